This design comes from an exercise in tuning for small area, a short achievable clock period and few clock cycles per item on the open sky130 flow, not from production work.
Only simulation tests tie the RTL to the original design; equivalence was not proved.
The runs stand in the order in which they began. Some may have run side by side, so a run need not build on the results above it, and the first need not be the original design.
Some runs may be left out. An edit can pass the tests and still lose a function that they never use.

**design/flow/run.sh**
```bash
#!/bin/bash
# synth_recipe.tcl (not shown) runs the flow's synth.tcl, then flattens the netlist and writes it again
# the make line also repeats each setting of config.mk as NAME=value (left out here)
make -C /OpenROAD-flow-scripts/flow DESIGN_CONFIG=/design/flow/config.mk WORK_HOME=/design/flow/orfs CLKGATE_MAP_FILE= SYNTH_SCRIPT=/design/flow/synth_recipe.tcl finish
```
**design/flow/config.mk**
```make
export PLATFORM = sky130hd
export DESIGN_NAME = soc_mem_top
export DESIGN_NICKNAME = soc_mem_top
export VERILOG_FILES = /design/flow/design.v
export SDC_FILE = /design/flow/constraint.sdc
export NUM_CORES = 8
export LEC_CHECK = 0
export CAP_MARGIN = 20
export CORE_MARGIN = 2
export CORE_UTILIZATION = 45
export PLACE_DENSITY = 0.6
export SLEW_MARGIN = 20
export SYNTH_MEMORY_MAX_BITS = 16384
```
**design/flow/constraint.sdc**
```tcl
create_clock -name core_clock -period 6.0 [get_ports {clk_i}]
set_input_delay 1.2000 -clock core_clock [delete_from_list [all_inputs] [get_ports {clk_i}]]
set_output_delay 1.2000 -clock core_clock [all_outputs]
set_load 0.01 [all_outputs]
```
**design/flow/design.v**
```verilog
`timescale 1ns/1ps
package axil_pkg;
  localparam int unsigned AddrWidth = 32;
  localparam int unsigned DataWidth = 32;
  localparam int unsigned StrbWidth = DataWidth / 8;
  typedef logic [AddrWidth-1:0] addr_t;
  typedef logic [DataWidth-1:0] data_t;
  typedef logic [StrbWidth-1:0] strb_t;
  typedef enum logic [1:0] {
    OKAY   = 2'b00,
    SLVERR = 2'b10,
    DECERR = 2'b11
  } resp_e;
  typedef enum logic [2:0] {
    IDLE,
    RD_ACCESS,
    RD_RESP,
    WR_ACCESS,
    WR_RESP
  } slave_state_e;
endpackage
`timescale 1ns/1ps
package soc_map_pkg;
  localparam logic [3:0] TagRom  = 4'h1;
  localparam logic [3:0] TagExit = 4'h2;
  localparam logic [3:0] TagRam  = 4'h8;
  localparam int unsigned RomWords      = 16;
  localparam int unsigned RamWords      = 256;
  localparam int unsigned RamIndexWidth = $clog2(RamWords);
  localparam logic [15:0] RomMarker = 16'hB007;  
  localparam int unsigned DebugHoldCycles = 24;
  localparam int unsigned HoldCntWidth    = $clog2(DebugHoldCycles + 1);
  typedef struct packed {
    logic [3:0]  tag;
    logic [27:0] offset;
  } region_view_t;
  typedef struct packed {
    logic [29-RamIndexWidth:0]  upper;
    logic [RamIndexWidth-1:0]   index;  
    logic [1:0]                 lane;   
  } word_view_t;
  typedef union packed {
    region_view_t region;
    word_view_t   word;
  } addr_word_u;
endpackage
`timescale 1ns/1ps
module ram_store (
  input  logic                                  clk_i,
  input  logic                                  req_i,
  input  logic                                  we_i,
  input  logic [soc_map_pkg::RamIndexWidth-1:0] index_i,
  input  axil_pkg::data_t                       wdata_i,
  input  axil_pkg::strb_t                       strb_i,
  output axil_pkg::data_t                       rdata_o
);
  axil_pkg::data_t words_q [soc_map_pkg::RamWords];
  axil_pkg::data_t rdata_q;
  always_ff @(posedge clk_i) begin
    if (req_i) begin
      rdata_q <= words_q[index_i];
      if (we_i) begin
        for (int i = 0; i < axil_pkg::StrbWidth; i++) begin
          if (strb_i[i]) begin
            words_q[index_i][8*i +: 8] <= wdata_i[8*i +: 8];  
          end
        end
      end
    end
  end
  assign rdata_o = rdata_q;
endmodule
`timescale 1ns/1ps
module debug_holdoff (
  input  logic clk_i,
  input  logic rst_ni,
  input  logic debug_req_i,
  input  logic debug_en_i,
  output logic debug_req_o
);
  logic [soc_map_pkg::HoldCntWidth-1:0] cnt_d;
  logic [soc_map_pkg::HoldCntWidth-1:0] cnt_q;
  assign cnt_d = (cnt_q != '0) ? cnt_q - 1'b1 : '0;
  always_ff @(posedge clk_i or negedge rst_ni) begin
    if (!rst_ni) begin
      cnt_q <= soc_map_pkg::HoldCntWidth'(soc_map_pkg::DebugHoldCycles);
    end else begin
      cnt_q <= cnt_d;
    end
  end
  assign debug_req_o = (cnt_q == '0) && debug_en_i && debug_req_i;
endmodule
`timescale 1ns/1ps
module region_router (
  input  logic                                 clk_i,
  input  logic                                 rst_ni,
  input  logic                                 mem_req_i,
  input  logic                                 mem_we_i,
  input  soc_map_pkg::addr_word_u              mem_addr_i,
  input  axil_pkg::data_t                      mem_wdata_i,
  input  axil_pkg::strb_t                      mem_strb_i,
  output axil_pkg::data_t                      mem_rdata_o,
  output axil_pkg::resp_e                      mem_resp_o,
  output logic                                 ram_req_o,
  output logic                                 ram_we_o,
  output logic [soc_map_pkg::RamIndexWidth-1:0] ram_index_o,
  output axil_pkg::data_t                      ram_wdata_o,
  output axil_pkg::strb_t                      ram_strb_o,
  input  axil_pkg::data_t                      ram_rdata_i,
  output axil_pkg::data_t                      exit_o
);
  logic            hit_rom;
  logic            hit_ram;
  logic            hit_exit;
  axil_pkg::resp_e resp_d;
  axil_pkg::resp_e resp_q;
  axil_pkg::data_t rdata_d;
  axil_pkg::data_t rdata_q;
  axil_pkg::data_t exit_q;
  logic            ram_rd_q;  
  assign hit_rom  = (mem_addr_i.region.tag == soc_map_pkg::TagRom) &&
                    (mem_addr_i.region.offset < 28'(soc_map_pkg::RomWords * 4));
  assign hit_ram  = (mem_addr_i.region.tag == soc_map_pkg::TagRam) &&
                    (mem_addr_i.region.offset < 28'(soc_map_pkg::RamWords * 4));
  assign hit_exit = (mem_addr_i.region.tag == soc_map_pkg::TagExit) &&
                    (mem_addr_i.region.offset == '0);
  always_comb begin
    resp_d  = axil_pkg::DECERR;  
    rdata_d = '0;
    if (hit_rom) begin
      if (mem_we_i) begin
        resp_d = axil_pkg::SLVERR;
      end else begin
        resp_d  = axil_pkg::OKAY;
        rdata_d = {soc_map_pkg::RomMarker, 8'h00, mem_addr_i.word.index};
      end
    end else if (hit_ram) begin
      resp_d = axil_pkg::OKAY;
    end else if (hit_exit) begin
      resp_d  = axil_pkg::OKAY;
      rdata_d = exit_q;
    end
  end
  assign ram_req_o   = mem_req_i && hit_ram;
  assign ram_we_o    = mem_we_i;
  assign ram_index_o = mem_addr_i.word.index;
  assign ram_wdata_o = mem_wdata_i;
  assign ram_strb_o  = mem_strb_i;
  always_ff @(posedge clk_i or negedge rst_ni) begin
    if (!rst_ni) begin
      ram_rd_q <= 1'b0;
      resp_q   <= axil_pkg::OKAY;
      exit_q   <= '0;
    end else if (mem_req_i) begin
      ram_rd_q <= hit_ram && !mem_we_i;
      resp_q   <= resp_d;
      if (hit_exit && mem_we_i) begin
        exit_q <= mem_wdata_i;
      end
    end
  end
  always_ff @(posedge clk_i) begin
    if (mem_req_i) begin
      rdata_q <= rdata_d;
    end
  end
  assign mem_rdata_o = ram_rd_q ? ram_rdata_i : rdata_q;
  assign mem_resp_o  = resp_q;
  assign exit_o    = exit_q;
endmodule
`timescale 1ns/1ps
module axil_slave_fsm (
  input  logic            clk_i,
  input  logic            rst_ni,
  input  logic            awvalid_i,
  output logic            awready_o,
  input  axil_pkg::addr_t awaddr_i,
  input  logic            wvalid_i,
  output logic            wready_o,
  input  axil_pkg::data_t wdata_i,
  input  axil_pkg::strb_t wstrb_i,
  output logic            bvalid_o,
  input  logic            bready_i,
  output axil_pkg::resp_e bresp_o,
  input  logic            arvalid_i,
  output logic            arready_o,
  input  axil_pkg::addr_t araddr_i,
  output logic            rvalid_o,
  input  logic            rready_i,
  output axil_pkg::data_t rdata_o,
  output axil_pkg::resp_e rresp_o,
  output logic                    mem_req_o,
  output logic                    mem_we_o,
  output soc_map_pkg::addr_word_u mem_addr_o,
  output axil_pkg::data_t         mem_wdata_o,
  output axil_pkg::strb_t         mem_strb_o,
  input  axil_pkg::data_t         mem_rdata_i,
  input  axil_pkg::resp_e         mem_resp_i
);
  axil_pkg::slave_state_e state_d;
  axil_pkg::slave_state_e state_q;
  axil_pkg::addr_t        addr_q;
  axil_pkg::data_t        wdata_q;
  axil_pkg::strb_t        strb_q;
  axil_pkg::data_t        rdata_q;
  axil_pkg::resp_e        resp_q;
  axil_pkg::resp_e        resp_sel;
  logic                   ack_q;   
  logic                   aw_hs;
  assign arready_o = (state_q == axil_pkg::IDLE) && arvalid_i;
  assign aw_hs     = (state_q == axil_pkg::IDLE) && !arvalid_i && awvalid_i && wvalid_i;
  assign awready_o = aw_hs;
  assign wready_o  = aw_hs;  
  always_comb begin
    state_d = state_q;
    case (state_q)
      axil_pkg::IDLE: begin
        if (arready_o) begin
          state_d = axil_pkg::RD_ACCESS;
        end else if (aw_hs) begin
          state_d = axil_pkg::WR_ACCESS;
        end
      end
      axil_pkg::RD_ACCESS: state_d = axil_pkg::RD_RESP;
      axil_pkg::WR_ACCESS: state_d = axil_pkg::WR_RESP;
      axil_pkg::RD_RESP:   if (rready_i) state_d = axil_pkg::IDLE;
      axil_pkg::WR_RESP:   if (bready_i) state_d = axil_pkg::IDLE;
      default:             state_d = axil_pkg::IDLE;
    endcase
  end
  always_ff @(posedge clk_i or negedge rst_ni) begin
    if (!rst_ni) begin
      state_q <= axil_pkg::IDLE;
      ack_q   <= 1'b0;
    end else begin
      state_q <= state_d;
      ack_q   <= mem_req_o;
    end
  end
  always_ff @(posedge clk_i) begin
    if (arready_o) begin
      addr_q <= araddr_i;
    end else if (aw_hs) begin
      addr_q  <= awaddr_i;
      wdata_q <= wdata_i;
      strb_q  <= wstrb_i;
    end
    if (ack_q) begin
      rdata_q <= mem_rdata_i;
      resp_q  <= mem_resp_i;
    end
  end
  assign mem_req_o   = (state_q == axil_pkg::RD_ACCESS) || (state_q == axil_pkg::WR_ACCESS);
  assign mem_we_o    = (state_q == axil_pkg::WR_ACCESS);
  assign mem_addr_o  = addr_q;
  assign mem_wdata_o = wdata_q;
  assign mem_strb_o  = strb_q;
  assign resp_sel = ack_q ? mem_resp_i : resp_q;  
  assign rdata_o  = ack_q ? mem_rdata_i : rdata_q;
  assign rresp_o  = resp_sel;
  assign bresp_o  = resp_sel;
  assign rvalid_o = (state_q == axil_pkg::RD_RESP);
  assign bvalid_o = (state_q == axil_pkg::WR_RESP);
endmodule
`timescale 1ns/1ps
module soc_mem_top (
  input  logic            clk_i,
  input  logic            rst_ni,
  input  logic            awvalid_i,
  output logic            awready_o,
  input  axil_pkg::addr_t awaddr_i,
  input  logic            wvalid_i,
  output logic            wready_o,
  input  axil_pkg::data_t wdata_i,
  input  axil_pkg::strb_t wstrb_i,
  output logic            bvalid_o,
  input  logic            bready_i,
  output axil_pkg::resp_e bresp_o,
  input  logic            arvalid_i,
  output logic            arready_o,
  input  axil_pkg::addr_t araddr_i,
  output logic            rvalid_o,
  input  logic            rready_i,
  output axil_pkg::data_t rdata_o,
  output axil_pkg::resp_e rresp_o,
  input  logic            debug_req_i,
  input  logic            debug_en_i,
  output logic            debug_req_o,
  output axil_pkg::data_t exit_o
);
  logic                                  ram_req;
  logic                                  ram_we;
  logic [soc_map_pkg::RamIndexWidth-1:0] ram_index;
  axil_pkg::data_t                       ram_wdata;
  axil_pkg::strb_t                       ram_strb;
  axil_pkg::data_t                       ram_rdata;
  logic                    mem_req;
  logic                    mem_we;
  soc_map_pkg::addr_word_u mem_addr;
  axil_pkg::data_t         mem_wdata;
  axil_pkg::strb_t         mem_strb;
  axil_pkg::data_t         mem_rdata;
  axil_pkg::resp_e         mem_resp;
  axil_slave_fsm i_axil_slave_fsm (
    .clk_i     ( clk_i     ),
    .rst_ni    ( rst_ni    ),
    .awvalid_i ( awvalid_i ),
    .awready_o ( awready_o ),
    .awaddr_i  ( awaddr_i  ),
    .wvalid_i  ( wvalid_i  ),
    .wready_o  ( wready_o  ),
    .wdata_i   ( wdata_i   ),
    .wstrb_i   ( wstrb_i   ),
    .bvalid_o  ( bvalid_o  ),
    .bready_i  ( bready_i  ),
    .bresp_o   ( bresp_o   ),
    .arvalid_i ( arvalid_i ),
    .arready_o ( arready_o ),
    .araddr_i  ( araddr_i  ),
    .rvalid_o  ( rvalid_o  ),
    .rready_i  ( rready_i  ),
    .rdata_o   ( rdata_o   ),
    .rresp_o   ( rresp_o   ),
    .mem_req_o   ( mem_req   ),
    .mem_we_o    ( mem_we    ),
    .mem_addr_o  ( mem_addr  ),
    .mem_wdata_o ( mem_wdata ),
    .mem_strb_o  ( mem_strb  ),
    .mem_rdata_i ( mem_rdata ),
    .mem_resp_i  ( mem_resp  )
  );
  region_router i_region_router (
    .clk_i       ( clk_i     ),
    .rst_ni      ( rst_ni    ),
    .mem_req_i   ( mem_req   ),
    .mem_we_i    ( mem_we    ),
    .mem_addr_i  ( mem_addr  ),
    .mem_wdata_i ( mem_wdata ),
    .mem_strb_i  ( mem_strb  ),
    .mem_rdata_o ( mem_rdata ),
    .mem_resp_o  ( mem_resp  ),
    .ram_req_o   ( ram_req   ),
    .ram_we_o    ( ram_we    ),
    .ram_index_o ( ram_index ),
    .ram_wdata_o ( ram_wdata ),
    .ram_strb_o  ( ram_strb  ),
    .ram_rdata_i ( ram_rdata ),
    .exit_o      ( exit_o    )
  );
  ram_store i_ram_store (
    .clk_i   ( clk_i     ),
    .req_i   ( ram_req   ),
    .we_i    ( ram_we    ),
    .index_i ( ram_index ),
    .wdata_i ( ram_wdata ),
    .strb_i  ( ram_strb  ),
    .rdata_o ( ram_rdata )
  );
  debug_holdoff i_debug_holdoff (
    .clk_i       ( clk_i       ),
    .rst_ni      ( rst_ni      ),
    .debug_req_i ( debug_req_i ),
    .debug_en_i  ( debug_en_i  ),
    .debug_req_o ( debug_req_o )
  );
endmodule
```
==> summary.md, run 1 <==
| Metric | Value |
|---|---|
| Worst Path Arrival | `around 3.9 ns` |
| Register area share after synthesis | `78.49%` |
| Register area | `approximately 250000 sq um` |
| Top cell type's share of synthesized area | `77.94%` |
| Synth cell types | `42` |
| Setup bufs post-CTS | `0` |
| Worst-path fanout max | `17` |
| Height of the die | `roughly 850 microns` |
| Port bufs | `roughly 180` |
| Dpl hpwl | `approximately 600 mm` |
| Final hold viol count | `0` |
| HP Class | `input port to asynchronous set/reset pin` |
| Drt via density | `between 6 and 7` |
| Worst Skew | `0.1370 ns` |
| Max clock buf depth | `4` |
| Slew of the pin with the lowest slew margin | `about 1.3 ns` |
| Gr ovfl total | `0` |
| Largest net degree at the start of global routing | `138` |
| WL met2 | `between 400 and 500 mm` |
| Post-Syn Instances | `around 15000` |
| Area Growth Syn to Fin | `13.91%` |
| Area of the multi-input gates | `66090 sq um` |
| Layout net count | `approximately 15000` |
| Final setup fails | `0` |
| Drt drc | `0` |
| Core ar. | `~700000 sq um` |
| Total number of vias | `around 160k` |
| Crit path time final | `5.083 ns` |
| Die ar. | `just over 700000 sq um` |
| CTS tree | `done` |
| Mapped cell area | `around 320000 sq um` |
| Vias in the first global route | `157900` |
| Clock root buffer | `clkbuf_16` |
| Cts repair resizes | `0` |
| Status | `finished clean` |
| FFs w/ async S/R, synth | `0.5237%` |
| Leading cell type in the layout, fill and taps excluded | `edfxtp_1` |
| Crit path launch type | `flip-flop` |
| Highest metal used | `met5` |
| H-tree Lvls | `6` |
| Final ANT Viol Nets | `0` |
| Tot GR Track Use | `between 20% and 30%` |
| Rows | `310` |
| Gp weighted congestion | `roughly 0.86` |
| Synth top area cells | `edfxtp_1 78%, mux4_2 14%, a22oi_1 2.4%` |
| Setup CP Type | `flip-flop to output pin` |
| Synth Net Count | `around 15000` |
| Clock-pin slew on the worst setup and hold paths | `around 0.060 ns` |
| Worst setup EP type | `output pin` |
| Routed WL per cell | `between 30 and 40 microns` |
| Initial Util | `a little under half` |
| Max-cap violations | `0` |
| IO Pins | `183` |
| Slew Viols, Final | `0` |
| Most frequent cells in the layout | `8324 x edfxtp_1, 2048 x mux4_2, 1059 x nor2_1, 1024 x a22oi_1, 839 x clkbuf_16` |
| Crit-path max cell delay | `1.09 ns` |
| Clk latency of the worst-skew pair | `1.18 ns` |
| Global-route wire length before repair | `1275 mm` |
| Total wire length | `a little over 900 mm` |
| CP max-delay cell | `mux2i_1` |
| Setup TNS | `0 ns` |
| Initial antenna violation count | `70` |
| Area leader, netlist | `edfxtp_1` |
| RSZ-0062 raised after global routing | `no` |
| Worst-path cell chain | `mux2i_1, a21oi_1, clkdlybuf4s50_1` |
| DRT iter0 DRCs | `~23000` |
| Share of cells above drive strength 1 | `25.26%` |
| Fin crit share | `a little over four fifths` |
| Clock sink count | `8402` |
| Ys flop type | `edfxtp_1` |
| Post-synthesis sequential element count | `8402` |
| Post-synth EDFFs | `8324` |
| Synthesized area per cell | `between 20 and 25 sq um` |
| Routed wl met3 | `~93 mm` |
| Router iterations before antenna repair | `9` |
| Ys Warns | `4` |
| FMAX | `196.7 MHz` |
| Routed met1 length | `~360 mm` |
| WP data required | `4.80 ns` |
| Fill cells | `between 50000 and 60000` |
| Max_slew headroom | `between 10% and 20%` |
| Die width | `about 850 microns` |
| CTS Buf Count | `833` |
[through the flow]
step	hold WS [ns]	cells	instance area, sq um	utilization (%)	setup WS (ns)
floorplan	0.4265	14670	320700	-	0.6514
CTS	0.3770	25590	365100	51.33	0.9793
detailed placement	0.4534	24060	338200	47.54	0.9620
global placement	0.4456	24050	337800	47.49	0.02785
global route	0.4632	25600	365200	51.34	0.8524
finish	0.4538	25650	365300	51.36	0.9167
[area by class of cell]
type	instances	share of cell area, %
flip-flops and latches	8402	68.91
multi-input cells	5336	18.09
clock buffers	1015	5.955
well taps	9516	3.259
repair buffers	808	2.312
clock inverters	509	1.423
diodes	61	0.04178
inverters	4	0.004795
[cell usage after synthesis (10+ instances only)]
cell and number:
buf_2 151, a21oi_1 544, o41ai_1 128, buf_1 108, mux2_1 10, nor2_1 1092
mux2i_1 32, mux2_2 56, mux4_2 2048, buf_4 41, dfrtp_1 42, nand2_1 280
dfxtp_1 34, clkbuf_1 575, buf_6 56, edfxtp_1 8324, a22oi_1 1024, nand4_1 36
and2_1 26
[metal layers]
metal | up-vias | global-route usage, %
met4 | 40 | 9.139
li1 | 63510 | -
met2 | 8585 | 39.14
met3 | 1322 | 5.524
met1 | 86010 | 35.55
met5 | - | 0.1124
[logic make-up after synthesis]
| logic type | synth area share (%) |
|---|---|
| DFF | 78.49 |
| AOI/OAI and AO/OA | 3.619 |
| and+or+nand+nor | 1.833 |
| adders and majority gates | 0.003901 |
| xor gates and xnor gates | 0.005463 |
| muxes | 14.71 |
| buffers and inverters | 1.332 |
[critical path, delay by kind of cell (launching register included)]
family	cells	cell delay, ns
buffers and inverters	1	0.55
flip-flops	1	0.78
multiplexers	1	1.09
AO/OA/AOI/OAI	1	0.21
[final timing paths]
path,startpoint,endpoint,slack (ns),cells past startpoint
max,i_region_router.ram_rd_q,rdata_o[5],0.92,3
min,rst_ni,i_region_router.exit_q[22],0.45,2
max reg2reg,i_axil_slave_fsm.addr_q[3],i_ram_store.rdata_q[22],0.98,9
min reg2reg,i_debug_holdoff.cnt_q[0],i_debug_holdoff.cnt_q[0],0.46,1
max in group asynchronous,rst_ni,i_region_router.ram_rd_q,4.33,3
min in group core_clock,i_debug_holdoff.cnt_q[0],i_debug_holdoff.cnt_q[0],0.46,1
[flip-flops by register name, indices dropped and copies added, names as in the netlist, 2 cells and up]
register / cells
i_axil_slave_fsm.state_q: 3
i_region_router.exit_q: 32
i_axil_slave_fsm.resp_q: 2
i_region_router.resp_q: 2
i_ram_store.rdata_q: 32
i_debug_holdoff.cnt_q: 5
i_axil_slave_fsm.strb_q: 4
i_ram_store.words_q: 8192
i_axil_slave_fsm.rdata_q: 32
i_axil_slave_fsm.wdata_q: 32
i_axil_slave_fsm.addr_q: 32
i_region_router.rdata_q: 32
[repair_timing]
item / CTS / global route
hold endpoints to repair: 11 / 0
hold buffers: 1 / 0
endpoints found under the setup margin: 0 / 0
Testbench counts, summed over its fixed seeds: cycles 72,000, items 24,000.
Power of run 1 is not shown: the default activity estimate is doubtful for this run.
==> inputs of run 2 (changes only) <==
==> design/flow/design.v (replaced) <==
`timescale 1ns/1ps
package axil_pkg;
  localparam int unsigned AddrWidth = 32;
  localparam int unsigned DataWidth = 32;
  localparam int unsigned StrbWidth = DataWidth / 8;
  typedef logic [AddrWidth-1:0] addr_t;
  typedef logic [DataWidth-1:0] data_t;
  typedef logic [StrbWidth-1:0] strb_t;
  typedef enum logic [1:0] {
    OKAY   = 2'b00,
    SLVERR = 2'b10,
    DECERR = 2'b11
  } resp_e;
endpackage
`timescale 1ns/1ps
package soc_map_pkg;
  localparam logic [3:0] TagRom  = 4'h1;
  localparam logic [3:0] TagExit = 4'h2;
  localparam logic [3:0] TagRam  = 4'h8;
  localparam int unsigned RomWords      = 16;
  localparam int unsigned RamWords      = 256;
  localparam int unsigned RamIndexWidth = $clog2(RamWords);
  localparam logic [15:0] RomMarker = 16'hB007;  
  localparam int unsigned DebugHoldCycles = 24;
  localparam int unsigned HoldCntWidth    = $clog2(DebugHoldCycles + 1);
endpackage
`timescale 1ns/1ps
module ram_word (
  input  logic                                  clk_i,
  input  logic                                  col_n_i,    
  input  logic [axil_pkg::StrbWidth-1:0]        lane_n_i,   
  input  axil_pkg::data_t                       wdata_i,
  output axil_pkg::data_t                       q_o
);
  axil_pkg::data_t word_q;
  for (genvar b = 0; b < axil_pkg::StrbWidth; b++) begin : g_lane
    always_ff @(posedge clk_i) begin
      if (!(col_n_i || lane_n_i[b])) begin
        word_q[8*b +: 8] <= wdata_i[8*b +: 8];
      end
    end
  end
  assign q_o = word_q;
endmodule
module ram_rd_and_or3 (
  input  logic [2:0] d_i,
  input  logic [2:0] sel_i,
  output logic       y_n_o
);
  assign y_n_o = !(|(d_i & sel_i));
endmodule
module ram_rd_and_or1 (
  input  logic d_i,
  input  logic sel_i,
  output logic y_n_o
);
  assign y_n_o = !(d_i && sel_i);
endmodule
module ram_rd_or_n #(
  parameter int unsigned N = 4
) (
  input  logic [N-1:0] a_n_i,
  output logic         y_o
);
  assign y_o = !(&a_n_i);
endmodule
module ram_rd_nor #(
  parameter int unsigned N = 2
) (
  input  logic [N-1:0] a_i,
  output logic         y_n_o
);
  assign y_n_o = !(|a_i);
endmodule
module ram_rd_bit (
  input  logic [soc_map_pkg::RamWords-1:0] d_i,
  input  logic [soc_map_pkg::RamWords-1:0] sel_i,
  output logic                             y_o
);
  localparam int unsigned Words = soc_map_pkg::RamWords;
  localparam int unsigned L0 = Words / 3 + 1;    
  localparam int unsigned L1 = (L0 + 3) / 4;     
  localparam int unsigned L2 = (L1 + 1) / 2;     
  localparam int unsigned L3 = (L2 + 3) / 4;     
  logic [L0-1:0] l0_n;
  logic [L1-1:0] l1;
  logic [L2-1:0] l2_n;
  logic [L3-1:0] l3;
  for (genvar g = 0; g < L0 - 1; g++) begin : g_l0
    ram_rd_and_or3 i_node (
      .d_i   ( d_i[3*g +: 3]   ),
      .sel_i ( sel_i[3*g +: 3] ),
      .y_n_o ( l0_n[g]         )
    );
  end
  ram_rd_and_or1 i_l0_last (
    .d_i   ( d_i[Words-1]   ),
    .sel_i ( sel_i[Words-1] ),
    .y_n_o ( l0_n[L0-1]     )
  );
  for (genvar g = 0; g < L1; g++) begin : g_l1
    localparam int unsigned N = (4*g + 4 <= L0) ? 4 : L0 - 4*g;
    ram_rd_or_n #(.N(N)) i_node (
      .a_n_i ( l0_n[4*g +: N] ),
      .y_o   ( l1[g]          )
    );
  end
  for (genvar g = 0; g < L2; g++) begin : g_l2
    localparam int unsigned N = (2*g + 2 <= L1) ? 2 : L1 - 2*g;
    ram_rd_nor #(.N(N)) i_node (
      .a_i   ( l1[2*g +: N] ),
      .y_n_o ( l2_n[g]      )
    );
  end
  for (genvar g = 0; g < L3; g++) begin : g_l3
    localparam int unsigned N = (4*g + 4 <= L2) ? 4 : L2 - 4*g;
    ram_rd_or_n #(.N(N)) i_node (
      .a_n_i ( l2_n[4*g +: N] ),
      .y_o   ( l3[g]          )
    );
  end
  assign y_o = |l3;
endmodule
module ram_store (
  input  logic                                  clk_i,
  input  logic                                  we_i,
  input  logic [soc_map_pkg::RamIndexWidth-1:0] wr_index_i,
  input  axil_pkg::data_t                       wdata_i,
  input  axil_pkg::strb_t                       strb_i,
  input  logic [soc_map_pkg::RamIndexWidth-1:0] rd_index_i,
  output axil_pkg::data_t                       rdata_o
);
  localparam int unsigned Words  = soc_map_pkg::RamWords;
  localparam int unsigned Rows   = 16;             
  localparam int unsigned Cols   = Words / Rows;   
  localparam int unsigned Lanes  = axil_pkg::StrbWidth;
  logic [Cols-1:0]        wcol_n;
  logic [Lanes-1:0]       wrow_n [Rows];
  for (genvar c = 0; c < Cols; c++) begin : g_wcol
    assign wcol_n[c] = !(wr_index_i[3:0] == 4'(c));
  end
  for (genvar r = 0; r < Rows; r++) begin : g_wrow
    for (genvar b = 0; b < Lanes; b++) begin : g_lane
      assign wrow_n[r][b] = !(we_i && strb_i[b] && (wr_index_i[7:4] == 4'(r)));
    end
  end
  axil_pkg::data_t words [Words];
  for (genvar w = 0; w < Words; w++) begin : g_word
    ram_word i_word (
      .clk_i    ( clk_i          ),
      .col_n_i  ( wcol_n[w % Cols] ),
      .lane_n_i ( wrow_n[w / Cols] ),
      .wdata_i  ( wdata_i        ),
      .q_o      ( words[w]       )
    );
  end
  logic [Words-1:0] rsel;
  for (genvar w = 0; w < Words; w++) begin : g_rsel
    assign rsel[w] = (rd_index_i == soc_map_pkg::RamIndexWidth'(w));
  end
  for (genvar i = 0; i < axil_pkg::DataWidth; i++) begin : g_rbit
    logic [Words-1:0] column;
    for (genvar w = 0; w < Words; w++) begin : g_col
      assign column[w] = words[w][i];
    end
    ram_rd_bit i_rd_bit (
      .d_i   ( column     ),
      .sel_i ( rsel       ),
      .y_o   ( rdata_o[i] )
    );
  end
endmodule
`timescale 1ns/1ps
module debug_holdoff (
  input  logic clk_i,
  input  logic rst_ni,
  input  logic debug_req_i,
  input  logic debug_en_i,
  output logic debug_req_o
);
  logic [soc_map_pkg::HoldCntWidth-1:0] cnt_q;
  logic                                 open_q;
  always_ff @(posedge clk_i or negedge rst_ni) begin
    if (!rst_ni) begin
      cnt_q  <= soc_map_pkg::HoldCntWidth'(soc_map_pkg::DebugHoldCycles);
      open_q <= 1'b0;
    end else if (!open_q) begin
      cnt_q  <= cnt_q - 1'b1;
      open_q <= (cnt_q == soc_map_pkg::HoldCntWidth'(1));
    end
  end
  assign debug_req_o = open_q && debug_en_i && debug_req_i;
endmodule
`timescale 1ns/1ps
module region_router (
  input  axil_pkg::addr_t addr_i,
  output logic            hit_rom_o,
  output logic            hit_ram_o,
  output logic            hit_exit_o
);
  logic [3:0]  tag;
  logic [27:0] offset;
  assign tag    = addr_i[31:28];
  assign offset = addr_i[27:0];
  assign hit_rom_o  = (tag == soc_map_pkg::TagRom) &&
                      (offset < 28'(soc_map_pkg::RomWords * 4));
  assign hit_ram_o  = (tag == soc_map_pkg::TagRam) &&
                      (offset < 28'(soc_map_pkg::RamWords * 4));
  assign hit_exit_o = (tag == soc_map_pkg::TagExit) && (offset == '0);
endmodule
module resp_reg #(
  parameter int unsigned Width = 1
) (
  input  logic             clk_i,
  input  logic [Width-1:0] d_i,
  output logic [Width-1:0] q_o
);
  always_ff @(posedge clk_i) begin
    q_o <= d_i;
  end
endmodule
`timescale 1ns/1ps
module axil_slave_fsm (
  input  logic            clk_i,
  input  logic            rst_ni,
  input  logic            awvalid_i,
  output logic            awready_o,
  input  axil_pkg::addr_t awaddr_i,
  input  logic            wvalid_i,
  output logic            wready_o,
  input  axil_pkg::data_t wdata_i,
  input  axil_pkg::strb_t wstrb_i,
  output logic            bvalid_o,
  input  logic            bready_i,
  output axil_pkg::resp_e bresp_o,
  input  logic            arvalid_i,
  output logic            arready_o,
  input  axil_pkg::addr_t araddr_i,
  output logic            rvalid_o,
  input  logic            rready_i,
  output axil_pkg::data_t rdata_o,
  output axil_pkg::resp_e rresp_o,
  output axil_pkg::data_t exit_o
);
  localparam int unsigned IdxW = soc_map_pkg::RamIndexWidth;
  logic ar_rom, ar_ram, ar_exit;
  logic aw_rom, aw_ram, aw_exit;
  region_router i_ar_dec (
    .addr_i     ( araddr_i ),
    .hit_rom_o  ( ar_rom   ),
    .hit_ram_o  ( ar_ram   ),
    .hit_exit_o ( ar_exit  )
  );
  region_router i_aw_dec (
    .addr_i     ( awaddr_i ),
    .hit_rom_o  ( aw_rom   ),
    .hit_ram_o  ( aw_ram   ),
    .hit_exit_o ( aw_exit  )
  );
  logic r_v_q, b_v_q;
  logic r_free, b_free;
  logic rd_go, wr_go;
  assign r_free = !r_v_q || rready_i;
  assign b_free = !b_v_q || bready_i;
  assign arready_o = r_free;
  assign awready_o = b_free && !arvalid_i && awvalid_i && wvalid_i;
  assign wready_o  = awready_o;
  assign rd_go = arvalid_i && r_free;
  assign wr_go = awready_o;
  axil_pkg::data_t ram_rdata;
  axil_pkg::data_t exit_q;
  ram_store i_ram_store (
    .clk_i      ( clk_i                   ),
    .we_i       ( wr_go && aw_ram         ),
    .wr_index_i ( awaddr_i[IdxW+1:2]      ),
    .wdata_i    ( wdata_i                 ),
    .strb_i     ( wstrb_i                 ),
    .rd_index_i ( araddr_i[IdxW+1:2]      ),
    .rdata_o    ( ram_rdata               )
  );
  always_ff @(posedge clk_i or negedge rst_ni) begin
    if (!rst_ni) begin
      exit_q <= '0;
    end else if (wr_go && aw_exit) begin
      exit_q <= wdata_i;  
    end
  end
  assign exit_o = exit_q;
  axil_pkg::data_t rdata_d;
  axil_pkg::resp_e rresp_d, bresp_d;
  axil_pkg::data_t rdata_q;
  axil_pkg::resp_e rresp_q, bresp_q;
  assign rdata_d = ({axil_pkg::DataWidth{ar_ram}}  & ram_rdata)
                 | ({axil_pkg::DataWidth{ar_rom}}  &
                    {soc_map_pkg::RomMarker, 8'h00, araddr_i[IdxW+1:2]})
                 | ({axil_pkg::DataWidth{ar_exit}} & exit_q);
  assign rresp_d = (ar_ram || ar_rom || ar_exit) ? axil_pkg::OKAY   : axil_pkg::DECERR;
  assign bresp_d = (aw_ram || aw_exit)           ? axil_pkg::OKAY   :
                   aw_rom                        ? axil_pkg::SLVERR : axil_pkg::DECERR;
  always_ff @(posedge clk_i or negedge rst_ni) begin
    if (!rst_ni) begin
      r_v_q <= 1'b0;
      b_v_q <= 1'b0;
    end else begin
      r_v_q <= rd_go || (r_v_q && !rready_i);
      b_v_q <= wr_go || (b_v_q && !bready_i);
    end
  end
  resp_reg #(.Width(axil_pkg::DataWidth + 2)) i_r_payload (
    .clk_i ( clk_i                                                    ),
    .d_i   ( r_free ? {rresp_d, rdata_d} : {rresp_q, rdata_q}         ),
    .q_o   ( {rresp_q, rdata_q}                                       )
  );
  resp_reg #(.Width(2)) i_b_payload (
    .clk_i ( clk_i                          ),
    .d_i   ( b_free ? bresp_d : bresp_q     ),
    .q_o   ( bresp_q                        )
  );
  assign rvalid_o = r_v_q;
  assign rdata_o  = rdata_q;
  assign rresp_o  = rresp_q;
  assign bvalid_o = b_v_q;
  assign bresp_o  = bresp_q;
endmodule
`timescale 1ns/1ps
module soc_mem_top (
  input  logic            clk_i,
  input  logic            rst_ni,
  input  logic            awvalid_i,
  output logic            awready_o,
  input  axil_pkg::addr_t awaddr_i,
  input  logic            wvalid_i,
  output logic            wready_o,
  input  axil_pkg::data_t wdata_i,
  input  axil_pkg::strb_t wstrb_i,
  output logic            bvalid_o,
  input  logic            bready_i,
  output axil_pkg::resp_e bresp_o,
  input  logic            arvalid_i,
  output logic            arready_o,
  input  axil_pkg::addr_t araddr_i,
  output logic            rvalid_o,
  input  logic            rready_i,
  output axil_pkg::data_t rdata_o,
  output axil_pkg::resp_e rresp_o,
  input  logic            debug_req_i,
  input  logic            debug_en_i,
  output logic            debug_req_o,
  output axil_pkg::data_t exit_o
);
  axil_slave_fsm i_axil_slave_fsm (
    .clk_i     ( clk_i     ),
    .rst_ni    ( rst_ni    ),
    .awvalid_i ( awvalid_i ),
    .awready_o ( awready_o ),
    .awaddr_i  ( awaddr_i  ),
    .wvalid_i  ( wvalid_i  ),
    .wready_o  ( wready_o  ),
    .wdata_i   ( wdata_i   ),
    .wstrb_i   ( wstrb_i   ),
    .bvalid_o  ( bvalid_o  ),
    .bready_i  ( bready_i  ),
    .bresp_o   ( bresp_o   ),
    .arvalid_i ( arvalid_i ),
    .arready_o ( arready_o ),
    .araddr_i  ( araddr_i  ),
    .rvalid_o  ( rvalid_o  ),
    .rready_i  ( rready_i  ),
    .rdata_o   ( rdata_o   ),
    .rresp_o   ( rresp_o   ),
    .exit_o    ( exit_o    )
  );
  debug_holdoff i_debug_holdoff (
    .clk_i       ( clk_i       ),
    .rst_ni      ( rst_ni      ),
    .debug_req_i ( debug_req_i ),
    .debug_en_i  ( debug_en_i  ),
    .debug_req_o ( debug_req_o )
  );
endmodule
--- a/design/flow/config.mk
+++ b/design/flow/config.mk
@@ -8,6 +8,10 @@
 export CAP_MARGIN = 20
 export CORE_MARGIN = 2
 export CORE_UTILIZATION = 45
+export CTS_CLUSTER_DIAMETER = 70
+export CTS_CLUSTER_SIZE = 30
 export PLACE_DENSITY = 0.6
+export SETUP_SLACK_MARGIN = 2.0
 export SLEW_MARGIN = 20
+export SYNTH_HIERARCHICAL = 1
 export SYNTH_MEMORY_MAX_BITS = 16384
==> run 2 against run 1 <==
Sequential cell count fell by 134; hold slack got worse by 0.21 ns; first-iteration DRC count rose by 67%; via count rose by 5.4%; worst setup slack improved by 0.47 ns; area after synthesis fell by 9.8%; routed wire length rose by 0.71%; critical endpoint is now i_axil_slave_fsm.i_r_payload.q_o[0].
==> summary.md, run 2 <==
| Metric | Value |
|---|---|
| Worst path bufs/invs | `5 (was 1)` |
| Max-cap violations | `0 (unchanged)` |
| Height of the die | `805.6 microns (was 848.2 microns)` |
| Worst Path Arrival | `5.60 ns (was 3.88 ns)` |
| Dpl hpwl | `586.5 mm (was 590.0 mm)` |
| Synth top area cells | `edfxtp_1 85%, a222oi_1 9.4%, nor2_1 2.2% (was edfxtp_1 78%, mux4_2 14%, a22oi_1 2.4%)` |
| Register area share after synthesis | `85.66% (was 78.49%)` |
| Total number of vias | `168000 (was 159500)` |
| Area leader, netlist | `edfxtp_1 (unchanged)` |
| Post-synthesis sequential element count | `8268 (was 8402)` |
| Most common cell in the netlist | `edfxtp_1 (unchanged)` |
| CTS tree | `done (unchanged)` |
| Initial Util | `45.13% (was 45.09%)` |
| Ys Warns | `15 (was 4)` |
| FFs w/ async S/R, synth | `0.4838% (was 0.5237%)` |
| Port bufs | `182 (unchanged)` |
| Fin crit share | `76.81% (was 84.72%)` |
| Final setup fails | `0 (unchanged)` |
| Clock-pin slew on the worst setup and hold paths | `0.11 ns (was 0.06 ns)` |
| Slew of the pin with the lowest slew margin | `1.350 ns (was 1.255 ns)` |
| Fill cells | `50550 (was 55520)` |
| CTS Buf Count | `434 (was 833)` |
| Most frequent cells in the layout | `8192 x edfxtp_1, 2728 x a222oi_1, 1056 x nor2_1, 830 x buf_4, 739 x nand4_1 (was 8324 x edfxtp_1, 2048 x mux4_2, 1059 x nor2_1, 1024 x a22oi_1, 839 x clkbuf_16)` |
| Leading cell type in the layout, fill and taps excluded | `edfxtp_1 (unchanged)` |
| Die width | `805.6 microns (was 848.2 microns)` |
| Worst setup EP type | `flip-flop (was output pin)` |
| Biggest regs | `i_axil_slave_fsm.i_ram_store.g_word.i_word.word_q x8192, i_axil_slave_fsm.i_r_payload.q_o x34, i_axil_slave_fsm.exit_q x32` |
| Mapped cell area | `289200 sq um (was 320700 sq um)` |
| Area of the multi-input gates | `43990 sq um (was 66090 sq um)` |
| WP data required | `6.99 ns (was 4.80 ns)` |
| H-tree Lvls | `5 (was 6)` |
| Final hold viol count | `0 (unchanged)` |
| FMAX | `217.0 MHz (was 196.7 MHz)` |
| Max clock buf depth | `4 (unchanged)` |
| Clock root buffer | `clkbuf_16 (unchanged)` |
| Critical path's top delay family | `simple AND/OR/NAND/NOR gates (was multiplexers)` |
| Synth Net Count | `14030 (was 14780)` |
| Global-route wire length before repair | `1264 mm (was 1275 mm)` |
| Crit-path max cell delay | `0.67 ns (was 1.09 ns)` |
| HP Class | `input port to asynchronous set/reset pin (unchanged)` |
| Drt via density | `6.823 (was 6.217)` |
| Register area | `247700 sq um (was 251800 sq um)` |
| Gp weighted congestion | `0.8886 (was 0.8570)` |
| Share of cells above drive strength 1 | `17.06% (was 25.26%)` |
| Max FFs per register | `8192 (unchanged)` |
| Gr ovfl total | `0 (unchanged)` |
| Post-CTS Hold Buffers | `0 (was 1)` |
| Routed WL per cell | `37.77 microns (was 36.01 microns)` |
| Die ar. | `649000 sq um (was 719500 sq um)` |
| DRT iter0 DRCs | `38890 (was 23260)` |
| Crit path time final | `4.609 ns (was 5.083 ns)` |
| Post-Syn Instances | `13920 (was 14670)` |
| Worst-path fanout max | `18 (was 17)` |
| Max_slew headroom | `9.967% (was 13.95%)` |
| Largest net degree at the start of global routing | `146 (was 138)` |
| RSZ-0062 raised after global routing | `yes (was no)` |
| CP max-delay cell | `nand4_1 (was mux2i_1)` |
| Rows | `294 (was 310)` |
| Layout net count | `15680 (was 15500)` |
| Synth top cells by count | `8192 x edfxtp_1, 2728 x a222oi_1, 1678 x nor2_1, 739 x nand4_1, 145 x nand2_1 (was 8324 x edfxtp_1, 2048 x mux4_2, 1092 x nor2_1, 1024 x a22oi_1, 575 x clkbuf_1)` |
| Initial antenna violation count | `73 (was 70)` |
| Synthesized area per cell | `20.78 sq um (was 21.86 sq um)` |
| Post-synth EDFFs | `8192 (was 8324)` |
| Clock sink count | `8268 (was 8402)` |
| Slew Viols, Final | `0 (unchanged)` |
| Core ar. | `640800 sq um (was 711400 sq um)` |
| Ys flop type | `edfxtp_1 (unchanged)` |
| Biggest register | `i_axil_slave_fsm.i_ram_store.g_word.i_word.word_q (was i_ram_store.words_q)` |
| Tot GR Track Use | `27.62% (was 25.22%)` |
| IO Pins | `183 (unchanged)` |
| Clk latency of the worst-skew pair | `1.12 ns (was 1.18 ns)` |
| Status | `finished clean (unchanged)` |
| Final ANT Viol Nets | `0 (unchanged)` |
| Synth cell types | `55 (was 42)` |
| Router iterations before antenna repair | `15 (was 9)` |
| Vias in the first global route | `156100 (was 157900)` |
| Reg2reg setup slack | `2.17 ns (was 0.98 ns)` |
| Worst-path cell chain | `buf_6, or4b_1, buf_12, nor2_4, buf_6, a222oi_1, nand4_1, nor2_1, buf_4, nand4_1, buf_4, or3_4, a222oi_1, a21oi_1 (was mux2i_1, a21oi_1, clkdlybuf4s50_1)` |
| Area Growth Syn to Fin | `14.69% (was 13.91%)` |
| Drt drc | `0 (unchanged)` |
| Crit path launch type | `input port (was flip-flop)` |
| Setup CP Type | `input port to flip-flop (was flip-flop to output pin)` |
| Total wire length | `930.1 mm (was 923.6 mm)` |
| Worst Skew | `0.1093 ns (was 0.1370 ns)` |
| Layout Utilization | `51.75% (was 51.36%)` |
| Top cell type's share of synthesized area | `85.07% (was 77.94%)` |
[run 2: changes by cell type after synthesis, moves of 127 or more]
cell      delta
nand4_1    +703
a22oi_1   -1024
a21oi_1    -530
nand2_1    -135
a222oi_1  +2728
clkbuf_1   -519
buf_2      -127
o41ai_1    -127
mux4_2    -2048
edfxtp_1   -132
nor2_1     +586
[run 2: routing by layer]
metal / GRT usage [%] / up-vias / wire [microns]
li1: - / 66990 / -
met1: 39.13 / 87400 / 341600
met2: 42.41 / 12110 / 424900
met3: 5.521 / 1481 / 120400
met4: 11.07 / 38 / 42810
met5: 0.1388 / - / 422
[run 2: area by class of cell]
type	instances	share of cell area (%)
inverter	3	0.005659
multi-input combinational	5551	13.26
tap	8584	3.238
antenna	98	0.07394
clock inverter	357	1.334
clock buffer	450	3.315
timing repair buffer	1315	4.074
sequential	8268	74.69
[run 2: per-stage QoR]
step	setup WS [ns]	setup TNS [ns]	std cells	hold WS, ns	instance area (sq um)
5_1_grt	1.593	0	24600	0.2701	331600
3_3_place_gp	-0.3968	-4.552	23410	0.4355	309600
2_1_floorplan	2.061	0	13920	0.4782	289200
3_5_place_dp	-0.3817	-3.044	23410	0.4404	309700
4_1_cts	1.686	0	24400	0.1926	329000
6_report	1.391	0	24630	0.2439	331600
[run 2: kinds of logic after synthesis]
family,count (synthesis),synth area share (%)
flops,8268,85.66
buf+inv,99,0.1895
xor+xnor,4,0.01212
compound gates,2770,9.550
mux,33,0.1670
simple gates,2739,4.408
fa+ha+maj,2,0.008652
[run 2: final timing paths]
path,end,startpoint,cells past startpoint
worst max register to register,i_axil_slave_fsm.i_r_payload.q_o[0],flip-flop,9
min in group core_clock,flip-flop,wdata_i[20],1
worst min-delay path,i_debug_holdoff.cnt_q[2],rst_ni,2
max in group asynchronous,i_axil_slave_fsm.exit_q[15],rst_ni,2
worst max-delay path,i_axil_slave_fsm.i_r_payload.q_o[0],araddr_i[7],14
worst min register to register,i_axil_slave_fsm.i_r_payload.q_o[33],i_axil_slave_fsm.i_r_payload.q_o[33],1
[run 2: per-module statistics from Yosys, one instance, submodules excluded, excerpt]
| module | cells | times used | area, sq um |
|---|---|---|---|
| region_router | 19 | 2 | 102.6 |
| ram_rd_bit | 1 | 32 | 6.256 |
| ram_store | 468 | 1 | 2230 |
| axil_slave_fsm | 199 | 1 | 2132 |
| debug_holdoff | 22 | 1 | 296.5 |
| ram_rd_and_or1 | 1 | 32 | 3.754 |
| ram_rd_and_or3 | 1 | 2720 | 10.01 |
| ram_word | 36 | 256 | 975.9 |
[run 2: what timing repair did]
item,CTS,global route
gates resized for setup,527,371
pin swaps,205,184
setup endpoints to repair,5018,1797
setup buffers,171,118
gates cloned,18,4
Testbench counts for the RTL of run 2, summed over its fixed seeds: cycles 24,008, items 24,000.
Power of run 2 is not shown: the default activity estimate is doubtful for this run.
==> inputs of run 3 (changes only) <==
--- a/design/flow/design.v
+++ b/design/flow/design.v
@@ -75,7 +75,7 @@
 module ram_rd_bit (
   input  logic [soc_map_pkg::RamWords-1:0] d_i,
   input  logic [soc_map_pkg::RamWords-1:0] sel_i,
-  output logic                             y_o
+  output logic [2:0]                       part_o
 );
   localparam int unsigned Words = soc_map_pkg::RamWords;
   localparam int unsigned L0 = Words / 3 + 1;    
@@ -85,7 +85,6 @@
   logic [L0-1:0] l0_n;
   logic [L1-1:0] l1;
   logic [L2-1:0] l2_n;
-  logic [L3-1:0] l3;
   for (genvar g = 0; g < L0 - 1; g++) begin : g_l0
     ram_rd_and_or3 i_node (
       .d_i   ( d_i[3*g +: 3]   ),
@@ -116,10 +115,31 @@
     localparam int unsigned N = (4*g + 4 <= L2) ? 4 : L2 - 4*g;
     ram_rd_or_n #(.N(N)) i_node (
       .a_n_i ( l2_n[4*g +: N] ),
-      .y_o   ( l3[g]          )
+      .y_o   ( part_o[g]      )
     );
   end
-  assign y_o = |l3;
+endmodule
+module ram_dec2 (
+  input  logic [1:0] a_i,
+  output logic [3:0] y_o
+);
+  for (genvar k = 0; k < 4; k++) begin : g_out
+    assign y_o[k] = (a_i == 2'(k));
+  end
+endmodule
+module ram_and2_n (
+  input  logic a_i,
+  input  logic b_i,
+  output logic y_n_o
+);
+  assign y_n_o = !(a_i && b_i);
+endmodule
+module ram_and2_nn (
+  input  logic a_n_i,
+  input  logic b_n_i,
+  output logic y_o
+);
+  assign y_o = !(a_n_i || b_n_i);
 endmodule
 module ram_store (
   input  logic                                  clk_i,
@@ -128,7 +148,7 @@
   input  axil_pkg::data_t                       wdata_i,
   input  axil_pkg::strb_t                       strb_i,
   input  logic [soc_map_pkg::RamIndexWidth-1:0] rd_index_i,
-  output axil_pkg::data_t                       rdata_o
+  output logic [axil_pkg::DataWidth-1:0][2:0]   rpart_o
 );
   localparam int unsigned Words  = soc_map_pkg::RamWords;
   localparam int unsigned Rows   = 16;             
@@ -154,9 +174,36 @@
       .q_o      ( words[w]       )
     );
   end
+  logic [3:0]       pre [4];
+  logic [Cols-1:0]  rcol_n;
+  logic [Rows-1:0]  rrow_n;
   logic [Words-1:0] rsel;
+  for (genvar k = 0; k < 4; k++) begin : g_pre
+    ram_dec2 i_dec (
+      .a_i ( rd_index_i[2*k +: 2] ),
+      .y_o ( pre[k]               )
+    );
+  end
+  for (genvar c = 0; c < Cols; c++) begin : g_rcol
+    ram_and2_n i_and (
+      .a_i   ( pre[0][c % 4] ),
+      .b_i   ( pre[1][c / 4] ),
+      .y_n_o ( rcol_n[c]     )
+    );
+  end
+  for (genvar r = 0; r < Rows; r++) begin : g_rrow
+    ram_and2_n i_and (
+      .a_i   ( pre[2][r % 4] ),
+      .b_i   ( pre[3][r / 4] ),
+      .y_n_o ( rrow_n[r]     )
+    );
+  end
   for (genvar w = 0; w < Words; w++) begin : g_rsel
-    assign rsel[w] = (rd_index_i == soc_map_pkg::RamIndexWidth'(w));
+    ram_and2_nn i_and (
+      .a_n_i ( rcol_n[w % Cols] ),
+      .b_n_i ( rrow_n[w / Cols] ),
+      .y_o   ( rsel[w]          )
+    );
   end
   for (genvar i = 0; i < axil_pkg::DataWidth; i++) begin : g_rbit
     logic [Words-1:0] column;
@@ -164,9 +211,9 @@
       assign column[w] = words[w][i];
     end
     ram_rd_bit i_rd_bit (
-      .d_i   ( column     ),
-      .sel_i ( rsel       ),
-      .y_o   ( rdata_o[i] )
+      .d_i    ( column     ),
+      .sel_i  ( rsel       ),
+      .part_o ( rpart_o[i] )
     );
   end
 endmodule
@@ -180,16 +227,30 @@
 );
   logic [soc_map_pkg::HoldCntWidth-1:0] cnt_q;
   logic                                 open_q;
+  logic                                 open_d;
+  logic                                 open_port_q;
   always_ff @(posedge clk_i or negedge rst_ni) begin
     if (!rst_ni) begin
       cnt_q  <= soc_map_pkg::HoldCntWidth'(soc_map_pkg::DebugHoldCycles);
-      open_q <= 1'b0;
     end else if (!open_q) begin
       cnt_q  <= cnt_q - 1'b1;
-      open_q <= (cnt_q == soc_map_pkg::HoldCntWidth'(1));
     end
   end
-  assign debug_req_o = open_q && debug_en_i && debug_req_i;
+  always_ff @(posedge clk_i or negedge rst_ni) begin
+    if (!rst_ni) begin
+      open_q <= 1'b0;
+    end else begin
+      open_q <= open_d;
+    end
+  end
+  assign open_d = open_q || (cnt_q == soc_map_pkg::HoldCntWidth'(1));
+  port_reg i_open_port (
+    .clk_i  ( clk_i       ),
+    .rst_ni ( rst_ni      ),
+    .d_i    ( open_d      ),
+    .q_o    ( open_port_q )
+  );
+  assign debug_req_o = open_port_q && debug_en_i && debug_req_i;
 endmodule
 `timescale 1ns/1ps
 module region_router (
@@ -208,17 +269,29 @@
                       (offset < 28'(soc_map_pkg::RamWords * 4));
   assign hit_exit_o = (tag == soc_map_pkg::TagExit) && (offset == '0);
 endmodule
-module resp_reg #(
+module port_reg #(
   parameter int unsigned Width = 1
 ) (
   input  logic             clk_i,
+  input  logic             rst_ni,
   input  logic [Width-1:0] d_i,
   output logic [Width-1:0] q_o
 );
-  always_ff @(posedge clk_i) begin
-    q_o <= d_i;
+  always_ff @(posedge clk_i or negedge rst_ni) begin
+    if (!rst_ni) begin
+      q_o <= '0;
+    end else begin
+      q_o <= d_i;
+    end
   end
 endmodule
+module ready_gate (
+  input  logic full_i,
+  input  logic take_i,
+  output logic ready_o
+);
+  assign ready_o = !full_i || take_i;
+endmodule
 `timescale 1ns/1ps
 module axil_slave_fsm (
   input  logic            clk_i,
@@ -257,18 +330,31 @@
     .hit_ram_o  ( aw_ram   ),
     .hit_exit_o ( aw_exit  )
   );
-  logic r_v_q, b_v_q;
-  logic r_free, b_free;
-  logic rd_go, wr_go;
-  assign r_free = !r_v_q || rready_i;
-  assign b_free = !b_v_q || bready_i;
-  assign arready_o = r_free;
-  assign awready_o = b_free && !arvalid_i && awvalid_i && wvalid_i;
-  assign wready_o  = awready_o;
-  assign rd_go = arvalid_i && r_free;
-  assign wr_go = awready_o;
-  axil_pkg::data_t ram_rdata;
-  axil_pkg::data_t exit_q;
+  logic p_v_q, r_v_q, pr_full_q;
+  logic b_v_q, b2_v_q, aw_rdy_q;
+  logic r_free, p_free;
+  logic rd_go, wr_go, b_take;
+  logic p_v_d, r_v_d, b_v_d, b2_v_d;
+  ready_gate i_r_free (
+    .full_i  ( r_v_q    ),
+    .take_i  ( rready_i ),
+    .ready_o ( r_free   )
+  );
+  ready_gate i_p_free (
+    .full_i  ( pr_full_q ),
+    .take_i  ( rready_i  ),
+    .ready_o ( p_free    )
+  );
+  ready_gate i_arready (
+    .full_i  ( pr_full_q ),
+    .take_i  ( rready_i  ),
+    .ready_o ( arready_o )
+  );
+  assign rd_go  = arvalid_i && p_free;
+  assign wr_go  = aw_rdy_q && awvalid_i && wvalid_i;
+  assign b_take = b_v_q && bready_i;
+  logic [axil_pkg::DataWidth-1:0][2:0] ram_part;
+  axil_pkg::data_t                     exit_q;
   ram_store i_ram_store (
     .clk_i      ( clk_i                   ),
     .we_i       ( wr_go && aw_ram         ),
@@ -276,7 +362,7 @@
     .wdata_i    ( wdata_i                 ),
     .strb_i     ( wstrb_i                 ),
     .rd_index_i ( araddr_i[IdxW+1:2]      ),
-    .rdata_o    ( ram_rdata               )
+    .rpart_o    ( ram_part                )
   );
   always_ff @(posedge clk_i or negedge rst_ni) begin
     if (!rst_ni) begin
@@ -285,41 +371,77 @@
       exit_q <= wdata_i;  
     end
   end
-  assign exit_o = exit_q;
+  axil_pkg::data_t exit_port_q;
+  port_reg #(.Width(axil_pkg::DataWidth)) i_exit_port (
+    .clk_i  ( clk_i                                  ),
+    .rst_ni ( rst_ni                                 ),
+    .d_i    ( (wr_go && aw_exit) ? wdata_i : exit_port_q ),
+    .q_o    ( exit_port_q                            )
+  );
+  assign exit_o = exit_port_q;
+  logic [axil_pkg::DataWidth-1:0][2:0] p_part_q;
+  axil_pkg::data_t                     other_d, p_other_q;
+  logic                                p_ram_q, p_ok_q;
+  assign other_d = ({axil_pkg::DataWidth{ar_rom}}  &
+                    {soc_map_pkg::RomMarker, 8'h00, araddr_i[IdxW+1:2]})
+                 | ({axil_pkg::DataWidth{ar_exit}} & exit_q);
+  always_ff @(posedge clk_i) begin
+    if (p_free) begin
+      p_part_q  <= ram_part;
+      p_other_q <= other_d;
+      p_ram_q   <= ar_ram;
+      p_ok_q    <= ar_ram || ar_rom || ar_exit;
+    end
+  end
   axil_pkg::data_t rdata_d;
   axil_pkg::resp_e rresp_d, bresp_d;
   axil_pkg::data_t rdata_q;
-  axil_pkg::resp_e rresp_q, bresp_q;
-  assign rdata_d = ({axil_pkg::DataWidth{ar_ram}}  & ram_rdata)
-                 | ({axil_pkg::DataWidth{ar_rom}}  &
-                    {soc_map_pkg::RomMarker, 8'h00, araddr_i[IdxW+1:2]})
-                 | ({axil_pkg::DataWidth{ar_exit}} & exit_q);
-  assign rresp_d = (ar_ram || ar_rom || ar_exit) ? axil_pkg::OKAY   : axil_pkg::DECERR;
-  assign bresp_d = (aw_ram || aw_exit)           ? axil_pkg::OKAY   :
-                   aw_rom                        ? axil_pkg::SLVERR : axil_pkg::DECERR;
+  axil_pkg::resp_e rresp_q, bresp_q, bresp2_q;
+  for (genvar i = 0; i < axil_pkg::DataWidth; i++) begin : g_rdata
+    assign rdata_d[i] = (p_ram_q && (|p_part_q[i])) || p_other_q[i];
+  end
+  assign rresp_d = p_ok_q              ? axil_pkg::OKAY   : axil_pkg::DECERR;
+  assign bresp_d = (aw_ram || aw_exit) ? axil_pkg::OKAY   :
+                   aw_rom              ? axil_pkg::SLVERR : axil_pkg::DECERR;
+  assign p_v_d  = rd_go || (p_v_q && !r_free);
+  assign r_v_d  = (p_v_q && r_free) || (r_v_q && !rready_i);
+  assign b_v_d  = b2_v_q || wr_go || (b_v_q && !bready_i);
+  assign b2_v_d = (b2_v_q && !bready_i) || (wr_go && b_v_q && !b_take);
   always_ff @(posedge clk_i or negedge rst_ni) begin
     if (!rst_ni) begin
-      r_v_q <= 1'b0;
-      b_v_q <= 1'b0;
+      p_v_q     <= 1'b0;
+      r_v_q     <= 1'b0;
+      pr_full_q <= 1'b0;
+      b_v_q     <= 1'b0;
+      b2_v_q    <= 1'b0;
+      aw_rdy_q  <= 1'b0;
     end else begin
-      r_v_q <= rd_go || (r_v_q && !rready_i);
-      b_v_q <= wr_go || (b_v_q && !bready_i);
+      p_v_q     <= p_v_d;
+      r_v_q     <= r_v_d;
+      pr_full_q <= p_v_d && r_v_d;
+      b_v_q     <= b_v_d;
+      b2_v_q    <= b2_v_d;
+      aw_rdy_q  <= !b2_v_d;
     end
   end
-  resp_reg #(.Width(axil_pkg::DataWidth + 2)) i_r_payload (
-    .clk_i ( clk_i                                                    ),
-    .d_i   ( r_free ? {rresp_d, rdata_d} : {rresp_q, rdata_q}         ),
-    .q_o   ( {rresp_q, rdata_q}                                       )
-  );
-  resp_reg #(.Width(2)) i_b_payload (
-    .clk_i ( clk_i                          ),
-    .d_i   ( b_free ? bresp_d : bresp_q     ),
-    .q_o   ( bresp_q                        )
-  );
-  assign rvalid_o = r_v_q;
+  always_ff @(posedge clk_i) begin
+    if (r_free) begin
+      rdata_q <= rdata_d;
+      rresp_q <= rresp_d;
+    end
+    if (!b_v_q || bready_i) begin
+      bresp_q <= b2_v_q ? bresp2_q : bresp_d;
+    end
+    if (!b2_v_q || bready_i) begin
+      bresp2_q <= bresp_d;
+    end
+  end
+  port_reg i_rvalid_port  ( .clk_i ( clk_i ), .rst_ni ( rst_ni ), .d_i ( r_v_d   ), .q_o ( rvalid_o  ) );
+  port_reg i_bvalid_port  ( .clk_i ( clk_i ), .rst_ni ( rst_ni ), .d_i ( b_v_d   ), .q_o ( bvalid_o  ) );
+  port_reg i_awready_port ( .clk_i ( clk_i ), .rst_ni ( rst_ni ), .d_i ( !b2_v_d ), .q_o ( awready_o ) );
+  port_reg i_wready_port  ( .clk_i ( clk_i ), .rst_ni ( rst_ni ), .d_i ( !b2_v_d ), .q_o ( wready_o  ) );
   assign rdata_o  = rdata_q;
   assign rresp_o  = rresp_q;
-  assign bvalid_o = b_v_q;
   assign bresp_o  = bresp_q;
 endmodule
 `timescale 1ns/1ps
==> design/flow/flow/run.sh (new file) <==
#!/bin/bash
# Layout flow: the standard flow (standard.sh), unchanged synthesis, with
# three changes to the layout steps:
#  - ports are buffered with buf_4 instead of the default delay cell,
#  - timing repair may change a cell's footprint (drive strength family),
#  - clock tree sinks are clustered in groups of up to 25 within 60 um, and
#    no dummy loads are added to balance the tree.
# Each step's full output stays in orfs/logs/; make's output is in synth.log
# and layout.log in this folder.
set -euo pipefail
bash standard.sh synth > synth.log 2>&1
bash standard.sh \
  "BUFFER_PORTS_ARGS=-buffer_cell sky130_fd_sc_hd__buf_4" \
  "MATCH_CELL_FOOTPRINT=0" \
  "CTS_ARGS=-sink_clustering_enable -repair_clock_nets -sink_clustering_size 25 -sink_clustering_max_diameter 60 -dont_use_dummy_load" \
  finish > layout.log 2>&1
==> design/flow/standard.sh (new file) <==
#!/bin/bash
# synth_recipe.tcl (not shown) runs the flow's synth.tcl, then flattens the netlist and writes it again
# the make line also repeats each setting of config.mk as NAME=value (left out here)
make -C /OpenROAD-flow-scripts/flow DESIGN_CONFIG=/design/flow/config.mk WORK_HOME=/design/flow/orfs CLKGATE_MAP_FILE= SYNTH_SCRIPT=/design/flow/synth_recipe.tcl "${@:-finish}"
--- a/design/flow/config.mk
+++ b/design/flow/config.mk
@@ -8,10 +8,9 @@
 export CAP_MARGIN = 20
 export CORE_MARGIN = 2
 export CORE_UTILIZATION = 45
-export CTS_CLUSTER_DIAMETER = 70
-export CTS_CLUSTER_SIZE = 30
 export PLACE_DENSITY = 0.6
-export SETUP_SLACK_MARGIN = 2.0
+export SETUP_SLACK_MARGIN = 3.2
 export SLEW_MARGIN = 20
 export SYNTH_HIERARCHICAL = 1
 export SYNTH_MEMORY_MAX_BITS = 16384
+export TNS_END_PERCENT = 5
removed: design/flow/run.sh
==> run 3 against run 2 <==
Area after synthesis increased by 1.7%; largest cell class unchanged; hold slack improved by 0.051 ns; critical path depth decreased by 2; critical path type unchanged; cell count increased by 1.5%; worst setup slack improved by 1.2 ns; global-route usage decreased by 0.40 points; still clean; routed wire length increased by 2.5%; sequential cell count increased by 172; utilization increased by 0.78 points.
==> summary.md, run 3 <==
| Metric | Value |
|---|---|
| Global-route wire length before repair | `1267 mm (was 1264 mm)` |
| RSZ-0062 raised after global routing | `yes (unchanged)` |
| Ys flop type | `edfxtp_1 (unchanged)` |
| Ys Warns | `16 (was 15)` |
| Final hold viol count | `0 (unchanged)` |
| Area of the multi-input gates | `48130 sq um (was 43990 sq um)` |
| Worst path bufs/invs | `5 (unchanged)` |
| Clk latency of the worst-skew pair | `1.11 ns (was 1.12 ns)` |
| Post-Syn Instances | `14150 (was 13920)` |
| Worst-path fanout max | `6 (was 18)` |
| Dpl hpwl | `604.9 mm (was 586.5 mm)` |
| Die ar. | `660100 sq um (was 649000 sq um)` |
| Post-synth EDFFs | `8359 (was 8192)` |
| Crit-path max cell delay | `0.68 ns (was 0.67 ns)` |
| Hold Slack | `0.2945 ns (was 0.2439 ns)` |
| Die width | `812.5 microns (was 805.6 microns)` |
| Status | `finished clean (unchanged)` |
| Slew of the pin with the lowest slew margin | `1.260 ns (was 1.350 ns)` |
| Register area share after synthesis | `86.03% (was 85.66%)` |
| IO Pins | `183 (unchanged)` |
| Largest net degree at the start of global routing | `123 (was 146)` |
| Max_slew headroom | `15.25% (was 9.967%)` |
| Share of cells above drive strength 1 | `21.11% (was 17.06%)` |
| Worst-path cell chain | `buf_12, and2b_4, buf_12, nand2_8, buf_6, buf_6, nor2_4, buf_12, a222oi_1, nand4_1, nor2_4, nand4_1 (was buf_6, or4b_1, buf_12, nor2_4, buf_6, a222oi_1, nand4_1, nor2_1, buf_4, nand4_1, buf_4, or3_4, a222oi_1, a21oi_1)` |
| Biggest regs | `i_axil_slave_fsm.i_ram_store.g_word.i_word.word_q x8192, i_axil_slave_fsm.p_part_q x96 (was i_axil_slave_fsm.i_ram_store.g_word.i_word.word_q x8192, i_axil_slave_fsm.i_r_payload.q_o x34, i_axil_slave_fsm.exit_q x32)` |
| Drt drc | `0 (unchanged)` |
| Area leader, netlist | `edfxtp_1 (unchanged)` |
| CTS Buf Count | `472 (was 434)` |
| Max FFs per register | `8192 (unchanged)` |
| FMAX | `293.6 MHz (was 217.0 MHz)` |
| Port bufs | `182 (unchanged)` |
| WL met2 | `425.4 mm (was 424.9 mm)` |
| Worst Path Arrival | `4.23 ns (was 5.60 ns)` |
| Crit path launch type | `input port (unchanged)` |
| CTS tree | `done (unchanged)` |
| Most frequent cells in the layout | `8359 x edfxtp_1, 2720 x a222oi_1, 1207 x buf_4, 737 x nand4_1, 622 x nor2_4 (was 8192 x edfxtp_1, 2728 x a222oi_1, 1056 x nor2_1, 830 x buf_4, 739 x nand4_1)` |
| Most used cell, CP | `buf_12` |
| Clock-pin slew on the worst setup and hold paths | `0.09 ns (was 0.11 ns)` |
| Slew Viols, Final | `0 (unchanged)` |
| Crit path time final | `3.406 ns (was 4.609 ns)` |
| H-tree Lvls | `5 (unchanged)` |
| Setup CP Type | `input port to flip-flop (unchanged)` |
| DRT iter0 DRCs | `38880 (was 38890)` |
| Drt via density | `6.829 (was 6.823)` |
| Layout net count | `16430 (was 15680)` |
| Worst Skew | `0.1772 ns (was 0.1093 ns)` |
| Synth Net Count | `14260 (was 14030)` |
| CP max-delay cell | `a222oi_1 (was nand4_1)` |
| Critical path's top delay family | `simple AND/OR/NAND/NOR gates (unchanged)` |
| Final setup fails | `0 (unchanged)` |
| Inst Count DP | `23900 (was 23410)` |
| Setup TNS | `0 ns (unchanged)` |
| Rows | `296 (was 294)` |
| Clock sink count | `8440 (was 8268)` |
| Max clock buf depth | `4 (unchanged)` |
| Most common cell in the netlist | `edfxtp_1 (unchanged)` |
| Synthesized area per cell | `20.79 sq um (was 20.78 sq um)` |
| Leading cell type in the layout, fill and taps excluded | `edfxtp_1 (unchanged)` |
| Gp weighted congestion | `0.9003 (was 0.8886)` |
| Clock root buffer | `clkbuf_16 (unchanged)` |
| Highest metal used | `met5 (unchanged)` |
| Initial antenna violation count | `74 (was 73)` |
| Fin crit share | `56.76% (was 76.81%)` |
| Initial Util | `45.23% (was 45.13%)` |
| HP Class | `input port to flip-flop (was input port to asynchronous set/reset pin)` |
| Finished Layout Cells | `24990 (was 24630)` |
| Post-synthesis sequential element count | `8440 (was 8268)` |
| Routed wl met3 | `141.3 mm (was 120.4 mm)` |
| Synth top cells by count | `8359 x edfxtp_1, 2720 x a222oi_1, 1647 x nor2_1, 737 x nand4_1, 335 x nand2_1 (was 8192 x edfxtp_1, 2728 x a222oi_1, 1678 x nor2_1, 739 x nand4_1, 145 x nand2_1)` |
| Mapped cell area | `294100 sq um (was 289200 sq um)` |
| Routed met1 length | `351.7 mm (was 341.6 mm)` |
| Vias in the first global route | `156800 (was 156100)` |
| WP data required | `6.83 ns (was 6.99 ns)` |
| Fill cells | `50510 (was 50550)` |
| Synth top area cells | `edfxtp_1 85%, a222oi_1 9.3%, nor2_1 2.1% (was edfxtp_1 85%, a222oi_1 9.4%, nor2_1 2.2%)` |
| Register area | `253000 sq um (was 247700 sq um)` |
| Total wire length | `953.8 mm (was 930.1 mm)` |
| Gr ovfl total | `0 (unchanged)` |
| Top cell type's share of synthesized area | `85.34% (was 85.07%)` |
| Max-cap violations | `0 (unchanged)` |
| Area Growth Syn to Fin | `16.16% (was 14.69%)` |
| Tot GR Track Use | `27.23% (was 27.62%)` |
| FFs w/ async S/R, synth | `0.9597% (was 0.4838%)` |
| Height of the die | `812.5 microns (was 805.6 microns)` |
| Total number of vias | `170600 (was 168000)` |
| Worst setup EP type | `flip-flop (unchanged)` |
| Routed WL per cell | `38.17 microns (was 37.77 microns)` |
| Core ar. | `650300 sq um (was 640800 sq um)` |
| Synth cell types | `48 (was 55)` |
| Biggest register | `i_axil_slave_fsm.i_ram_store.g_word.i_word.word_q (unchanged)` |
| Router iterations before antenna repair | `15 (unchanged)` |
| Final ANT Viol Nets | `0 (unchanged)` |
==> run 3: cell count changes after synthesis, sizes merged, moves of 36 or more <==
cell,change
clkbuf,-44
dfrtp,+41
dfxtp,-36
edfxtp,+167
nand2,+190
nand2b,+38
nor2,-44
==> run 3: cell families (layout without fill, tap and decap cells) <==
group                    Yosys count  in the layout  synth area share (%)
other                              0             28                     0
AO/OA/AOI/OAI                   2769           2769                 9.383
multiplexers                       3              3               0.01106
AND/OR/NAND/NOR                 2894           2906                 4.489
adder cells (fa/ha/maj)            2              2              0.008506
XOR/XNOR                           4              4               0.01191
flip-flops                      8440           8440                 86.03
buffers and inverters             35           2192               0.06848
==> run 3: layer usage <==
layer | vias to the layer above | GRT usage (%)
met3 | 1281 | 7.816
met1 | 88610 | 39.08
met4 | 34 | 8.154
met5 | - | 0
met2 | 12350 | 40.72
li1 | 68360 | -
==> run 3: what timing repair did <==
| action | CTS | global route |
|---|---|---|
| setup endpoints to repair | 8426 | 8026 |
| hold buffers | 1 | 0 |
| resized for setup | 1201 | 963 |
| setup buffers | 98 | 420 |
| pin swaps | 58 | 513 |
| endpoints found under the hold margin | 3 | 0 |
| cloned | 6 | 57 |
==> run 3: cell type report <==
cell class,instances,share of cell area (%)
tap,8642,3.165
timing repair buffer,1717,5.206
clock buffer,472,3.457
sequential,8440,74.06
multi-input combinational,5684,14.09
antenna,28,0.02051
inverter,3,0.003296
==> run 3: worst paths after layout <==
| kind | depth (start not counted) | startpoint | slack, ns | endpoint |
|---|---|---|---|---|
| max | 12 | araddr_i[4] | 2.59 | i_axil_slave_fsm.p_part_q[27] |
| min | 2 | bready_i | 0.29 | i_axil_slave_fsm.b2_v_q |
| max reg2reg | 8 | i_axil_slave_fsm.aw_rdy_q | 2.98 | flip-flop |
| min reg2reg | 1 | i_axil_slave_fsm.p_other_q[14] | 0.43 | i_axil_slave_fsm.rdata_q[14] |
| max in group asynchronous | 3 | rst_ni | 4.08 | i_axil_slave_fsm.i_exit_port.q_o[14] |
| min in group asynchronous | 2 | rst_ni | 0.58 | i_debug_holdoff.cnt_q[2] |
==> run 3: modules after synthesis (local to each module, per instance), a selection <==
module / cells inside / flops+latches
axil_slave_fsm: 503 / 205
ram_word: 36 / 32
ram_store: 121 / 0
debug_holdoff: 21 / 6
ram_dec2: 4 / 0
port_reg: 1 / 1
ram_rd_and_or3: 1 / 0
ready_gate: 1 / 0
ram_and2_n: 1 / 0
ram_rd_and_or1: 1 / 0
ram_and2_nn: 1 / 0
==> run 3: through the flow <==
stage	utilization (%)	setup WS [ns]	instance area, sq um
global route	52.53	2.732	341600
finish	52.54	2.594	341700
floorplan	-	2.197	294100
global placement	48.49	0.3764	315300
CTS	51.14	2.639	332600
detailed placement	48.51	0.3601	315500
Testbench counts for the RTL of run 3, summed over its fixed seeds: cycles 24,012, items 24,000.
Power of run 3 is not shown: the default activity estimate is doubtful for this run.
==> inputs of run 4 (changes only) <==
==> design/flow/flow/run.sh (replaced) <==
#!/bin/bash
# Layout flow: the standard flow (standard.sh), unchanged synthesis, with
# these changes to the layout steps:
#  - ports are buffered with buf_4 instead of the default delay cell,
#  - after global placement, each output port's buffer and the register (or
#    gate) driving it are moved next to the port (flow/place_ports.tcl);
#    detailed placement then legalizes them,
#  - timing repair may change a cell's footprint (drive strength family),
#  - clock tree sinks are clustered in groups of up to 25 within 60 um, and
#    no dummy loads are added to balance the tree.
# Each step's full output stays in orfs/logs/; make's output is in synth.log
# and layout.log in this folder.
set -euo pipefail
here=$(pwd)
bash standard.sh synth > synth.log 2>&1
bash standard.sh \
  "BUFFER_PORTS_ARGS=-buffer_cell sky130_fd_sc_hd__buf_4" \
  "POST_GLOBAL_PLACE_TCL=$here/flow/place_ports.tcl" \
  "MATCH_CELL_FOOTPRINT=0" \
  "CTS_ARGS=-sink_clustering_enable -repair_clock_nets -sink_clustering_size 25 -sink_clustering_max_diameter 60 -dont_use_dummy_load" \
  finish > layout.log 2>&1
==> design/flow/flow/place_ports.tcl (new file) <==
# Move each output port's buffer, and the register or gate that drives it,
# next to the port, so that the path from the register to the port is short.
# Run after global placement; detailed placement legalizes the moved cells.
set block [ord::get_db_block]
set core [$block getCoreArea]
set cx0 [$core xMin]; set cy0 [$core yMin]; set cx1 [$core xMax]; set cy1 [$core yMax]
set dbu [$block getDefUnits]

proc port_driver {net} {
  foreach it [$net getITerms] {
    if {[$it isOutputSignal]} { return $it }
  }
  return ""
}

proc sinks {net} {
  set n 0
  foreach it [$net getITerms] { if {[$it isInputSignal]} { incr n } }
  return $n
}

# Point at distance d (dbu) inside the core from the pin, on the line into the core
proc inside {px py d} {
  upvar cx0 cx0 cy0 cy0 cx1 cx1 cy1 cy1
  set dl [expr {$px - $cx0}]; set dr [expr {$cx1 - $px}]
  set db [expr {$py - $cy0}]; set dt [expr {$cy1 - $py}]
  set m [lindex [lsort -real [list $dl $dr $db $dt]] 0]
  set x [expr {max($cx0, min($cx1, $px))}]
  set y [expr {max($cy0, min($cy1, $py))}]
  if {$m == $dl} { set x [expr {$cx0 + $d}] } elseif {$m == $dr} { set x [expr {$cx1 - $d}] } elseif {$m == $db} { set y [expr {$cy0 + $d}] } else { set y [expr {$cy1 - $d}] }
  return [list [expr {int($x)}] [expr {int($y)}]]
}

set moved 0
foreach bt [$block getBTerms] {
  if {[$bt getIoType] ne "OUTPUT"} { continue }
  set net [$bt getNet]
  if {$net eq "NULL"} { continue }
  set bb [[lindex [$bt getBPins] 0] getBBox]
  set px [expr {([$bb xMin] + [$bb xMax]) / 2}]
  set py [expr {([$bb yMin] + [$bb yMax]) / 2}]
  set drv [port_driver $net]
  if {$drv eq ""} { continue }
  set chain [list [$drv getInst]]
  # Follow single-fanout drivers back: the port buffer, then a register or gate
  set cur [$drv getInst]
  for {set k 0} {$k < 2} {incr k} {
    if {[[$cur getMaster] isSequential]} { break }
    set next ""
    foreach it [$cur getITerms] {
      if {![$it isInputSignal]} { continue }
      set n2 [$it getNet]
      if {$n2 eq "NULL"} { continue }
      if {[$n2 getSigType] ne "SIGNAL"} { continue }
      set d2 [port_driver $n2]
      if {$d2 eq ""} { continue }
      if {[sinks $n2] != 1} { continue }
      set next [$d2 getInst]
      break
    }
    if {$next eq ""} { break }
    lappend chain $next
    set cur $next
  }
  set d [expr {int(4 * $dbu)}]
  foreach inst $chain {
    lassign [inside $px $py $d] x y
    $inst setLocation $x $y
    set d [expr {$d + int(12 * $dbu)}]
    incr moved
  }
}
puts "place_ports: moved $moved cells next to output ports"
==> run 4 against run 3 <==
Now fails the layout checks on max-capacitance violations, max-slew violations; cell area increased by 1.1%; first-iteration DRC count up 1.8%; sequential share of layout area decreased by 0.82 points; via count grew 1.1%; die area unchanged; non-clock buffer count increased by 134; utilization grew 0.59 points; cell count grew 0.60%; count of clock-buffer cells in the layout rose by 1; fmax up 4.7%; critical endpoint is now i_axil_slave_fsm.p_part_q[37]; synthesized cell count did not move.
==> summary.md, run 4 <==
| Metric | Value |
|---|---|
| IO Pins | `183 (unchanged)` |
| Synthesized area per cell | `20.79 sq um (unchanged)` |
| Hold Slack | `0.3097 ns (was 0.2945 ns)` |
| Die width | `812.5 microns (unchanged)` |
| Layout net count | `16570 (was 16430)` |
| Area leader, netlist | `edfxtp_1 (unchanged)` |
| Port bufs | `182 (unchanged)` |
| Crit path launch type | `input port (unchanged)` |
| Global-route wire length before repair | `1277 mm (was 1267 mm)` |
| Reg2reg setup slack | `3.06 ns (was 2.98 ns)` |
| Final ANT Viol Nets | `0 (unchanged)` |
| Drt via density | `6.861 (was 6.829)` |
| Clk latency of the worst-skew pair | `1.17 ns (was 1.11 ns)` |
| Post-Syn Instances | `14150 (unchanged)` |
| Worst setup EP type | `flip-flop (unchanged)` |
| Gr ovfl total | `0 (unchanged)` |
| Final hold viol count | `0 (unchanged)` |
| Area Growth Syn to Fin | `17.46% (was 16.16%)` |
| R2r startpoint | `i_axil_slave_fsm.aw_rdy_q (unchanged)` |
| Register area share after synthesis | `86.03% (unchanged)` |
| Clock sink count | `8440 (unchanged)` |
| Max_slew headroom | `-4.853% (was 15.25%)` |
| Max FFs per register | `8192 (unchanged)` |
| Rows | `296 (unchanged)` |
| Crit path time final | `3.254 ns (was 3.406 ns)` |
| Initial Util | `45.23% (unchanged)` |
| Worst path bufs/invs | `6 (was 5)` |
| DRT iter0 DRCs | `39590 (was 38880)` |
| Synth Net Count | `14260 (unchanged)` |
| Total wire length | `964.2 mm (was 953.8 mm)` |
| Post-synth EDFFs | `8359 (unchanged)` |
| Post-synthesis sequential element count | `8440 (unchanged)` |
| Drt drc | `0 (unchanged)` |
| Biggest regs | `i_axil_slave_fsm.i_ram_store.g_word.i_word.word_q x8192, i_axil_slave_fsm.p_part_q x96 (unchanged)` |
| Largest net degree at the start of global routing | `123 (unchanged)` |
| Synth cell types | `48 (unchanged)` |
| Vias in the first global route | `157600 (was 156800)` |
| Crit-path max cell delay | `0.49 ns (was 0.68 ns)` |
| Most used cell, CP | `buf_12 (unchanged)` |
| Most common cell in the netlist | `edfxtp_1 (unchanged)` |
| Ys flop type | `edfxtp_1 (unchanged)` |
| RSZ-0062 raised after global routing | `yes (unchanged)` |
| Height of the die | `812.5 microns (unchanged)` |
| Fill cells | `49980 (was 50510)` |
| CTS Buf Count | `473 (was 472)` |
| Core ar. | `650300 sq um (unchanged)` |
| Setup TNS | `0 ns (unchanged)` |
| Critical path's top delay family | `simple AND/OR/NAND/NOR gates (unchanged)` |
| Tot GR Track Use | `27.46% (was 27.23%)` |
| HP Class | `input port to flip-flop (unchanged)` |
| Router iterations before antenna repair | `13 (was 15)` |
| Max clock buf depth | `4 (unchanged)` |
| Final setup fails | `0 (unchanged)` |
| Clock-pin slew on the worst setup and hold paths | `0.09 ns (about the same)` |
| Worst-path cell chain | `buf_12, and2b_4, buf_12, nand2_8, buf_6, buf_12, buf_16, buf_8, nor2_4, a222oi_1, nand4_1, nor2_4, nand4_1 (was buf_12, and2b_4, buf_12, nand2_8, buf_6, buf_6, nor2_4, buf_12, a222oi_1, nand4_1, nor2_4, nand4_1)` |
| Initial antenna violation count | `74 (unchanged)` |
| FMAX | `307.4 MHz (was 293.6 MHz)` |
| WP data required | `6.75 ns (was 6.83 ns)` |
| Total number of vias | `172500 (was 170600)` |
| Biggest register | `i_axil_slave_fsm.i_ram_store.g_word.i_word.word_q (unchanged)` |
| Max-cap violations | `2 (was 0)` |
| Ys Warns | `16 (unchanged)` |
| Worst Setup EP | `i_axil_slave_fsm.p_part_q[37] (was i_axil_slave_fsm.p_part_q[27])` |
| Die ar. | `660100 sq um (unchanged)` |
| Status | `complete, but fails checks (was finished clean)` |
| Synth top cells by count | `8359 x edfxtp_1, 2720 x a222oi_1, 1647 x nor2_1, 737 x nand4_1, 335 x nand2_1 (unchanged)` |
| CP max-delay cell | `a222oi_1 (unchanged)` |
| Dpl hpwl | `605.2 mm (was 604.9 mm)` |
| Setup crit start | `araddr_i[3] (was araddr_i[4])` |
| Worst Skew | `0.1932 ns (was 0.1772 ns)` |
| Worst Path Arrival | `4.01 ns (was 4.23 ns)` |
| Most frequent cells in the layout | `8359 x edfxtp_1, 2720 x a222oi_1, 1250 x buf_4, 844 x nor2_4, 737 x nand4_1 (was 8359 x edfxtp_1, 2720 x a222oi_1, 1207 x buf_4, 737 x nand4_1, 622 x nor2_4)` |
| Synth top area cells | `edfxtp_1 85%, a222oi_1 9.3%, nor2_1 2.1% (unchanged)` |
| Worst path depth | `13 (was 12)` |
| Share of cells above drive strength 1 | `22.55% (was 21.11%)` |
| H-tree Lvls | `5 (unchanged)` |
| Clock root buffer | `clkbuf_16 (unchanged)` |
| Top cell type's share of synthesized area | `85.34% (unchanged)` |
| Layout check faults | `max-capacitance violations, max-slew violations` |
| CTS tree | `done (unchanged)` |
| Fin crit share | `54.23% (was 56.76%)` |
| Leading cell type in the layout, fill and taps excluded | `edfxtp_1 (unchanged)` |
| Slew Viols, Final | `25 (was 0)` |
| FFs w/ async S/R, synth | `0.9597% (unchanged)` |
| Worst-path fanout max | `7 (was 6)` |
| Slew of the pin with the lowest slew margin | `1.569 ns (was 1.260 ns)` |
| FF-to-FF path depth | `6 (was 8)` |
| Setup CP Type | `input port to flip-flop (unchanged)` |
| Routed WL per cell | `38.36 microns (was 38.17 microns)` |
| Mapped cell area | `294100 sq um (unchanged)` |
[run 4: final cells by class]
class	instances	area, sq um	share of cell area [%]
diodes	35	87.58	0.02535
flip-flops and latches	8440	253000	73.24
well taps	8642	10810	3.130
repair buffers	1851	19820	5.738
clock buffers	473	11840	3.426
multi-input cells	5693	49890	14.44
inverters	3	11.26	0.003259
[run 4: metal layers]
metal | part of all wire (%) | global-route usage, % | vias up | wire [microns]
met5 | 0.033 | 0 | - | 322
met4 | 4.0 | 8.434 | 48 | 38140
met3 | 15 | 7.805 | 1388 | 143500
met2 | 44 | 40.96 | 12960 | 428600
met1 | 37 | 39.47 | 89330 | 353600
li1 | - | - | 68730 | -
[run 4: how the worst min path moves through the flow]
| stage | slack, ns | cells after the start | to | startpoint |
|---|---|---|---|---|
| after floorplan | 0.44 | 2 | i_axil_slave_fsm.exit_q[30] | i_axil_slave_fsm.exit_q[30] |
| after CTS | 0.22 | 2 | i_axil_slave_fsm.b2_v_q | bready_i |
| after global routing | 0.29 | 2 | i_axil_slave_fsm.b2_v_q | bready_i |
| after global placement | 0.45 | 2 | i_axil_slave_fsm.exit_q[25] | i_axil_slave_fsm.exit_q[25] |
| after detailed placement | 0.46 | 2 | i_axil_slave_fsm.exit_q[15] | i_axil_slave_fsm.exit_q[15] |
| final | 0.31 | 2 | i_axil_slave_fsm.b2_v_q | bready_i |
[run 4: cell families after synthesis]
logic type | Yosys count | synth area share (%)
multiplexers | 3 | 0.01106
flip-flops | 8440 | 86.03
adder cells (fa/ha/maj) | 2 | 0.008506
buffers and inverters | 35 | 0.06848
AO/OA/AOI/OAI | 2769 | 9.383
XOR/XNOR | 4 | 0.01191
AND/OR/NAND/NOR | 2894 | 4.489
[run 4: through the flow]
step,cells,cell area [sq um],worst slack (ns),utilization (%)
floorplan,14150,294100,2.197,-
global placement,23900,315300,0.3764,48.49
detailed placement,23900,315500,0.3539,48.51
CTS,24640,337100,2.972,51.83
global route,25110,345400,2.832,53.12
finish,25140,345500,2.746,53.13
[run 4: what timing repair did]
action,in CTS,in global routing
gates cloned,13,73
resized for setup,1868,762
hold endpoints to repair,5,0
pin swaps,166,449
setup endpoints to repair,8426,8269
setup buffers,249,389
hold buffers,1,0
[run 4: Yosys stat by module (local to each module, per instance), a selection]
module	area [sq um]	flops+latches
axil_slave_fsm	7493	205
debug_holdoff	285.3	6
port_reg	25.02	1
ram_and2_n	3.754	0
ram_and2_nn	3.754	0
ram_dec2	26.28	0
ram_rd_and_or1	3.754	0
ram_rd_and_or3	10.01	0
ram_store	631.9	0
ram_word	975.9	32
ready_gate	6.256	0
region_router	102.6	0
Power of run 4 is not shown: the default activity estimate is doubtful for this run.
==> inputs of run 5 (changes only) <==
--- a/design/flow/design.v
+++ b/design/flow/design.v
@@ -27,15 +27,28 @@
 `timescale 1ns/1ps
 module ram_word (
   input  logic                                  clk_i,
-  input  logic                                  col_n_i,    
+  input  logic                                  col_i,      
+  input  logic                                  row_i,      
   input  logic [axil_pkg::StrbWidth-1:0]        lane_n_i,   
   input  axil_pkg::data_t                       wdata_i,
   output axil_pkg::data_t                       q_o
 );
-  axil_pkg::data_t word_q;
+  axil_pkg::data_t             word_q;
+  logic                        sel_n;
+  logic [axil_pkg::StrbWidth-1:0] de;
+  ram_and2_n i_sel (
+    .a_i   ( col_i ),
+    .b_i   ( row_i ),
+    .y_n_o ( sel_n )
+  );
   for (genvar b = 0; b < axil_pkg::StrbWidth; b++) begin : g_lane
+    ram_and2_nn i_de (
+      .a_n_i ( sel_n       ),
+      .b_n_i ( lane_n_i[b] ),
+      .y_o   ( de[b]       )
+    );
     always_ff @(posedge clk_i) begin
-      if (!(col_n_i || lane_n_i[b])) begin
+      if (de[b]) begin
         word_q[8*b +: 8] <= wdata_i[8*b +: 8];
       end
     end
@@ -144,6 +157,7 @@
 module ram_store (
   input  logic                                  clk_i,
   input  logic                                  we_i,
+  input  logic                                  wsel_i,
   input  logic [soc_map_pkg::RamIndexWidth-1:0] wr_index_i,
   input  axil_pkg::data_t                       wdata_i,
   input  axil_pkg::strb_t                       strb_i,
@@ -154,22 +168,23 @@
   localparam int unsigned Rows   = 16;             
   localparam int unsigned Cols   = Words / Rows;   
   localparam int unsigned Lanes  = axil_pkg::StrbWidth;
-  logic [Cols-1:0]        wcol_n;
-  logic [Lanes-1:0]       wrow_n [Rows];
+  logic [Cols-1:0]  wcol;
+  logic [Rows-1:0]  wrow;
+  logic [Lanes-1:0] wlane_n;
   for (genvar c = 0; c < Cols; c++) begin : g_wcol
-    assign wcol_n[c] = !(wr_index_i[3:0] == 4'(c));
+    assign wcol[c] = wsel_i && (wr_index_i[3:0] == 4'(c));
   end
   for (genvar r = 0; r < Rows; r++) begin : g_wrow
-    for (genvar b = 0; b < Lanes; b++) begin : g_lane
-      assign wrow_n[r][b] = !(we_i && strb_i[b] && (wr_index_i[7:4] == 4'(r)));
-    end
+    assign wrow[r] = we_i && (wr_index_i[7:4] == 4'(r));
   end
+  assign wlane_n = ~strb_i;
   axil_pkg::data_t words [Words];
   for (genvar w = 0; w < Words; w++) begin : g_word
     ram_word i_word (
       .clk_i    ( clk_i          ),
-      .col_n_i  ( wcol_n[w % Cols] ),
-      .lane_n_i ( wrow_n[w / Cols] ),
+      .col_i    ( wcol[w % Cols]   ),
+      .row_i    ( wrow[w / Cols]   ),
+      .lane_n_i ( wlane_n          ),
       .wdata_i  ( wdata_i        ),
       .q_o      ( words[w]       )
     );
@@ -285,6 +300,15 @@
     end
   end
 endmodule
+module write_enable (
+  input  logic ready_i,
+  input  logic awvalid_i,
+  input  logic wvalid_i,
+  input  logic hit_i,
+  output logic en_o
+);
+  assign en_o = ready_i && awvalid_i && wvalid_i && hit_i;
+endmodule
 module ready_gate (
   input  logic full_i,
   input  logic take_i,
@@ -357,17 +381,33 @@
   axil_pkg::data_t                     exit_q;
   ram_store i_ram_store (
     .clk_i      ( clk_i                   ),
-    .we_i       ( wr_go && aw_ram         ),
+    .we_i       ( wr_go                   ),
+    .wsel_i     ( aw_ram                  ),
     .wr_index_i ( awaddr_i[IdxW+1:2]      ),
     .wdata_i    ( wdata_i                 ),
     .strb_i     ( wstrb_i                 ),
     .rd_index_i ( araddr_i[IdxW+1:2]      ),
     .rpart_o    ( ram_part                )
   );
+  logic exit_we, exit_port_we;
+  write_enable i_exit_we (
+    .ready_i   ( aw_rdy_q  ),
+    .awvalid_i ( awvalid_i ),
+    .wvalid_i  ( wvalid_i  ),
+    .hit_i     ( aw_exit   ),
+    .en_o      ( exit_we   )
+  );
+  write_enable i_exit_port_we (
+    .ready_i   ( aw_rdy_q     ),
+    .awvalid_i ( awvalid_i    ),
+    .wvalid_i  ( wvalid_i     ),
+    .hit_i     ( aw_exit      ),
+    .en_o      ( exit_port_we )
+  );
   always_ff @(posedge clk_i or negedge rst_ni) begin
     if (!rst_ni) begin
       exit_q <= '0;
-    end else if (wr_go && aw_exit) begin
+    end else if (exit_we) begin
       exit_q <= wdata_i;  
     end
   end
@@ -375,7 +415,7 @@
   port_reg #(.Width(axil_pkg::DataWidth)) i_exit_port (
     .clk_i  ( clk_i                                  ),
     .rst_ni ( rst_ni                                 ),
-    .d_i    ( (wr_go && aw_exit) ? wdata_i : exit_port_q ),
+    .d_i    ( exit_port_we ? wdata_i : exit_port_q ),
     .q_o    ( exit_port_q                            )
   );
   assign exit_o = exit_port_q;
==> run 5 against run 4 <==
The run now finishes clean; cell count is 1.2% lower; cell area is 0.16% lower; sequential cell count stayed put; global-route usage is 0.41 points higher; critical endpoint is now i_axil_slave_fsm.p_part_q[72]; area after synthesis is 0.34% higher.
==> summary.md, run 5 <==
| Metric | Value |
|---|---|
| Clock-pin slew on the worst setup and hold paths | `0.10 ns (was 0.09 ns)` |
| Post-synth EDFFs | `8359 (unchanged)` |
| Clock sink count | `8440 (unchanged)` |
| Synth top area cells | `edfxtp_1 85%, a222oi_1 9.2%, nor2_1 2.1% (was edfxtp_1 85%, a222oi_1 9.3%, nor2_1 2.1%)` |
| Tot GR Track Use | `27.87% (was 27.46%)` |
| Area Growth Syn to Fin | `16.89% (was 17.46%)` |
| Max_slew headroom | `1.835% (was -4.853%)` |
| Max FFs per register | `8192 (unchanged)` |
| Global-route wire length before repair | `1291 mm (was 1277 mm)` |
| Synthesized area per cell | `20.74 sq um (was 20.79 sq um)` |
| Top cell type's share of synthesized area | `85.05% (was 85.34%)` |
| Mapped cell area | `295100 sq um (was 294100 sq um)` |
| Post-Syn Instances | `14230 (was 14150)` |
| Area leader, netlist | `edfxtp_1 (unchanged)` |
| Most frequent cells in the layout | `8359 x edfxtp_1, 2720 x a222oi_1, 1122 x nor2_4, 832 x buf_4, 736 x nand4_1 (was 8359 x edfxtp_1, 2720 x a222oi_1, 1250 x buf_4, 844 x nor2_4, 737 x nand4_1)` |
| Ys flop type | `edfxtp_1 (unchanged)` |
| Clk latency of the worst-skew pair | `1.16 ns (was 1.17 ns)` |
| Largest net degree at the start of global routing | `141 (was 123)` |
| Router iterations before antenna repair | `17 (was 13)` |
| Biggest register | `i_axil_slave_fsm.i_ram_store.g_word.i_word.word_q (unchanged)` |
| Worst Skew | `0.1326 ns (was 0.1932 ns)` |
| CTS Buf Count | `470 (was 473)` |
| Crit path time final | `3.224 ns (was 3.254 ns)` |
| Final ANT Viol Nets | `0 (unchanged)` |
| Die ar. | `662300 sq um (was 660100 sq um)` |
| Setup CP Type | `input port to flip-flop (unchanged)` |
| HP Class | `input port to asynchronous set/reset pin (was input port to flip-flop)` |
| WP data required | `6.87 ns (was 6.75 ns)` |
| Final setup fails | `0 (unchanged)` |
| Fin crit share | `53.73% (was 54.23%)` |
| Leading cell type in the layout, fill and taps excluded | `edfxtp_1 (unchanged)` |
| Worst Path Arrival | `4.09 ns (was 4.01 ns)` |
| Setup TNS | `0 ns (unchanged)` |
| CTS tree | `done (unchanged)` |
| IO Pins | `183 (unchanged)` |
| Reg2reg setup slack | `3.01 ns (was 3.06 ns)` |
| FF-to-FF path depth | `6 (unchanged)` |
| Synth cell types | `44 (was 48)` |
| H-tree Lvls | `5 (unchanged)` |
| RSZ-0062 raised after global routing | `yes (unchanged)` |
| DRT iter0 DRCs | `42120 (was 39590)` |
| Slew Viols, Final | `0 (was 25)` |
| Final hold viol count | `0 (unchanged)` |
| Max clock buf depth | `4 (unchanged)` |
| Dpl hpwl | `610.4 mm (was 605.2 mm)` |
| Vias in the first global route | `157700 (was 157600)` |
| Synth Net Count | `14340 (was 14260)` |
| Height of the die | `813.8 microns (was 812.5 microns)` |
| Initial antenna violation count | `76 (was 74)` |
| FMAX | `310.2 MHz (was 307.4 MHz)` |
| Share of cells above drive strength 1 | `23.05% (was 22.55%)` |
| Port bufs | `182 (unchanged)` |
| Drt via density | `6.945 (was 6.861)` |
| Layout net count | `16230 (was 16570)` |
| Max-cap violations | `0 (was 2)` |
| Biggest regs | `i_axil_slave_fsm.i_ram_store.g_word.i_word.word_q x8192, i_axil_slave_fsm.p_part_q x96 (unchanged)` |
| Total wire length | `981.9 mm (was 964.2 mm)` |
| Die width | `813.8 microns (was 812.5 microns)` |
| Post-synthesis sequential element count | `8440 (unchanged)` |
| Worst setup EP type | `flip-flop (unchanged)` |
| Rows | `297 (was 296)` |
| Register area share after synthesis | `85.74% (was 86.03%)` |
| Most common cell in the netlist | `edfxtp_1 (unchanged)` |
| Crit path launch type | `input port (unchanged)` |
| Ys Warns | `14 (was 16)` |
| Clock root buffer | `clkbuf_16 (unchanged)` |
| Synth top cells by count | `8359 x edfxtp_1, 2720 x a222oi_1, 1668 x nor2_1, 736 x nand4_1, 364 x nand2_1 (was 8359 x edfxtp_1, 2720 x a222oi_1, 1647 x nor2_1, 737 x nand4_1, 335 x nand2_1)` |
| Core ar. | `653700 sq um (was 650300 sq um)` |
| FFs w/ async S/R, synth | `0.9597% (unchanged)` |
| Gr ovfl total | `0 (unchanged)` |
| Initial Util | `45.15% (was 45.23%)` |
| Status | `finished clean (was complete, but fails checks)` |
| Total number of vias | `172600 (was 172500)` |
| Worst-path fanout max | `6 (was 7)` |
| Post-CTS Hold Buffers | `0 (was 1)` |
| Drt drc | `0 (unchanged)` |
| Slew of the pin with the lowest slew margin | `1.472 ns (was 1.569 ns)` |
| Routed WL per cell | `39.52 microns (was 38.36 microns)` |
run 5: kinds of logic (layout without fill, tap and decap cells):
| family | after synthesis | in the layout | share of synthesized area [%] |
|---|---|---|---|
| xor+xnor | 4 | 4 | 0.01187 |
| other cells | 0 | 59 | 0 |
| mux | 67 | 67 | 0.3315 |
| compound gates | 2769 | 2769 | 9.351 |
| flops | 8440 | 8440 | 85.74 |
| fa+ha+maj | 2 | 2 | 0.008478 |
| simple gates | 2928 | 2955 | 4.487 |
| buf+inv | 23 | 1879 | 0.07123 |
run 5: layout make-up:
type / count / area (sq um)
sequential: 8440 / 253000
clock buffer: 470 / 11760
tap: 8671 / 10850
multi-input combinational: 5797 / 52870
antenna: 59 / 147.6
fill: 50020 / 308700
timing repair buffer: 1402 / 16250
inverter: 7 / 41.29
run 5: stage by stage:
step | setup slack (ns) | utilization [%] | cell area, sq um | std cells | hold slack (ns)
finish | 2.776 | 52.78 | 345000 | 24850 | 0.1705
global route | 2.904 | 52.76 | 344900 | 24810 | 0.1817
CTS | 2.921 | 51.57 | 337100 | 24340 | 0.1333
detailed placement | 0.3722 | 48.06 | 314100 | 23690 | 0.4855
global placement | 0.1780 | 48.05 | 314100 | 23680 | 0.4768
floorplan | 1.186 | - | 295100 | 14230 | 0.4606
run 5: critical path, stage by stage:
cell      delay (ns)
buf_12          0.12
nor2b_4         0.17
nand2_4         0.08
buf_12          0.15
buf_16          0.15
nor2_4          0.08
buf_6           0.15
a222oi_1        0.67
nand4_1         0.59
nor2_4          0.53
nand4_1         0.14
run 5: worst paths after layout:
path                                           start                                   end
max in group asynchronous                     rst_ni           i_axil_slave_fsm.exit_q[28]
setup reg to reg           i_axil_slave_fsm.aw_rdy_q                             flip-flop
min in group core_clock                     bready_i               i_axil_slave_fsm.b2_v_q
hold / removal                                rst_ni  i_axil_slave_fsm.i_exit_port.q_o[31]
hold reg to reg               i_axil_slave_fsm.p_v_q                i_axil_slave_fsm.p_v_q
setup / recovery                         araddr_i[2]         i_axil_slave_fsm.p_part_q[72]
run 5: per-layer routing:
metal,part of all wire [%],global-route usage [%],vias to the layer above
met1,36,39.87,89380
met4,4.3,9.729,30
met2,44,41.41,13470
met5,0.030,0,-
met3,15,7.672,1462
li1,-,-,68220
run 5: modules after synthesis (local to each module, per instance), a selection:
module	cell area, sq um	flip-flops and latches
port_reg	25.02	1
ram_and2_nn	3.754	0
ram_rd_and_or1	3.754	0
axil_slave_fsm	7888	205
write_enable	8.758	0
ram_and2_n	3.754	0
region_router	102.6	0
ram_dec2	26.28	0
ram_rd_and_or3	10.01	0
run 5: timing repair:
item | in CTS | in global routing
setup buffers | 174 | 388
setup endpoints to repair | 8408 | 8222
gates cloned | 11 | 55
pin swaps | 164 | 420
gates resized for setup | 2422 | 641
Testbench counts for the RTL of run 5, summed over its fixed seeds: cycles 24,012, items 24,000.
Power of run 5 is not shown: the default activity estimate is doubtful for this run.
==> inputs of run 6 (changes only) <==
==> design/flow/design.v: back to that of run 3 <==
--- a/design/flow/flow/run.sh
+++ b/design/flow/flow/run.sh
@@ -5,7 +5,10 @@
 #  - after global placement, each output port's buffer and the register (or
 #    gate) driving it are moved next to the port (flow/place_ports.tcl);
 #    detailed placement then legalizes them,
-#  - timing repair may change a cell's footprint (drive strength family),
+#  - before the placement repair, the gates that drive the RAM's write
+#    enables and read selects get drive strength 2 or 4 (flow/presize.tcl),
+#  - timing repair may change a cell's footprint (drive strength family) and
+#    does not clone gates,
 #  - clock tree sinks are clustered in groups of up to 25 within 60 um, and
 #    no dummy loads are added to balance the tree.
 # Each step's full output stays in orfs/logs/; make's output is in synth.log
@@ -16,6 +19,8 @@
 bash standard.sh \
   "BUFFER_PORTS_ARGS=-buffer_cell sky130_fd_sc_hd__buf_4" \
   "POST_GLOBAL_PLACE_TCL=$here/flow/place_ports.tcl" \
+  "PRE_RESIZE_TCL=$here/flow/presize.tcl" \
   "MATCH_CELL_FOOTPRINT=0" \
+  "SKIP_GATE_CLONING=1" \
   "CTS_ARGS=-sink_clustering_enable -repair_clock_nets -sink_clustering_size 25 -sink_clustering_max_diameter 60 -dont_use_dummy_load" \
   finish > layout.log 2>&1
==> design/flow/flow/presize.tcl (new file) <==
# Size up the gates that drive the RAM's write enables and read selects, which
# fan out over long wires: a gate of the RAM array driving eight or more
# flip-flop enable pins, or read-tree pins, is given drive strength 2 or 4.
set block [ord::get_db_block]
set db [ord::get_db]
proc master_of {name} { return [[ord::get_db] findMaster $name] }
set up 0
foreach inst [$block getInsts] {
  set m [$inst getMaster]
  set mn [$m getName]
  if {![regexp {^sky130_fd_sc_hd__(nor2|nand2|nand4|nor3|nand3|nor2b)_1$} $mn -> fam]} { continue }
  set out ""
  foreach it [$inst getITerms] { if {[$it isOutputSignal]} { set out $it } }
  if {$out eq ""} { continue }
  set net [$out getNet]
  if {$net eq "NULL"} { continue }
  set de 0; set sel 0; set n 0
  foreach it [$net getITerms] {
    if {![$it isInputSignal]} { continue }
    incr n
    set lm [[[$it getInst] getMaster] getName]
    set pn [[$it getMTerm] getName]
    if {$pn eq "DE"} { incr de }
    if {[string match "*a222oi*" $lm]} { incr sel }
  }
  set target ""
  if {$de >= 8} { set target "sky130_fd_sc_hd__${fam}_2" }
  if {$sel >= 8} { set target "sky130_fd_sc_hd__${fam}_4" }
  if {$target ne ""} {
    set nm [master_of $target]
    if {$nm ne "NULL"} { $inst swapMaster $nm; incr up }
  }
}
puts "presize: sized up $up gates"
==> run 6 against run 5 <==
Clock skew is 0.074 ns higher; count of clock-buffer cells in the layout is 2 higher; synthesized cell count is 0.60% lower; sequential share of layout area is 0.059 points higher; utilization is 0.23 points higher; sequential cell count stayed put; critical path type unchanged; largest cell class unchanged.
==> summary.md, run 6 <==
| Metric | Value |
|---|---|
| Status | `finished clean (unchanged)` |
| Max_slew headroom | `12.71% (was 1.835%)` |
| RSZ-0062 raised after global routing | `yes (unchanged)` |
| Mapped cell area | `294100 sq um (was 295100 sq um)` |
| Crit-path max cell delay | `0.60 ns (was 0.67 ns)` |
| Tot GR Track Use | `27.22% (was 27.87%)` |
| Final ANT Viol Nets | `0 (unchanged)` |
| Share of cells above drive strength 1 | `22.39% (was 23.05%)` |
| Final hold viol count | `0 (unchanged)` |
| Post-Syn Instances | `14150 (was 14230)` |
| Total wire length | `953.5 mm (was 981.9 mm)` |
| Synth cell types | `48 (was 44)` |
| Max FFs per register | `8192 (unchanged)` |
| Max clock buf depth | `4 (unchanged)` |
| Slew Viols, Final | `0 (unchanged)` |
| Most common cell in the netlist | `edfxtp_1 (unchanged)` |
| Drt drc | `0 (unchanged)` |
| IO Pins | `183 (unchanged)` |
| CTS tree | `done (unchanged)` |
| Setup TNS | `0 ns (unchanged)` |
| Worst Path Arrival | `4.06 ns (was 4.09 ns)` |
| Routed WL per cell | `38.03 microns (was 39.52 microns)` |
| Fill cells | `50160 (was 50020)` |
| Reg2reg setup slack | `3.15 ns (was 3.01 ns)` |
| Die ar. | `660100 sq um (was 662300 sq um)` |
| Highest metal used | `met5 (unchanged)` |
| Worst-path fanout max | `17 (was 6)` |
| FMAX | `308.7 MHz (was 310.2 MHz)` |
| Initial Util | `45.23% (was 45.15%)` |
| Clock root buffer | `clkbuf_16 (unchanged)` |
| Biggest register | `i_axil_slave_fsm.i_ram_store.g_word.i_word.word_q (unchanged)` |
| FFs w/ async S/R, synth | `0.9597% (unchanged)` |
| Synth Net Count | `14260 (was 14340)` |
| Max-cap violations | `0 (unchanged)` |
| WP data required | `6.82 ns (was 6.87 ns)` |
| Synth top area cells | `edfxtp_1 85%, a222oi_1 9.3%, nor2_1 2.1% (was edfxtp_1 85%, a222oi_1 9.2%, nor2_1 2.1%)` |
| Vias in the first global route | `156900 (was 157700)` |
| Biggest regs | `i_axil_slave_fsm.i_ram_store.g_word.i_word.word_q x8192, i_axil_slave_fsm.p_part_q x96 (unchanged)` |
| Worst setup EP type | `flip-flop (unchanged)` |
| Worst Skew | `0.2063 ns (was 0.1326 ns)` |
| Routed met1 length | `351.4 mm (was 355.1 mm)` |
| Worst-path cell chain | `buf_12, nor2b_4, nand2_8, buf_16, nor2_4, buf_12, buf_6, a222oi_1, nand4_1, nor2_4, nand4_1 (was buf_12, nor2b_4, nand2_4, buf_12, buf_16, nor2_4, buf_6, a222oi_1, nand4_1, nor2_4, nand4_1)` |
| Hold depth | `2` |
| Setup slack after layout | `2.761 ns (was 2.776 ns)` |
| Synth top cells by count | `8359 x edfxtp_1, 2720 x a222oi_1, 1647 x nor2_1, 737 x nand4_1, 335 x nand2_1 (was 8359 x edfxtp_1, 2720 x a222oi_1, 1668 x nor2_1, 736 x nand4_1, 364 x nand2_1)` |
| Leading cell type in the layout, fill and taps excluded | `edfxtp_1 (unchanged)` |
| Area Growth Syn to Fin | `17.18% (was 16.89%)` |
| Global-route wire length before repair | `1267 mm (was 1291 mm)` |
| Die width | `812.5 microns (was 813.8 microns)` |
| Crit path time final | `3.239 ns (was 3.224 ns)` |
| Drt via density | `6.817 (was 6.945)` |
| Rows | `296 (was 297)` |
| Fin crit share | `53.99% (was 53.73%)` |
| Layout net count | `16510 (was 16230)` |
| Ys flop type | `edfxtp_1 (unchanged)` |
| Most frequent cells in the layout | `8359 x edfxtp_1, 2720 x a222oi_1, 1204 x buf_4, 926 x nor2_4, 737 x nand4_1 (was 8359 x edfxtp_1, 2720 x a222oi_1, 1122 x nor2_4, 832 x buf_4, 736 x nand4_1)` |
| WL met2 | `426.1 mm (was 434.5 mm)` |
| Final setup fails | `0 (unchanged)` |
| Worst slack at placement | `0.3995 ns (was 0.3722 ns)` |
| CP max-delay cell | `nor2_4 (was a222oi_1)` |
| Dpl hpwl | `606.0 mm (was 610.4 mm)` |
| Top cell type's share of synthesized area | `85.34% (was 85.05%)` |
| Slew of the pin with the lowest slew margin | `1.309 ns (was 1.472 ns)` |
| H-tree Lvls | `5 (unchanged)` |
| Core ar. | `650300 sq um (was 653700 sq um)` |
| HP Class | `input port to flip-flop (was input port to asynchronous set/reset pin)` |
| Crit path launch type | `input port (unchanged)` |
| Synthesized area per cell | `20.79 sq um (was 20.74 sq um)` |
| Register area share after synthesis | `86.03% (was 85.74%)` |
| Initial antenna violation count | `69 (was 76)` |
| Router iterations before antenna repair | `15 (was 17)` |
| Clock sink count | `8440 (unchanged)` |
| Largest net degree at the start of global routing | `123 (was 141)` |
| FF-to-FF path depth | `10 (was 6)` |
| Routed wl met3 | `141.8 mm (was 150.0 mm)` |
| Clk latency of the worst-skew pair | `1.15 ns (was 1.16 ns)` |
| Post-synth EDFFs | `8359 (unchanged)` |
| DRT iter0 DRCs | `38390 (was 42120)` |
| Ys Warns | `16 (was 14)` |
| Gr ovfl total | `0 (unchanged)` |
| Post-synthesis sequential element count | `8440 (unchanged)` |
| Area leader, netlist | `edfxtp_1 (unchanged)` |
| Total number of vias | `170900 (was 172600)` |
| Setup CP Type | `input port to flip-flop (unchanged)` |
| CTS Buf Count | `472 (was 470)` |
| Clock-pin slew on the worst setup and hold paths | `0.08 ns (was 0.10 ns)` |
| Height of the die | `812.5 microns (was 813.8 microns)` |
| Port bufs | `182 (unchanged)` |
==> run 6: cell count changes in the layout (fill, tap and decap cells not counted), moves of 19 or more <==
| cell | previous run | this run |
|---|---|---|
| nand2_1 | 141 | 253 |
| nand2_2 | 156 | 7 |
| buf_6 | 159 | 214 |
| buf_4 | 832 | 1204 |
| nor2_2 | 375 | 313 |
| clkbuf_16 | 508 | 479 |
| mux2_4 | 60 | 0 |
| buf_8 | 66 | 85 |
| buf_12 | 280 | 258 |
| diode_2 | 59 | 34 |
| nor2_1 | 198 | 408 |
| nor2_4 | 1122 | 926 |
==> run 6: through the flow <==
step / util (%) / hold WS [ns] / cell area [sq um] / instances
3_5_place_dp: 48.78 / 0.4567 / 317200 / 23910
2_1_floorplan: - / 0.4376 / 294100 / 14150
4_1_cts: 51.36 / 0.2186 / 334000 / 24490
3_3_place_gp: 48.49 / 0.4526 / 315300 / 23900
6_report: 53.00 / 0.2963 / 344700 / 25070
5_1_grt: 52.99 / 0.2939 / 344600 / 25050
==> run 6: final cells by class <==
class | count | area (sq um) | area share, %
antenna | 34 | 85.08 | 0.02468
multi-input combinational | 5672 | 50020 | 14.51
clock buffer | 472 | 11810 | 3.427
sequential | 8440 | 253000 | 73.41
timing repair buffer | 1806 | 18900 | 5.484
tap | 8642 | 10810 | 3.137
inverter | 3 | 11.26 | 0.003267
==> run 6: what timing repair did <==
action,in CTS,in global routing
endpoints found under the setup margin,8426,8390
setup buffers,107,550
pin swaps,55,522
hold buffers,1,0
resized for setup,804,1229
hold endpoints to repair,5,0
gates cloned,0,0
==> run 6: kinds of logic (layout without fill, tap and decap cells) <==
logic type               count (synthesis)  after routing  synth area share [%]
flip-flops                            8440           8440                 86.03
AND/OR/NAND/NOR                       2894           2894                 4.489
AO/OA/AOI/OAI                         2769           2769                 9.383
buffers and inverters                   35           2281               0.06848
XOR/XNOR                                 4              4               0.01191
multiplexers                             3              3               0.01106
adder cells (fa/ha/maj)                  2              2              0.008506
other                                    0             34                     0
==> run 6: worst paths after layout <==
| check | end | startpoint |
|---|---|---|
| min | i_axil_slave_fsm.b2_v_q | bready_i |
| max | i_axil_slave_fsm.p_part_q[30] | araddr_i[4] |
| min reg2reg | i_axil_slave_fsm.rdata_q[19] | i_axil_slave_fsm.p_other_q[19] |
| max reg2reg | flip-flop | i_axil_slave_fsm.aw_rdy_q |
| min in group asynchronous | i_debug_holdoff.i_open_port.q_o | rst_ni |
| max in group asynchronous | i_axil_slave_fsm.exit_q[12] | rst_ni |
==> run 6: routing by layer <==
metal / up-vias / track usage (%)
met5: - / 0
li1: 68560 / -
met3: 1262 / 7.416
met2: 12410 / 40.71
met4: 20 / 7.849
met1: 88630 / 39.46
==> run 6: Yosys stat by module, one instance, submodules excluded, a selection <==
module / flip-flops and latches / cell area (sq um) / times used
ram_store: 0 / 631.9 / 1
ram_rd_and_or3: 0 / 10.01 / 2720
ram_and2_n: 0 / 3.754 / 32
ram_and2_nn: 0 / 3.754 / 256
ram_dec2: 0 / 26.28 / 4
debug_holdoff: 6 / 285.3 / 1
ready_gate: 0 / 6.256 / 3
region_router: 0 / 102.6 / 2
ram_word: 32 / 975.9 / 256
axil_slave_fsm: 205 / 7493 / 1
port_reg: 1 / 25.02 / 5
ram_rd_and_or1: 0 / 3.754 / 32
==> run 6: worst max-delay path: cells and delay by family <==
family                 cells  cell delay (ns)
AOI/OAI and AO/OA          1             0.52
buffers and inverters      4             0.61
and+or+nand+nor            6             1.68
Testbench counts for the RTL of run 6, summed over its fixed seeds: cycles 24,012, items 24,000.
Power of run 6 is not shown: the default activity estimate is doubtful for this run.
==> inputs of run 7 (changes only) <==
==> design/flow/design.v: back to that of run 5 <==
==> run 7 against run 6 <==
Now fails the layout checks on max-slew violations; area after synthesis rose by 0.34%; utilization fell by 0.44 points; count of clock-buffer cells in the layout did not move; critical path type unchanged; critical endpoint is now i_axil_slave_fsm.p_part_q[4]; largest cell class unchanged; highest routed layer unchanged.
==> summary.md, run 7 <==
| Metric | Value |
|---|---|
| Compound-Gate Fraction of Synth Area | `9.351% (was 9.383%)` |
| Fill cells | `50020 (was 50160)` |
| Area Growth Syn to Fin | `16.40% (was 17.18%)` |
| Most frequent cells in the layout | `8359 x edfxtp_1, 2720 x a222oi_1, 1104 x nor2_4, 818 x buf_4, 736 x nand4_1 (was 8359 x edfxtp_1, 2720 x a222oi_1, 1204 x buf_4, 926 x nor2_4, 737 x nand4_1)` |
| Largest net degree at the start of global routing | `141 (was 123)` |
| Rows | `297 (was 296)` |
| Initial Util | `45.15% (was 45.23%)` |
| Multiplexer share of the synthesized area | `0.3315% (was 0.01106%)` |
| Synth cell types | `44 (was 48)` |
| Drt drc | `0 (unchanged)` |
| Worst Skew | `0.1705 ns (was 0.2063 ns)` |
| Slew of the pin with the lowest slew margin | `1.671 ns (was 1.309 ns)` |
| Synth top cells by count | `8359 x edfxtp_1, 2720 x a222oi_1, 1668 x nor2_1, 736 x nand4_1, 364 x nand2_1 (was 8359 x edfxtp_1, 2720 x a222oi_1, 1647 x nor2_1, 737 x nand4_1, 335 x nand2_1)` |
| Max clock buf depth | `4 (unchanged)` |
| Tot GR Track Use | `28.09% (was 27.22%)` |
| Total wire length | `969.7 mm (was 953.5 mm)` |
| Post-Syn Instances | `14230 (was 14150)` |
| Post-synthesis adder-cell area fraction | `0.008479% (was 0.008508%)` |
| DRT iter0 DRCs | `41430 (was 38390)` |
| Ys flop type | `edfxtp_1 (unchanged)` |
| Worst Path Arrival | `4.24 ns (was 4.06 ns)` |
| H-tree Lvls | `5 (unchanged)` |
| IO Pins | `183 (unchanged)` |
| Drt via density | `6.916 (was 6.817)` |
| Worst setup EP type | `flip-flop (unchanged)` |
| Worst path depth | `13 (was 11)` |
| Clk latency of the worst-skew pair | `1.14 ns (was 1.15 ns)` |
| Clock root buffer | `clkbuf_16 (unchanged)` |
| Max_slew headroom | `-11.42% (was 12.71%)` |
| Status | `complete, but fails checks (was finished clean)` |
| Synth top area cells | `edfxtp_1 85%, a222oi_1 9.2%, nor2_1 2.1% (was edfxtp_1 85%, a222oi_1 9.3%, nor2_1 2.1%)` |
| R2r startpoint | `i_axil_slave_fsm.aw_rdy_q (unchanged)` |
| Most common cell in the netlist | `edfxtp_1 (unchanged)` |
| Total number of vias | `171000 (was 170900)` |
| Ys Warns | `14 (was 16)` |
| CTS tree | `done (unchanged)` |
| Biggest regs | `i_axil_slave_fsm.i_ram_store.g_word.i_word.word_q x8192, i_axil_slave_fsm.p_part_q x96 (unchanged)` |
| Most used routing layer | `met2 (unchanged)` |
| GR Layer Usage met3 | `7.890% (was 7.416%)` |
| Layout check faults | `max-slew violations` |
| Setup CP Type | `input port to flip-flop (unchanged)` |
| WP data required | `6.84 ns (was 6.82 ns)` |
| Setup crit start | `araddr_i[4] (unchanged)` |
| Area leader, netlist | `edfxtp_1 (unchanged)` |
| GRT met1 Usage | `40.10% (was 39.46%)` |
| Most used cell, CP | `buf_12` |
| Leading cell type in the layout, fill and taps excluded | `edfxtp_1 (unchanged)` |
| Register area share after synthesis | `85.74% (was 86.03%)` |
| Clock sink count | `8440 (unchanged)` |
| Post-synthesis xor/xnor area fraction | `0.01187% (was 0.01191%)` |
| FMAX | `294.4 MHz (was 308.7 MHz)` |
| Gr ovfl total | `0 (unchanged)` |
| Crit-path max cell delay | `0.60 ns (about the same)` |
| CTS Buf Count | `472 (unchanged)` |
| Worst-path cell chain | `buf_12, and2_4, nand2_8, buf_12, nor2_4, buf_12, buf_12, buf_12, buf_4, a222oi_1, nand4_1, nor2_1, nand4_1 (was buf_12, nor2b_4, nand2_8, buf_16, nor2_4, buf_12, buf_6, a222oi_1, nand4_1, nor2_4, nand4_1)` |
| Height of the die | `813.8 microns (was 812.5 microns)` |
| Die width | `813.8 microns (was 812.5 microns)` |
| Top cell type's share of synthesized area | `85.05% (was 85.34%)` |
| Vias in the first global route | `158000 (was 156900)` |
| Synth Net Count | `14340 (was 14260)` |
| RSZ-0062 raised after global routing | `yes (unchanged)` |
| Initial antenna violation count | `72 (was 69)` |
| Slew Viols, Final | `63 (was 0)` |
| CP max-delay cell | `a222oi_1 (was nor2_4)` |
| Post-CTS Hold Buffers | `0 (was 1)` |
| Area after DPL | `316600 sq um (was 317200 sq um)` |
| Final setup fails | `0 (unchanged)` |
| Max FFs per register | `8192 (unchanged)` |
| M2 GR Usage | `41.79% (was 40.71%)` |
| Port bufs | `182 (unchanged)` |
| Dpl hpwl | `611.3 mm (was 606.0 mm)` |
| HP Class | `input port to asynchronous set/reset pin (was input port to flip-flop)` |
| Worst-path fanout max | `9 (was 17)` |
| Max-cap violations | `0 (unchanged)` |
| Die ar. | `662300 sq um (was 660100 sq um)` |
| Critical path's top delay family | `simple AND/OR/NAND/NOR gates (unchanged)` |
| Routed WL per cell | `39.22 microns (was 38.03 microns)` |
| Biggest register | `i_axil_slave_fsm.i_ram_store.g_word.i_word.word_q (unchanged)` |
| Crit path time final | `3.397 ns (was 3.239 ns)` |
| Setup TNS | `0 ns (unchanged)` |
| Crit path launch type | `input port (unchanged)` |
| Layout net count | `16120 (was 16510)` |
| Layout Utilization | `52.56% (was 53.00%)` |
| Synthesized area per cell | `20.74 sq um (was 20.79 sq um)` |
| FFs w/ async S/R, synth | `0.9597% (unchanged)` |
| Global-route wire length before repair | `1299 mm (was 1267 mm)` |
| Largest family of logic cells by synthesized area | `compound AO/OA/AOI/OAI gates (unchanged)` |
| Post-synthesis sequential element count | `8440 (unchanged)` |
| Fin crit share | `56.62% (was 53.99%)` |
| Clock-pin slew on the worst setup and hold paths | `0.09 ns (was 0.08 ns)` |
| Final hold viol count | `0 (unchanged)` |
| Share of cells above drive strength 1 | `22.54% (was 22.39%)` |
| FF-to-FF path depth | `6 (was 10)` |
| Core ar. | `653700 sq um (was 650300 sq um)` |
| Mapped cell area | `295100 sq um (was 294100 sq um)` |
| Router iterations before antenna repair | `14 (was 15)` |
| Final Cell Area | `343500 sq um (was 344700 sq um)` |
| Post-synth EDFFs | `8359 (unchanged)` |
| Worst path bufs/invs | `6 (was 4)` |
| Final ANT Viol Nets | `0 (unchanged)` |
| Simple-gate share of the synthesized area | `4.487% (was 4.489%)` |
-- run 7: changes by cell type after synthesis, moves of 5 or more --
| cell | delta |
|---|---|
| and4b_1 | -5 |
| buf_12 | +6 |
| clkbuf_1 | -10 |
| mux2_4 | +60 |
| nand2_1 | +29 |
| nand3_1 | -8 |
| nor2_1 | +21 |
| nor2b_1 | -7 |
| nor3_1 | +6 |
-- run 7: kinds of logic (layout without fill, tap and decap cells) --
group / Yosys count / in the layout
AO/OA/AOI/OAI: 2769 / 2769
XOR/XNOR: 4 / 4
adder cells (fa/ha/maj): 2 / 2
buffers and inverters: 23 / 1794
flip-flops: 8440 / 8440
multiplexers: 67 / 67
other: 0 / 53
AND/OR/NAND/NOR: 2928 / 2928
-- run 7: metrics by stage --
step | hold slack (ns) | worst slack [ns] | cells
2_1_floorplan | 0.4606 | 1.186 | 14230
3_3_place_gp | 0.4768 | 0.1780 | 23680
3_5_place_dp | 0.4817 | 0.5278 | 23690
4_1_cts | 0.1032 | 2.944 | 24480
5_1_grt | 0.2080 | 2.669 | 24700
6_report | 0.1959 | 2.603 | 24730
-- run 7: worst paths after layout --
check | to | slack, ns
min | i_axil_slave_fsm.b2_v_q | 0.20
min in group core_clock | i_axil_slave_fsm.b2_v_q | 0.23
max in group asynchronous | i_axil_slave_fsm.i_rvalid_port.q_o | 4.36
max reg2reg | flip-flop | 2.98
max | i_axil_slave_fsm.p_part_q[4] | 2.60
min reg2reg | i_axil_slave_fsm.p_v_q | 0.49
-- run 7: per-layer routing --
metal	up-vias	wire length, microns
met1	88840	354400
li1	67990	-
met2	12770	428600
met4	30	42280
met5	-	200
met3	1386	144300
-- run 7: what timing repair did --
item | 4_1_cts | 5_1_grt
setup buffers | 325 | 184
setup endpoints to repair | 8408 | 8329
endpoints found under the hold margin | 0 | 0
resized for setup | 1662 | 302
pin swaps | 277 | 176
-- run 7: area by class of cell --
cell class	count	area (sq um)	share of cell area (%)
Tap cell	8671	10850	3.158
Sequential cell	8440	253000	73.66
Timing Repair Buffer	1315	15180	4.418
Antenna cell	53	132.6	0.03861
Clock buffer	472	11810	3.438
Inverter	7	41.29	0.01202
Multi-Input combinational cell	5770	52480	15.28
-- run 7: Yosys stat by module (local to each module, per instance), excerpt --
module / area, sq um / times used / flops+latches / cells
axil_slave_fsm: 7888 / 1 / 205 / 402
ram_word: 960.9 / 256 / 32 / 32
ram_store: 250.2 / 1 / 0 / 50
region_router: 102.6 / 2 / 0 / 19
ram_dec2: 26.28 / 4 / 0 / 4
port_reg: 25.02 / 5 / 1 / 1
ram_rd_and_or3: 10.01 / 2720 / 0 / 1
write_enable: 8.758 / 2 / 0 / 1
ready_gate: 6.256 / 3 / 0 / 1
ram_rd_and_or1: 3.754 / 32 / 0 / 1
ram_and2_nn: 3.754 / 1280 / 0 / 1
ram_and2_n: 3.754 / 288 / 0 / 1
-- run 7: worst reg2reg max path: stages (launching register included) --
cell	delay [ns]
dfrtp_1	0.36
and3_4	0.30
or3b_4	0.47
nor2_2	0.12
buf_4	0.40
nand2_2	0.48
nor2_4	0.45
Testbench counts for the RTL of run 7, summed over its fixed seeds: cycles 24,012, items 24,000.
Power of run 7 is not shown: the default activity estimate is doubtful for this run.
==> inputs of run 8 (changes only) <==
--- a/design/flow/design.v
+++ b/design/flow/design.v
@@ -189,8 +189,9 @@
       .q_o      ( words[w]       )
     );
   end
+  localparam int unsigned Quarters = 4;
   logic [3:0]       pre [4];
-  logic [Cols-1:0]  rcol_n;
+  logic [Cols-1:0]  rcol_n [Quarters];
   logic [Rows-1:0]  rrow_n;
   logic [Words-1:0] rsel;
   for (genvar k = 0; k < 4; k++) begin : g_pre
@@ -199,12 +200,14 @@
       .y_o ( pre[k]               )
     );
   end
-  for (genvar c = 0; c < Cols; c++) begin : g_rcol
-    ram_and2_n i_and (
-      .a_i   ( pre[0][c % 4] ),
-      .b_i   ( pre[1][c / 4] ),
-      .y_n_o ( rcol_n[c]     )
-    );
+  for (genvar q = 0; q < Quarters; q++) begin : g_rcol_quarter
+    for (genvar c = 0; c < Cols; c++) begin : g_rcol
+      ram_and2_n i_and (
+        .a_i   ( pre[0][c % 4] ),
+        .b_i   ( pre[1][c / 4] ),
+        .y_n_o ( rcol_n[q][c]  )
+      );
+    end
   end
   for (genvar r = 0; r < Rows; r++) begin : g_rrow
     ram_and2_n i_and (
@@ -215,9 +218,9 @@
   end
   for (genvar w = 0; w < Words; w++) begin : g_rsel
     ram_and2_nn i_and (
-      .a_n_i ( rcol_n[w % Cols] ),
-      .b_n_i ( rrow_n[w / Cols] ),
-      .y_o   ( rsel[w]          )
+      .a_n_i ( rcol_n[w / (Words / Quarters)][w % Cols] ),
+      .b_n_i ( rrow_n[w / Cols]                         ),
+      .y_o   ( rsel[w]                                  )
     );
   end
   for (genvar i = 0; i < axil_pkg::DataWidth; i++) begin : g_rbit
==> design/flow/flow/run.sh (replaced) <==
#!/bin/bash
# Layout flow: the standard flow (standard.sh), unchanged synthesis, with
# these changes to the layout steps:
#  - ports are buffered with buf_4 instead of the default delay cell,
#  - after global placement, each output port's buffer and the register (or
#    gate) driving it are moved next to the port (flow/place_ports.tcl);
#    detailed placement then legalizes them,
#  - timing repair may change a cell's footprint (drive strength family) and
#    neither clones gates nor removes buffers,
#  - clock tree sinks are clustered in groups of up to 25 within 60 um, and
#    no dummy loads are added to balance the tree.
# Each step's full output stays in orfs/logs/; make's output is in synth.log
# and layout.log in this folder.
set -euo pipefail
here=$(pwd)
bash standard.sh synth > synth.log 2>&1
bash standard.sh \
  "BUFFER_PORTS_ARGS=-buffer_cell sky130_fd_sc_hd__buf_4" \
  "POST_GLOBAL_PLACE_TCL=$here/flow/place_ports.tcl" \
  "MATCH_CELL_FOOTPRINT=0" \
  "SKIP_GATE_CLONING=1" \
  "SKIP_BUFFER_REMOVAL=1" \
  "CTS_ARGS=-sink_clustering_enable -repair_clock_nets -sink_clustering_size 25 -sink_clustering_max_diameter 60 -dont_use_dummy_load" \
  finish > layout.log 2>&1
removed: design/flow/flow/presize.tcl
==> run 8 against run 7 <==
Fails layout checks on antenna violations; fmax up 4.3%; area after synthesis about the same; register-to-register slack worse by 0.09 ns; worst setup slack better by 0.14 ns; die area about the same; critical path type unchanged; largest cell class unchanged; highest routed layer unchanged.
==> summary.md, run 8 <==
| Metric | Value |
|---|---|
| Status | `complete, but fails checks (unchanged)` |
| Layout check faults | `antenna violations (was max-slew violations)` |
| Port bufs | `182 (unchanged)` |
| Max_slew headroom | `7.945% (was -11.42%)` |
| Max-cap violations | `0 (unchanged)` |
| Setup TNS | `0 ns (unchanged)` |
| Tot GR Track Use | `28.76% (was 28.09%)` |
| R2r startpoint | `i_axil_slave_fsm.aw_rdy_q (unchanged)` |
| Clk latency of the worst-skew pair | `1.12 ns (was 1.14 ns)` |
| Inst Count DP | `23710 (was 23690)` |
| Worst Path Arrival | `4.03 ns (was 4.24 ns)` |
| Synth top cells by count | `8359 x edfxtp_1, 2720 x a222oi_1, 1668 x nor2_1, 736 x nand4_1, 412 x nand2_1 (was 8359 x edfxtp_1, 2720 x a222oi_1, 1668 x nor2_1, 736 x nand4_1, 364 x nand2_1)` |
| DRT iter0 DRCs | `41710 (was 41430)` |
| Fin crit share | `54.28% (was 56.62%)` |
| Setup CP Type | `input port to flip-flop (unchanged)` |
| Most frequent cells in the layout | `8359 x edfxtp_1, 2720 x a222oi_1, 1009 x nor2_4, 736 x nand4_1, 723 x buf_4 (was 8359 x edfxtp_1, 2720 x a222oi_1, 1104 x nor2_4, 818 x buf_4, 736 x nand4_1)` |
| Routed WL per cell | `40.02 microns (was 39.22 microns)` |
| Gr ovfl total | `0 (unchanged)` |
| Crit path time final | `3.257 ns (was 3.397 ns)` |
| Worst-path fanout max | `32 (was 9)` |
| Biggest regs | `i_axil_slave_fsm.i_ram_store.g_word.i_word.word_q x8192, i_axil_slave_fsm.p_part_q x96 (unchanged)` |
| Clock root buffer | `clkbuf_16 (unchanged)` |
| Slew Viols, Final | `0 (was 63)` |
| Worst slack at placement | `0.6846 ns (was 0.5278 ns)` |
| Final ANT Viol Nets | `1 (was 0)` |
| Setup slack after layout | `2.743 ns (was 2.603 ns)` |
| Largest net degree at the start of global routing | `173 (was 141)` |
| Post-Syn Instances | `14280 (was 14230)` |
| Core ar. | `654000 sq um (was 653700 sq um)` |
| Drt via density | `6.996 (was 6.916)` |
| Max clock buf depth | `4 (unchanged)` |
| Area leader, netlist | `edfxtp_1 (unchanged)` |
| Die width | `814.1 microns (was 813.8 microns)` |
| Synth Net Count | `14390 (was 14340)` |
| Post-synth EDFFs | `8359 (unchanged)` |
| Register area share after synthesis | `85.69% (was 85.74%)` |
| Critical path's top delay family | `simple AND/OR/NAND/NOR gates (unchanged)` |
| Global-route wire length before repair | `1327 mm (was 1299 mm)` |
| Rows | `297 (unchanged)` |
| Share of cells above drive strength 1 | `22.13% (was 22.54%)` |
| IO Pins | `183 (unchanged)` |
| WP data required | `6.77 ns (was 6.84 ns)` |
| CP max-delay cell | `a222oi_1 (unchanged)` |
| HP Class | `input port to asynchronous set/reset pin (unchanged)` |
| Worst setup EP type | `flip-flop (unchanged)` |
| Synthesized area per cell | `20.68 sq um (was 20.74 sq um)` |
| Biggest register | `i_axil_slave_fsm.i_ram_store.g_word.i_word.word_q (unchanged)` |
| Finished Layout Cells | `24710 (was 24730)` |
| Worst Skew | `0.1291 ns (was 0.1705 ns)` |
| Drt drc | `0 (unchanged)` |
| Height of the die | `814.1 microns (was 813.8 microns)` |
| Clock sink count | `8440 (unchanged)` |
| Post-CTS Hold Buffers | `0 (unchanged)` |
| FMAX | `307.1 MHz (was 294.4 MHz)` |
| CTS Buf Count | `471 (was 472)` |
| Post-synthesis sequential element count | `8440 (unchanged)` |
| Initial antenna violation count | `74 (was 72)` |
| Most common cell in the netlist | `edfxtp_1 (unchanged)` |
| Ys flop type | `edfxtp_1 (unchanged)` |
| Leading cell type in the layout, fill and taps excluded | `edfxtp_1 (unchanged)` |
| Initial Util | `45.15% (about the same)` |
| Synth cell types | `44 (unchanged)` |
| RSZ-0062 raised after global routing | `yes (unchanged)` |
| Max FFs per register | `8192 (unchanged)` |
| Synth top area cells | `edfxtp_1 85%, a222oi_1 9.2%, nor2_1 2.1% (unchanged)` |
| Mapped cell area | `295300 sq um (was 295100 sq um)` |
| Area Growth Syn to Fin | `16.28% (was 16.40%)` |
| Clock-pin slew on the worst setup and hold paths | `0.09 ns (about the same)` |
| Total wire length | `988.6 mm (was 969.7 mm)` |
| Top cell type's share of synthesized area | `85.00% (was 85.05%)` |
| Slew of the pin with the lowest slew margin | `1.381 ns (was 1.671 ns)` |
| Dpl hpwl | `616.7 mm (was 611.3 mm)` |
| Crit path launch type | `input port (unchanged)` |
| FF-to-FF path depth | `6 (unchanged)` |
| CTS tree | `done (unchanged)` |
| Vias in the first global route | `159900 (was 158000)` |
| Ys Warns | `15 (was 14)` |
| Final setup fails | `0 (unchanged)` |
| Die ar. | `662700 sq um (was 662300 sq um)` |
| Reg2reg setup slack | `2.89 ns (was 2.98 ns)` |
| FFs w/ async S/R, synth | `0.9597% (unchanged)` |
| Worst path bufs/invs | `6 (unchanged)` |
| Final hold viol count | `0 (unchanged)` |
| Layout net count | `16110 (was 16120)` |
| Worst-path cell chain | `buf_12, nor2b_4, buf_12, buf_8, buf_8, nand2_8, buf_4, nor2_2, buf_4, a222oi_1, nand4_1, nor2_1, nand4_1 (was buf_12, and2_4, nand2_8, buf_12, nor2_4, buf_12, buf_12, buf_12, buf_4, a222oi_1, nand4_1, nor2_1, nand4_1)` |
| Router iterations before antenna repair | `15 (was 14)` |
| H-tree Lvls | `5 (unchanged)` |
| Total number of vias | `172800 (was 171000)` |
| Crit-path max cell delay | `0.63 ns (was 0.60 ns)` |
## run 8: repair_timing
action                                   CTS  global route
setup buffers                            379           101
endpoints found under the setup margin  8404          8334
pin swaps                                444            83
resized for setup                       2823           151
gates cloned                               0             0
## run 8: cell families after synthesis
logic type	Yosys count	share of synthesized area (%)
AO/OA/AOI/OAI	2769	9.346
XOR/XNOR	4	0.01187
flip-flops	8440	85.69
multiplexers	67	0.3313
AND/OR/NAND/NOR	2976	4.545
buffers and inverters	23	0.07118
adder cells (fa/ha/maj)	2	0.008472
## run 8: through the flow
| step | cell area, sq um | utilization, % | hold slack [ns] |
|---|---|---|---|
| after floorplan | 295300 | - | 0.4606 |
| after global placement | 314000 | 48.01 | 0.4795 |
| after detailed placement | 314100 | 48.02 | 0.4923 |
| after CTS | 341300 | 52.18 | 0.07824 |
| after global routing | 343300 | 52.49 | 0.1278 |
| final | 343400 | 52.50 | 0.1252 |
## run 8: worst reg2reg max path: cells and delay by family (launching register included)
family	cells	cell delay (ns)
flops	1	0.37
simple gates	5	2.04
buf+inv	1	0.36
## run 8: how the worst max path moves through the flow
stage	start	end	slack, ns	depth (start not counted)
after floorplan	wstrb_i[0]	flip-flop	1.19	2
after global placement	araddr_i[4]	i_axil_slave_fsm.p_part_q[89]	0.66	9
after detailed placement	araddr_i[4]	i_axil_slave_fsm.p_part_q[56]	0.68	9
after CTS	i_debug_holdoff.i_open_port.q_o	debug_req_o	2.93	2
after global routing	awaddr_i[10]	flip-flop	2.82	11
final	araddr_i[4]	i_axil_slave_fsm.p_part_q[13]	2.74	13
## run 8: Yosys stat by module (local to each module, per instance), excerpt
module,area (sq um),flip-flops and latches,copies in the design
debug_holdoff,285.3,6,1
write_enable,8.758,0,2
ram_dec2,26.28,0,4
region_router,102.6,0,2
ram_and2_nn,3.754,0,1280
axil_slave_fsm,7888,205,1
ram_rd_and_or1,3.754,0,32
port_reg,25.02,1,5
ram_store,250.2,0,1
ram_rd_and_or3,10.01,0,2720
ram_word,960.9,32,256
ready_gate,6.256,0,3
ram_and2_n,3.754,0,336
## run 8: routing by layer
metal,vias up,global-route usage (%),routed length (microns)
met5,-,0,215
li1,67960,-,-
met4,36,11.96,50470
met3,1700,7.517,142200
met1,89530,40.32,354800
met2,13610,43.03,441000
## run 8: area by class of cell
cell class | instances | area [sq um]
Tap cell | 8671 | 10850
Timing Repair Buffer | 1256 | 14960
Sequential cell | 8440 | 253000
Clock buffer | 471 | 11790
Multi-Input combinational cell | 5818 | 52610
Inverter | 7 | 41.29
Antenna cell | 42 | 105.1
Fill cell | 50400 | 310600
Testbench counts for the RTL of run 8, summed over its fixed seeds: cycles 24,012, items 24,000.
Power of run 8 is not shown: the default activity estimate is doubtful for this run.
==> inputs of run 9 (changes only) <==
--- a/design/flow/design.v
+++ b/design/flow/design.v
@@ -189,9 +189,8 @@
       .q_o      ( words[w]       )
     );
   end
-  localparam int unsigned Quarters = 4;
   logic [3:0]       pre [4];
-  logic [Cols-1:0]  rcol_n [Quarters];
+  logic [Cols-1:0]  rcol_n;
   logic [Rows-1:0]  rrow_n;
   logic [Words-1:0] rsel;
   for (genvar k = 0; k < 4; k++) begin : g_pre
@@ -200,14 +199,12 @@
       .y_o ( pre[k]               )
     );
   end
-  for (genvar q = 0; q < Quarters; q++) begin : g_rcol_quarter
-    for (genvar c = 0; c < Cols; c++) begin : g_rcol
-      ram_and2_n i_and (
-        .a_i   ( pre[0][c % 4] ),
-        .b_i   ( pre[1][c / 4] ),
-        .y_n_o ( rcol_n[q][c]  )
-      );
-    end
+  for (genvar c = 0; c < Cols; c++) begin : g_rcol
+    ram_and2_n i_and (
+      .a_i   ( pre[0][c % 4] ),
+      .b_i   ( pre[1][c / 4] ),
+      .y_n_o ( rcol_n[c]     )
+    );
   end
   for (genvar r = 0; r < Rows; r++) begin : g_rrow
     ram_and2_n i_and (
@@ -218,9 +215,9 @@
   end
   for (genvar w = 0; w < Words; w++) begin : g_rsel
     ram_and2_nn i_and (
-      .a_n_i ( rcol_n[w / (Words / Quarters)][w % Cols] ),
-      .b_n_i ( rrow_n[w / Cols]                         ),
-      .y_o   ( rsel[w]                                  )
+      .a_n_i ( rcol_n[w % Cols] ),
+      .b_n_i ( rrow_n[w / Cols] ),
+      .y_o   ( rsel[w]          )
     );
   end
   for (genvar i = 0; i < axil_pkg::DataWidth; i++) begin : g_rbit
--- a/design/flow/config.mk
+++ b/design/flow/config.mk
@@ -5,12 +5,12 @@
 export SDC_FILE = /design/flow/constraint.sdc
 export NUM_CORES = 8
 export LEC_CHECK = 0
-export CAP_MARGIN = 20
+export CAP_MARGIN = 25
 export CORE_MARGIN = 2
 export CORE_UTILIZATION = 45
 export PLACE_DENSITY = 0.6
 export SETUP_SLACK_MARGIN = 3.2
-export SLEW_MARGIN = 20
+export SLEW_MARGIN = 35
 export SYNTH_HIERARCHICAL = 1
 export SYNTH_MEMORY_MAX_BITS = 16384
 export TNS_END_PERCENT = 5
==> run 9 against run 8 <==
Now clean on timing, DRC and antenna; largest cell class unchanged; first-iteration DRC count fell by 0.97%; critical path type unchanged; critical endpoint is now i_axil_slave_fsm.p_part_q[72]; synthesized cell count down 0.34%; count of clock-buffer cells in the layout grew 5; fmax rose by 0.14%; sequential cell count unchanged; highest routed layer unchanged.
==> summary.md, run 9 <==
| Metric | Value |
|---|---|
| Status | `finished clean (was complete, but fails checks)` |
| Die width | `813.8 microns (was 814.1 microns)` |
| Setup CP Type | `input port to flip-flop (unchanged)` |
| Rows | `297 (unchanged)` |
| Dpl hpwl | `612.6 mm (was 616.7 mm)` |
| Top cell type's share of synthesized area | `85.05% (was 85.00%)` |
| Synth cell types | `44 (unchanged)` |
| Leading cell type in the layout, fill and taps excluded | `edfxtp_1 (unchanged)` |
| Post-synthesis adder-cell area fraction | `0.008479% (was 0.008474%)` |
| Post-CTS Hold Buffers | `0 (unchanged)` |
| Slew of the pin with the lowest slew margin | `1.123 ns (was 1.381 ns)` |
| Height of the die | `813.8 microns (was 814.1 microns)` |
| Crit path time final | `3.252 ns (was 3.257 ns)` |
| Worst setup EP type | `flip-flop (unchanged)` |
| Synth Net Count | `14340 (was 14390)` |
| Final hold viol count | `0 (unchanged)` |
| Clk latency of the worst-skew pair | `1.10 ns (was 1.12 ns)` |
| Biggest regs | `i_axil_slave_fsm.i_ram_store.g_word.i_word.word_q x8192, i_axil_slave_fsm.p_part_q x96 (unchanged)` |
| Ys Warns | `14 (was 15)` |
| Ys flop type | `edfxtp_1 (unchanged)` |
| Multiplexer share of the synthesized area | `0.3315% (was 0.3313%)` |
| Die ar. | `662300 sq um (was 662700 sq um)` |
| Final ANT Viol Nets | `0 (was 1)` |
| Fill cells | `49930 (was 50400)` |
| RSZ-0062 raised after global routing | `yes (unchanged)` |
| Clock root buffer | `clkbuf_16 (unchanged)` |
| Crit path launch type | `input port (unchanged)` |
| Drt via density | `6.927 (was 6.996)` |
| Most frequent cells in the layout | `8359 x edfxtp_1, 2720 x a222oi_1, 1151 x nor2_4, 787 x buf_4, 736 x nand4_1 (was 8359 x edfxtp_1, 2720 x a222oi_1, 1009 x nor2_4, 736 x nand4_1, 723 x buf_4)` |
| Largest family of logic cells by synthesized area | `compound AO/OA/AOI/OAI gates (unchanged)` |
| DRT iter0 DRCs | `41310 (was 41710)` |
| Area Growth Syn to Fin | `17.01% (was 16.28%)` |
| CTS Buf Count | `476 (was 471)` |
| Worst slack at placement | `0.7007 ns (was 0.6846 ns)` |
| Setup TNS | `0 ns (unchanged)` |
| Synth top cells by count | `8359 x edfxtp_1, 2720 x a222oi_1, 1668 x nor2_1, 736 x nand4_1, 364 x nand2_1 (was 8359 x edfxtp_1, 2720 x a222oi_1, 1668 x nor2_1, 736 x nand4_1, 412 x nand2_1)` |
| Post-synthesis xor/xnor area fraction | `0.01187% (was 0.01186%)` |
| Share of cells above drive strength 1 | `22.96% (was 22.13%)` |
| Router iterations before antenna repair | `15 (unchanged)` |
| Max FFs per register | `8192 (unchanged)` |
| Clock sink count | `8440 (unchanged)` |
| Max_slew headroom | `25.14% (was 7.945%)` |
| HP Class | `input port to asynchronous set/reset pin (unchanged)` |
| Worst Skew | `0.1291 ns (about the same)` |
| Total wire length | `973.6 mm (was 988.6 mm)` |
| Area leader, netlist | `edfxtp_1 (unchanged)` |
| Slew Viols, Final | `0 (unchanged)` |
| Vias in the first global route | `159500 (was 159900)` |
| Mapped cell area | `295100 sq um (was 295300 sq um)` |
| Largest net degree at the start of global routing | `141 (was 173)` |
| IO Pins | `183 (unchanged)` |
| Register area share after synthesis | `85.74% (was 85.69%)` |
| Fin crit share | `54.20% (was 54.28%)` |
| Global-route wire length before repair | `1310 mm (was 1327 mm)` |
| Post-synthesis sequential element count | `8440 (unchanged)` |
| Worst-path fanout max | `6 (was 32)` |
| FMAX | `307.5 MHz (was 307.1 MHz)` |
| Gr ovfl total | `0 (unchanged)` |
| Max-cap violations | `0 (unchanged)` |
| Port bufs | `182 (unchanged)` |
| Initial Util | `45.15% (about the same)` |
| Most common cell in the netlist | `edfxtp_1 (unchanged)` |
| CTS tree | `done (unchanged)` |
| Synth top area cells | `edfxtp_1 85%, a222oi_1 9.2%, nor2_1 2.1% (unchanged)` |
| Total number of vias | `171800 (was 172800)` |
| Drt drc | `0 (unchanged)` |
| Max clock buf depth | `4 (unchanged)` |
| Initial antenna violation count | `63 (was 74)` |
| Compound-Gate Fraction of Synth Area | `9.351% (was 9.346%)` |
| Post-synth EDFFs | `8359 (unchanged)` |
| Final setup fails | `0 (unchanged)` |
| Synthesized area per cell | `20.74 sq um (was 20.68 sq um)` |
| Layout net count | `16180 (was 16110)` |
| Simple-gate share of the synthesized area | `4.487% (was 4.545%)` |
| Setup slack after layout | `2.748 ns (was 2.743 ns)` |
| H-tree Lvls | `5 (unchanged)` |
| Biggest register | `i_axil_slave_fsm.i_ram_store.g_word.i_word.word_q (unchanged)` |
| FFs w/ async S/R, synth | `0.9597% (unchanged)` |
| Worst Path Arrival | `4.11 ns (was 4.03 ns)` |
| Tot GR Track Use | `28.35% (was 28.76%)` |
| WP data required | `6.86 ns (was 6.77 ns)` |
| Clock-pin slew on the worst setup and hold paths | `0.10 ns (was 0.09 ns)` |
| Post-Syn Instances | `14230 (was 14280)` |
| Core ar. | `653700 sq um (was 654000 sq um)` |
| Routed WL per cell | `39.26 microns (was 40.02 microns)` |
## run 9: cell types whose count changed in the layout (fill, tap and decap cells not counted), sizes merged
cell    change
clkbuf      +2
buf       +122
diode      +20
nand2      -48
## run 9: worst paths after layout
path	from	to	slack, ns	depth (start not counted)
max in group asynchronous	rst_ni	i_axil_slave_fsm.i_rvalid_port.q_o	4.44	2
worst max register to register	i_axil_slave_fsm.aw_rdy_q	flip-flop	2.93	6
min in group core_clock	bready_i	i_axil_slave_fsm.b2_v_q	0.26	2
worst min-delay path	rst_ni	i_axil_slave_fsm.i_wready_port.q_o	0.19	1
worst max-delay path	araddr_i[2]	i_axil_slave_fsm.p_part_q[72]	2.75	11
worst min register to register	i_axil_slave_fsm.p_v_q	i_axil_slave_fsm.p_v_q	0.51	2
## run 9: per-layer routing
layer	wire length, microns	vias to the layer above	global-route usage, %	share of wire, %
li1	-	68110	-	-
met1	354700	88970	40.32	36
met2	430400	13200	42.13	44
met3	145800	1484	8.068	15
met4	42160	28	10.02	4.3
met5	516	-	0	0.053
## run 9: critical path, stage by stage
cell      delay [ns]
buf_12          0.12
nor2b_4         0.15
nand2_4         0.09
buf_12          0.18
buf_12          0.15
nor2_4          0.08
buf_12          0.14
a222oi_1        0.67
nand4_1         0.58
nor2_4          0.53
nand4_1         0.15
## run 9: cells by family (layout without fill, tap and decap cells)
kind of cell | Yosys count | in the layout
flops | 8440 | 8440
simple gates | 2928 | 2928
compound gates | 2769 | 2769
mux | 67 | 67
buf+inv | 23 | 1858
xor+xnor | 4 | 4
fa+ha+maj | 2 | 2
other cells | 0 | 62
## run 9: Yosys stat by module, one instance, submodules excluded, a selection
module | flops+latches | cell area (sq um) | cells
axil_slave_fsm | 205 | 7888 | 402
debug_holdoff | 6 | 285.3 | 21
port_reg | 1 | 25.02 | 1
ram_and2_n | 0 | 3.754 | 1
ram_and2_nn | 0 | 3.754 | 1
ram_dec2 | 0 | 26.28 | 4
ram_rd_and_or1 | 0 | 3.754 | 1
ram_rd_and_or3 | 0 | 10.01 | 1
ram_word | 32 | 960.9 | 32
ready_gate | 0 | 6.256 | 1
region_router | 0 | 102.6 | 19
write_enable | 0 | 8.758 | 1
## run 9: area by class of cell
type	count	area [sq um]	area share [%]
sequential	8440	253000	73.27
multi-input combinational	5770	52800	15.29
timing repair buffer	1375	16540	4.789
clock buffer	476	11910	3.449
tap	8671	10850	3.142
antenna	62	155.1	0.04493
inverter	7	41.29	0.01196
## run 9: per-stage QoR
| stage | std cells | hold slack [ns] | util (%) | area (sq um) |
|---|---|---|---|---|
| final | 24800 | 0.1887 | 52.83 | 345300 |
| after global routing | 24760 | 0.2178 | 52.82 | 345200 |
| after CTS | 24620 | 0.1363 | 52.45 | 342900 |
| after detailed placement | 23700 | 0.4861 | 48.15 | 314800 |
| after global placement | 23680 | 0.4768 | 48.05 | 314100 |
| after floorplan | 14230 | 0.4606 | - | 295100 |
## run 9: what timing repair did
action,in CTS,in global routing
gates resized for setup,2919,108
setup buffers,442,106
pin swaps,454,78
hold endpoints to repair,0,0
setup endpoints to repair,8397,7687
Testbench counts for the RTL of run 9, summed over its fixed seeds: cycles 24,012, items 24,000.
Power of run 9 is not shown: the default activity estimate is doubtful for this run.
==> inputs of run 10 (changes only) <==
--- a/design/flow/design.v
+++ b/design/flow/design.v
@@ -189,8 +189,9 @@
       .q_o      ( words[w]       )
     );
   end
+  localparam int unsigned Quarters = 4;
   logic [3:0]       pre [4];
-  logic [Cols-1:0]  rcol_n;
+  logic [Cols-1:0]  rcol_n [Quarters];
   logic [Rows-1:0]  rrow_n;
   logic [Words-1:0] rsel;
   for (genvar k = 0; k < 4; k++) begin : g_pre
@@ -199,12 +200,14 @@
       .y_o ( pre[k]               )
     );
   end
-  for (genvar c = 0; c < Cols; c++) begin : g_rcol
-    ram_and2_n i_and (
-      .a_i   ( pre[0][c % 4] ),
-      .b_i   ( pre[1][c / 4] ),
-      .y_n_o ( rcol_n[c]     )
-    );
+  for (genvar q = 0; q < Quarters; q++) begin : g_rcol_quarter
+    for (genvar c = 0; c < Cols; c++) begin : g_rcol
+      ram_and2_n i_and (
+        .a_i   ( pre[0][c % 4] ),
+        .b_i   ( pre[1][c / 4] ),
+        .y_n_o ( rcol_n[q][c]  )
+      );
+    end
   end
   for (genvar r = 0; r < Rows; r++) begin : g_rrow
     ram_and2_n i_and (
@@ -215,9 +218,9 @@
   end
   for (genvar w = 0; w < Words; w++) begin : g_rsel
     ram_and2_nn i_and (
-      .a_n_i ( rcol_n[w % Cols] ),
-      .b_n_i ( rrow_n[w / Cols] ),
-      .y_o   ( rsel[w]          )
+      .a_n_i ( rcol_n[w / (Words / Quarters)][w % Cols] ),
+      .b_n_i ( rrow_n[w / Cols]                         ),
+      .y_o   ( rsel[w]                                  )
     );
   end
   for (genvar i = 0; i < axil_pkg::DataWidth; i++) begin : g_rbit
--- a/design/flow/flow/run.sh
+++ b/design/flow/flow/run.sh
@@ -5,6 +5,8 @@
 #  - after global placement, each output port's buffer and the register (or
 #    gate) driving it are moved next to the port (flow/place_ports.tcl);
 #    detailed placement then legalizes them,
+#  - the placement repair buffers nets to at most 32 sinks
+#    (flow/fanout.tcl),
 #  - timing repair may change a cell's footprint (drive strength family) and
 #    neither clones gates nor removes buffers,
 #  - clock tree sinks are clustered in groups of up to 25 within 60 um, and
@@ -17,6 +19,7 @@
 bash standard.sh \
   "BUFFER_PORTS_ARGS=-buffer_cell sky130_fd_sc_hd__buf_4" \
   "POST_GLOBAL_PLACE_TCL=$here/flow/place_ports.tcl" \
+  "PRE_RESIZE_TCL=$here/flow/fanout.tcl" \
   "MATCH_CELL_FOOTPRINT=0" \
   "SKIP_GATE_CLONING=1" \
   "SKIP_BUFFER_REMOVAL=1" \
==> design/flow/flow/fanout.tcl (new file) <==
# Buffer nets to at most 32 sinks, so that no net (the write data's, say)
# spreads a single wire over hundreds of pins
set_max_fanout 32 [current_design]
==> run 10 against run 9 <==
Non-clock buffer count rose by 132; sequential share of layout area rose by 0.39 points; cell count rose by 0.75%; largest cell class unchanged.
==> summary.md, run 10 <==
| Metric | Value |
|---|---|
| Clock-pin slew on the worst setup and hold paths | `0.09 ns (was 0.10 ns)` |
| RSZ-0062 raised after global routing | `yes (unchanged)` |
| Worst-path fanout max | `23 (was 6)` |
| Max clock buf depth | `4 (unchanged)` |
| IO Pins | `183 (unchanged)` |
| Initial antenna violation count | `123 (was 63)` |
| Hold Slack | `0.2676 ns (was 0.1887 ns)` |
| Tot GR Track Use | `30.25% (was 28.35%)` |
| Port bufs | `182 (unchanged)` |
| Drt drc | `0 (unchanged)` |
| Inst Count DP | `24030 (was 23700)` |
| Global-route wire length before repair | `1379 mm (was 1310 mm)` |
| Layout Utilization | `52.52% (was 52.83%)` |
| Gr ovfl total | `0 (unchanged)` |
| Total wire length | `1039 mm (was 973.6 mm)` |
| Final ANT Viol Nets | `0 (unchanged)` |
| Area Growth Syn to Fin | `16.32% (was 17.01%)` |
| Final hold viol count | `0 (unchanged)` |
| Fill cells | `50590 (was 49930)` |
| Biggest regs | `i_axil_slave_fsm.i_ram_store.g_word.i_word.word_q x8192, i_axil_slave_fsm.p_part_q x96 (unchanged)` |
| Initial Util | `45.15% (about the same)` |
| Register area | `253000 sq um (about the same)` |
| Router iterations before antenna repair | `17 (was 15)` |
| Crit path launch type | `input port (unchanged)` |
| Most common cell in the netlist | `edfxtp_1 (unchanged)` |
| Setup TNS | `0 ns (unchanged)` |
| Ys Warns | `15 (was 14)` |
| Vias in the first global route | `161900 (was 159500)` |
| Die width | `814.1 microns (was 813.8 microns)` |
| Setup CP Type | `input port to flip-flop (unchanged)` |
| Worst path depth | `10 (was 11)` |
| FF-to-FF path depth | `6 (unchanged)` |
| Crit-path max cell delay | `0.93 ns (was 0.67 ns)` |
| Max_slew headroom | `28.21% (was 25.14%)` |
| WP data required | `6.83 ns (was 6.86 ns)` |
| Mapped cell area | `295300 sq um (was 295100 sq um)` |
| Most frequent cells in the layout | `8359 x edfxtp_1, 2720 x a222oi_1, 927 x nor2_4, 802 x buf_4, 736 x nand4_1 (was 8359 x edfxtp_1, 2720 x a222oi_1, 1151 x nor2_4, 787 x buf_4, 736 x nand4_1)` |
| Core ar. | `654000 sq um (was 653700 sq um)` |
| Post-synthesis sequential element count | `8440 (unchanged)` |
| Worst Setup EP | `i_axil_slave_fsm.p_part_q[16] (was i_axil_slave_fsm.p_part_q[72])` |
| Dpl hpwl | `701.5 mm (was 612.6 mm)` |
| Rows | `297 (unchanged)` |
| Top cell type's share of synthesized area | `85.00% (was 85.05%)` |
| Final setup fails | `0 (unchanged)` |
| Max-cap violations | `0 (unchanged)` |
| Slew of the pin with the lowest slew margin | `1.077 ns (was 1.123 ns)` |
| Reg2reg setup slack | `2.87 ns (was 2.93 ns)` |
| Routed WL per cell | `41.58 microns (was 39.26 microns)` |
| Post-synth EDFFs | `8359 (unchanged)` |
| Post-Syn Instances | `14280 (was 14230)` |
| Worst setup EP type | `flip-flop (unchanged)` |
| DRT iter0 DRCs | `44670 (was 41310)` |
| Max FFs per register | `8192 (unchanged)` |
| Worst Path Arrival | `4.19 ns (was 4.11 ns)` |
| Status | `finished clean (unchanged)` |
| Critical path's top delay family | `simple AND/OR/NAND/NOR gates (unchanged)` |
| Setup crit start | `araddr_i[2] (unchanged)` |
| Synth top cells by count | `8359 x edfxtp_1, 2720 x a222oi_1, 1668 x nor2_1, 736 x nand4_1, 412 x nand2_1 (was 8359 x edfxtp_1, 2720 x a222oi_1, 1668 x nor2_1, 736 x nand4_1, 364 x nand2_1)` |
| Worst path bufs/invs | `3 (was 4)` |
| FFs w/ async S/R, synth | `0.9597% (unchanged)` |
| HP Class | `input port to flip-flop (was input port to asynchronous set/reset pin)` |
| R2r startpoint | `i_axil_slave_fsm.aw_rdy_q (unchanged)` |
| Finished Layout Cells | `24990 (was 24800)` |
| Ys flop type | `edfxtp_1 (unchanged)` |
| Drt via density | `7.069 (was 6.927)` |
| Synth Net Count | `14390 (was 14340)` |
| Register area share after synthesis | `85.69% (was 85.74%)` |
| Worst Skew | `0.1438 ns (was 0.1291 ns)` |
| Die ar. | `662700 sq um (was 662300 sq um)` |
| Layout net count | `16350 (was 16180)` |
| Area of the multi-input gates | `52020 sq um (was 52800 sq um)` |
| Synth cell types | `44 (unchanged)` |
| FMAX | `297.0 MHz (was 307.5 MHz)` |
| Worst-path cell chain | `buf_8, and2b_4, buf_12, nand2_4, nor2_4, buf_4, a222oi_1, nand4_1, nor2_4, nand4_1 (was buf_12, nor2b_4, nand2_4, buf_12, buf_12, nor2_4, buf_12, a222oi_1, nand4_1, nor2_4, nand4_1)` |
| Share of cells above drive strength 1 | `23.04% (was 22.96%)` |
| Clock sink count | `8440 (unchanged)` |
| Biggest register | `i_axil_slave_fsm.i_ram_store.g_word.i_word.word_q (unchanged)` |
| Clk latency of the worst-skew pair | `1.12 ns (was 1.10 ns)` |
| Synthesized area per cell | `20.68 sq um (was 20.74 sq um)` |
| Synth top area cells | `edfxtp_1 85%, a222oi_1 9.2%, nor2_1 2.1% (unchanged)` |
| Leading cell type in the layout, fill and taps excluded | `edfxtp_1 (unchanged)` |
| Slew Viols, Final | `0 (unchanged)` |
| Total number of vias | `176600 (was 171800)` |
| CTS tree | `done (unchanged)` |
| CTS Buf Count | `467 (was 476)` |
| Area leader, netlist | `edfxtp_1 (unchanged)` |
| H-tree Lvls | `5 (unchanged)` |
| Clock root buffer | `clkbuf_16 (unchanged)` |
| Fin crit share | `56.11% (was 54.20%)` |
| Crit path time final | `3.367 ns (was 3.252 ns)` |
| CP max-delay cell | `a222oi_1 (unchanged)` |
| Largest net degree at the start of global routing | `33 (was 141)` |
| Height of the die | `814.1 microns (was 813.8 microns)` |
-- run 10: kinds of logic after synthesis --
group / count (synthesis) / synth area share [%]
DFF: 8440 / 85.69
and+or+nand+nor: 2976 / 4.545
AOI/OAI and AO/OA: 2769 / 9.346
muxes: 67 / 0.3313
buffers and inverters: 23 / 0.07118
xor gates and xnor gates: 4 / 0.01187
adders and majority gates: 2 / 0.008472
-- run 10: stage by stage --
step,setup WS (ns),area [sq um]
final,2.633,343500
after global routing,2.778,343300
after CTS,2.868,340700
after detailed placement,0.6795,316100
after global placement,0.6622,314000
after floorplan,1.186,295300
-- run 10: area by class of cell --
class	count	area share (%)
well taps	8671	3.158
repair buffers	1507	4.562
inverters	7	0.01202
multi-input cells	5818	15.14
diodes	77	0.05610
flip-flops and latches	8440	73.67
clock buffers	467	3.402
-- run 10: repair_timing --
item | CTS | global route
endpoints found under the setup margin | 9743 | 9420
gates resized for setup | 2507 | 206
hold buffers | 1 | 0
pin swaps | 352 | 93
setup buffers | 304 | 104
hold endpoints to repair | 5 | 0
-- run 10: how the worst min path moves through the flow --
stage	slack, ns	cells after the start	start	to
finish	0.27	1	wdata_i[1]	flip-flop
global placement	0.48	2	i_axil_slave_fsm.p_v_q	i_axil_slave_fsm.p_v_q
CTS	0.21	1	wdata_i[1]	flip-flop
detailed placement	0.49	1	i_axil_slave_fsm.exit_q[25]	i_axil_slave_fsm.exit_q[25]
global route	0.23	1	wdata_i[1]	flip-flop
floorplan	0.46	2	i_axil_slave_fsm.p_v_q	i_axil_slave_fsm.p_v_q
-- run 10: modules after synthesis (local to each module, per instance), a selection --
module,copies in the design,flops+latches,area (sq um),cells inside
ram_word,256,32,960.9,32
ram_store,1,0,250.2,50
region_router,2,0,102.6,19
ram_dec2,4,0,26.28,4
port_reg,5,1,25.02,1
ram_rd_and_or3,2720,0,10.01,1
ready_gate,3,0,6.256,1
ram_and2_nn,1280,0,3.754,1
ram_rd_and_or1,32,0,3.754,1
ram_and2_n,336,0,3.754,1
-- run 10: per-layer routing --
metal | vias up | track usage, % | wire length [microns]
li1 | 68490 | - | -
met1 | 91230 | 41.71 | 362000
met2 | 14990 | 44.57 | 456200
met3 | 1871 | 8.795 | 160100
met4 | 52 | 14.23 | 60360
met5 | - | 0 | 325
Testbench counts for the RTL of run 10, summed over its fixed seeds: cycles 24,012, items 24,000.
Power of run 10 is not shown: the default activity estimate is doubtful for this run.
==> inputs of run 11 (changes only) <==
--- a/design/flow/design.v
+++ b/design/flow/design.v
@@ -27,28 +27,15 @@
 `timescale 1ns/1ps
 module ram_word (
   input  logic                                  clk_i,
-  input  logic                                  col_i,      
-  input  logic                                  row_i,      
+  input  logic                                  col_n_i,    
   input  logic [axil_pkg::StrbWidth-1:0]        lane_n_i,   
   input  axil_pkg::data_t                       wdata_i,
   output axil_pkg::data_t                       q_o
 );
-  axil_pkg::data_t             word_q;
-  logic                        sel_n;
-  logic [axil_pkg::StrbWidth-1:0] de;
-  ram_and2_n i_sel (
-    .a_i   ( col_i ),
-    .b_i   ( row_i ),
-    .y_n_o ( sel_n )
-  );
+  axil_pkg::data_t word_q;
   for (genvar b = 0; b < axil_pkg::StrbWidth; b++) begin : g_lane
-    ram_and2_nn i_de (
-      .a_n_i ( sel_n       ),
-      .b_n_i ( lane_n_i[b] ),
-      .y_o   ( de[b]       )
-    );
     always_ff @(posedge clk_i) begin
-      if (de[b]) begin
+      if (!(col_n_i || lane_n_i[b])) begin
         word_q[8*b +: 8] <= wdata_i[8*b +: 8];
       end
     end
@@ -157,7 +144,6 @@
 module ram_store (
   input  logic                                  clk_i,
   input  logic                                  we_i,
-  input  logic                                  wsel_i,
   input  logic [soc_map_pkg::RamIndexWidth-1:0] wr_index_i,
   input  axil_pkg::data_t                       wdata_i,
   input  axil_pkg::strb_t                       strb_i,
@@ -168,30 +154,28 @@
   localparam int unsigned Rows   = 16;             
   localparam int unsigned Cols   = Words / Rows;   
   localparam int unsigned Lanes  = axil_pkg::StrbWidth;
-  logic [Cols-1:0]  wcol;
-  logic [Rows-1:0]  wrow;
-  logic [Lanes-1:0] wlane_n;
+  logic [Cols-1:0]        wcol_n;
+  logic [Lanes-1:0]       wrow_n [Rows];
   for (genvar c = 0; c < Cols; c++) begin : g_wcol
-    assign wcol[c] = wsel_i && (wr_index_i[3:0] == 4'(c));
+    assign wcol_n[c] = !(wr_index_i[3:0] == 4'(c));
   end
   for (genvar r = 0; r < Rows; r++) begin : g_wrow
-    assign wrow[r] = we_i && (wr_index_i[7:4] == 4'(r));
+    for (genvar b = 0; b < Lanes; b++) begin : g_lane
+      assign wrow_n[r][b] = !(we_i && strb_i[b] && (wr_index_i[7:4] == 4'(r)));
+    end
   end
-  assign wlane_n = ~strb_i;
   axil_pkg::data_t words [Words];
   for (genvar w = 0; w < Words; w++) begin : g_word
     ram_word i_word (
       .clk_i    ( clk_i          ),
-      .col_i    ( wcol[w % Cols]   ),
-      .row_i    ( wrow[w / Cols]   ),
-      .lane_n_i ( wlane_n          ),
+      .col_n_i  ( wcol_n[w % Cols] ),
+      .lane_n_i ( wrow_n[w / Cols] ),
       .wdata_i  ( wdata_i        ),
       .q_o      ( words[w]       )
     );
   end
-  localparam int unsigned Quarters = 4;
   logic [3:0]       pre [4];
-  logic [Cols-1:0]  rcol_n [Quarters];
+  logic [Cols-1:0]  rcol_n;
   logic [Rows-1:0]  rrow_n;
   logic [Words-1:0] rsel;
   for (genvar k = 0; k < 4; k++) begin : g_pre
@@ -200,14 +184,12 @@
       .y_o ( pre[k]               )
     );
   end
-  for (genvar q = 0; q < Quarters; q++) begin : g_rcol_quarter
-    for (genvar c = 0; c < Cols; c++) begin : g_rcol
-      ram_and2_n i_and (
-        .a_i   ( pre[0][c % 4] ),
-        .b_i   ( pre[1][c / 4] ),
-        .y_n_o ( rcol_n[q][c]  )
-      );
-    end
+  for (genvar c = 0; c < Cols; c++) begin : g_rcol
+    ram_and2_n i_and (
+      .a_i   ( pre[0][c % 4] ),
+      .b_i   ( pre[1][c / 4] ),
+      .y_n_o ( rcol_n[c]     )
+    );
   end
   for (genvar r = 0; r < Rows; r++) begin : g_rrow
     ram_and2_n i_and (
@@ -218,9 +200,9 @@
   end
   for (genvar w = 0; w < Words; w++) begin : g_rsel
     ram_and2_nn i_and (
-      .a_n_i ( rcol_n[w / (Words / Quarters)][w % Cols] ),
-      .b_n_i ( rrow_n[w / Cols]                         ),
-      .y_o   ( rsel[w]                                  )
+      .a_n_i ( rcol_n[w % Cols] ),
+      .b_n_i ( rrow_n[w / Cols] ),
+      .y_o   ( rsel[w]          )
     );
   end
   for (genvar i = 0; i < axil_pkg::DataWidth; i++) begin : g_rbit
@@ -287,6 +269,17 @@
                       (offset < 28'(soc_map_pkg::RamWords * 4));
   assign hit_exit_o = (tag == soc_map_pkg::TagExit) && (offset == '0);
 endmodule
+module resp_reg #(
+  parameter int unsigned Width = 1
+) (
+  input  logic             clk_i,
+  input  logic [Width-1:0] d_i,
+  output logic [Width-1:0] q_o
+);
+  always_ff @(posedge clk_i) begin
+    q_o <= d_i;
+  end
+endmodule
 module port_reg #(
   parameter int unsigned Width = 1
 ) (
@@ -303,15 +296,6 @@
     end
   end
 endmodule
-module write_enable (
-  input  logic ready_i,
-  input  logic awvalid_i,
-  input  logic wvalid_i,
-  input  logic hit_i,
-  output logic en_o
-);
-  assign en_o = ready_i && awvalid_i && wvalid_i && hit_i;
-endmodule
 module ready_gate (
   input  logic full_i,
   input  logic take_i,
@@ -362,11 +346,7 @@
   logic r_free, p_free;
   logic rd_go, wr_go, b_take;
   logic p_v_d, r_v_d, b_v_d, b2_v_d;
-  ready_gate i_r_free (
-    .full_i  ( r_v_q    ),
-    .take_i  ( rready_i ),
-    .ready_o ( r_free   )
-  );
+  assign r_free = !r_v_q || rready_i;
   ready_gate i_p_free (
     .full_i  ( pr_full_q ),
     .take_i  ( rready_i  ),
@@ -384,33 +364,17 @@
   axil_pkg::data_t                     exit_q;
   ram_store i_ram_store (
     .clk_i      ( clk_i                   ),
-    .we_i       ( wr_go                   ),
-    .wsel_i     ( aw_ram                  ),
+    .we_i       ( wr_go && aw_ram         ),
     .wr_index_i ( awaddr_i[IdxW+1:2]      ),
     .wdata_i    ( wdata_i                 ),
     .strb_i     ( wstrb_i                 ),
     .rd_index_i ( araddr_i[IdxW+1:2]      ),
     .rpart_o    ( ram_part                )
   );
-  logic exit_we, exit_port_we;
-  write_enable i_exit_we (
-    .ready_i   ( aw_rdy_q  ),
-    .awvalid_i ( awvalid_i ),
-    .wvalid_i  ( wvalid_i  ),
-    .hit_i     ( aw_exit   ),
-    .en_o      ( exit_we   )
-  );
-  write_enable i_exit_port_we (
-    .ready_i   ( aw_rdy_q     ),
-    .awvalid_i ( awvalid_i    ),
-    .wvalid_i  ( wvalid_i     ),
-    .hit_i     ( aw_exit      ),
-    .en_o      ( exit_port_we )
-  );
   always_ff @(posedge clk_i or negedge rst_ni) begin
     if (!rst_ni) begin
       exit_q <= '0;
-    end else if (exit_we) begin
+    end else if (wr_go && aw_exit) begin
       exit_q <= wdata_i;  
     end
   end
@@ -418,7 +382,7 @@
   port_reg #(.Width(axil_pkg::DataWidth)) i_exit_port (
     .clk_i  ( clk_i                                  ),
     .rst_ni ( rst_ni                                 ),
-    .d_i    ( exit_port_we ? wdata_i : exit_port_q ),
+    .d_i    ( (wr_go && aw_exit) ? wdata_i : exit_port_q ),
     .q_o    ( exit_port_q                            )
   );
   assign exit_o = exit_port_q;
@@ -467,18 +431,21 @@
       aw_rdy_q  <= !b2_v_d;
     end
   end
-  always_ff @(posedge clk_i) begin
-    if (r_free) begin
-      rdata_q <= rdata_d;
-      rresp_q <= rresp_d;
-    end
-    if (!b_v_q || bready_i) begin
-      bresp_q <= b2_v_q ? bresp2_q : bresp_d;
-    end
-    if (!b2_v_q || bready_i) begin
-      bresp2_q <= bresp_d;
-    end
-  end
+  resp_reg #(.Width(axil_pkg::DataWidth + 2)) i_r_payload (
+    .clk_i ( clk_i                                                    ),
+    .d_i   ( r_free ? {rresp_d, rdata_d} : {rresp_q, rdata_q}         ),
+    .q_o   ( {rresp_q, rdata_q}                                       )
+  );
+  resp_reg #(.Width(2)) i_b_payload (
+    .clk_i ( clk_i                                                              ),
+    .d_i   ( (!b_v_q || bready_i) ? (b2_v_q ? bresp2_q : bresp_d) : bresp_q    ),
+    .q_o   ( bresp_q                                                            )
+  );
+  resp_reg #(.Width(2)) i_b2_payload (
+    .clk_i ( clk_i                                      ),
+    .d_i   ( (!b2_v_q || bready_i) ? bresp_d : bresp2_q ),
+    .q_o   ( bresp2_q                                   )
+  );
   port_reg i_rvalid_port  ( .clk_i ( clk_i ), .rst_ni ( rst_ni ), .d_i ( r_v_d   ), .q_o ( rvalid_o  ) );
   port_reg i_bvalid_port  ( .clk_i ( clk_i ), .rst_ni ( rst_ni ), .d_i ( b_v_d   ), .q_o ( bvalid_o  ) );
   port_reg i_awready_port ( .clk_i ( clk_i ), .rst_ni ( rst_ni ), .d_i ( !b2_v_d ), .q_o ( awready_o ) );
==> design/flow/flow/run.sh (replaced) <==
#!/bin/bash
# Layout flow: the standard flow (standard.sh), unchanged synthesis, with
# these changes to the layout steps:
#  - ports are buffered with buf_4 instead of the default delay cell,
#  - timing repair may change a cell's footprint (drive strength family) and
#    neither clones gates nor removes buffers,
#  - clock tree sinks are clustered in groups of up to 25 within 60 um, and
#    no dummy loads are added to balance the tree.
# Each step's full output stays in orfs/logs/; make's output is in synth.log
# and layout.log in this folder.
set -euo pipefail
bash standard.sh synth > synth.log 2>&1
bash standard.sh \
  "BUFFER_PORTS_ARGS=-buffer_cell sky130_fd_sc_hd__buf_4" \
  "MATCH_CELL_FOOTPRINT=0" \
  "SKIP_GATE_CLONING=1" \
  "SKIP_BUFFER_REMOVAL=1" \
  "CTS_ARGS=-sink_clustering_enable -repair_clock_nets -sink_clustering_size 25 -sink_clustering_max_diameter 60 -dont_use_dummy_load" \
  finish > layout.log 2>&1
removed: design/flow/flow/fanout.tcl
removed: design/flow/flow/place_ports.tcl
==> run 11 against run 10 <==
Still clean on timing, DRC and antenna; first-iteration DRC count shrank 14%; worst setup slack improved by 0.11 ns; cell area fell by 0.55%; register-to-register slack better by 0.13 ns; sequential cell count increased by 1; clock skew shrank 0.030 ns; global-route usage down 3.5 points; hold slack worse by 0.088 ns; fmax increased by 3.3%; die area is 0.32% lower; via count shrank 3.5%; utilization is 0.20 points lower; largest cell class unchanged; highest routed layer unchanged.
==> summary.md, run 11 <==
| Metric | Value |
|---|---|
| Layout net count | `16690 (was 16350)` |
| HP Class | `input port to asynchronous set/reset pin (was input port to flip-flop)` |
| Final hold viol count | `0 (unchanged)` |
| Worst-path fanout max | `8 (was 23)` |
| Total wire length | `938.2 mm (was 1039 mm)` |
| Max FFs per register | `8192 (unchanged)` |
| Synthesized area per cell | `20.83 sq um (was 20.68 sq um)` |
| Area leader, netlist | `edfxtp_1 (unchanged)` |
| Global-route wire length before repair | `1247 mm (was 1379 mm)` |
| RSZ-0062 raised after global routing | `yes (unchanged)` |
| CTS tree | `done (unchanged)` |
| Post-CTS Hold Buffers | `0 (was 1)` |
| Largest net degree at the start of global routing | `166 (was 33)` |
| Status | `finished clean (unchanged)` |
| Inst Count DP | `24320 (was 24030)` |
| Dpl hpwl | `591.1 mm (was 701.5 mm)` |
| Mapped cell area | `294400 sq um (was 295300 sq um)` |
| Tot GR Track Use | `26.71% (was 30.25%)` |
| Ys Warns | `18 (was 15)` |
| Worst-path cell chain | `buf_4, nor4_4, nand3_2, nor3_4, buf_12, clkinv_8, nor2_4, buf_12, nor4b_4, buf_4, buf_8, buf_4, buf_6, buf_6, nand2_8, buf_12, nor2_4, buf_4 (was buf_8, and2b_4, buf_12, nand2_4, nor2_4, buf_4, a222oi_1, nand4_1, nor2_4, nand4_1)` |
| Synth Net Count | `14240 (was 14390)` |
| Register area share after synthesis | `85.84% (was 85.69%)` |
| CP max-delay cell | `nor4_4 (was a222oi_1)` |
| Initial antenna violation count | `43 (was 123)` |
| FMAX | `306.9 MHz (was 297.0 MHz)` |
| Setup crit start | `awaddr_i[13] (was araddr_i[2])` |
| Clk latency of the worst-skew pair | `1.09 ns (was 1.12 ns)` |
| Ys flop type | `edfxtp_1 (unchanged)` |
| IO Pins | `183 (unchanged)` |
| Clock sink count | `8441 (was 8440)` |
| Slew of the pin with the lowest slew margin | `1.297 ns (was 1.077 ns)` |
| Max-cap violations | `0 (unchanged)` |
| Synth top cells by count | `8322 x edfxtp_1, 2720 x a222oi_1, 1647 x nor2_1, 737 x nand4_1, 173 x nand2_1 (was 8359 x edfxtp_1, 2720 x a222oi_1, 1668 x nor2_1, 736 x nand4_1, 412 x nand2_1)` |
| Core ar. | `652900 sq um (was 654000 sq um)` |
| Fin crit share | `54.31% (was 56.11%)` |
| H-tree Lvls | `5 (unchanged)` |
| Clock-pin slew on the worst setup and hold paths | `0.09 ns (about the same)` |
| Area after DPL | `319100 sq um (was 316100 sq um)` |
| Post-synthesis sequential element count | `8441 (was 8440)` |
| Crit path launch type | `input port (unchanged)` |
| Post-synth EDFFs | `8322 (was 8359)` |
| Initial Util | `45.08% (was 45.15%)` |
| Max clock buf depth | `4 (unchanged)` |
| Most frequent cells in the layout | `8322 x edfxtp_1, 2720 x a222oi_1, 1503 x buf_4, 858 x nor2_1, 737 x nand4_1 (was 8359 x edfxtp_1, 2720 x a222oi_1, 927 x nor2_4, 802 x buf_4, 736 x nand4_1)` |
| Final setup fails | `0 (unchanged)` |
| Finished Layout Cells | `25260 (was 24990)` |
| Total number of vias | `170500 (was 176600)` |
| Gp weighted congestion | `about 0.9` |
| Most common cell in the netlist | `edfxtp_1 (unchanged)` |
| Final ANT Viol Nets | `0 (unchanged)` |
| Area Growth Syn to Fin | `16.05% (was 16.32%)` |
| R2r startpoint | `i_axil_slave_fsm.aw_rdy_q (unchanged)` |
| WP data required | `6.79 ns (was 6.83 ns)` |
| Port bufs | `182 (unchanged)` |
| Biggest register | `i_axil_slave_fsm.i_ram_store.g_word.i_word.word_q (unchanged)` |
| Height of the die | `812.8 microns (was 814.1 microns)` |
| Routed WL per cell | `37.14 microns (was 41.58 microns)` |
| Setup CP Type | `input port to flip-flop (unchanged)` |
| Crit-path max cell delay | `0.28 ns (was 0.93 ns)` |
| Clock root buffer | `clkbuf_16 (unchanged)` |
| Final Cell Area | `341600 sq um (was 343500 sq um)` |
| Max_slew headroom | `13.50% (was 28.21%)` |
| Rows | `297 (unchanged)` |
| Worst setup EP type | `flip-flop (unchanged)` |
| Post-Syn Instances | `14130 (was 14280)` |
| Synth cell types | `55 (was 44)` |
| Router iterations before antenna repair | `15 (was 17)` |
| Biggest regs | `i_axil_slave_fsm.i_ram_store.g_word.i_word.word_q x8192, i_axil_slave_fsm.p_part_q x96, i_axil_slave_fsm.i_r_payload.q_o x34 (was i_axil_slave_fsm.i_ram_store.g_word.i_word.word_q x8192, i_axil_slave_fsm.p_part_q x96)` |
| Fill cells | `50680 (was 50590)` |
| Setup TNS | `0 ns (unchanged)` |
| Layout Utilization | `52.32% (was 52.52%)` |
| Register area | `252700 sq um (was 253000 sq um)` |
| Vias in the first global route | `157300 (was 161900)` |
| FFs w/ async S/R, synth | `0.9596% (was 0.9597%)` |
| CTS Buf Count | `471 (was 467)` |
| Leading cell type in the layout, fill and taps excluded | `edfxtp_1 (unchanged)` |
| Gr ovfl total | `0 (unchanged)` |
| Drt via density | `6.748 (was 7.069)` |
| Die ar. | `660600 sq um (was 662700 sq um)` |
| DRT iter0 DRCs | `38260 (was 44670)` |
| Top cell type's share of synthesized area | `84.90% (was 85.00%)` |
| Most used cell, CP | `buf_4` |
| Share of cells above drive strength 1 | `20.95% (was 23.04%)` |
| Synth top area cells | `edfxtp_1 85%, a222oi_1 9.2%, nor2_1 2.1% (unchanged)` |
| Die width | `812.8 microns (was 814.1 microns)` |
| Drt drc | `0 (unchanged)` |
| Area of the multi-input gates | `46020 sq um (was 52020 sq um)` |
| Worst Path Arrival | `4.05 ns (was 4.19 ns)` |
| Slew Viols, Final | `0 (unchanged)` |
| Worst Skew | `0.1141 ns (was 0.1438 ns)` |
| Crit path time final | `3.259 ns (was 3.367 ns)` |
run 11: cell families (layout without fill, tap and decap cells):
family / Yosys count / after routing / synth area share [%]
muxes: 67 / 67 / 0.2572
DFF: 8441 / 8441 / 85.84
and+or+nand+nor: 2736 / 2736 / 4.305
adders and majority gates: 3 / 3 / 0.01190
other: 0 / 18 / 0
buffers and inverters: 73 / 2518 / 0.1165
xor gates and xnor gates: 4 / 4 / 0.01190
AOI/OAI and AO/OA: 2805 / 2805 / 9.453
run 11: cell type report:
cell class                 count  area share (%)
sequential                  8441           73.97
multi-input combinational   5615           13.47
timing repair buffer        2012           5.872
clock buffer                 471           3.450
tap                         8671           3.176
inverter                      35         0.04212
antenna                       18         0.01319
run 11: modules after synthesis (local to each module, per instance), excerpt:
| module | cells inside | times used | area, sq um |
|---|---|---|---|
| debug_holdoff | 21 | 1 | 285.3 |
| ram_store | 121 | 1 | 631.9 |
| ram_rd_and_or3 | 1 | 2720 | 10.01 |
| ready_gate | 1 | 2 | 6.256 |
| ram_and2_nn | 1 | 256 | 3.754 |
| port_reg | 1 | 5 | 25.02 |
run 11: what timing repair did:
action / in CTS / in global routing
setup buffers: 80 / 356
endpoints found under the setup margin: 8400 / 8330
endpoints found under the hold margin: 0 / 0
pin swaps: 63 / 396
resized for setup: 699 / 804
run 11: layer usage:
metal  share of wire (%)  global-route usage, %
met2                  45                  40.46
met3                  14                  6.120
met4                 3.7                  8.344
met5              0.0066                      0
met1                  37                  38.75
run 11: critical path, delay by kind of cell:
kind	cells	cell delay, ns
buf+inv	11	1.54
simple gates	7	1.26
run 11: stage by stage:
step	hold slack [ns]	setup WS, ns
finish	0.1797	2.741
CTS	0.1193	2.829
global route	0.2027	2.730
global placement	0.4450	0.02991
floorplan	0.4391	2.197
detailed placement	0.4564	0.3836
run 11: path summary, 6_finish.rpt:
path,endpoint,slack [ns],depth (start not counted)
max,flip-flop,2.74,18
min,i_axil_slave_fsm.i_exit_port.q_o[24],0.18,1
min reg2reg,i_axil_slave_fsm.i_r_payload.q_o[33],0.47,1
min in group core_clock,i_axil_slave_fsm.i_b_payload.q_o[1],0.45,3
max in group asynchronous,i_axil_slave_fsm.exit_q[16],4.50,2
max reg2reg,flip-flop,3.00,13
Testbench counts for the RTL of run 11, summed over its fixed seeds: cycles 24,012, items 24,000.
Power of run 11 is not shown: the default activity estimate is doubtful for this run.

## re-timing with driven ports
In the flow no input, the clock included, has a driving cell. The finished layouts below were timed again as built, in two steps.
Step 1 assumes that a clkbuf_16 drives the clock port and a buf_2 every other input.
Step 2, shift: input delay + t, output delay - t, t = (earliest + latest rising clock arrival at the registers) / 2. This alone moves slack from input paths to output paths.
Slacks: ideal ports / drivers / drivers and shift; pairs: ideal ports / drivers.
| run | t, ns | setup WS [ns] | slew at the worst register clock pin (ns) |
|---|---|---|---|
| run 1 | 1.263 | 0.917 / 0.769 / 0.976 | 0.07 / 0.07 |
| run 2 | 1.205 | 1.391 / 1.477 / 0.271 | 0.11 / 0.11 |
| run 3 | 1.176 | 2.594 / 2.603 / 1.426 | 0.10 / 0.10 |
| run 4 | 1.217 | 2.746 / 2.836 / 1.619 | 0.10 / 0.10 |
| run 5 | 1.200 | 2.776 / 2.657 / 1.457 | 0.10 / 0.10 |
| run 6 | 1.198 | 2.761 / 2.819 / 1.621 | 0.10 / 0.10 |
| run 7 | 1.192 | 2.603 / 2.478 / 1.286 | 0.10 / 0.10 |
| run 8 | 1.181 | 2.743 / 2.824 / 1.643 | 0.10 / 0.10 |
| run 9 | 1.204 | 2.748 / 2.623 / 1.418 | 0.10 / 0.10 |
| run 10 | 1.202 | 2.633 / 2.707 / 1.506 | 0.10 / 0.10 |
| run 11 | 1.178 | 2.741 / 2.715 / 1.641 | 0.10 / 0.10 |
The setup slack of run 9, which loses most, moves by -0.125 ns with the drivers and by -1.330 ns with both steps.
